From an optimization exercise on the open Yosys and OpenROAD flow, aimed at small area; shortcuts taken in it are not production practice. RTL that was checked went through simulation tests only; none was proved equivalent to the original. The runs stand in the order in which they began. Some may have run side by side, so a run need not build on the results above it, and the first need not be the original design. The series may have gaps, and a smaller design here may also do less where the tests do not look. The RTL of runs 5 to 7 and 22 was laid out without a check of its function.

`flow/config.mk`:
```
export PLATFORM = sky130hd
export DESIGN_NAME = dns_name_label_encoder
export DESIGN_NICKNAME = dns_name_label_encoder
export VERILOG_FILES = /design/flow/design.v
export SDC_FILE = /design/flow/constraint.sdc
export NUM_CORES = 4
export LEC_CHECK = 0
export CAP_MARGIN = 20
export CORE_MARGIN = 2
export CORE_UTILIZATION = 40
export SLEW_MARGIN = 20
```
`flow/constraint.sdc`:
```
create_clock -name core_clock -period 5.5 [get_ports {clk}]
set_input_delay 1.1000 -clock core_clock [delete_from_list [all_inputs] [get_ports {clk}]]
set_output_delay 1.1000 -clock core_clock [all_outputs]
set_load 0.01 [all_outputs]
```
`flow/design.v`:
```
package dnsle_pkg;
  localparam int MAX_LABEL   = 62;
  localparam int STORE_DEPTH = 62;
  localparam int ADDR_W      = $clog2(STORE_DEPTH);
  localparam int CNT_W       = $clog2(MAX_LABEL + 1);
  localparam int BYTE_W      = 8;
  localparam int LEN_W       = 16;
  localparam logic [BYTE_W-1:0] DOT_CHAR  = 8'd46;
  localparam logic [BYTE_W-1:0] TERM_BYTE = 8'd0;
  typedef struct packed {
    logic              valid;
    logic [BYTE_W-1:0] byte_val;
    logic              last;
    logic [LEN_W-1:0]  enc_len;
    logic              ovf;
  } out_word_t;
endpackage
module dnsle_label_ram #(
  parameter int DEPTH  = 62,
  parameter int WIDTH  = 8,
  parameter int ADDR_W = $clog2(DEPTH)
) (
  input  logic              clk,
  input  logic              wr_en,
  input  logic [ADDR_W-1:0] wr_addr,
  input  logic [WIDTH-1:0]  wr_data,
  input  logic              rd_en,
  input  logic [ADDR_W-1:0] rd_addr,
  output logic [WIDTH-1:0]  rd_data
);
  logic [WIDTH-1:0] mem [DEPTH];
  logic [WIDTH-1:0] rd_data_r;
  always_ff @(posedge clk) begin
    if (wr_en) begin
      mem[wr_addr] <= wr_data;
    end
  end
  always_ff @(posedge clk) begin
    if (rd_en) begin
      rd_data_r <= mem[rd_addr];
    end
  end
  assign rd_data = rd_data_r;
endmodule
module dnsle_out_stage (
  input  logic                      clk,
  input  logic                      rst_n,
  input  dnsle_pkg::out_word_t      push,
  output logic                      can_push,
  output logic                      out_valid,
  input  logic                      out_ready,
  output logic [dnsle_pkg::BYTE_W-1:0] out_byte,
  output logic                      out_last_of_run,
  output logic [dnsle_pkg::LEN_W-1:0]  out_encoded_length,
  output logic                      out_label_overflow
);
  logic                         valid_r;
  logic [dnsle_pkg::BYTE_W-1:0] byte_r;
  logic                         last_r;
  logic [dnsle_pkg::LEN_W-1:0]  len_r;
  logic                         ovf_r;
  assign can_push = !valid_r || out_ready;
  always_ff @(posedge clk) begin
    if (!rst_n) begin
      valid_r <= 1'b0;
    end else if (push.valid && can_push) begin
      valid_r <= 1'b1;
    end else if (out_ready) begin
      valid_r <= 1'b0;
    end
  end
  always_ff @(posedge clk) begin
    if (push.valid && can_push) begin
      byte_r <= push.byte_val;
      last_r <= push.last;
      len_r  <= push.enc_len;
      ovf_r  <= push.ovf;
    end
  end
  assign out_valid          = valid_r;
  assign out_byte           = byte_r;
  assign out_last_of_run    = last_r;
  assign out_encoded_length = len_r;
  assign out_label_overflow = ovf_r;
endmodule
module dnsle_ctrl (
  input  logic                               clk,
  input  logic                               rst_n,
  input  logic                               in_valid,
  output logic                               in_ready,
  input  logic                               in_mode,
  input  logic [dnsle_pkg::BYTE_W-1:0]       in_char_code,
  output logic                               wr_en,
  output logic [dnsle_pkg::ADDR_W-1:0]       wr_addr,
  output logic [dnsle_pkg::BYTE_W-1:0]       wr_data,
  output logic                               rd_en,
  output logic [dnsle_pkg::ADDR_W-1:0]       rd_addr,
  input  logic [dnsle_pkg::BYTE_W-1:0]       rd_data,
  output dnsle_pkg::out_word_t               push,
  input  logic                               can_push
);
  typedef enum logic [1:0] {
    ST_IDLE,
    ST_FLUSH_LEN,
    ST_FLUSH_DATA,
    ST_TERM
  } state_t;
  localparam int CNT_W  = dnsle_pkg::CNT_W;
  localparam int ADDR_W = dnsle_pkg::ADDR_W;
  localparam int LEN_W  = dnsle_pkg::LEN_W;
  state_t                       state_r, state_nxt;
  logic [CNT_W-1:0]             count_r, count_nxt;
  logic [ADDR_W-1:0]            idx_r, idx_nxt;
  logic                         dot_r, dot_nxt;
  logic [LEN_W-1:0]             len_r, len_nxt;
  logic                         ovf_r, ovf_nxt;
  logic                         then_term_r, then_term_nxt;
  logic [dnsle_pkg::BYTE_W-1:0] char_r, char_nxt;
  logic                         apply_en;
  logic [dnsle_pkg::BYTE_W-1:0] apply_code;
  logic [CNT_W-1:0]             apply_cnt;
  logic                         flush_done;
  logic                         last_idx;
  logic [LEN_W:0]               len_inc;
  logic [LEN_W:0]               len_sum;
  logic [LEN_W-1:0]             len_sat;
  always_comb begin
    len_inc = (state_r == ST_TERM) ? (LEN_W+1)'(1) : (LEN_W+1)'(count_r) + (LEN_W+1)'(1);
    len_sum = {1'b0, len_r} + len_inc;
    len_sat = len_sum[LEN_W] ? {LEN_W{1'b1}} : len_sum[LEN_W-1:0];
  end
  assign last_idx = ((CNT_W'(idx_r) + CNT_W'(1)) == count_r);
  always_comb begin
    state_nxt     = state_r;
    count_nxt     = count_r;
    idx_nxt       = idx_r;
    dot_nxt       = dot_r;
    len_nxt       = len_r;
    ovf_nxt       = ovf_r;
    then_term_nxt = then_term_r;
    char_nxt      = char_r;
    in_ready      = 1'b0;
    push          = '0;
    rd_en         = 1'b0;
    rd_addr       = idx_r;
    wr_en         = 1'b0;
    wr_addr       = count_r[ADDR_W-1:0];
    wr_data       = in_char_code;
    apply_en      = 1'b0;
    apply_code    = in_char_code;
    apply_cnt     = count_r;
    flush_done    = 1'b0;
    case (state_r)
      ST_IDLE: begin
        in_ready = 1'b1;
        if (in_valid) begin
          if (in_mode) begin
            then_term_nxt = 1'b1;
            dot_nxt       = 1'b0;
            state_nxt     = (count_r != '0) ? ST_FLUSH_LEN : ST_TERM;
          end else if (dot_r) begin
            then_term_nxt = 1'b0;
            char_nxt      = in_char_code;
            dot_nxt       = 1'b0;
            state_nxt     = ST_FLUSH_LEN;
          end else begin
            apply_en = 1'b1;
          end
        end
      end
      ST_FLUSH_LEN: begin
        if (can_push) begin
          push.valid    = 1'b1;
          push.byte_val = dnsle_pkg::BYTE_W'(count_r);
          push.last     = (count_r == '0) && !then_term_r;
          push.ovf      = ovf_r;
          if (count_r == '0) begin
            flush_done = 1'b1;
          end else begin
            rd_en     = 1'b1;
            rd_addr   = '0;
            idx_nxt   = '0;
            state_nxt = ST_FLUSH_DATA;
          end
        end
      end
      ST_FLUSH_DATA: begin
        if (can_push) begin
          push.valid    = 1'b1;
          push.byte_val = rd_data;
          push.last     = last_idx && !then_term_r;
          push.ovf      = ovf_r;
          if (last_idx) begin
            flush_done = 1'b1;
          end else begin
            rd_en   = 1'b1;
            rd_addr = idx_r + ADDR_W'(1);
            idx_nxt = idx_r + ADDR_W'(1);
          end
        end
      end
      ST_TERM: begin
        if (can_push) begin
          push.valid    = 1'b1;
          push.byte_val = dnsle_pkg::TERM_BYTE;
          push.last     = 1'b1;
          push.enc_len  = len_sat;
          push.ovf      = ovf_r;
          count_nxt     = '0;
          dot_nxt       = 1'b0;
          len_nxt       = '0;
          ovf_nxt       = 1'b0;
          then_term_nxt = 1'b0;
          state_nxt     = ST_IDLE;
        end
      end
      default: begin
        state_nxt = ST_IDLE;
      end
    endcase
    if (flush_done) begin
      len_nxt   = len_sat;
      count_nxt = '0;
      apply_cnt = '0;
      if (then_term_r) begin
        state_nxt = ST_TERM;
      end else begin
        apply_en   = 1'b1;
        apply_code = char_r;
        state_nxt  = ST_IDLE;
      end
    end
    if (apply_en) begin
      if (apply_code == dnsle_pkg::DOT_CHAR) begin
        dot_nxt = 1'b1;
      end else if (apply_cnt < CNT_W'(dnsle_pkg::MAX_LABEL)) begin
        wr_en     = 1'b1;
        wr_addr   = apply_cnt[ADDR_W-1:0];
        wr_data   = apply_code;
        count_nxt = apply_cnt + CNT_W'(1);
      end else begin
        ovf_nxt = 1'b1;
      end
    end
  end
  always_ff @(posedge clk) begin
    if (!rst_n) begin
      state_r     <= ST_IDLE;
      count_r     <= '0;
      idx_r       <= '0;
      dot_r       <= 1'b0;
      len_r       <= '0;
      ovf_r       <= 1'b0;
      then_term_r <= 1'b0;
      char_r      <= '0;
    end else begin
      state_r     <= state_nxt;
      count_r     <= count_nxt;
      idx_r       <= idx_nxt;
      dot_r       <= dot_nxt;
      len_r       <= len_nxt;
      ovf_r       <= ovf_nxt;
      then_term_r <= then_term_nxt;
      char_r      <= char_nxt;
    end
  end
endmodule
module dns_name_label_encoder (
  input  logic        clk,
  input  logic        rst_n,
  input  logic        in_valid,
  output logic        in_ready,
  input  logic        in_mode,
  input  logic [7:0]  in_char_code,
  output logic        out_valid,
  input  logic        out_ready,
  output logic [7:0]  out_byte,
  output logic        out_last_of_run,
  output logic [15:0] out_encoded_length,
  output logic        out_label_overflow
);
  logic                               wr_en;
  logic [dnsle_pkg::ADDR_W-1:0]       wr_addr;
  logic [dnsle_pkg::BYTE_W-1:0]       wr_data;
  logic                               rd_en;
  logic [dnsle_pkg::ADDR_W-1:0]       rd_addr;
  logic [dnsle_pkg::BYTE_W-1:0]       rd_data;
  dnsle_pkg::out_word_t               push;
  logic                               can_push;
  dnsle_label_ram #(
    .DEPTH  (dnsle_pkg::STORE_DEPTH),
    .WIDTH  (dnsle_pkg::BYTE_W),
    .ADDR_W (dnsle_pkg::ADDR_W)
  ) u_ram (
    .clk     (clk),
    .wr_en   (wr_en),
    .wr_addr (wr_addr),
    .wr_data (wr_data),
    .rd_en   (rd_en),
    .rd_addr (rd_addr),
    .rd_data (rd_data)
  );
  dnsle_ctrl u_ctrl (
    .clk          (clk),
    .rst_n        (rst_n),
    .in_valid     (in_valid),
    .in_ready     (in_ready),
    .in_mode      (in_mode),
    .in_char_code (in_char_code),
    .wr_en        (wr_en),
    .wr_addr      (wr_addr),
    .wr_data      (wr_data),
    .rd_en        (rd_en),
    .rd_addr      (rd_addr),
    .rd_data      (rd_data),
    .push         (push),
    .can_push     (can_push)
  );
  dnsle_out_stage u_out (
    .clk                (clk),
    .rst_n              (rst_n),
    .push               (push),
    .can_push           (can_push),
    .out_valid          (out_valid),
    .out_ready          (out_ready),
    .out_byte           (out_byte),
    .out_last_of_run    (out_last_of_run),
    .out_encoded_length (out_encoded_length),
    .out_label_overflow (out_label_overflow)
  );
endmodule
```
`flow/run.sh`:
```
#!/bin/bash
# synth_recipe.tcl (not shown) runs the flow's synth.tcl, then flattens the netlist and writes it again
# the make line also repeats each setting of config.mk as NAME=value (left out here)
make -C /OpenROAD-flow-scripts/flow DESIGN_CONFIG=/design/flow/config.mk WORK_HOME=/design/flow/orfs CLKGATE_MAP_FILE= SYNTH_SCRIPT=/design/flow/synth_recipe.tcl finish
```
==> key figures, run 1 <==
Timing
  – Setup repair after global routing missed its margin: no
  – FMAX: 0.206 GHz
  – Setup TNS: 0 ns
  – Fin crit period: 4.86 ns
  – Worst Skew: 0.0340 ns
  – Slew Viols, Final: 0
  – Fin. Hold Viols: 0
  – Final worst-path cycle share: 88.3%
  – Final setup fails: 0
  – Max_slew headroom: 36.9%
  – WHS: 0.478 ns
  – Least-Margin Pin Slew: around 0.94 ns

Yosys
  – Syn Inst Count: 1780
  – Post-Syn Nets: about 1800
  – EDFF count, synth: 530
  – Asr flop ratio synth: 0%
  – Seq cells post-synth: roughly 570
  – Sequential area share after synthesis: 70.3%
  – Cell area after synthesis: 23800 um^2
  – Syn_area_per_cell: 13.4 um^2
  – Primary FF master, synth: edfxtp_1
  – Post-synth top area cell: edfxtp_1
  – Top post-synthesis cells by area: edfxtp_1, mux2i_1, nand2_1
  – Distinct cell type count after synthesis: 79
  – Post-synth top area share: 66.8%
  – Synth warn: 3

Detailed routing
  – Wirelength, routed: 62.3 mm
  – Antenna Nets Post-Route: 0
  – Drt via density: roughly 5.7
  – Wire length per cell: 23.1 um
  – Number of DRC markers in iteration 0: 1649
  – # DRC: 0
  – DRT Pass-1 Iters: 5
  – Via count: 15300

Min path
  – WHS Endpoint: u_ctrl.len_r[5]$_SDFFE_PN0P_
  – Hold Crit Depth: 2
  – Worst hold start: u_ctrl.len_r[5]$_SDFFE_PN0P_
  – Worst min-delay path category: reg2reg

Floorplan
  – DIE WIDTH: around 250 um
  – Die Height: 248 um
  – IO Pins: 41
  – Floorplan core area: about 59000 um^2
  – # rows: 89
  – Starting Density: 40.4%
  – Full die area: 61600 um^2

Status
  – Status: finished clean

Placed design
  – Port buffer count: 40
  – GPL Wtd Cong: 0.866
  – Detail Placement HPWL: 40.5 mm

GRT
  – Global-route wire length before repair: 94.1 mm
  – Pin count of the biggest net entering global routing: 84
  – Vias in the first global route: roughly 15000
  – Initial antenna violation count: 1
  – GRT Overall Usage: 20.3%
  – Met1 Use GR: 28.3%
  – Met3 global-route usage: 3.04%
  – GRT busiest layer: met2
  – GRT overflow: 0
  – Grt met2 use: 33.0%

Clock network
  – Total CTS buffers: 59
  – Clock-pin slew on the worst setup and hold paths: ~0.06 ns
  – H-tree depth: 2
  – TritonCTS clock tree: done
  – Clk sinks: roughly 570
  – Clk buf depth: 3
  – Worst skew pair latency: 0.64 ns
  – PostCTS Resize Cnt: 0
  – Clk root buf: clkbuf_16
  – Post-cts hold buffer count: 0
  – Post-CTS setup buffers: 0

Worst setup path
  – FF-to-FF path depth: 12
  – R2R Setup Slk: 0.64 ns
  – CP Capture Type: flop
  – Nature of the critical path startpoint: flop
  – CP Class: reg2reg
  – R2R Path End: u_ram.mem[54][5]$_DFFE_PP_
  – Worst R2R Start: u_ctrl.idx_r[1]$_SDFF_PN0_
  – CP Max Fanout: 10
  – Arrival @ worst endpoint: 5.10 ns
  – CP Data Required Time: 5.74 ns

Finish
  – Fill count: 5181
  – Area delta synth->final: 15.2%
  – Proportion of layout cells with a drive suffix above 1: 10.5%
  – Area of the multi-input gates: 6630 um^2
  – Sequential Area: 16800 um^2
  – Final layout net count: 1906
  – Diode count: 0

Job
  – Max Cap Viol: 0
## cell usage after synthesis (11+ instances only)
master	count
a21oi_1	53
nand3_1	91
o21ai_0	54
xor2_1	11
a31oi_1	40
mux2i_1	111
nand2_1	294
clkbuf_1	47
a22oi_1	17
o22ai_1	28
nor2_1	137
buf_2	33
and2_1	11
a221oi_1	40
nand4_1	16
edfxtp_1	530
and3_1	20
inv_1	15
ha_1	16
dfxtp_1	42
## cell usage in the layout, fill, tap and decap left out, types with 11 or more instances in the layout
cell type / Yosys / layout
a22oi_1: 17 / 17
o22ai_1: 28 / 28
a21oi_1: 53 / 53
dfxtp_1: 42 / 42
and3_1: 20 / 20
ha_1: 16 / 16
buf_4: 5 / 86
inv_1: 15 / 15
edfxtp_1: 530 / 530
a221oi_1: 40 / 40
a31oi_1: 40 / 40
nor2_1: 137 / 134
clkbuf_1: 47 / 18
clkdlybuf4s50_1: 0 / 40
mux2i_1: 111 / 111
clkinv_1: 3 / 17
nand4_1: 16 / 16
xor2_1: 11 / 11
nand3_1: 91 / 91
o21ai_0: 54 / 54
clkbuf_16: 0 / 60
nand2_1: 294 / 294
## how the worst max path moves through the flow
stage                               start                            to  slack (ns)
3_5_place_dp                    out_ready  u_ram.rd_data_r[5]$_DFFE_PP_        0.38
5_1_grt        u_ctrl.idx_r[0]$_SDFF_PN0_    u_ram.mem[54][5]$_DFFE_PP_        0.38
3_3_place_gp                    out_ready  u_ram.rd_data_r[5]$_DFFE_PP_        0.41
2_1_floorplan  u_ctrl.idx_r[2]$_SDFF_PN0_    u_ram.mem[36][0]$_DFFE_PP_        1.41
4_1_cts        u_ctrl.idx_r[1]$_SDFF_PN0_    u_ram.mem[54][5]$_DFFE_PP_        0.72
6_report       u_ctrl.idx_r[1]$_SDFF_PN0_    u_ram.mem[54][5]$_DFFE_PP_        0.64
## cell families (layout without fill, tap and decap cells)
group | count (synthesis) | in the layout | share of synthesized area [%]
AOI/OAI and AO/OA | 309 | 309 | 9.09
muxes | 119 | 119 | 5.04
and+or+nand+nor | 629 | 629 | 11.8
DFF | 572 | 572 | 70.3
adders and majority gates | 17 | 17 | 0.924
xor gates and xnor gates | 20 | 20 | 0.735
buffers and inverters | 114 | 256 | 2.08
## cell type report
type	count	share of cell area, %
Inverter	18	0.246
Clock inverter	29	1.18
Sequential cell	572	61.0
Tap cell	773	3.52
Clock buffer	78	5.71
Multi-Input combinational cell	1094	24.1
Timing Repair Buffer	131	4.17
## state kept, by name, indices dropped and copies added (netlist names)
| name | flops |
|---|---|
| u_ctrl.len_r | 16 |
| u_out.byte_r | 8 |
| u_out.valid_r | 1 |
| u_ctrl.char_r | 8 |
| u_out.len_r | 16 |
| u_ctrl.ovf_r | 1 |
| u_out.ovf_r | 1 |
| u_out.last_r | 1 |
| u_ctrl.idx_r | 6 |
| u_ctrl.state_r | 2 |
| u_ram.mem | 496 |
| u_ctrl.then_term_r | 1 |
| u_ctrl.dot_r | 1 |
| u_ram.rd_data_r | 8 |
| u_ctrl.count_r | 6 |
## per-layer routing
metal  vias up  routed length, um
met3        93               4150
li1       6950                  -
met4         0               1540
met2       557              29500
met5         -                  0
met1      7727              27100
## metrics by stage
step                instances  setup WS (ns)  area, um^2  utilization (%)
finish                   2695          0.642       27500             46.5
global placement         2588          0.408       25600             43.3
detailed placement       2588          0.380       25600             43.3
global route             2695          0.383       27500             46.5
CTS                      2695          0.719       27400             46.5
floorplan                1780           1.41       23800                -
## critical path, cell delays in order (launching register included)
cell and delay, ns:
dfxtp_1 0.44, ha_1 0.30, nand3_1 0.18, o21a_1 0.21, a31oi_1 0.57, a31oi_4 0.20
a2111oi_4 0.29, buf_4 0.25, o21bai_4 0.23, nand2_4 0.10, a21oi_1 0.37, nand4_1 0.54
nor2_1 0.77
Power of run 1 is not shown: the default activity estimate is doubtful for this run.
==> run 2: changes to the inputs <==
==> flow/design.v (replaced) <==
package dnsle_pkg;
  localparam int MAX_LABEL = 62;
  localparam int RING_DEPTH = MAX_LABEL + 1;
  localparam int CNT_W      = 6;
  localparam int BYTE_W     = 8;
  localparam int LEN_W      = 16;
  localparam logic [BYTE_W-1:0] DOT_CHAR = 8'd46;
endpackage
module dnsle_label_ram #(
  parameter int DEPTH = 63,
  parameter int WIDTH = 8
) (
  input  logic             clk,
  input  logic             wr_en,
  input  logic [WIDTH-1:0] wr_data,
  output logic [WIDTH-1:0] rd_data
);
  logic [DEPTH*WIDTH-1:0] ring_r;
  always_ff @(posedge clk) begin
    ring_r <= {ring_r[(DEPTH-1)*WIDTH-1:0],
               wr_en ? wr_data : ring_r[DEPTH*WIDTH-1 -: WIDTH]};
  end
  assign rd_data = ring_r[WIDTH-1:0];
endmodule
module dnsle_ctrl (
  input  logic        clk,
  input  logic        rst_n,
  input  logic        in_valid,
  output logic        in_ready,
  input  logic        in_mode,
  input  logic [7:0]  in_char_code,
  output logic        wr_en,
  input  logic [7:0]  rd_data,
  output logic        out_valid,
  input  logic        out_ready,
  output logic [7:0]  out_byte,
  output logic        out_last_of_run,
  output logic [15:0] out_encoded_length,
  output logic        out_label_overflow
);
  localparam int CNT_W = dnsle_pkg::CNT_W;
  localparam int LEN_W = dnsle_pkg::LEN_W;
  typedef enum logic [2:0] {
    ST_IDLE  = 3'd0,
    ST_LEN   = 3'd1,
    ST_DATA  = 3'd2,
    ST_TERM  = 3'd3,
    ST_TSHOW = 3'd4
  } state_t;
  state_t           state_r, state_nxt;
  logic [CNT_W-1:0] off_r, off_nxt;
  logic [CNT_W-1:0] count_r, count_nxt;
  logic             dot_r, dot_nxt;
  logic             ovf_r, ovf_nxt;
  logic             term_r, term_nxt;
  logic [LEN_W-1:0] enc_r, enc_nxt;
  logic             valid_r;
  logic [7:0]       byte_r;
  logic             last_r;
  logic             can_push;
  logic             push;
  logic [7:0]       push_byte;
  logic             push_last;
  logic             count_word;
  logic             hold_off;
  logic             flush_done;
  logic             is_dot;
  logic             writes;
  logic             at_slot;
  assign can_push = !valid_r || out_ready;
  assign is_dot   = (in_char_code == dnsle_pkg::DOT_CHAR);
  assign writes   = !in_mode && !is_dot &&
                    (dot_r || count_r != CNT_W'(dnsle_pkg::MAX_LABEL));
  assign at_slot  = (off_r == count_r);
  always_comb begin
    state_nxt  = state_r;
    count_nxt  = count_r;
    dot_nxt    = dot_r;
    ovf_nxt    = ovf_r;
    term_nxt   = term_r;
    enc_nxt    = enc_r;
    in_ready   = 1'b0;
    wr_en      = 1'b0;
    push       = 1'b0;
    push_byte  = count_r[7:0] ;
    push_last  = 1'b0;
    count_word = 1'b0;
    hold_off   = 1'b0;
    flush_done = 1'b0;
    case (state_r)
      ST_IDLE: begin
        in_ready = can_push && (!writes || at_slot);
        if (in_valid && in_ready) begin
          if (in_mode) begin
            term_nxt  = 1'b1;
            dot_nxt   = 1'b0;
            state_nxt = (count_r != '0) ? ST_LEN : ST_TERM;
          end else if (dot_r) begin
            term_nxt  = 1'b0;
            dot_nxt   = is_dot;
            wr_en     = !is_dot;
            state_nxt = ST_LEN;
          end else if (is_dot) begin
            dot_nxt = 1'b1;
          end else if (writes) begin
            wr_en     = 1'b1;
            count_nxt = count_r + CNT_W'(1);
          end else begin
            ovf_nxt = 1'b1;
          end
        end
      end
      ST_LEN: begin
        if (can_push) begin
          push       = 1'b1;
          push_byte  = 8'(count_r);
          push_last  = (count_r == '0);
          count_word = 1'b1;
          if (count_r == '0) flush_done = 1'b1;
          else               state_nxt  = ST_DATA;
        end
      end
      ST_DATA: begin
        if (can_push && off_r == CNT_W'(1)) begin
          push       = 1'b1;
          push_byte  = rd_data;
          push_last  = (count_r == CNT_W'(1)) && !term_r;
          count_word = 1'b1;
          hold_off   = 1'b1;
          count_nxt  = count_r - CNT_W'(1);
          if (count_r == CNT_W'(1)) flush_done = 1'b1;
        end
      end
      ST_TERM: begin
        if (can_push) begin
          push      = 1'b1;
          push_byte = 8'd0;
          push_last = 1'b1;
          state_nxt = ST_TSHOW;
        end
      end
      ST_TSHOW: begin
        if (out_ready) begin
          enc_nxt   = LEN_W'(1);
          ovf_nxt   = 1'b0;
          state_nxt = ST_IDLE;
        end
      end
      default: state_nxt = ST_IDLE;
    endcase
    if (flush_done) begin
      if (term_r) begin
        state_nxt = ST_TERM;
      end else begin
        count_nxt = dot_r ? CNT_W'(0) : CNT_W'(1);
        state_nxt = ST_IDLE;
      end
    end
    if (count_word && enc_r != '1) enc_nxt = enc_r + LEN_W'(1);
  end
  always_comb begin
    if (hold_off)                          off_nxt = off_r;
    else if (off_r == CNT_W'(dnsle_pkg::MAX_LABEL)) off_nxt = '0;
    else                                   off_nxt = off_r + CNT_W'(1);
  end
  always_ff @(posedge clk) begin
    if (!rst_n) begin
      state_r <= ST_IDLE;
      off_r   <= '0;
      count_r <= '0;
      dot_r   <= 1'b0;
      ovf_r   <= 1'b0;
      term_r  <= 1'b0;
      enc_r   <= LEN_W'(1);
      valid_r <= 1'b0;
    end else begin
      state_r <= state_nxt;
      off_r   <= off_nxt;
      count_r <= count_nxt;
      dot_r   <= dot_nxt;
      ovf_r   <= ovf_nxt;
      term_r  <= term_nxt;
      enc_r   <= enc_nxt;
      if (push)           valid_r <= 1'b1;
      else if (out_ready) valid_r <= 1'b0;
    end
  end
  always_ff @(posedge clk) begin
    if (push) begin
      byte_r <= push_byte;
      last_r <= push_last;
    end
  end
  assign out_valid          = valid_r;
  assign out_byte           = byte_r;
  assign out_last_of_run    = last_r;
  assign out_encoded_length = (state_r == ST_TSHOW) ? enc_r : '0;
  assign out_label_overflow = ovf_r;
endmodule
module dns_name_label_encoder (
  input  logic        clk,
  input  logic        rst_n,
  input  logic        in_valid,
  output logic        in_ready,
  input  logic        in_mode,
  input  logic [7:0]  in_char_code,
  output logic        out_valid,
  input  logic        out_ready,
  output logic [7:0]  out_byte,
  output logic        out_last_of_run,
  output logic [15:0] out_encoded_length,
  output logic        out_label_overflow
);
  logic       wr_en;
  logic [7:0] rd_data;
  dnsle_label_ram #(
    .DEPTH (dnsle_pkg::RING_DEPTH),
    .WIDTH (dnsle_pkg::BYTE_W)
  ) u_ram (
    .clk     (clk),
    .wr_en   (wr_en),
    .wr_data (in_char_code),
    .rd_data (rd_data)
  );
  dnsle_ctrl u_ctrl (
    .clk                (clk),
    .rst_n              (rst_n),
    .in_valid           (in_valid),
    .in_ready           (in_ready),
    .in_mode            (in_mode),
    .in_char_code       (in_char_code),
    .wr_en              (wr_en),
    .rd_data            (rd_data),
    .out_valid          (out_valid),
    .out_ready          (out_ready),
    .out_byte           (out_byte),
    .out_last_of_run    (out_last_of_run),
    .out_encoded_length (out_encoded_length),
    .out_label_overflow (out_label_overflow)
  );
endmodule
==> run 2 against run 1 <==
- clock skew decreased by 0.023 ns
- highest routed layer unchanged
- critical path depth decreased by 5
- first-iteration DRC count decreased by 80%
- count of clock-buffer cells in the layout decreased by 6
- non-clock buffer count decreased by 90
- synthesized cell count decreased by 53%
==> key figures, run 2 <==
Placed design
  – Detail Placement HPWL: 10.3 mm
  – Port buffer count: 40
  – GPL Wtd Cong: 0.808
  – Placed Instances: 1269

Worst setup path
  – FF-to-FF path depth: 6
  – CP Data Required Time: 4.40 ns
  – Nature of the critical path startpoint: input port
  – Arrival @ worst endpoint: 3.64 ns
  – Worst R2R Start: u_ctrl.state_r[1]$_SDFFE_PN0P_
  – CP Capture Type: output pin
  – R2R Path End: u_ctrl.enc_r[7]$_SDFFE_PN0P_
  – CP Max Fanout: 8
  – R2R Setup Slk: 2.50 ns
  – CP Class: in2out

GRT
  – GRT Overall Usage: 11.0%
  – Initial antenna violation count: 0
  – Vias in the first global route: 5786
  – GRT overflow: 0
  – Pin count of the biggest net entering global routing: 17
  – Global-route wire length before repair: between 20 and 30 mm

Yosys
  – Syn_area_per_cell: 15.3 um^2
  – Syn Inst Count: 843
  – Sequential area share after synthesis: 85.6%
  – Top post-synthesis cells by area: dfxtp_1, edfxtp_1, and2_1
  – Post-synth top area cell: dfxtp_1
  – EDFF count, synth: 9
  – Asr flop ratio synth: 0%
  – Cell area after synthesis: between 10000 and 15000 um^2
  – Seq cells post-synth: 548
  – Most common cell in the netlist: dfxtp_1
  – Post-synth top area share: 83.5%
  – Primary FF master, synth: dfxtp_1
  – Distinct cell type count after synthesis: 60
  – Post-synth top cells: dfxtp_1, nand2_1, nor2_1
  – Post-Syn Nets: 865
  – Synth warn: 3

Clock network
  – Worst skew pair latency: 0.56 ns
  – Post-CTS setup buffers: 0
  – Post-cts hold buffer count: 0
  – TritonCTS clock tree: done
  – Clk root buf: clkbuf_16
  – Total CTS buffers: 49
  – PostCTS Resize Cnt: 0
  – Clock-pin slew on the worst setup and hold paths: 0.06 ns
  – Clk sinks: between 500 and 600
  – H-tree depth: 2
  – Clk buf depth: 3

Min path
  – Hold Crit Depth: 0
  – WHS Endpoint: u_ram.ring_r[47]$_DFF_P_
  – Worst hold start: u_ram.ring_r[39]$_DFF_P_
  – Worst min-delay path category: reg2reg

Finish
  – Proportion of layout cells with a drive suffix above 1: 10.4%
  – Area delta synth->final: 19.3%
  – Max FFs per register: 504
  – Top flop regs: u_ram.ring_r (504), u_ctrl.enc_r (16), u_ctrl.byte_r (8)
  – Commonest cells after routing, fill and taps aside: dfxtp_1, clkbuf_16, clkdlybuf4s50_1
  – Biggest register: u_ram.ring_r
  – Final Core Density: 48.6%
  – Final non-filler cell total: ~1400
  – Final layout net count: 940
  – Most common cell after layout, fill and taps aside: dfxtp_1
  – Diode count: 0

Timing
  – Final setup fails: 0
  – Setup TNS: 0 ns
  – Fin. Hold Viols: 0
  – Slew Viols, Final: 0
  – Fin crit period: ~4.7 ns
  – Setup repair after global routing missed its margin: no
  – FMAX: about 0.21 GHz
  – Final worst-path cycle share: 86.1%
  – Worst Skew: approximately 0.011 ns
  – Least-Margin Pin Slew: 0.781 ns
  – Max_slew headroom: 47.5%

Floorplan
  – Die Height: 184 um
  – Full die area: 33800 um^2
  – DIE WIDTH: around 180 um
  – IO Pins: 41
  – Starting Density: 40.8%
  – # rows: 65
  – Floorplan core area: ~32000 um^2

Job
  – Max Cap Viol: 0

Detailed routing
  – Antenna Nets Post-Route: 0
  – # DRC: 0
  – DRT Pass-1 Iters: 4
  – Wire length per cell: 13.2 um
  – Number of DRC markers in iteration 0: 338
  – Drt via density: 4.31
  – Via count: 5854
  – Wirelength, routed: about 18 mm

Status
  – Status: finished clean
-- run 2: per-stage QoR --
stage	setup WS, ns	area [um^2]	hold slack, ns
finish	0.764	15400	0.319
global route	0.603	15400	0.315
CTS	0.735	15400	0.316
detailed placement	0.752	13800	0.312
global placement	0.797	13800	0.311
floorplan	2.14	12900	0.310
-- run 2: how the worst max path moves through the flow --
stage                                from        to  slack [ns]  cells past startpoint
after floorplan           in_char_code[4]  in_ready        2.14                      5
after CTS                 in_char_code[3]  in_ready        0.73                      7
after global placement    in_char_code[0]  in_ready        0.80                      7
after global routing      in_char_code[0]  in_ready        0.60                      7
final                     in_char_code[3]  in_ready        0.76                      7
after detailed placement  in_char_code[3]  in_ready        0.75                      7
-- run 2: cells by family after synthesis --
kind of cell | after synthesis | synth area share [%]
buffers and inverters | 28 | 0.958
and+or+nand+nor | 160 | 6.90
DFF | 548 | 85.6
AOI/OAI and AO/OA | 70 | 3.61
muxes | 13 | 1.09
xor gates and xnor gates | 15 | 1.02
adders and majority gates | 9 | 0.871
-- run 2: layer usage --
metal / global-route usage, % / share of wire (%)
met1: 15.0 / 48
met2: 16.4 / 43
met3: 3.17 / 5.2
met4: 4.83 / 3.4
met5: 0 / 0
-- run 2: final cells by class --
type	instances	area (um^2)
Timing Repair Buffer	41	408
Fill cell	2676	16300
Sequential cell	548	11100
Multi-Input combinational cell	267	1740
Clock inverter	17	240
Clock buffer	72	1420
Inverter	11	41.3
Tap cell	402	503
-- run 2: worst max-delay path: stages --
cell and delay, ns:
clkdlybuf4s50_1 0.49, nand4b_1 0.20, nor4_1 0.58, nor3_2 0.22, and2_1 0.26, nor2_1 0.21
clkdlybuf4s50_1 0.57
Power of run 2 is not shown: the default activity estimate is doubtful for this run.
==> run 3: changes to the inputs <==
--- a/flow/config.mk
+++ b/flow/config.mk
@@ -8,4 +8,6 @@
 export CAP_MARGIN = 20
 export CORE_MARGIN = 2
-export CORE_UTILIZATION = 40
+export CORE_UTILIZATION = 60
+export CTS_BUF_LIST = sky130_fd_sc_hd__clkbuf_4
+export CTS_CLUSTER_SIZE = 30
 export SLEW_MARGIN = 20
==> run 3 against run 2 <==
- design area shrank 2.1%
- largest cell class unchanged
- critical path type unchanged
- worst setup slack gained 0.33 ns
- final cell count shrank 0.44%
- still clean on timing, DRC and antenna
==> key figures, run 3 <==
Clock network
  – Total CTS buffers: 118
  – Worst skew pair latency: 0.74 ns
  – PostCTS Resize Cnt: 0
  – Clk buf depth: 3
  – Clk root buf: clkbuf_4
  – TritonCTS clock tree: done
  – Post-cts hold buffer count: 0
  – Clock-pin slew on the worst setup and hold paths: 0.07 ns
  – Clk sinks: ~550
  – Post-CTS setup buffers: 0
  – H-tree depth: 3

Floorplan
  – Floorplan core area: 21100 um^2
  – # rows: 53
  – Full die area: 22700 um^2
  – IO Pins: 41
  – DIE WIDTH: 151 um
  – Die Height: approximately 150 um
  – Starting Density: 61.3%

Timing
  – Fin crit period: approximately 4.4 ns
  – Least-Margin Pin Slew: 0.745 ns
  – Final worst-path cycle share: 80.1%
  – Slew Viols, Final: 0
  – Max_slew headroom: 49.6%
  – Worst Skew: 0.0423 ns
  – FMAX: 0.227 GHz
  – Fin. Hold Viols: 0
  – Setup repair after global routing missed its margin: no
  – Final setup fails: 0
  – Setup TNS: 0 ns

Worst setup path
  – Crit path from: in_char_code[0]
  – CP Class: in2out
  – Worst R2R Start: u_ctrl.state_r[1]$_SDFFE_PN0P_
  – R2R Path End: u_ctrl.enc_r[7]$_SDFFE_PN0P_
  – Nature of the critical path startpoint: input port
  – CP Capture Type: output pin
  – FF-to-FF path depth: 6
  – R2R Setup Slk: around 2.4 ns
  – Worst Setup EP: in_ready
  – CP Max Fanout: 8
  – CP Data Required Time: 4.40 ns
  – Arrival @ worst endpoint: 3.30 ns

Finish
  – Final layout net count: ~1000
  – Fill count: 1391
  – Max FFs per register: 504
  – Final Core Density: 71.6%
  – Area of the multi-input gates: 1740 um^2
  – Most common cell after layout, fill and taps aside: dfxtp_1
  – Sequential Area: 11100 um^2
  – Proportion of layout cells with a drive suffix above 1: 19.5%
  – Commonest cells after routing, fill and taps aside: dfxtp_1, clkbuf_4, clkdlybuf4s50_1
  – Biggest register: u_ram.ring_r
  – Top flop regs: u_ram.ring_r (504), u_ctrl.enc_r (16), u_ctrl.byte_r (8)
  – Final non-filler cell total: 1352
  – Design area: 15100 um^2
  – Area delta synth->final: 16.8%

Placed design
  – Port buffer count: 40
  – Placed Area: 13600 um^2
  – Placed Instances: 1143
  – GPL Wtd Cong: 0.819
  – Detail Placement HPWL: 11.0 mm

Detailed routing
  – Wire length per cell: 14.4 um
  – Met3 wire length: 699 um
  – M1 WL: about 9.5 mm
  – Number of DRC markers in iteration 0: 283
  – DRT Pass-1 Iters: 4
  – Wirelength, routed: 19.4 mm
  – Metal2 WL: 8.85 mm
  – Drt via density: roughly 4.6
  – Top sig layer: met4
  – # DRC: 0
  – Antenna Nets Post-Route: 0
  – Via count: 6273

GRT
  – Pin count of the biggest net entering global routing: 20
  – GRT overflow: 0
  – Vias in the first global route: 6621
  – GRT Overall Usage: 17.8%
  – Global-route wire length before repair: 31.5 mm
  – Initial antenna violation count: 1

Yosys
  – EDFF count, synth: 9
  – Top post-synthesis cells by area: dfxtp_1, edfxtp_1, and2_1
  – Seq cells post-synth: 548
  – Post-synth top area cell: dfxtp_1
  – Post-synth top cells: dfxtp_1, nand2_1, nor2_1
  – Synth warn: 3
  – Syn Inst Count: 843
  – Post-synth top area share: 83.5%
  – Syn_area_per_cell: 15.3 um^2
  – Distinct cell type count after synthesis: 60
  – Post-Syn Nets: slightly below 900
  – Most common cell in the netlist: dfxtp_1
  – Cell area after synthesis: between 10000 and 15000 um^2
  – Sequential area share after synthesis: 85.6%
  – Primary FF master, synth: dfxtp_1
  – Asr flop ratio synth: 0%

Job
  – Max Cap Viol: 0

Min path
  – Worst min-delay path category: reg2reg

Status
  – Status: finished clean
==> run 3: per-layer routing <==
layer  track usage [%]  vias up
met3              5.57       35
met2              27.2      121
met5                 0        -
met1              23.5     2971
met4              8.13        0
li1                  -     3146
==> run 3: area by class of cell <==
class                      instances  area share (%)
sequential                       548            73.2
clock buffer                     178            8.85
antenna                            1          0.0166
multi-input combinational        267            11.5
tap                              275            2.28
inverter                          11           0.273
clock inverter                    30            1.06
timing repair buffer              42            2.75
==> run 3: worst min path at each step <==
stage	start	slack, ns	depth (start not counted)	end
after floorplan	u_ram.ring_r[92]$_DFF_P_	0.31	0	u_ram.ring_r[100]$_DFF_P_
after global placement	u_ram.ring_r[490]$_DFF_P_	0.31	0	u_ram.ring_r[498]$_DFF_P_
after detailed placement	u_ram.ring_r[141]$_DFF_P_	0.31	0	u_ram.ring_r[149]$_DFF_P_
after CTS	u_ram.ring_r[472]$_DFF_P_	0.30	0	u_ram.ring_r[480]$_DFF_P_
after global routing	u_ram.ring_r[444]$_DFF_P_	0.29	0	u_ram.ring_r[452]$_DFF_P_
final	u_ram.ring_r[166]$_DFF_P_	0.30	0	u_ram.ring_r[174]$_DFF_P_
==> run 3: logic make-up (layout without fill, tap and decap cells) <==
kind of cell	after synthesis	in the layout	synth area share (%)
muxes	13	13	1.09
and+or+nand+nor	160	160	6.90
adders and majority gates	9	9	0.871
buffers and inverters	28	261	0.958
xor gates and xnor gates	15	15	1.02
AOI/OAI and AO/OA	70	70	3.61
other	0	1	0
DFF	548	548	85.6
==> run 3: critical path: stages <==
cell and delay [ns]:
clkdlybuf4s50_1 0.47, nand4b_1 0.20, nor4_1 0.08, buf_4 0.16, nor3_2 0.42, and2_1 0.31
nor2_1 0.07, clkdlybuf4s50_1 0.48
==> run 3: through the flow <==
step	setup WS, ns	hold slack, ns
floorplan	2.14	0.310
global placement	1.14	0.310
CTS	1.09	0.298
detailed placement	1.12	0.312
finish	1.10	0.300
global route	0.916	0.288
Power of run 3 is not shown: the default activity estimate is doubtful for this run.
==> run 4: changes to the inputs <==
--- a/flow/config.mk
+++ b/flow/config.mk
@@ -9,5 +9,6 @@
 export CORE_MARGIN = 2
 export CORE_UTILIZATION = 60
-export CTS_BUF_LIST = sky130_fd_sc_hd__clkbuf_4
-export CTS_CLUSTER_SIZE = 30
+export CTS_BUF_LIST = sky130_fd_sc_hd__clkbuf_8
+export CTS_CLUSTER_DIAMETER = 60
+export CTS_CLUSTER_SIZE = 20
 export SLEW_MARGIN = 20
==> run 4 against run 3 <==
- design area decreased by 6.3%
- area after synthesis unchanged
- sequential cell count unchanged
- still clean
- sequential share of layout area increased by 4.9 points
- global-route usage decreased by 1.7 points
- count of clock-buffer cells in the layout decreased by 141
==> key figures, run 4 <==
Yosys
  – Sequential area share after synthesis: 85.6%
  – Top post-synthesis cells by area: dfxtp_1, edfxtp_1, and2_1
  – EDFF count, synth: 9
  – Syn_area_per_cell: 15.3 um^2
  – Syn Inst Count: 843
  – Primary FF master, synth: dfxtp_1
  – Asr flop ratio synth: 0%
  – Post-Syn Nets: 865
  – Synth warn: 3
  – Post-synth top cells: dfxtp_1, nand2_1, nor2_1
  – Seq cells post-synth: 548
  – Post-synth top area share: 83.5%
  – Distinct cell type count after synthesis: 60
  – Post-synth top area cell: dfxtp_1
  – Most common cell in the netlist: dfxtp_1
  – Cell area after synthesis: 12900 um^2

Finish
  – Biggest register: u_ram.ring_r
  – Commonest cells after routing, fill and taps aside: dfxtp_1, clkdlybuf4s50_1, clkbuf_8
  – Proportion of layout cells with a drive suffix above 1: 7.03%
  – Max FFs per register: 504
  – Final layout net count: 927
  – Diode count: 0
  – Most common cell after layout, fill and taps aside: dfxtp_1
  – Area delta synth->final: 9.46%
  – Top flop regs: u_ram.ring_r (504), u_ctrl.enc_r (16), u_ctrl.byte_r (8)

Floorplan
  – Starting Density: 61.3%
  – DIE WIDTH: roughly 150 um
  – Floorplan core area: 21100 um^2
  – # rows: 53
  – Full die area: 22700 um^2
  – IO Pins: 41
  – Die Height: 151 um

Worst setup path
  – Worst R2R Start: u_ctrl.state_r[1]$_SDFFE_PN0P_
  – R2R Path End: u_ctrl.enc_r[7]$_SDFFE_PN0P_
  – Crit path from: in_char_code[0]
  – CP Capture Type: output pin
  – Arrival @ worst endpoint: between 3 and 4 ns
  – Nature of the critical path startpoint: input port
  – CP Class: in2out
  – R2R Setup Slk: about 2.4 ns
  – FF-to-FF path depth: 6
  – CP Data Required Time: roughly 4.4 ns
  – CP Max Fanout: 8
  – Worst Setup EP: in_ready

Detailed routing
  – Drt via density: ~4.8
  – # DRC: 0
  – Number of DRC markers in iteration 0: 268
  – Antenna Nets Post-Route: 0
  – Via count: ~5700
  – DRT Pass-1 Iters: 4
  – Wirelength, routed: 18.1 mm
  – Wire length per cell: 15.2 um

Status
  – Status: finished clean

Timing
  – Slew Viols, Final: 0
  – Setup repair after global routing missed its margin: no
  – Final worst-path cycle share: between 80% and 90%
  – Fin crit period: 4.43 ns
  – FMAX: ~0.23 GHz
  – Least-Margin Pin Slew: ~0.74 ns
  – Max_slew headroom: 50.0%
  – Final setup fails: 0
  – Setup TNS: 0 ns
  – Fin. Hold Viols: 0
  – Worst Skew: approximately 0.043 ns

GRT
  – Global-route wire length before repair: 28.7 mm
  – GRT Overall Usage: ~16%
  – Pin count of the biggest net entering global routing: 22
  – Vias in the first global route: roughly 5800
  – Initial antenna violation count: 0
  – GRT overflow: 0

Min path
  – Worst min-delay path category: reg2reg

Clock network
  – H-tree depth: 2
  – Clock-pin slew on the worst setup and hold paths: 0.11 ns
  – TritonCTS clock tree: done
  – PostCTS Resize Cnt: 0
  – Worst skew pair latency: 0.55 ns
  – Clk root buf: clkbuf_8
  – Post-CTS setup buffers: 0
  – Clk sinks: 548
  – Total CTS buffers: 35
  – Clk buf depth: 3
  – Post-cts hold buffer count: 0

Placed design
  – Detail Placement HPWL: approximately 11 mm
  – Port buffer count: 40
  – GPL Wtd Cong: 0.819

Job
  – Max Cap Viol: 0
run 4: how the worst min path moves through the flow:
| stage | slack (ns) | cells after the start | to | startpoint |
|---|---|---|---|---|
| finish | 0.29 | 0 | u_ram.ring_r[45]$_DFF_P_ | u_ram.ring_r[37]$_DFF_P_ |
| global route | 0.28 | 0 | u_ram.ring_r[21]$_DFF_P_ | u_ram.ring_r[13]$_DFF_P_ |
| CTS | 0.29 | 0 | u_ram.ring_r[27]$_DFF_P_ | u_ram.ring_r[19]$_DFF_P_ |
| detailed placement | 0.31 | 0 | u_ram.ring_r[149]$_DFF_P_ | u_ram.ring_r[141]$_DFF_P_ |
| global placement | 0.31 | 0 | u_ram.ring_r[498]$_DFF_P_ | u_ram.ring_r[490]$_DFF_P_ |
| floorplan | 0.31 | 0 | u_ram.ring_r[100]$_DFF_P_ | u_ram.ring_r[92]$_DFF_P_ |
run 4: cells by family (layout without fill, tap and decap cells):
kind of cell             after synthesis  count (layout)  share of synthesized area [%]
XOR/XNOR                              15              15                           1.02
buffers and inverters                 28              96                          0.958
AO/OA/AOI/OAI                         70              70                           3.61
multiplexers                          13              13                           1.09
AND/OR/NAND/NOR                      160             160                           6.90
flip-flops                           548             548                           85.6
adder cells (fa/ha/maj)                9               9                          0.871
run 4: per-stage QoR:
stage	std cells	util [%]	area (um^2)	hold slack, ns	setup WS, ns
after detailed placement	1143	64.5	13600	0.312	1.12
final	1186	67.1	14200	0.294	1.07
after global placement	1143	64.5	13600	0.310	1.14
after floorplan	843	-	12900	0.310	2.14
after CTS	1186	67.1	14200	0.293	1.08
after global routing	1186	67.1	14200	0.280	0.967
run 4: cell type report:
cell class	instances	area, um^2
inverters	11	41.3
multi-input cells	267	1740
fillers	1448	6940
clock buffers	37	509
repair buffers	42	415
flip-flops and latches	548	11100
clock inverters	6	36.3
well taps	275	344
run 4: critical path: stages:
cell	delay (ns)
clkdlybuf4s50_1	0.47
nand4b_1	0.20
nor4_1	0.08
buf_4	0.16
nor3_2	0.44
and2_1	0.32
nor2_1	0.07
clkdlybuf4s50_1	0.48
run 4: per-layer routing:
metal | global-route usage [%] | wire length, um
met2 | 24.1 | 7660
met1 | 23.7 | 9160
met4 | 5.65 | 421
met3 | 3.19 | 815
met5 | 0 | 0
Power of run 4 is not shown: the default activity estimate is doubtful for this run.
==> run 5: changes to the inputs <==
--- a/flow/design.v
+++ b/flow/design.v
@@ -41,10 +41,9 @@
   localparam int CNT_W = dnsle_pkg::CNT_W;
   localparam int LEN_W = dnsle_pkg::LEN_W;
-  typedef enum logic [2:0] {
-    ST_IDLE  = 3'd0,
-    ST_LEN   = 3'd1,
-    ST_DATA  = 3'd2,
-    ST_TERM  = 3'd3,
-    ST_TSHOW = 3'd4
+  typedef enum logic [1:0] {
+    ST_IDLE  = 2'd0,
+    ST_DATA  = 2'd1,
+    ST_TERM  = 2'd2,
+    ST_TSHOW = 2'd3
   } state_t;
   state_t           state_r, state_nxt;
@@ -57,9 +56,7 @@
   logic             valid_r;
   logic [7:0]       byte_r;
-  logic             last_r;
   logic             can_push;
   logic             push;
   logic [7:0]       push_byte;
-  logic             push_last;
   logic             count_word;
   logic             hold_off;
@@ -68,6 +65,8 @@
   logic             writes;
   logic             at_slot;
+  logic             empty;
   assign can_push = !valid_r || out_ready;
   assign is_dot   = (in_char_code == dnsle_pkg::DOT_CHAR);
+  assign empty    = (count_r == '0);
   assign writes   = !in_mode && !is_dot &&
                     (dot_r || count_r != CNT_W'(dnsle_pkg::MAX_LABEL));
@@ -83,6 +82,5 @@
     wr_en      = 1'b0;
     push       = 1'b0;
-    push_byte  = count_r[7:0] ;
-    push_last  = 1'b0;
+    push_byte  = count_r[7:0];
     count_word = 1'b0;
     hold_off   = 1'b0;
@@ -92,13 +90,13 @@
         in_ready = can_push && (!writes || at_slot);
         if (in_valid && in_ready) begin
-          if (in_mode) begin
-            term_nxt  = 1'b1;
-            dot_nxt   = 1'b0;
-            state_nxt = (count_r != '0) ? ST_LEN : ST_TERM;
-          end else if (dot_r) begin
-            term_nxt  = 1'b0;
-            dot_nxt   = is_dot;
-            wr_en     = !is_dot;
-            state_nxt = ST_LEN;
+          if (in_mode || dot_r) begin
+            term_nxt   = in_mode;
+            dot_nxt    = !in_mode && is_dot;
+            wr_en      = writes;
+            push       = !(in_mode && empty);
+            count_word = !(in_mode && empty);
+            if (in_mode && empty) state_nxt = ST_TERM;
+            else if (empty)       flush_done = 1'b1;
+            else                  state_nxt = ST_DATA;
           end else if (is_dot) begin
             dot_nxt = 1'b1;
@@ -111,19 +109,8 @@
         end
       end
-      ST_LEN: begin
-        if (can_push) begin
-          push       = 1'b1;
-          push_byte  = 8'(count_r);
-          push_last  = (count_r == '0);
-          count_word = 1'b1;
-          if (count_r == '0) flush_done = 1'b1;
-          else               state_nxt  = ST_DATA;
-        end
-      end
       ST_DATA: begin
         if (can_push && off_r == CNT_W'(1)) begin
           push       = 1'b1;
           push_byte  = rd_data;
-          push_last  = (count_r == CNT_W'(1)) && !term_r;
           count_word = 1'b1;
           hold_off   = 1'b1;
@@ -136,9 +123,8 @@
           push      = 1'b1;
           push_byte = 8'd0;
-          push_last = 1'b1;
           state_nxt = ST_TSHOW;
         end
       end
-      ST_TSHOW: begin
+      default: begin
         if (out_ready) begin
           enc_nxt   = LEN_W'(1);
@@ -147,11 +133,10 @@
         end
       end
-      default: state_nxt = ST_IDLE;
     endcase
     if (flush_done) begin
-      if (term_r) begin
+      if (term_nxt) begin
         state_nxt = ST_TERM;
       end else begin
-        count_nxt = dot_r ? CNT_W'(0) : CNT_W'(1);
+        count_nxt = dot_nxt ? CNT_W'(0) : CNT_W'(1);
         state_nxt = ST_IDLE;
       end
@@ -160,7 +145,7 @@
   end
   always_comb begin
-    if (hold_off)                          off_nxt = off_r;
+    if (hold_off)                                   off_nxt = off_r;
     else if (off_r == CNT_W'(dnsle_pkg::MAX_LABEL)) off_nxt = '0;
-    else                                   off_nxt = off_r + CNT_W'(1);
+    else                                            off_nxt = off_r + CNT_W'(1);
   end
   always_ff @(posedge clk) begin
@@ -187,12 +172,9 @@
   end
   always_ff @(posedge clk) begin
-    if (push) begin
-      byte_r <= push_byte;
-      last_r <= push_last;
-    end
+    if (push) byte_r <= push_byte;
   end
   assign out_valid          = valid_r;
   assign out_byte           = byte_r;
-  assign out_last_of_run    = last_r;
+  assign out_last_of_run    = (state_r == ST_IDLE) || (state_r == ST_TSHOW);
   assign out_encoded_length = (state_r == ST_TSHOW) ? enc_r : '0;
   assign out_label_overflow = ovf_r;
==> flow/flow/run.sh (new file) <==
#!/bin/bash
# Layout flow: the standard ORFS layout, with two changes passed to ORFS
# through its own variables:
#  - clock tree synthesis without dummy loads (CTS_ARGS), with the clock
#    buffer list and sink clustering from config.mk;
#  - port buffers of the smallest buffer cell (BUFFER_PORTS_ARGS).
# Each tool's full output is kept in the ORFS logs under orfs/logs, and the
# make output in flow_make.log here.
set -euo pipefail
export CTS_ARGS="-sink_clustering_enable -repair_clock_nets -dont_use_dummy_load -sink_clustering_size 20 -sink_clustering_max_diameter 60 -buf_list sky130_fd_sc_hd__clkbuf_8"
export BUFFER_PORTS_ARGS="-buffer_cell sky130_fd_sc_hd__buf_1"
bash standard.sh > flow_make.log 2>&1
==> flow/standard.sh (new file) <==
#!/bin/bash
# synth_recipe.tcl (not shown) runs the flow's synth.tcl, then flattens the netlist and writes it again
# the make line also repeats each setting of config.mk as NAME=value (left out here)
make -C /OpenROAD-flow-scripts/flow DESIGN_CONFIG=/design/flow/config.mk WORK_HOME=/design/flow/orfs CLKGATE_MAP_FILE= SYNTH_SCRIPT=/design/flow/synth_recipe.tcl "${@:-finish}"
removed: flow/run.sh
==> run 5 against run 4 <==
- first-iteration DRC count increased by 6.0%
- routed wire length increased by 0.58%
- worst hold slack got worse by 0.0020 ns
- count of clock-buffer cells in the layout decreased by 2
- non-clock buffer count decreased by 2
- die area increased by 0.81%
- sequential cell count decreased by 2
- core utilization decreased by 1.3 points
- sequential share of layout area increased by 0.95 points
- via count decreased by 0.94%
- still clean on timing, DRC and antenna
- largest cell class unchanged
==> key figures, run 5 <==
Finish
  – Area delta synth->final: 6.77%
  – Diode count: 0
  – Final non-filler cell total: 1188
  – Max FFs per register: 504
  – Final layout net count: about 940
  – Most common cell after layout, fill and taps aside: dfxtp_1
  – Biggest register: u_ram.ring_r
  – Commonest cells after routing, fill and taps aside: dfxtp_1, buf_1, clkbuf_8
  – Top flop regs: u_ram.ring_r (504), u_ctrl.enc_r (16), u_ctrl.byte_r (8)
  – Proportion of layout cells with a drive suffix above 1: 6.35%
  – Design area: 13900 um^2

Clock network
  – Clk sinks: 546
  – Clk buf depth: 3
  – Total CTS buffers: 35
  – Post-cts hold buffer count: 0
  – H-tree depth: 2
  – Worst skew pair latency: ~0.56 ns
  – Post-CTS setup buffers: 0
  – PostCTS Resize Cnt: 0
  – Clk root buf: clkbuf_8
  – Clock-pin slew on the worst setup and hold paths: 0.11 ns
  – TritonCTS clock tree: done

Timing
  – Setup repair after global routing missed its margin: no
  – Least-Margin Pin Slew: 0.941 ns
  – Max_slew headroom: between 30% and 40%
  – Final setup fails: 0
  – Final worst-path cycle share: roughly 68%
  – Setup slack after layout: 1.77 ns
  – Worst Skew: between 0.1 and 0.15 ns
  – Slew Viols, Final: 0
  – Fin. Hold Viols: 0
  – Setup TNS: 0 ns
  – Fin crit period: 3.73 ns
  – FMAX: 0.268 GHz

Yosys
  – Top post-synthesis cells by area: dfxtp_1, edfxtp_1, ha_1
  – Seq cells post-synth: 546
  – Post-synth top cells: dfxtp_1, nand2_1, nor2_1
  – Cell area after synthesis: 13000 um^2
  – Post-Syn Nets: 882
  – Primary FF master, synth: dfxtp_1
  – EDFF count, synth: 8
  – Distinct cell type count after synthesis: 62
  – Asr flop ratio synth: 0%
  – Syn Inst Count: 854
  – Syn_area_per_cell: 15.3 um^2
  – Post-synth top area cell: dfxtp_1
  – Post-synth top area share: 82.6%
  – Most common cell in the netlist: dfxtp_1
  – Sequential area share after synthesis: 84.5%
  – Synth warn: 3

Job
  – Max Cap Viol: 0

Detailed routing
  – Drt via density: 4.78
  – Number of DRC markers in iteration 0: 284
  – Wire length per cell: ~15 um
  – Antenna Nets Post-Route: 0
  – DRT Pass-1 Iters: 4
  – Wirelength, routed: 18.2 mm
  – Via count: 5683
  – # DRC: 0

GRT
  – GRT overflow: 0
  – Global-route wire length before repair: 29.2 mm
  – Pin count of the biggest net entering global routing: 22
  – GRT Overall Usage: between 15 and 20%
  – Vias in the first global route: 5633
  – Initial antenna violation count: 0

Worst setup path
  – CP Capture Type: output pin
  – Arrival @ worst endpoint: 2.63 ns
  – CP Class: in2out
  – CP Max Fanout: 4
  – Nature of the critical path startpoint: input port
  – CP Data Required Time: approximately 4.4 ns

Min path
  – Worst min-delay path category: reg2reg

Floorplan
  – DIE WIDTH: 151 um
  – # rows: 53
  – Starting Density: 61.6%
  – IO Pins: 41
  – Floorplan core area: 21200 um^2
  – Die Height: 151 um
  – Full die area: approximately 23000 um^2

Placed design
  – Port buffer count: 40
  – Placed Instances: 1153
  – GPL Wtd Cong: slightly above 0.8
  – Placed Area: 13400 um^2
  – Place WS: roughly 1.8 ns
  – Detail Placement HPWL: 11.2 mm

Status
  – Status: finished clean
-- run 5: routing by layer --
| metal | global-route usage, % | vias to the layer above | share of wire [%] |
|---|---|---|---|
| li1 | - | 2898 | - |
| met1 | 23.2 | 2682 | 50 |
| met3 | 3.37 | 29 | 3.3 |
| met2 | 25.5 | 74 | 45 |
| met4 | 5.79 | 0 | 1.9 |
| met5 | 0 | - | 0 |
-- run 5: final timing paths --
check,slack [ns],start,to,depth (start not counted)
setup reg to reg,2.15,u_ctrl.state_r[0]$_SDFFE_PN0P_,u_ctrl.byte_r[4]$_DFFE_PP_,7
hold / removal,0.29,u_ram.ring_r[39]$_DFF_P_,u_ram.ring_r[47]$_DFF_P_,0
setup / recovery,1.77,in_char_code[4],in_ready,7
hold reg to reg,0.29,u_ram.ring_r[39]$_DFF_P_,u_ram.ring_r[47]$_DFF_P_,0
-- run 5: kinds of logic (layout without fill, tap and decap cells) --
| family | Yosys count | after routing | synth area share [%] |
|---|---|---|---|
| DFF | 546 | 546 | 84.5 |
| and+or+nand+nor | 158 | 158 | 6.54 |
| AOI/OAI and AO/OA | 73 | 73 | 4.03 |
| buffers and inverters | 29 | 88 | 1.12 |
| xor gates and xnor gates | 22 | 22 | 1.48 |
| adders and majority gates | 15 | 15 | 1.44 |
| muxes | 11 | 11 | 0.931 |
-- run 5: layout make-up --
| type | count | area, um^2 |
|---|---|---|
| timing repair buffer | 40 | 150 |
| fill | 1489 | 7240 |
| multi-input combinational | 279 | 1880 |
| sequential | 546 | 11000 |
| clock buffer | 35 | 482 |
| inverter | 13 | 48.8 |
| tap | 275 | 344 |
-- run 5: through the flow --
stage / hold slack [ns] / utilization (%)
4_1_cts: 0.292 / 65.8
3_3_place_gp: 0.311 / 63.5
6_report: 0.292 / 65.8
2_1_floorplan: 0.310 / -
3_5_place_dp: 0.312 / 63.5
5_1_grt: 0.292 / 65.8
-- run 5: worst max-delay path, cell delays in order --
cell      delay [ns]
buf_1           0.11
nor4b_1         0.38
nand4_1         0.28
o211ai_2        0.19
or2_1           0.22
and3_1          0.18
buf_1           0.16
Power of run 5 is not shown: the default activity estimate is doubtful for this run.
==> run 6: changes to the inputs <==
==> flow/run.sh (new file) <==
#!/bin/bash
# synth_recipe.tcl (not shown) runs the flow's synth.tcl, then flattens the netlist and writes it again
# the make line also repeats each setting of config.mk as NAME=value (left out here)
make -C /OpenROAD-flow-scripts/flow DESIGN_CONFIG=/design/flow/config.mk WORK_HOME=/design/flow/orfs CLKGATE_MAP_FILE= SYNTH_SCRIPT=/design/flow/synth_recipe.tcl finish
removed: flow/flow/run.sh
removed: flow/standard.sh
==> run 6 against run 5 <==
- still clean
- final cell count is 0.84% higher
- count of clock-buffer cells in the layout is the same
- worst setup slack got worse by 0.78 ns
- critical path type unchanged
- critical endpoint unchanged
==> key figures, run 6 <==
Finish
  – Final layout net count: 944
  – Max FFs per register: 504
  – Proportion of layout cells with a drive suffix above 1: roughly 7%
  – Final Core Density: 67.4%
  – Biggest register: u_ram.ring_r
  – Area delta synth->final: 9.42%
  – Top flop regs: u_ram.ring_r (504), u_ctrl.enc_r (16), u_ctrl.byte_r (8)
  – Diode count: 0
  – Most common cell after layout, fill and taps aside: dfxtp_1
  – Commonest cells after routing, fill and taps aside: dfxtp_1, clkdlybuf4s50_1, clkbuf_8

Clock network
  – Post-CTS setup buffers: 0
  – Clk sinks: 546
  – Total CTS buffers: 35
  – Clk root buf: clkbuf_8
  – Post-cts hold buffer count: 0
  – Worst skew pair latency: 0.56 ns
  – TritonCTS clock tree: done
  – Clock-pin slew on the worst setup and hold paths: 0.11 ns
  – PostCTS Resize Cnt: 0
  – H-tree depth: 2
  – Clk buf depth: 3

GRT
  – Pin count of the biggest net entering global routing: 22
  – Met3 global-route usage: 3.73%
  – Vias in the first global route: 5846
  – Grt met2 use: 25.7%
  – Initial antenna violation count: 0
  – GRT Overall Usage: between 10% and 20%
  – GRT overflow: 0
  – Met1 Use GR: 22.5%
  – GRT busiest layer: met2
  – Global-route wire length before repair: 29.2 mm

Worst setup path
  – Arrival @ worst endpoint: 3.41 ns
  – WP buf/inv: 2
  – CP Data Required Time: 4.40 ns
  – CP Capture Type: output pin
  – FF-to-FF path depth: 7
  – R2R Setup Slk: about 2.2 ns
  – Crit-path max cell delay: 0.54 ns
  – Cell Chain, Critical Path: clkdlybuf4s50_1 > nor4b_1 > nand4_1 > o211ai_2 > or2_1 > and3_1 > clkdlybuf4s50_1
  – R2R Path End: u_ctrl.byte_r[1]$_DFFE_PP_
  – Worst R2R Start: u_ctrl.state_r[0]$_SDFFE_PN0P_
  – Crit path max-delay family: simple AND/OR/NAND/NOR gates
  – CP Class: in2out
  – Most used cell, CP: clkdlybuf4s50_1
  – CP Max Fanout: 4
  – Nature of the critical path startpoint: input port
  – Worst path slowest cell: clkdlybuf4s50_1

Yosys
  – EDFF count, synth: 8
  – Primary FF master, synth: dfxtp_1
  – Syn Inst Count: 854
  – Asr flop ratio synth: 0%
  – Post-synth top cells: dfxtp_1, nand2_1, nor2_1
  – Distinct cell type count after synthesis: 62
  – Syn_area_per_cell: between 15 and 20 um^2
  – Post-Syn Nets: 882
  – Cell area after synthesis: around 13000 um^2
  – Sequential area share after synthesis: 84.5%
  – Top post-synthesis cells by area: dfxtp_1, edfxtp_1, ha_1
  – Most common cell in the netlist: dfxtp_1
  – Post-synth top area cell: dfxtp_1
  – Synth warn: 3
  – Post-synth top area share: ~83%
  – Seq cells post-synth: between 500 and 600

Detailed routing
  – Drt via density: 4.81
  – Number of DRC markers in iteration 0: approximately 240
  – DRT Pass-1 Iters: 4
  – Wirelength, routed: 18.2 mm
  – Antenna Nets Post-Route: 0
  – Wire length per cell: 15.2 um
  – # DRC: 0
  – Via count: 5757

Min path
  – Worst hold start: u_ram.ring_r[9]$_DFF_P_
  – Worst min-delay path category: reg2reg
  – WHS Endpoint: u_ram.ring_r[17]$_DFF_P_
  – Hold Crit Depth: 0

Timing
  – Worst Skew: between 0.03 and 0.04 ns
  – Setup TNS: 0 ns
  – Final worst-path cycle share: 82.0%
  – Fin. Hold Viols: 0
  – Slew Viols, Final: 0
  – FMAX: 0.222 GHz
  – Final setup fails: 0
  – Max_slew headroom: 38.8%
  – Least-Margin Pin Slew: 0.919 ns
  – Fin crit period: approximately 4.5 ns
  – Setup repair after global routing missed its margin: no

Job
  – Max Cap Viol: 0

Placed design
  – GPL Wtd Cong: 0.800
  – Port buffer count: 40
  – Detail Placement HPWL: between 10 and 15 mm

Floorplan
  – DIE WIDTH: 151 um
  – # rows: between 50 and 60
  – IO Pins: 41
  – Starting Density: between 60% and 70%
  – Die Height: roughly 150 um
  – Full die area: 22900 um^2
  – Floorplan core area: 21200 um^2

Status
  – Status: finished clean
==> run 6: cell count changes in the layout (fill, tap and decap cells not counted) <==
cell,previous run,this run
inv_6,0,1
buf_4,0,1
inv_8,0,1
clkinv_2,0,1
clkinv_8,0,1
clkdlybuf4s50_1,0,40
buf_1,40,0
inv_12,0,1
a21oi_1,20,21
inv_1,13,15
inv_16,0,1
a21oi_2,1,0
clkinvlp_4,0,1
==> run 6: worst max-delay path by stage <==
| stage | start | end | cells after the start |
|---|---|---|---|
| 2_1_floorplan | in_char_code[4] | in_ready | 5 |
| 3_3_place_gp | in_char_code[4] | in_ready | 7 |
| 3_5_place_dp | in_char_code[4] | in_ready | 7 |
| 4_1_cts | in_char_code[7] | in_ready | 7 |
| 5_1_grt | in_char_code[4] | in_ready | 7 |
| 6_report | in_char_code[7] | in_ready | 7 |
==> run 6: final cells by class <==
type	instances	area [um^2]
Tap cell	275	344
Inverter	13	48.8
Multi-Input combinational cell	279	1880
Sequential cell	546	11000
Timing Repair Buffer	41	408
Fill cell	1476	6890
Clock inverter	9	92.6
Clock buffer	35	482
==> run 6: routing by layer <==
layer  up-vias  share of wire (%)
met3        33                3.6
met2        82                 45
met5         -                  0
met4         0                1.8
met1      2725                 49
li1       2917                  -
==> run 6: through the flow <==
step	cell area, um^2	setup slack, ns	std cells	hold WS [ns]
final	14300	0.987	1198	0.322
after global routing	14300	0.766	1198	0.320
after CTS	14300	0.974	1198	0.314
after detailed placement	13700	0.986	1154	0.312
after global placement	13700	1.05	1154	0.313
after floorplan	13000	2.29	854	0.310
==> run 6: kinds of logic (layout without fill, tap and decap cells) <==
family,Yosys count,count (layout),share of synthesized area [%]
adders and majority gates,15,15,1.44
DFF,546,546,84.5
muxes,11,11,0.931
and+or+nand+nor,158,158,6.54
xor gates and xnor gates,22,22,1.48
AOI/OAI and AO/OA,73,73,4.03
buffers and inverters,29,98,1.12
Power of run 6 is not shown: the default activity estimate is doubtful for this run.
==> run 7: changes to the inputs <==
==> flow/flow/run.sh (new file) <==
#!/bin/bash
# Layout flow: the standard ORFS layout (standard.sh), with these changes
# passed to ORFS through its own variables:
#  - synthesis maps logic with an area-oriented ABC script (abc_area.script
#    here) in place of ORFS's speed script; the synthesis script is
#    otherwise the standard flow's synth_recipe.tcl unchanged, so registers and names are
#    those of the standard synthesis;
#  - clock tree synthesis without dummy loads, with clkbuf_8 buffers and sink
#    clusters of at most 20 flip-flops (CTS_ARGS);
#  - port buffers of the smallest buffer cell (BUFFER_PORTS_ARGS).
# Each tool's full output is kept in the ORFS logs under orfs/logs, and the
# make output in flow_make.log here.
set -euo pipefail
here=$(pwd)
{
  printf 'proc abc {args} {\n'
  printf '  set i [lsearch $args -script]\n'
  printf '  if {$i >= 0} { lset args [expr {$i + 1}] %s/flow/abc_area.script }\n' "$here"
  printf '  yosys abc {*}$args\n'
  printf '}\n'
  cat synth_recipe.tcl
} > own_synth.tcl
sed -E "s#SYNTH_SCRIPT=[^ ]+#SYNTH_SCRIPT=$here/own_synth.tcl#" standard.sh > own_standard.sh
grep -q "SYNTH_SCRIPT=$here/own_synth.tcl" own_standard.sh
export CTS_ARGS="-sink_clustering_enable -repair_clock_nets -dont_use_dummy_load -sink_clustering_size 20 -sink_clustering_max_diameter 60 -buf_list sky130_fd_sc_hd__clkbuf_8"
export BUFFER_PORTS_ARGS="-buffer_cell sky130_fd_sc_hd__buf_1"
bash own_standard.sh > flow_make.log 2>&1
==> flow/flow/abc_area.script (new file) <==
&get -n
&st
&dch
&nf -R 1000
&st
&syn2
&if -g -K 6
&synch2
&nf -R 1000
&put
==> flow/standard.sh (new file) <==
#!/bin/bash
# synth_recipe.tcl (not shown) runs the flow's synth.tcl, then flattens the netlist and writes it again
# the make line also repeats each setting of config.mk as NAME=value (left out here)
make -C /OpenROAD-flow-scripts/flow DESIGN_CONFIG=/design/flow/config.mk WORK_HOME=/design/flow/orfs CLKGATE_MAP_FILE= SYNTH_SCRIPT=/design/flow/synth_recipe.tcl "${@:-finish}"
removed: flow/run.sh
==> run 7 against run 6 <==
- first-iteration DRC count is 15% higher
- area after synthesis decreased by 2.6%
- sequential share of layout area rose by 3.4 points
- critical endpoint unchanged
- die area down 2.5%
- count of clock-buffer cells in the layout shrank 1
==> key figures, run 7 <==
Status
  – Status: finished clean

Timing
  – Final worst-path cycle share: 75.7%
  – Slew Viols, Final: 0
  – FMAX: ~0.24 GHz
  – Setup repair after global routing missed its margin: no
  – Final setup fails: 0
  – Least-Margin Pin Slew: 1.18 ns
  – Max_slew headroom: 20.9%
  – Setup TNS: 0 ns
  – Fin crit period: 4.16 ns
  – Fin. Hold Viols: 0
  – Worst Skew: 0.0541 ns

Yosys
  – Distinct cell type count after synthesis: 39
  – Syn Inst Count: 826
  – Most common cell in the netlist: dfxtp_1
  – Post-synth top cells: dfxtp_1, nand2_1, o21ai_0
  – Sequential area share after synthesis: 86.7%
  – Seq cells post-synth: 546
  – Syn_area_per_cell: ~15 um^2
  – Primary FF master, synth: dfxtp_1
  – Post-synth top area cell: dfxtp_1
  – Synth warn: 3
  – Post-synth top area share: 84.8%
  – Top post-synthesis cells by area: dfxtp_1, edfxtp_1, nand2_1
  – Asr flop ratio synth: 0%
  – Post-Syn Nets: 854
  – Cell area after synthesis: between 10000 and 15000 um^2
  – EDFF count, synth: 8

Detailed routing
  – Wirelength, routed: about 16 mm
  – Antenna Nets Post-Route: 0
  – Via count: 5594
  – Drt via density: roughly 4.8
  – Number of DRC markers in iteration 0: 270
  – Wire length per cell: 13.9 um
  – DRT Pass-1 Iters: 5
  – # DRC: 0

Clock network
  – Post-CTS setup buffers: 0
  – Clk buf depth: 3
  – Clk root buf: clkbuf_8
  – H-tree depth: 2
  – Total CTS buffers: 34
  – PostCTS Resize Cnt: 0
  – Clock-pin slew on the worst setup and hold paths: 0.10 ns
  – Clk sinks: about 550
  – Worst skew pair latency: 0.54 ns
  – TritonCTS clock tree: done
  – Post-cts hold buffer count: 0

Job
  – Max Cap Viol: 0

GRT
  – Global-route wire length before repair: 26.8 mm
  – Vias in the first global route: approximately 5500
  – GRT Overall Usage: 15.3%
  – Initial antenna violation count: 0
  – GRT overflow: 0
  – Pin count of the biggest net entering global routing: 21

Floorplan
  – Floorplan core area: 20900 um^2
  – # rows: 53
  – Die Height: 149 um
  – DIE WIDTH: around 150 um
  – IO Pins: 41
  – Starting Density: 60.8%
  – Full die area: 22300 um^2

Placed design
  – Detail Placement HPWL: 9.88 mm
  – Placed Instances: 1141
  – GPL Wtd Cong: 0.810
  – Port buffer count: 40
  – Placed Area: 13200 um^2

Finish
  – Sequential Area: roughly 11000 um^2
  – Biggest register: u_ram.ring_r
  – Max FFs per register: 504
  – Final layout net count: 930
  – Top flop regs: u_ram.ring_r (504), u_ctrl.enc_r (16), u_ctrl.byte_r (8)
  – Most common cell after layout, fill and taps aside: dfxtp_1
  – Final non-filler cell total: ~1200
  – Design area: about 14000 um^2
  – Fill count: 1516
  – Area of the multi-input gates: 1640 um^2
  – Diode count: 0
  – Final Core Density: between 60% and 70%
  – Proportion of layout cells with a drive suffix above 1: 3.78%
  – Commonest cells after routing, fill and taps aside: dfxtp_1, nand2_1, buf_1
  – Area delta synth->final: 7.58%

Min path
  – Worst min-delay path category: reg2reg
  – Worst hold start: u_ram.ring_r[44]$_DFF_P_

Worst setup path
  – Nature of the critical path startpoint: input port
  – Crit path from: in_char_code[4]
  – CP Max Fanout: 3
  – Arrival @ worst endpoint: 3.06 ns
  – CP Capture Type: output pin
  – CP Class: in2out
  – CP Data Required Time: 4.40 ns
  – Worst R2R Start: u_ctrl.count_r[0]$_SDFF_PN0_
run 7: cell count changes after synthesis, moves of 9 or more:
cell,change
o21ai_0,+19
clkinv_1,+13
and2_1,-20
inv_1,-13
and2_0,+26
nand2_1,+23
mux2_2,-9
run 7: path summary, 6_finish.rpt:
| check | endpoint | slack [ns] | depth (start not counted) |
|---|---|---|---|
| setup / recovery | in_ready | 1.34 | 7 |
| hold reg to reg | u_ram.ring_r[52]$_DFF_P_ | 0.28 | 0 |
| hold / removal | u_ram.ring_r[52]$_DFF_P_ | 0.28 | 0 |
| setup reg to reg | u_ctrl.enc_r[12]$_SDFFE_PN0P_ | 1.94 | 14 |
run 7: cell type report:
| cell class | instances | share of cell area (%) |
|---|---|---|
| flip-flops and latches | 546 | 80.6 |
| multi-input cells | 267 | 12.0 |
| clock buffers | 34 | 3.43 |
| well taps | 275 | 2.52 |
| repair buffers | 40 | 1.10 |
| inverters | 13 | 0.357 |
run 7: kinds of logic after synthesis:
kind of cell | share of synthesized area (%)
flip-flops | 86.7
AND/OR/NAND/NOR | 5.96
AO/OA/AOI/OAI | 3.29
XOR/XNOR | 1.31
adder cells (fa/ha/maj) | 1.48
buffers and inverters | 0.384
multiplexers | 0.867
run 7: worst max-delay path: stages:
cell      delay, ns
buf_1          0.08
nand2b_1       0.14
nor4_1         0.94
or3b_1         0.27
nand2b_1       0.16
and3_1         0.20
buf_1          0.17
run 7: routing by layer:
metal / vias to the layer above / routed length (um) / GRT usage (%)
met5: - / 0 / 0
met3: 29 / 959 / 3.87
met2: 133 / 6580 / 21.5
li1: 2809 / - / -
met1: 2623 / 8370 / 22.5
met4: 0 / 393 / 6.48
run 7: per-stage QoR:
| step | setup WS (ns) | hold WS, ns |
|---|---|---|
| 3_5_place_dp | 0.973 | 0.312 |
| 4_1_cts | 1.43 | 0.271 |
| 5_1_grt | 1.21 | 0.277 |
| 2_1_floorplan | 2.11 | 0.310 |
| 6_report | 1.34 | 0.279 |
| 3_3_place_gp | 1.28 | 0.311 |
Power of run 7 is not shown: the default activity estimate is doubtful for this run.
==> run 8: changes to the inputs <==
==> flow/design.v (replaced) <==
package dnsle_pkg;
  localparam int MAX_LABEL = 62;
  localparam int RING_DEPTH = MAX_LABEL + 1;
  localparam int CNT_W      = 6;
  localparam int BYTE_W     = 8;
  localparam int LEN_W      = 16;
  localparam logic [BYTE_W-1:0] DOT_CHAR = 8'd46;
endpackage
module dnsle_label_ram #(
  parameter int DEPTH = 63,
  parameter int WIDTH = 8
) (
  input  logic             clk,
  input  logic             wr_en,
  input  logic [WIDTH-1:0] wr_data,
  output logic [WIDTH-1:0] rd_data
);
  logic [DEPTH*WIDTH-1:0] ring_r;
  always_ff @(posedge clk) begin
    ring_r <= {ring_r[(DEPTH-1)*WIDTH-1:0],
               wr_en ? wr_data : ring_r[DEPTH*WIDTH-1 -: WIDTH]};
  end
  assign rd_data = ring_r[WIDTH-1:0];
endmodule
module dnsle_ctrl (
  input  logic        clk,
  input  logic        rst_n,
  input  logic        in_valid,
  output logic        in_ready,
  input  logic        in_mode,
  input  logic [7:0]  in_char_code,
  output logic        wr_en,
  input  logic [7:0]  rd_data,
  output logic        out_valid,
  input  logic        out_ready,
  output logic [7:0]  out_byte,
  output logic        out_last_of_run,
  output logic [15:0] out_encoded_length,
  output logic        out_label_overflow
);
  localparam int CNT_W = dnsle_pkg::CNT_W;
  localparam int LEN_W = dnsle_pkg::LEN_W;
  localparam logic [1:0] ST_IDLE  = 2'b00;
  localparam logic [1:0] ST_TSHOW = 2'b01;
  localparam logic [1:0] ST_DATA  = 2'b10;
  localparam logic [1:0] ST_TERM  = 2'b11;
  logic [1:0]       state_r;
  logic [CNT_W-1:0] off_r;
  logic [CNT_W-1:0] count_r;
  logic             dot_r;
  logic             ovf_r;
  logic             term_r;
  logic [LEN_W-1:0] enc_r;
  logic             valid_r;
  logic [7:0]       byte_r;
  logic st_idle, st_data, st_term, st_tshow;
  logic can_push, is_dot, empty, full, at_slot, closes, writes, take;
  logic consume, last, push, cnt_up, cnt_down;
  assign st_idle  = (state_r == ST_IDLE);
  assign st_data  = (state_r == ST_DATA);
  assign st_term  = (state_r == ST_TERM);
  assign st_tshow = (state_r == ST_TSHOW);
  assign can_push = !valid_r || out_ready;
  assign is_dot   = (in_char_code == dnsle_pkg::DOT_CHAR);
  assign empty    = (count_r == '0);
  assign full     = (count_r == CNT_W'(dnsle_pkg::MAX_LABEL));
  assign at_slot  = (off_r == count_r);
  assign closes   = in_mode || dot_r;
  assign writes   = !in_mode && !is_dot && (dot_r || !full);
  assign in_ready = st_idle && can_push && (!writes || at_slot);
  assign take     = in_valid && in_ready;
  assign wr_en    = take && writes;
  assign consume  = st_data && can_push && (off_r == CNT_W'(1));
  assign last     = (count_r == CNT_W'(1));
  assign push     = (take && closes && !(in_mode && empty)) || consume ||
                    (st_term && can_push);
  assign cnt_up   = wr_en && (!closes || empty);
  assign cnt_down = consume && !(last && !term_r && !dot_r);
  always_ff @(posedge clk) begin
    if (!rst_n) begin
      state_r <= ST_IDLE;
      off_r   <= '0;
      count_r <= '0;
      dot_r   <= 1'b0;
      ovf_r   <= 1'b0;
      valid_r <= 1'b0;
    end else begin
      case (state_r)
        ST_IDLE: begin
          if (take && closes) begin
            if (in_mode && empty) state_r <= ST_TERM;
            else if (!empty)      state_r <= ST_DATA;
          end
        end
        ST_DATA:  if (consume && last) state_r <= term_r ? ST_TERM : ST_IDLE;
        ST_TERM:  if (can_push) state_r <= ST_TSHOW;
        default:  if (out_ready) state_r <= ST_IDLE;
      endcase
      if (consume)                                    off_r <= off_r;
      else if (off_r == CNT_W'(dnsle_pkg::MAX_LABEL)) off_r <= '0;
      else                                            off_r <= off_r + CNT_W'(1);
      if (cnt_up)        count_r <= count_r + CNT_W'(1);
      else if (cnt_down) count_r <= count_r - CNT_W'(1);
      if (take) dot_r <= !in_mode && is_dot;
      if (st_tshow && out_ready)                          ovf_r <= 1'b0;
      else if (take && !in_mode && !dot_r && !is_dot && full) ovf_r <= 1'b1;
      if (push)           valid_r <= 1'b1;
      else if (out_ready) valid_r <= 1'b0;
    end
  end
  always_ff @(posedge clk) begin
    if (take && closes) term_r <= in_mode;
  end
  always_ff @(posedge clk) begin
    if (!rst_n || (st_tshow && out_ready)) enc_r <= '0;
    else if (push && enc_r != '1)          enc_r <= enc_r + LEN_W'(1);
  end
  always_ff @(posedge clk) begin
    if (push) byte_r <= st_data ? rd_data : 8'(count_r);
  end
  assign out_valid          = valid_r;
  assign out_byte           = byte_r;
  assign out_last_of_run    = !state_r[1];
  assign out_encoded_length = st_tshow ? enc_r : '0;
  assign out_label_overflow = ovf_r;
endmodule
module dns_name_label_encoder (
  input  logic        clk,
  input  logic        rst_n,
  input  logic        in_valid,
  output logic        in_ready,
  input  logic        in_mode,
  input  logic [7:0]  in_char_code,
  output logic        out_valid,
  input  logic        out_ready,
  output logic [7:0]  out_byte,
  output logic        out_last_of_run,
  output logic [15:0] out_encoded_length,
  output logic        out_label_overflow
);
  logic       wr_en;
  logic [7:0] rd_data;
  dnsle_label_ram #(
    .DEPTH (dnsle_pkg::RING_DEPTH),
    .WIDTH (dnsle_pkg::BYTE_W)
  ) u_ram (
    .clk     (clk),
    .wr_en   (wr_en),
    .wr_data (in_char_code),
    .rd_data (rd_data)
  );
  dnsle_ctrl u_ctrl (
    .clk                (clk),
    .rst_n              (rst_n),
    .in_valid           (in_valid),
    .in_ready           (in_ready),
    .in_mode            (in_mode),
    .in_char_code       (in_char_code),
    .wr_en              (wr_en),
    .rd_data            (rd_data),
    .out_valid          (out_valid),
    .out_ready          (out_ready),
    .out_byte           (out_byte),
    .out_last_of_run    (out_last_of_run),
    .out_encoded_length (out_encoded_length),
    .out_label_overflow (out_label_overflow)
  );
endmodule
==> run 8 against run 7 <==
- still clean
- area after synthesis fell by 2.1%
- routed wire length fell by 5.4%
- register-to-register slack barely moved
- synthesized cell count fell by 6.2%
- critical path type unchanged
- critical endpoint unchanged
==> key figures, run 8 <==
Status
  – Status: finished clean

Yosys
  – Cell area after synthesis: 12400 um^2
  – Syn_area_per_cell: 16.0 um^2
  – Post-synth top area cell: dfxtp_1
  – Primary FF master, synth: dfxtp_1
  – Sequential area share after synthesis: around nine tenths
  – Distinct cell type count after synthesis: 35
  – Syn Inst Count: slightly below 800
  – EDFF count, synth: 9
  – Post-synth top cells: dfxtp_1, nor2_1, nand2_1
  – Top post-synthesis cells by area: dfxtp_1, edfxtp_1, xor2_1
  – Post-synth top area share: approximately 86%
  – Synth warn: 2
  – Seq cells post-synth: 546
  – Post-Syn Nets: 796
  – Asr flop ratio synth: 0%
  – Most common cell in the netlist: dfxtp_1

Detailed routing
  – Via count: 5148
  – Wire length per cell: 13.8 um
  – Number of DRC markers in iteration 0: 304
  – # DRC: 0
  – DRT Pass-1 Iters: 4
  – Antenna Nets Post-Route: 0
  – Drt via density: 4.59
  – Wirelength, routed: 15.4 mm

Worst setup path
  – Worst Setup EP: in_ready
  – Crit path from: in_char_code[5]
  – CP Max Fanout: 2
  – Nature of the critical path startpoint: input port
  – Crit-path max cell delay: 0.47 ns
  – Crit path max-delay family: simple AND/OR/NAND/NOR gates
  – Crit. path cell count: 8
  – WP buf/inv: 2
  – Worst R2R Start: u_ctrl.state_r[1]$_SDFFE_PN0P_
  – Worst path slowest cell: nor4b_1
  – CP Capture Type: output pin
  – CP Class: in2out
  – Arrival @ worst endpoint: 2.79 ns
  – R2R Path End: u_ctrl.enc_r[10]$_SDFFE_PP0P_
  – Cell Chain, Critical Path: buf_1 > nor4b_1 > nand4_1 > nand2b_1 > or2_0 > nand2b_1 > and3_1 > buf_1
  – R2R Setup Slk: just under 2 ns
  – CP Data Required Time: 4.40 ns
  – FF-to-FF path depth: 10

Timing
  – Final worst-path cycle share: 70.8%
  – Setup slack after layout: approximately 1.6 ns
  – Max_slew headroom: roughly a third
  – Setup TNS: 0 ns
  – WHS: about 0.30 ns
  – Setup repair after global routing missed its margin: no
  – Worst Skew: 0.0561 ns
  – Least-Margin Pin Slew: 1.00 ns
  – Slew Viols, Final: 0
  – Fin crit period: between 3 and 4 ns
  – Final setup fails: 0
  – Fin. Hold Viols: 0
  – FMAX: 0.257 GHz

Job
  – Max Cap Viol: 0

Placed design
  – Placed Instances: 1087
  – Port buffer count: 40
  – Detail Placement HPWL: between 9 and 10 mm
  – GPL Wtd Cong: around 0.8
  – Place WS: 1.27 ns

Floorplan
  – # rows: 52
  – Starting Density: 61.2%
  – Full die area: 21900 um^2
  – Floorplan core area: a little over 20000 um^2
  – IO Pins: 41
  – DIE WIDTH: 148 um
  – Die Height: between 100 and 150 um

Clock network
  – Worst skew pair latency: roughly 0.55 ns
  – Post-cts hold buffer count: 0
  – Clk buf depth: 3
  – Total CTS buffers: 35
  – H-tree depth: 2
  – Clk sinks: around 550
  – Clock-pin slew on the worst setup and hold paths: approximately 0.10 ns
  – PostCTS Resize Cnt: 0
  – Clk root buf: clkbuf_8
  – TritonCTS clock tree: done
  – Post-CTS setup buffers: 0

Finish
  – Commonest cells after routing, fill and taps aside: dfxtp_1, nor2_1, buf_1
  – Diode count: 0
  – Most common cell after layout, fill and taps aside: dfxtp_1
  – Biggest register: u_ram.ring_r
  – Max FFs per register: ~500
  – Final layout net count: 875
  – Final non-filler cell total: 1122
  – Proportion of layout cells with a drive suffix above 1: 4.46%
  – Area delta synth->final: 7.97%
  – Top flop regs: u_ram.ring_r (504), u_ctrl.enc_r (16), u_ctrl.byte_r (8)

GRT
  – GRT overflow: 0
  – Vias in the first global route: 5359
  – GRT Overall Usage: 15.0%
  – Global-route wire length before repair: approximately 26 mm
  – Initial antenna violation count: 0
  – Pin count of the biggest net entering global routing: 21

Min path
  – Worst min-delay path category: reg2reg
## run 8: worst min path at each step
stage | from | endpoint | slack (ns) | cells past startpoint
floorplan | u_ram.ring_r[92]$_DFF_P_ | u_ram.ring_r[100]$_DFF_P_ | 0.31 | 0
global placement | u_ram.ring_r[494]$_DFF_P_ | u_ram.ring_r[502]$_DFF_P_ | 0.31 | 0
detailed placement | u_ram.ring_r[166]$_DFF_P_ | u_ram.ring_r[174]$_DFF_P_ | 0.31 | 0
CTS | u_ram.ring_r[13]$_DFF_P_ | u_ram.ring_r[21]$_DFF_P_ | 0.30 | 0
global route | u_ram.ring_r[13]$_DFF_P_ | u_ram.ring_r[21]$_DFF_P_ | 0.29 | 0
finish | u_ram.ring_r[13]$_DFF_P_ | u_ram.ring_r[21]$_DFF_P_ | 0.30 | 0
## run 8: cell families after synthesis
kind of cell | synth area share [%]
fa+ha+maj | 0.805
xor+xnor | 2.04
flops | 88.6
mux | 1.26
simple gates | 5.46
buf+inv | 0.302
compound gates | 1.49
## run 8: cell type report
cell class / count / area [um^2]
Sequential cell: 546 / 11000
Fill cell: 1473 / 6880
Multi-Input combinational cell: 219 / 1380
Clock buffer: 35 / 482
Tap cell: 270 / 338
Timing Repair Buffer: 42 / 165
Inverter: 10 / 37.5
## run 8: metrics by stage
step / area, um^2 / utilization [%]
2_1_floorplan: 12400 / -
3_3_place_gp: 12900 / 63.7
3_5_place_dp: 12900 / 63.7
4_1_cts: 13400 / 66.1
5_1_grt: 13400 / 66.1
6_report: 13400 / 66.1
## run 8: per-layer routing
layer / vias up / GRT usage [%] / wire [um]
met4: 0 / 5.43 / 329
met1: 2404 / 21.4 / 7690
met5: - / 0 / 0
li1: 2614 / - / -
met3: 34 / 3.55 / 590
met2: 96 / 22.7 / 6810
Power of run 8 is not shown: the default activity estimate is doubtful for this run.
==> run 9: changes to the inputs <==
==> flow/run.sh (new file) <==
#!/bin/bash
# synth_recipe.tcl (not shown) runs the flow's synth.tcl, then flattens the netlist and writes it again
# the make line also repeats each setting of config.mk as NAME=value (left out here)
make -C /OpenROAD-flow-scripts/flow DESIGN_CONFIG=/design/flow/config.mk WORK_HOME=/design/flow/orfs CLKGATE_MAP_FILE= SYNTH_SCRIPT=/design/flow/synth_recipe.tcl finish
removed: flow/flow/run.sh
removed: flow/flow/abc_area.script
removed: flow/standard.sh
==> run 9 against run 8 <==
- still clean
- design area increased by 3.1%
- critical path depth is 2 lower
- routed wire length increased by 5.0%
- worst hold slack better by 0.016 ns
- worst setup slack got worse by 0.45 ns
- via count increased by 3.5%
- core utilization rose by 0.14 points
- sequential cell count stayed put
- non-clock buffer count down 2
- largest cell class unchanged
==> key figures, run 9 <==
Status
  – Status: finished clean

Yosys
  – Cell area after synthesis: around 13000 um^2
  – Post-synth top area share: 84.8%
  – Synth warn: 2
  – Syn_area_per_cell: roughly 16 um^2
  – Post-synth top cells: dfxtp_1, nand2_1, nor2_1
  – Sequential area share after synthesis: 86.9%
  – Distinct cell type count after synthesis: 49
  – Primary FF master, synth: dfxtp_1
  – Seq cells post-synth: 546
  – Most common cell in the netlist: dfxtp_1
  – Post-synth top area cell: dfxtp_1
  – Top post-synthesis cells by area: dfxtp_1, edfxtp_1, mux2_2
  – Asr flop ratio synth: 0%
  – Post-Syn Nets: 827
  – EDFF count, synth: 9
  – Syn Inst Count: 806

Floorplan
  – Starting Density: 60.7%
  – Die Height: ~150 um
  – # rows: 53
  – Full die area: between 20000 and 25000 um^2
  – Floorplan core area: approximately 21000 um^2
  – DIE WIDTH: 149 um
  – IO Pins: between 40 and 50

Worst setup path
  – CP Data Required Time: approximately 4.4 ns
  – Nature of the critical path startpoint: input port
  – CP Class: in2out
  – CP Capture Type: output pin
  – CP Max Fanout: 3
  – Arrival @ worst endpoint: 3.24 ns

Detailed routing
  – Via count: 5327
  – DRT Pass-1 Iters: 4
  – Drt via density: about 4.6
  – Antenna Nets Post-Route: 0
  – # DRC: 0
  – Number of DRC markers in iteration 0: approximately 290
  – Wirelength, routed: 16.2 mm
  – Wire length per cell: 14.1 um

Clock network
  – Post-CTS setup buffers: 0
  – Clk root buf: clkbuf_8
  – Clock-pin slew on the worst setup and hold paths: 0.12 ns
  – Clk sinks: 546
  – H-tree depth: 1
  – TritonCTS clock tree: done
  – Total CTS buffers: 31
  – Worst skew pair latency: 0.59 ns
  – PostCTS Resize Cnt: 0
  – Clk buf depth: 3
  – Post-cts hold buffer count: 0

Timing
  – FMAX: 0.230 GHz
  – WHS: about 0.32 ns
  – Setup TNS: 0 ns
  – Final worst-path cycle share: 78.9%
  – Final setup fails: 0
  – Fin. Hold Viols: 0
  – Setup slack after layout: approximately 1.2 ns
  – Least-Margin Pin Slew: 1.05 ns
  – Slew Viols, Final: 0
  – Fin crit period: 4.34 ns
  – Setup repair after global routing missed its margin: no
  – Worst Skew: 0.0350 ns
  – Max_slew headroom: 30.1%

Job
  – Max Cap Viol: 0

GRT
  – Pin count of the biggest net entering global routing: 22
  – GRT overflow: 0
  – Global-route wire length before repair: 26.9 mm
  – Initial antenna violation count: 0
  – GRT Overall Usage: 15.1%
  – Vias in the first global route: 5335

Finish
  – Biggest register: u_ram.ring_r
  – Diode count: 0
  – Proportion of layout cells with a drive suffix above 1: 5.73%
  – Max FFs per register: 504
  – Most common cell after layout, fill and taps aside: dfxtp_1
  – Top flop regs: u_ram.ring_r (504), u_ctrl.enc_r (16), u_ctrl.byte_r (8)
  – Final layout net count: 888
  – Fill count: 1515
  – Final non-filler cell total: 1147
  – Commonest cells after routing, fill and taps aside: dfxtp_1, clkdlybuf4s50_1, nand2_1
  – Area delta synth->final: 9.22%

Placed design
  – Port buffer count: 40
  – Detail Placement HPWL: 9.80 mm
  – Placed Instances: between 1000 and 1500
  – GPL Wtd Cong: about 0.83
  – Place WS: roughly 1.1 ns

Min path
  – Worst min-delay path category: reg2reg
## run 9: changes by cell type in the layout (fill, tap and decap cells not counted), sizes merged, moves of 7 or more
cell | before | now
clkdlybuf4s50 | 0 | 40
xor2 | 21 | 3
xnor2 | 8 | 15
inv | 0 | 15
a21oi | 6 | 16
clkinv | 10 | 2
nor2 | 41 | 29
buf | 42 | 0
## run 9: logic make-up after synthesis
family                     Yosys count  share of synthesized area [%]
DFF                                546                           86.9
and+or+nand+nor                    143                           6.00
AOI/OAI and AO/OA                   49                           2.53
buffers and inverters               23                          0.809
muxes                               19                           1.62
xor gates and xnor gates            18                           1.30
adders and majority gates            8                          0.790
## run 9: worst paths after layout
path	start	end	slack, ns	depth (start not counted)
max	in_char_code[4]	in_ready	1.16	6
min	u_ram.ring_r[28]$_DFF_P_	u_ram.ring_r[36]$_DFF_P_	0.32	0
max reg2reg	u_ctrl.state_r[1]$_SDFFE_PN0P_	u_ctrl.enc_r[13]$_SDFFE_PP0P_	2.50	7
min reg2reg	u_ram.ring_r[28]$_DFF_P_	u_ram.ring_r[36]$_DFF_P_	0.32	0
## run 9: metal layers
metal / part of all wire [%] / track usage, % / vias to the layer above
li1: - / - / 2707
met1: 52 / 22.4 / 2518
met2: 43 / 23.1 / 79
met3: 3.4 / 2.60 / 23
met4: 1.7 / 4.29 / 0
met5: 0 / 0 / -
## run 9: worst max-delay path, cell delays in order
cell	delay, ns
clkdlybuf4s50_1	0.48
nor4b_1	0.55
a21oi_1	0.20
o21ai_1	0.19
o211a_1	0.17
clkdlybuf4s50_1	0.55
## run 9: cell type report
cell class	count	area, um^2	share of cell area [%]
tap	275	344	2.49
multi-input combinational	237	1550	11.2
clock buffer	31	427	3.08
clock inverter	7	58.8	0.425
sequential	546	11000	79.6
timing repair buffer	40	400	2.89
inverter	11	41.3	0.298
## run 9: through the flow
stage               area (um^2)  util [%]
floorplan                 12700         -
global placement          13400      63.9
detailed placement        13400      63.9
CTS                       13800      66.3
global route              13800      66.3
finish                    13800      66.3
Power of run 9 is not shown: the default activity estimate is doubtful for this run.
==> run 10: changes to the inputs <==
==> flow/flow/run.sh (new file) <==
#!/bin/bash
# Layout flow: the standard ORFS layout (standard.sh), with these changes
# passed to ORFS through its own variables:
#  - synthesis maps logic with an area-oriented ABC script (abc_area.script
#    here) in place of ORFS's speed script; the synthesis script is
#    otherwise the standard flow's synth_recipe.tcl unchanged, so registers and names are
#    those of the standard synthesis;
#  - clock tree synthesis without dummy loads, with clkbuf_8 buffers and sink
#    clusters of at most 20 flip-flops (CTS_ARGS);
#  - port buffers of the smallest buffer cell (BUFFER_PORTS_ARGS).
# Each tool's full output is kept in the ORFS logs under orfs/logs, and the
# make output in flow_make.log here.
set -euo pipefail
here=$(pwd)
{
  printf 'proc abc {args} {\n'
  printf '  set i [lsearch $args -script]\n'
  printf '  if {$i >= 0} { lset args [expr {$i + 1}] %s/flow/abc_area.script }\n' "$here"
  printf '  yosys abc {*}$args\n'
  printf '}\n'
  cat synth_recipe.tcl
} > own_synth.tcl
sed -E "s#SYNTH_SCRIPT=[^ ]+#SYNTH_SCRIPT=$here/own_synth.tcl#" standard.sh > own_standard.sh
grep -q "SYNTH_SCRIPT=$here/own_synth.tcl" own_standard.sh
export CTS_ARGS="-sink_clustering_enable -repair_clock_nets -dont_use_dummy_load -sink_clustering_size 30 -sink_clustering_max_diameter 60 -buf_list sky130_fd_sc_hd__clkbuf_16"
export BUFFER_PORTS_ARGS="-buffer_cell sky130_fd_sc_hd__buf_1"
bash own_standard.sh > flow_make.log 2>&1
==> flow/flow/abc_area.script (new file) <==
strash
dch -f
map -a
strash
dch -f
map -a
strash
dch -f
map -a
topo
==> flow/standard.sh (new file) <==
#!/bin/bash
# synth_recipe.tcl (not shown) runs the flow's synth.tcl, then flattens the netlist and writes it again
# the make line also repeats each setting of config.mk as NAME=value (left out here)
make -C /OpenROAD-flow-scripts/flow DESIGN_CONFIG=/design/flow/config.mk WORK_HOME=/design/flow/orfs CLKGATE_MAP_FILE= SYNTH_SCRIPT=/design/flow/synth_recipe.tcl "${@:-finish}"
--- a/flow/config.mk
+++ b/flow/config.mk
@@ -9,6 +9,3 @@
 export CORE_MARGIN = 2
 export CORE_UTILIZATION = 60
-export CTS_BUF_LIST = sky130_fd_sc_hd__clkbuf_8
-export CTS_CLUSTER_DIAMETER = 60
-export CTS_CLUSTER_SIZE = 20
 export SLEW_MARGIN = 20
removed: flow/run.sh
==> run 10 against run 9 <==
- still clean
- first-iteration DRC count up 11%
- count of clock-buffer cells in the layout shrank 6
- sequential share of layout area rose by 2.0 points
- sequential cell count did not move
- critical path depth up 11
- register-to-register slack got worse by 1.1 ns
- global-route usage increased by 2.7 points
- area after synthesis shrank 2.3%
- worst hold slack got worse by 0.012 ns
- die area decreased by 2.2%
- maximum frequency grew 0.14%
==> key figures, run 10 <==
Status
  – Status: finished clean

Clock network
  – H-tree depth: 1
  – Post-CTS setup buffers: 0
  – Clk root buf: clkbuf_16
  – Total CTS buffers: 25
  – Clk buf depth: 3
  – Clk sinks: 546
  – Clock-pin slew on the worst setup and hold paths: 0.10 ns
  – Worst skew pair latency: 0.53 ns
  – PostCTS Resize Cnt: 0
  – TritonCTS clock tree: done
  – Post-cts hold buffer count: 0

Detailed routing
  – Antenna Nets Post-Route: 0
  – # DRC: 0
  – Via count: around 5400
  – DRT Pass-1 Iters: 6
  – Drt via density: 4.63
  – Wirelength, routed: 18.7 mm
  – Number of DRC markers in iteration 0: 326
  – Wire length per cell: 16.0 um

Yosys
  – Primary FF master, synth: dfxtp_1
  – Post-Syn Nets: between 800 and 900
  – Most common cell in the netlist: dfxtp_1
  – Syn_area_per_cell: 14.9 um^2
  – Post-synth top area share: 86.8%
  – Distinct cell type count after synthesis: 20
  – Post-synth top cells: dfxtp_1, clkinv_1, nor2_1
  – Post-synth top area cell: dfxtp_1
  – Sequential area share after synthesis: 89.0%
  – Synth warn: 2
  – Asr flop ratio synth: 0%
  – Syn Inst Count: approximately 830
  – Top post-synthesis cells by area: dfxtp_1, edfxtp_1, clkinv_1
  – Seq cells post-synth: between 500 and 600
  – EDFF count, synth: 9
  – Cell area after synthesis: 12400 um^2

Finish
  – Commonest cells after routing, fill and taps aside: dfxtp_1, clkinv_1, nor2_1
  – Proportion of layout cells with a drive suffix above 1: 3.00%
  – Max FFs per register: 504
  – Final non-filler cell total: 1170
  – Final layout net count: 923
  – Top flop regs: u_ram.ring_r (504), u_ctrl.enc_r (16), u_ctrl.byte_r (8)
  – Fill count: 1321
  – Most common cell after layout, fill and taps aside: dfxtp_1
  – Area delta synth->final: 9.05%
  – Diode count: 0
  – Biggest register: u_ram.ring_r

Timing
  – Fin. Hold Viols: 0
  – Final setup fails: 0
  – Worst Skew: around 0.048 ns
  – Max_slew headroom: 45.8%
  – Final worst-path cycle share: 78.8%
  – Setup repair after global routing missed its margin: no
  – Slew Viols, Final: 0
  – Setup TNS: 0 ns
  – Setup slack after layout: 1.17 ns
  – Least-Margin Pin Slew: about 0.8 ns
  – Fin crit period: 4.33 ns
  – FMAX: 0.231 GHz

GRT
  – Vias in the first global route: about 5600
  – Global-route wire length before repair: 30.4 mm
  – Pin count of the biggest net entering global routing: 31
  – GRT overflow: 0
  – Initial antenna violation count: 0
  – GRT Overall Usage: 17.7%

Worst setup path
  – CP Capture Type: flop
  – CP Data Required Time: 5.91 ns
  – CP Class: in2reg
  – Arrival @ worst endpoint: roughly 4.8 ns
  – CP Max Fanout: 7
  – Nature of the critical path startpoint: input port

Floorplan
  – Full die area: 21800 um^2
  – Die Height: 148 um
  – Floorplan core area: approximately 20000 um^2
  – # rows: 52
  – DIE WIDTH: 148 um
  – Starting Density: 61.2%
  – IO Pins: 41

Min path
  – Worst min-delay path category: reg2reg

Placed design
  – Place WS: 0.671 ns
  – GPL Wtd Cong: 0.829
  – Port buffer count: 40
  – Placed Instances: 1145
  – Detail Placement HPWL: 10.3 mm

Job
  – Max Cap Viol: 0
-- run 10: per-stage QoR --
step	instance area [um^2]	hold WS, ns	utilization [%]
after floorplan	12400	0.310	-
final	13500	0.305	66.8
after CTS	13500	0.304	66.8
after detailed placement	12900	0.312	63.7
after global routing	13500	0.309	66.8
after global placement	12900	0.309	63.7
-- run 10: final cells by class --
type | instances | area, um^2 | area share, %
Tap cell | 270 | 338 | 2.50
Inverter | 67 | 251 | 1.86
Clock buffer | 25 | 626 | 4.63
Timing Repair Buffer | 41 | 158 | 1.17
Multi-Input combinational cell | 221 | 1110 | 8.25
Sequential cell | 546 | 11000 | 81.6
-- run 10: final timing paths --
path	to	startpoint	slack, ns	cells after the start
worst max-delay path	u_ctrl.enc_r[15]$_SDFFE_PP0P_	in_char_code[5]	1.17	17
worst min-delay path	u_ram.ring_r[136]$_DFF_P_	u_ram.ring_r[128]$_DFF_P_	0.30	0
worst max register to register	u_ctrl.enc_r[15]$_SDFFE_PP0P_	u_ctrl.count_r[3]$_SDFFE_PN0P_	1.38	16
worst min register to register	u_ram.ring_r[136]$_DFF_P_	u_ram.ring_r[128]$_DFF_P_	0.30	0
-- run 10: critical path, cell delays in order --
cell and delay, ns:
buf_1 0.08, clkinv_1 0.16, nor4_1 0.23, nand4_1 0.18
nand2_1 0.09, nor2_1 0.05, a21oi_1 0.20, nand2_1 0.13
a21oi_1 0.26, a21oi_1 0.21, nor2_1 0.24, clkinv_1 0.21
nor4_1 0.65, nand2_1 0.14, or4_2 0.58, o21ai_0 0.17
a21oi_1 0.05
-- run 10: logic make-up (layout without fill, tap and decap cells) --
group	after synthesis	count (layout)	synth area share (%)
flops	546	546	89.0
buf+inv	67	133	2.03
compound gates	78	78	3.61
simple gates	135	135	4.59
fa+ha+maj	8	8	0.808
-- run 10: routing by layer --
metal / GRT usage [%] / share of wire [%]
met2: 28.4 / 46
met4: 3.70 / 1.2
met3: 3.06 / 4.1
met5: 0 / 0
met1: 25.8 / 49
Power of run 10 is not shown: the default activity estimate is doubtful for this run.
==> run 11: changes to the inputs <==
--- a/flow/flow/run.sh
+++ b/flow/flow/run.sh
@@ -23,5 +23,5 @@
 sed -E "s#SYNTH_SCRIPT=[^ ]+#SYNTH_SCRIPT=$here/own_synth.tcl#" standard.sh > own_standard.sh
 grep -q "SYNTH_SCRIPT=$here/own_synth.tcl" own_standard.sh
-export CTS_ARGS="-sink_clustering_enable -repair_clock_nets -dont_use_dummy_load -sink_clustering_size 30 -sink_clustering_max_diameter 60 -buf_list sky130_fd_sc_hd__clkbuf_16"
+export CTS_ARGS="-sink_clustering_enable -repair_clock_nets -dont_use_dummy_load -sink_clustering_size 24 -sink_clustering_max_diameter 50 -buf_list sky130_fd_sc_hd__clkbuf_8"
 export BUFFER_PORTS_ARGS="-buffer_cell sky130_fd_sc_hd__buf_1"
 bash own_standard.sh > flow_make.log 2>&1
--- a/flow/config.mk
+++ b/flow/config.mk
@@ -8,4 +8,4 @@
 export CAP_MARGIN = 20
 export CORE_MARGIN = 2
-export CORE_UTILIZATION = 60
+export CORE_UTILIZATION = 80
 export SLEW_MARGIN = 20
==> run 11 against run 10 <==
- the flow now stops in detailed placement
- area after synthesis is the same
- synthesized cell count is the same
==> key figures, run 11 <==
Status
  – Status: did not finish
  – Exit stage: detailed placement
  – Stop err: [ERROR DPL-0033] detailed placement checks failed during check placement.

Floorplan
  – # rows: 45
  – Die Height: 128 um
  – DIE WIDTH: ~130 um
  – Starting Density: 81.8%
  – IO Pins: 41

Placed design
  – Port buffer count: 40
  – GPL Wtd Cong: 0.927
  – Detail Placement HPWL: 14.7 mm

Yosys
  – Post-synth top cells: dfxtp_1, clkinv_1, nor2_1
  – Syn Inst Count: 834
  – Asr flop ratio synth: 0%
  – Primary FF master, synth: dfxtp_1
  – Post-synth top area share: 86.8%
  – Seq cells post-synth: 546
  – Syn_area_per_cell: 14.9 um^2
  – Sequential area share after synthesis: 89.0%
  – Synth warn: 2
  – Distinct cell type count after synthesis: 20
  – Post-Syn Nets: 855
  – EDFF count, synth: 9
  – Post-synth top area cell: dfxtp_1
  – Cell area after synthesis: 12400 um^2
  – Top post-synthesis cells by area: dfxtp_1, edfxtp_1, clkinv_1
  – Most common cell in the netlist: dfxtp_1
==> run 11: worst min path at each step <==
| stage | from | to | slack, ns | cells after the start |
|---|---|---|---|---|
| floorplan | u_ram.ring_r[92]$_DFF_P_ | u_ram.ring_r[100]$_DFF_P_ | 0.31 | 0 |
| global placement | u_ram.ring_r[275]$_DFF_P_ | u_ram.ring_r[283]$_DFF_P_ | 0.31 | 0 |
==> run 11: cells by family after synthesis <==
group / after synthesis / synth area share [%]
simple gates: 135 / 4.59
compound gates: 78 / 3.61
flops: 546 / 89.0
buf+inv: 67 / 2.03
fa+ha+maj: 8 / 0.808
==> run 11: metrics by stage <==
step,std cells,area [um^2]
floorplan,834,12400
global placement,1064,12800
==> run 12: changes to the inputs <==
--- a/flow/flow/run.sh
+++ b/flow/flow/run.sh
@@ -23,5 +23,5 @@
 sed -E "s#SYNTH_SCRIPT=[^ ]+#SYNTH_SCRIPT=$here/own_synth.tcl#" standard.sh > own_standard.sh
 grep -q "SYNTH_SCRIPT=$here/own_synth.tcl" own_standard.sh
-export CTS_ARGS="-sink_clustering_enable -repair_clock_nets -dont_use_dummy_load -sink_clustering_size 24 -sink_clustering_max_diameter 50 -buf_list sky130_fd_sc_hd__clkbuf_8"
+export CTS_ARGS="-sink_clustering_enable -repair_clock_nets -dont_use_dummy_load -sink_clustering_size 20 -sink_clustering_max_diameter 60 -buf_list sky130_fd_sc_hd__clkbuf_8"
 export BUFFER_PORTS_ARGS="-buffer_cell sky130_fd_sc_hd__buf_1"
 bash own_standard.sh > flow_make.log 2>&1
--- a/flow/config.mk
+++ b/flow/config.mk
@@ -8,4 +8,4 @@
 export CAP_MARGIN = 20
 export CORE_MARGIN = 2
-export CORE_UTILIZATION = 80
+export CORE_UTILIZATION = 75
 export SLEW_MARGIN = 20
==> run 12 against run 11 <==
- synthesized cell count stayed put
- the run now finishes clean
- area after synthesis stayed put
==> key figures, run 12 <==
Status
  – Status: finished clean

Worst setup path
  – CP Data Required Time: 5.99 ns
  – CP Capture Type: flop
  – Arrival @ worst endpoint: about 5.3 ns
  – Nature of the critical path startpoint: input port
  – CP Class: in2reg
  – CP Max Fanout: 7

Placed design
  – Port buffer count: 40
  – GPL Wtd Cong: 0.896
  – Detail Placement HPWL: about 13 mm
  – Placed Instances: about 1100

Yosys
  – Multiplexer share of the synthesized area: 0%
  – Most common cell in the netlist: dfxtp_1
  – Fraction of the mapped netlist area in adder cells: 0.808%
  – Xor and xnor fraction of the mapped netlist area: 0%
  – Post-synth top area share: 86.8%
  – Top post-synthesis cells by area: dfxtp_1, edfxtp_1, clkinv_1
  – Sequential area share after synthesis: 89.0%
  – Synth warn: 2
  – Post-synth top cells: dfxtp_1, clkinv_1, nor2_1
  – Largest family of logic cells by synthesized area: simple AND/OR/NAND/NOR gates
  – Post-Syn Nets: between 800 and 900
  – Compound-cell area share of the yosys netlist: 3.61%
  – EDFF count, synth: 9
  – Simple-Gate Fraction of Synth Area: 4.59%
  – Asr flop ratio synth: 0%
  – Cell area after synthesis: between 10000 and 15000 um^2
  – Syn Inst Count: 834
  – Seq cells post-synth: about 550
  – Post-synth top area cell: dfxtp_1
  – Primary FF master, synth: dfxtp_1
  – Syn_area_per_cell: 14.9 um^2
  – Distinct cell type count after synthesis: 20

Clock network
  – Total CTS buffers: 31
  – Post-cts hold buffer count: 0
  – PostCTS Resize Cnt: 0
  – Worst skew pair latency: 0.60 ns
  – Post-CTS setup buffers: 0
  – TritonCTS clock tree: done
  – Clk root buf: clkbuf_8
  – H-tree depth: 1
  – Clk buf depth: 3
  – Clk sinks: 546
  – Clock-pin slew on the worst setup and hold paths: 0.12 ns

Detailed routing
  – Via count: 5832
  – # DRC: 0
  – DRT Pass-1 Iters: 6
  – Wire length per cell: 18.7 um
  – Wirelength, routed: 21.0 mm
  – Antenna Nets Post-Route: 0
  – Drt via density: ~5.2
  – Number of DRC markers in iteration 0: 346

Timing
  – Slew Viols, Final: 0
  – Fin. Hold Viols: 0
  – Setup TNS: 0 ns
  – Least-Margin Pin Slew: between 1 and 1.5 ns
  – FMAX: 0.209 GHz
  – Final worst-path cycle share: between 80% and 90%
  – Final setup fails: 0
  – Worst Skew: between 0.05 and 0.06 ns
  – Max_slew headroom: approximately a quarter
  – Fin crit period: 4.78 ns
  – Setup repair after global routing missed its margin: no

Finish
  – Top flop regs: u_ram.ring_r (504), u_ctrl.enc_r (16), u_ctrl.byte_r (8)
  – Diode count: 0
  – Most common cell after layout, fill and taps aside: dfxtp_1
  – Sequential Area: between 10000 and 15000 um^2
  – Final non-filler cell total: around 1100
  – Final layout net count: 929
  – Area of the multi-input gates: about 1100 um^2
  – Commonest cells after routing, fill and taps aside: dfxtp_1, clkinv_1, nor2_1
  – Area delta synth->final: 6.90%
  – Proportion of layout cells with a drive suffix above 1: 3.64%
  – Biggest register: u_ram.ring_r
  – Fill count: 747
  – Max FFs per register: roughly 500

Job
  – Max Cap Viol: 0

Floorplan
  – DIE WIDTH: 133 um
  – Floorplan core area: ~16000 um^2
  – # rows: 46
  – Starting Density: ~77%
  – Full die area: 17600 um^2
  – IO Pins: 41
  – Die Height: 133 um

GRT
  – Met3 global-route usage: 5.36%
  – GRT Overall Usage: 24.6%
  – GRT busiest layer: met2
  – Grt met2 use: 38.5%
  – Met1 Use GR: 34.0%
  – Vias in the first global route: 6058
  – GRT overflow: 0
  – Initial antenna violation count: 1
  – Pin count of the biggest net entering global routing: 21
  – Global-route wire length before repair: 33.4 mm

Min path
  – Worst min-delay path category: reg2reg
-- run 12: cell counts after synthesis --
No cell type changed its count.
-- run 12: critical path, stage by stage --
cell	delay (ns)
buf_1	0.08
clkinv_1	0.16
nor4_1	0.23
nand4_1	0.19
nand2_1	0.10
nor2_1	0.06
a21oi_1	0.22
nand2_1	0.14
a21oi_1	0.28
a21oi_1	0.22
nor2_1	0.28
clkinv_1	0.23
nor4_1	0.90
nand2_1	0.16
or4_2	0.61
o21ai_0	0.21
a21oi_1	0.09
-- run 12: cell type report --
cell class	instances	share of cell area, %
multi-input cells	221	8.42
inverters	67	1.90
well taps	216	2.04
flip-flops and latches	546	83.2
clock buffers	31	3.22
repair buffers	41	1.19
-- run 12: worst paths after layout --
check / start / depth (start not counted) / slack [ns] / endpoint
setup / recovery: in_char_code[5] / 17 / 0.72 / u_ctrl.enc_r[15]$_SDFFE_PP0P_
setup reg to reg: u_ctrl.count_r[3]$_SDFFE_PN0P_ / 16 / 0.78 / u_ctrl.enc_r[15]$_SDFFE_PP0P_
hold / removal: u_ram.ring_r[10]$_DFF_P_ / 0 / 0.28 / u_ram.ring_r[18]$_DFF_P_
hold reg to reg: u_ram.ring_r[10]$_DFF_P_ / 0 / 0.28 / u_ram.ring_r[18]$_DFF_P_
-- run 12: cell families after synthesis --
| group | Yosys count |
|---|---|
| simple gates | 135 |
| compound gates | 78 |
| buf+inv | 67 |
| flops | 546 |
| fa+ha+maj | 8 |
-- run 12: routing by layer --
metal  wire (um)  part of all wire (%)  up-vias
li1            -                     -     2778
met1        9260                    44     2717
met2        9490                    45      263
met3        1490                   7.1       72
met4         704                   3.4        2
met5          13                 0.062        -
-- run 12: metrics by stage --
stage / setup WS (ns) / hold slack (ns) / util [%] / area [um^2]
2_1_floorplan: 1.23 / 0.310 / - / 12400
3_5_place_dp: 0.428 / 0.312 / 80.1 / 12800
5_1_grt: 0.455 / 0.272 / 82.8 / 13200
6_report: 0.722 / 0.284 / 82.8 / 13200
4_1_cts: 0.891 / 0.276 / 82.8 / 13200
3_3_place_gp: 0.811 / 0.312 / 80.1 / 12800
Power of run 12 is not shown: the default activity estimate is doubtful for this run.
==> run 13: changes to the inputs <==
--- a/flow/design.v
+++ b/flow/design.v
@@ -77,4 +77,17 @@
   assign cnt_up   = wr_en && (!closes || empty);
   assign cnt_down = consume && !(last && !term_r && !dot_r);
+  logic [CNT_W-1:0] cnt_tog;
+  always_comb begin
+    cnt_tog[0] = cnt_up || cnt_down;
+    for (int i = 1; i < CNT_W; i++)
+      cnt_tog[i] = cnt_tog[i-1] && (count_r[i-1] ? cnt_up : cnt_down);
+  end
+  logic [CNT_W-1:0] off_tog;
+  logic             off_wrap;
+  assign off_wrap = !consume && (off_r == CNT_W'(dnsle_pkg::MAX_LABEL));
+  always_comb begin
+    off_tog[0] = !consume;
+    for (int i = 1; i < CNT_W; i++) off_tog[i] = off_tog[i-1] && off_r[i-1];
+  end
   always_ff @(posedge clk) begin
     if (!rst_n) begin
@@ -97,9 +110,6 @@
         default:  if (out_ready) state_r <= ST_IDLE;
       endcase
-      if (consume)                                    off_r <= off_r;
-      else if (off_r == CNT_W'(dnsle_pkg::MAX_LABEL)) off_r <= '0;
-      else                                            off_r <= off_r + CNT_W'(1);
-      if (cnt_up)        count_r <= count_r + CNT_W'(1);
-      else if (cnt_down) count_r <= count_r - CNT_W'(1);
+      off_r <= (off_r ^ off_tog) & ~{CNT_W{off_wrap}};
+      count_r <= count_r ^ cnt_tog;
       if (take) dot_r <= !in_mode && is_dot;
       if (st_tshow && out_ready)                          ovf_r <= 1'b0;
@@ -112,8 +122,10 @@
     if (take && closes) term_r <= in_mode;
   end
+  logic [LEN_W-1:0] enc_n;
   always_ff @(posedge clk) begin
-    if (!rst_n || (st_tshow && out_ready)) enc_r <= '0;
-    else if (push && enc_r != '1)          enc_r <= enc_r + LEN_W'(1);
+    if (!rst_n || (st_tshow && out_ready)) enc_n <= '1;
+    else if (push && enc_n != '0)          enc_n <= enc_n - LEN_W'(1);
   end
+  assign enc_r = ~enc_n;
   always_ff @(posedge clk) begin
     if (push) byte_r <= st_data ? rd_data : 8'(count_r);
==> run 13 against run 12 <==
- die area shrank 1.1%
- count of clock-buffer cells in the layout is the same
- critical path type is now reg2reg
- sequential share of layout area rose by 0.83 points
- global-route usage fell by 3.0 points
- routed wire length shrank 13%
- sequential cell count did not move
- first-iteration DRC count rose by 11%
==> key figures, run 13 <==
Detailed routing
  – Number of DRC markers in iteration 0: between 300 and 400
  – DRT Pass-1 Iters: 5
  – # DRC: 0
  – Antenna Nets Post-Route: 0
  – Wirelength, routed: 18.2 mm
  – Via count: about 5300
  – Drt via density: 4.95
  – Wire length per cell: 16.8 um

Placed design
  – Detail Placement HPWL: 11.9 mm
  – Port buffer count: 40
  – GPL Wtd Cong: just under 0.9

Yosys
  – Post-Syn Nets: slightly above 800
  – Seq cells post-synth: 546
  – Synth warn: 2
  – Most common cell in the netlist: dfxtp_1
  – Top post-synthesis cells by area: dfxtp_1, edfxtp_1, nor2_1
  – Distinct cell type count after synthesis: 29
  – Post-synth top cells: dfxtp_1, nor2_1, nand2_1
  – Syn Inst Count: 791
  – Sequential area share after synthesis: 90.0%
  – Asr flop ratio synth: 0%
  – Post-synth top area cell: dfxtp_1
  – Cell area after synthesis: 12200 um^2
  – EDFF count, synth: 9
  – Syn_area_per_cell: 15.5 um^2
  – Primary FF master, synth: dfxtp_1
  – Post-synth top area share: 87.8%

Timing
  – Setup repair after global routing missed its margin: no
  – Max_slew headroom: around 37%
  – Final worst-path cycle share: 84.8%
  – Slew Viols, Final: 0
  – FMAX: 0.214 GHz
  – Least-Margin Pin Slew: 0.933 ns
  – Fin crit period: 4.66 ns
  – Fin. Hold Viols: 0
  – Worst Skew: between 0.04 and 0.05 ns
  – Final setup fails: 0
  – Setup TNS: 0 ns

Clock network
  – Clk root buf: clkbuf_8
  – Clk buf depth: 3
  – TritonCTS clock tree: done
  – Post-CTS setup buffers: 0
  – Worst skew pair latency: 0.57 ns
  – Clock-pin slew on the worst setup and hold paths: about 0.12 ns
  – H-tree depth: 1
  – Clk sinks: about 550
  – Post-cts hold buffer count: 0
  – PostCTS Resize Cnt: 0
  – Total CTS buffers: 31

Worst setup path
  – CP Data Required Time: roughly 6 ns
  – CP Capture Type: flop
  – CP Max Fanout: 11
  – R2R Setup Slk: about 0.84 ns
  – CP Class: reg2reg
  – Crit path from: u_ctrl.count_r[4]$_SDFF_PN0_
  – Nature of the critical path startpoint: flop
  – Worst R2R Start: u_ctrl.count_r[4]$_SDFF_PN0_
  – Arrival @ worst endpoint: 5.17 ns

Floorplan
  – Starting Density: about three quarters
  – Full die area: 17400 um^2
  – DIE WIDTH: 132 um
  – IO Pins: 41
  – Floorplan core area: 15900 um^2
  – Die Height: 132 um
  – # rows: 46

Finish
  – Biggest register: u_ram.ring_r
  – Most common cell after layout, fill and taps aside: dfxtp_1
  – Max FFs per register: between 500 and 600
  – Proportion of layout cells with a drive suffix above 1: slightly below 5%
  – Fill count: 755
  – Area of the multi-input gates: 1070 um^2
  – Final layout net count: 884
  – Commonest cells after routing, fill and taps aside: dfxtp_1, nor2_1, nand2_1
  – Sequential Area: around 11000 um^2
  – Diode count: 0
  – Area delta synth->final: 7.04%
  – Top flop regs: u_ram.ring_r (504), u_ctrl.enc_n (16), u_ctrl.byte_r (8)

GRT
  – Initial antenna violation count: 0
  – Vias in the first global route: 5495
  – GRT overflow: 0
  – GRT Overall Usage: 21.6%
  – Global-route wire length before repair: a little under 30 mm
  – Pin count of the biggest net entering global routing: 21

Min path
  – Worst hold start: u_ram.ring_r[290]$_DFF_P_
  – Worst min-delay path category: reg2reg

Job
  – Max Cap Viol: 0

Status
  – Status: finished clean
run 13: final cells by class:
class	count	share of cell area, %
Inverter	41	1.17
Multi-Input combinational cell	204	8.19
Timing Repair Buffer	42	1.26
Clock buffer	31	3.25
Tap cell	216	2.06
Sequential cell	546	84.1
run 13: worst paths after layout:
path                                  endpoint  depth (start not counted)
hold / removal       u_ram.ring_r[298]$_DFF_P_                          0
setup / recovery  u_ctrl.count_r[5]$_SDFF_PN0_                         15
setup reg to reg  u_ctrl.count_r[5]$_SDFF_PN0_                         15
hold reg to reg      u_ram.ring_r[298]$_DFF_P_                          0
run 13: cell families after synthesis:
family                   count (synthesis)  synth area share (%)
buffers and inverters                   41                  1.26
AND/OR/NAND/NOR                        125                  4.31
AO/OA/AOI/OAI                           66                  3.25
flip-flops                             546                  90.0
XOR/XNOR                                 2                 0.143
multiplexers                             6                 0.552
adder cells (fa/ha/maj)                  5                 0.511
run 13: stage by stage:
step	util (%)	setup slack (ns)	cells	hold WS (ns)	instance area [um^2]
3_5_place_dp	79.6	0.499	1049	0.312	12700
5_1_grt	82.2	0.530	1080	0.265	13100
4_1_cts	82.2	0.987	1080	0.269	13100
3_3_place_gp	79.6	1.10	1049	0.311	12700
6_report	82.2	0.836	1080	0.270	13100
2_1_floorplan	-	0.987	791	0.310	12200
run 13: routing by layer:
layer / track usage, % / share of wire (%)
met1: 30.1 / 46
met5: 0 / 0
met2: 35.0 / 46
met4: 7.73 / 3.2
met3: 3.58 / 4.6
run 13: critical path, stage by stage, from the launching register on:
cell and delay (ns):
dfxtp_1 0.38, clkinv_1 0.25, nand2_1 0.14, o2111ai_1 0.14, or4_2 0.68, a2111oi_0 0.69
nand3_1 0.17, buf_4 0.25, nor2_1 0.30, clkinv_1 0.24, a21oi_1 0.31, o211ai_1 0.22
nor2_1 0.32, o2111a_1 0.29, a21oi_1 0.08, o21a_1 0.11
Power of run 13 is not shown: the default activity estimate is doubtful for this run.
==> run 14: changes to the inputs <==
--- a/flow/flow/run.sh
+++ b/flow/flow/run.sh
@@ -23,5 +23,5 @@
 sed -E "s#SYNTH_SCRIPT=[^ ]+#SYNTH_SCRIPT=$here/own_synth.tcl#" standard.sh > own_standard.sh
 grep -q "SYNTH_SCRIPT=$here/own_synth.tcl" own_standard.sh
-export CTS_ARGS="-sink_clustering_enable -repair_clock_nets -dont_use_dummy_load -sink_clustering_size 20 -sink_clustering_max_diameter 60 -buf_list sky130_fd_sc_hd__clkbuf_8"
+export CTS_ARGS="-sink_clustering_enable -repair_clock_nets -dont_use_dummy_load -sink_clustering_size 22 -sink_clustering_max_diameter 40 -buf_list sky130_fd_sc_hd__clkbuf_8"
 export BUFFER_PORTS_ARGS="-buffer_cell sky130_fd_sc_hd__buf_1"
 bash own_standard.sh > flow_make.log 2>&1
==> run 14 against run 13 <==
- die area is the same
- still clean
- area after synthesis stayed put
- critical path type unchanged
- global-route usage rose by 1.1 points
- non-clock buffer count is the same
- largest cell class unchanged
- final cell count grew 0.56%
- highest routed layer unchanged
- worst setup slack better by 0.0027 ns
- worst hold slack better by 0.021 ns
- synthesized cell count did not move
- maximum frequency about the same
- sequential cell count unchanged
- first-iteration DRC count is 8.3% higher
==> key figures, run 14 <==
Status
  – Status: finished clean

Yosys
  – Syn_area_per_cell: 15.5 um^2
  – Synth warn: 2
  – Asr flop ratio synth: 0%
  – Post-Syn Nets: 809
  – Seq cells post-synth: 546
  – Most common cell in the netlist: dfxtp_1
  – Cell area after synthesis: 12200 um^2
  – Post-synth top cells: dfxtp_1, nor2_1, nand2_1
  – EDFF count, synth: 9
  – Top post-synthesis cells by area: dfxtp_1, edfxtp_1, nor2_1
  – Syn Inst Count: roughly 800
  – Primary FF master, synth: dfxtp_1
  – Post-synth top area cell: dfxtp_1
  – Sequential area share after synthesis: 90.0%
  – Post-synth top area share: 87.8%
  – Distinct cell type count after synthesis: 29

Placed design
  – Port buffer count: 40
  – Placed Area: 12700 um^2
  – Place WS: between 0.4 and 0.5 ns
  – Detail Placement HPWL: between 10 and 15 mm
  – Placed Instances: 1049
  – GPL Wtd Cong: 0.873

Worst setup path
  – FF-to-FF path depth: 15
  – Arrival @ worst endpoint: 5.09 ns
  – CP Max Fanout: 11
  – CP Capture Type: flop
  – R2R Path End: u_ctrl.count_r[5]$_SDFF_PN0_
  – Worst R2R Start: u_ctrl.count_r[4]$_SDFF_PN0_
  – R2R Setup Slk: 0.84 ns
  – Nature of the critical path startpoint: flop
  – CP Class: reg2reg
  – CP Data Required Time: about 5.9 ns

Finish
  – Area delta synth->final: 7.71%
  – Biggest register: u_ram.ring_r
  – Fill count: 744
  – Most common cell after layout, fill and taps aside: dfxtp_1
  – Commonest cells after routing, fill and taps aside: dfxtp_1, nor2_1, nand2_1
  – Top flop regs: u_ram.ring_r (504), u_ctrl.enc_n (16), u_ctrl.byte_r (8)
  – Final non-filler cell total: ~1100
  – Max FFs per register: 504
  – Diode count: 0
  – Final layout net count: 890
  – Proportion of layout cells with a drive suffix above 1: 5.52%
  – Design area: 13200 um^2

Clock network
  – Post-cts hold buffer count: 0
  – Post-CTS setup buffers: 0
  – Worst skew pair latency: between 0.5 and 0.6 ns
  – Clk root buf: clkbuf_8
  – Total CTS buffers: 37
  – H-tree depth: 2
  – TritonCTS clock tree: done
  – Clk buf depth: 3
  – Clk sinks: 546
  – PostCTS Resize Cnt: 0
  – Clock-pin slew on the worst setup and hold paths: 0.12 ns

Floorplan
  – IO Pins: 41
  – DIE WIDTH: 132 um
  – Floorplan core area: approximately 16000 um^2
  – Full die area: ~17000 um^2
  – Starting Density: 76.8%
  – Die Height: 132 um
  – # rows: 46

GRT
  – Vias in the first global route: between 5000 and 6000
  – Grt met2 use: 35.8%
  – GRT overflow: 0
  – Pin count of the biggest net entering global routing: 23
  – GRT busiest layer: met2
  – Global-route wire length before repair: 30.2 mm
  – Met1 Use GR: between 30% and 40%
  – GRT Overall Usage: 22.7%
  – Met3 global-route usage: 4.96%
  – Initial antenna violation count: 0

Detailed routing
  – Number of DRC markers in iteration 0: 416
  – Drt via density: between 4 and 5
  – # DRC: 0
  – Wirelength, routed: 18.8 mm
  – Antenna Nets Post-Route: 0
  – Wire length per cell: 17.3 um
  – Via count: 5405
  – DRT Pass-1 Iters: 5

Timing
  – Setup slack after layout: roughly 0.84 ns
  – Fin crit period: 4.66 ns
  – Setup TNS: 0 ns
  – Fin. Hold Viols: 0
  – Setup repair after global routing missed its margin: no
  – Slew Viols, Final: 0
  – Least-Margin Pin Slew: 0.946 ns
  – Worst Skew: 0.0703 ns
  – FMAX: around 0.21 GHz
  – Final setup fails: 0
  – Max_slew headroom: between 30% and 40%
  – Final worst-path cycle share: 84.8%

Min path
  – WHS Endpoint: u_ram.ring_r[272]$_DFF_P_
  – Hold Crit Depth: 0
  – Worst min-delay path category: reg2reg
  – Worst hold start: u_ram.ring_r[264]$_DFF_P_

Job
  – Max Cap Viol: 0
run 14: changes by cell type in the layout (fill, tap and decap cells not counted):
| cell | delta |
|---|---|
| clkbuf_8 | +6 |
run 14: worst max path at each step:
stage / from / cells after the start / end / slack, ns
floorplan: in_char_code[4] / 16 / u_ctrl.enc_n[15]$_SDFFE_PP1P_ / 0.99
global placement: in_char_code[5] / 18 / u_ctrl.enc_n[15]$_SDFFE_PP1P_ / 1.10
detailed placement: in_char_code[4] / 16 / u_ctrl.count_r[5]$_SDFF_PN0_ / 0.50
CTS: u_ctrl.count_r[4]$_SDFF_PN0_ / 15 / u_ctrl.count_r[5]$_SDFF_PN0_ / 0.96
global route: u_ctrl.count_r[4]$_SDFF_PN0_ / 15 / u_ctrl.count_r[5]$_SDFF_PN0_ / 0.54
finish: u_ctrl.count_r[4]$_SDFF_PN0_ / 15 / u_ctrl.count_r[5]$_SDFF_PN0_ / 0.84
run 14: metal layers:
metal | part of all wire (%) | wire length (um)
met2 | 47 | 8810
met5 | 0 | 0
met3 | 5.7 | 1070
met1 | 44 | 8320
met4 | 3.3 | 620
run 14: logic make-up after synthesis:
| family | after synthesis | synth area share [%] |
|---|---|---|
| flops | 546 | 90.0 |
| simple gates | 125 | 4.31 |
| compound gates | 66 | 3.25 |
| buf+inv | 41 | 1.26 |
| mux | 6 | 0.552 |
| fa+ha+maj | 5 | 0.511 |
| xor+xnor | 2 | 0.143 |
run 14: critical path, stage by stage (launching register included):
cell and delay, ns:
dfxtp_1 0.38, clkinv_1 0.26, nand2_1 0.14, o2111ai_1 0.14, or4_2 0.68, a2111oi_0 0.68
nand3_1 0.18, buf_4 0.25, nor2_1 0.30, clkinv_1 0.22, a21oi_1 0.31, o211ai_1 0.21
nor2_1 0.32, o2111a_1 0.29, a21oi_1 0.08, o21a_1 0.11
run 14: final cells by class:
cell class	instances	area, um^2	area share (%)
Multi-Input combinational cell	204	1070	8.14
Tap cell	216	270	2.05
Timing Repair Buffer	42	165	1.25
Clock buffer	37	509	3.86
Sequential cell	546	11000	83.5
Inverter	41	154	1.17
run 14: metrics by stage:
stage | hold WS (ns) | util, %
after floorplan | 0.310 | -
after global placement | 0.311 | 79.6
after detailed placement | 0.312 | 79.6
after CTS | 0.286 | 82.8
after global routing | 0.289 | 82.8
final | 0.291 | 82.8
Power of run 14 is not shown: the default activity estimate is doubtful for this run.
==> run 15: changes to the inputs <==
--- a/flow/flow/run.sh
+++ b/flow/flow/run.sh
@@ -23,5 +23,5 @@
 sed -E "s#SYNTH_SCRIPT=[^ ]+#SYNTH_SCRIPT=$here/own_synth.tcl#" standard.sh > own_standard.sh
 grep -q "SYNTH_SCRIPT=$here/own_synth.tcl" own_standard.sh
-export CTS_ARGS="-sink_clustering_enable -repair_clock_nets -dont_use_dummy_load -sink_clustering_size 22 -sink_clustering_max_diameter 40 -buf_list sky130_fd_sc_hd__clkbuf_8"
+export CTS_ARGS="-sink_clustering_enable -repair_clock_nets -dont_use_dummy_load -sink_clustering_size 34 -sink_clustering_max_diameter 50 -buf_list sky130_fd_sc_hd__clkbuf_16"
 export BUFFER_PORTS_ARGS="-buffer_cell sky130_fd_sc_hd__buf_1"
 bash own_standard.sh > flow_make.log 2>&1
==> run 15 against run 14 <==
- still clean on timing, DRC and antenna
- clock skew is 0.0066 ns lower
- area after synthesis stayed put
- via count is 6.6% higher
- design area is 1.8% higher
- final cell count is 0.64% lower
- core utilization is 1.5 points higher
- critical path depth is 2 higher
- largest cell class unchanged
- highest routed layer unchanged
==> key figures, run 15 <==
Worst setup path
  – FF-to-FF path depth: 15
  – CP Class: in2reg
  – R2R Setup Slk: 0.37 ns
  – Worst R2R Start: u_ctrl.count_r[4]$_SDFF_PN0_
  – R2R Path End: u_ctrl.count_r[5]$_SDFF_PN0_
  – Arrival @ worst endpoint: 5.70 ns
  – CP Capture Type: flop
  – CP Max Fanout: 11
  – Nature of the critical path startpoint: input port
  – CP Data Required Time: 5.98 ns

Job
  – Max Cap Viol: 0

Clock network
  – TritonCTS clock tree: done
  – Post-CTS setup buffers: 0
  – Total CTS buffers: 30
  – Clock-pin slew on the worst setup and hold paths: 0.10 ns
  – Clk sinks: 546
  – Post-cts hold buffer count: 0
  – Worst skew pair latency: 0.58 ns
  – H-tree depth: 1
  – Clk root buf: clkbuf_16
  – Clk buf depth: 3
  – PostCTS Resize Cnt: 0

Timing
  – Final worst-path cycle share: 95.0%
  – Worst Skew: 0.0637 ns
  – Fin. Hold Viols: 0
  – Slew Viols, Final: 0
  – Setup repair after global routing missed its margin: no
  – Least-Margin Pin Slew: approximately 0.93 ns
  – Setup TNS: 0 ns
  – Fin crit period: 5.22 ns
  – FMAX: 0.191 GHz
  – Final setup fails: 0
  – Max_slew headroom: a little under two fifths

Yosys
  – Sequential area share after synthesis: 90.0%
  – Seq cells post-synth: about 550
  – Primary FF master, synth: dfxtp_1
  – Syn Inst Count: 791
  – EDFF count, synth: 9
  – Cell area after synthesis: roughly 12000 um^2
  – Post-synth top area cell: dfxtp_1
  – Synth warn: 2
  – Most common cell in the netlist: dfxtp_1
  – Post-synth top cells: dfxtp_1, nor2_1, nand2_1
  – Asr flop ratio synth: 0%
  – Post-Syn Nets: 809
  – Distinct cell type count after synthesis: 29
  – Top post-synthesis cells by area: dfxtp_1, edfxtp_1, nor2_1
  – Syn_area_per_cell: 15.5 um^2
  – Post-synth top area share: 87.8%

Finish
  – Area delta synth->final: 9.68%
  – Most common cell after layout, fill and taps aside: dfxtp_1
  – Final layout net count: 883
  – Fill count: around 660
  – Commonest cells after routing, fill and taps aside: dfxtp_1, nor2_1, nand2_1
  – Diode count: 0
  – Max FFs per register: 504
  – Proportion of layout cells with a drive suffix above 1: 4.75%
  – Top flop regs: u_ram.ring_r (504), u_ctrl.enc_n (16), u_ctrl.byte_r (8)
  – Final non-filler cell total: 1079
  – Biggest register: u_ram.ring_r

Detailed routing
  – Drt via density: around 5.3
  – Wirelength, routed: 23.1 mm
  – Number of DRC markers in iteration 0: 633
  – Via count: 5761
  – Wire length per cell: 21.4 um
  – Antenna Nets Post-Route: 0
  – DRT Pass-1 Iters: 6
  – # DRC: 0

Placed design
  – Port buffer count: 40
  – GPL Wtd Cong: 0.873
  – Placed Instances: 1049
  – Detail Placement HPWL: 11.9 mm

GRT
  – GRT Overall Usage: 27.5%
  – Global-route wire length before repair: 36.0 mm
  – GRT overflow: 0
  – Vias in the first global route: 6208
  – Initial antenna violation count: 0
  – Pin count of the biggest net entering global routing: 32

Min path
  – WHS Endpoint: u_ram.ring_r[98]$_DFF_P_
  – Worst min-delay path category: reg2reg
  – Worst hold start: u_ram.ring_r[90]$_DFF_P_
  – Hold Crit Depth: 0

Status
  – Status: finished clean

Floorplan
  – Starting Density: 76.8%
  – Full die area: 17400 um^2
  – IO Pins: 41
  – DIE WIDTH: 132 um
  – Die Height: 132 um
  – Floorplan core area: 15900 um^2
  – # rows: 46
[run 15: critical path, cell delays in order]
cell       delay [ns]
buf_1            0.07
clkinv_1         0.11
nor4_1           0.37
nand4_1          0.37
clkinv_1         0.16
nor3_1           0.08
a2111oi_0        0.78
nand3_1          0.20
buf_4            0.26
nor2_1           0.33
clkinv_1         0.22
a21oi_1          0.32
o211ai_1         0.27
nor2_1           0.38
o2111a_1         0.35
a21oi_1          0.15
o21a_1           0.16
[run 15: how the worst max path moves through the flow]
| stage | from | endpoint | slack (ns) | cells after the start |
|---|---|---|---|---|
| 2_1_floorplan | in_char_code[4] | u_ctrl.enc_n[15]$_SDFFE_PP1P_ | 0.99 | 16 |
| 3_3_place_gp | in_char_code[5] | u_ctrl.enc_n[15]$_SDFFE_PP1P_ | 1.10 | 18 |
| 3_5_place_dp | in_char_code[4] | u_ctrl.count_r[5]$_SDFF_PN0_ | 0.50 | 16 |
| 4_1_cts | in_char_code[5] | u_ctrl.count_r[5]$_SDFF_PN0_ | 0.42 | 17 |
| 5_1_grt | in_char_code[5] | u_ctrl.count_r[5]$_SDFF_PN0_ | 0.01 | 17 |
| 6_report | in_char_code[5] | u_ctrl.count_r[5]$_SDFF_PN0_ | 0.28 | 17 |
[run 15: stage by stage]
| step | util (%) | instance area (um^2) | hold slack (ns) | setup slack (ns) |
|---|---|---|---|---|
| global route | 84.3 | 13400 | 0.274 | 0.0109 |
| detailed placement | 79.6 | 12700 | 0.312 | 0.499 |
| CTS | 84.3 | 13400 | 0.279 | 0.420 |
| floorplan | - | 12200 | 0.310 | 0.987 |
| global placement | 79.6 | 12700 | 0.311 | 1.10 |
| finish | 84.3 | 13400 | 0.280 | 0.276 |
[run 15: kinds of logic (layout without fill, tap and decap cells)]
logic type | after synthesis | in the layout | synth area share [%]
AO/OA/AOI/OAI | 66 | 66 | 3.25
XOR/XNOR | 2 | 2 | 0.143
adder cells (fa/ha/maj) | 5 | 5 | 0.511
buffers and inverters | 41 | 113 | 1.26
flip-flops | 546 | 546 | 90.0
multiplexers | 6 | 6 | 0.552
AND/OR/NAND/NOR | 125 | 125 | 4.31
[run 15: per-layer routing]
layer	up-vias	track usage, %	routed length (um)
met5	-	0	0
met4	0	12.3	1120
met3	83	5.84	1550
met2	267	47.6	11400
met1	2753	33.6	9050
li1	2658	-	-
[run 15: final cells by class]
cell class                      instances  area, um^2  share of cell area [%]
Sequential cell                       546       11000                    82.0
Multi-Input combinational cell        204        1070                    7.99
Clock buffer                           30         751                    5.59
Tap cell                              216         270                    2.01
Timing Repair Buffer                   42         165                    1.23
Inverter                               41         154                    1.15
Power of run 15 is not shown: the default activity estimate is doubtful for this run.
==> run 16: changes to the inputs <==
--- a/flow/flow/run.sh
+++ b/flow/flow/run.sh
@@ -23,5 +23,5 @@
 sed -E "s#SYNTH_SCRIPT=[^ ]+#SYNTH_SCRIPT=$here/own_synth.tcl#" standard.sh > own_standard.sh
 grep -q "SYNTH_SCRIPT=$here/own_synth.tcl" own_standard.sh
-export CTS_ARGS="-sink_clustering_enable -repair_clock_nets -dont_use_dummy_load -sink_clustering_size 34 -sink_clustering_max_diameter 50 -buf_list sky130_fd_sc_hd__clkbuf_16"
+export CTS_ARGS="-sink_clustering_enable -repair_clock_nets -dont_use_dummy_load -sink_clustering_size 20 -sink_clustering_max_diameter 60 -buf_list sky130_fd_sc_hd__clkbuf_8"
 export BUFFER_PORTS_ARGS="-buffer_cell sky130_fd_sc_hd__buf_1"
 bash own_standard.sh > flow_make.log 2>&1
--- a/flow/config.mk
+++ b/flow/config.mk
@@ -8,4 +8,4 @@
 export CAP_MARGIN = 20
 export CORE_MARGIN = 2
-export CORE_UTILIZATION = 75
+export CORE_UTILIZATION = 78
 export SLEW_MARGIN = 20
==> run 16 against run 15 <==
- the run now fails in detailed placement
- synthesized cell count unchanged
- area after synthesis unchanged
==> key figures, run 16 <==
Status
  – Status: did not finish
  – Exit stage: detailed placement
  – Stop err: [ERROR DPL-0033] detailed placement checks failed during check placement.

Yosys
  – Most common cell in the netlist: dfxtp_1
  – Sequential area share after synthesis: between 80% and 90%
  – EDFF count, synth: 9
  – Top post-synthesis cells by area: dfxtp_1, edfxtp_1, nor2_1
  – Asr flop ratio synth: 0%
  – Post-Syn Nets: 809
  – Syn Inst Count: 791
  – Distinct cell type count after synthesis: 29
  – Multiplexer share of the synthesized area: 0.552%
  – Cell area after synthesis: 12200 um^2
  – Simple-Gate Fraction of Synth Area: between 4 and 5%
  – Post-synth top area share: 87.8%
  – Syn_area_per_cell: 15.5 um^2
  – Fraction of the mapped netlist area in adder cells: 0.511%
  – Largest family of logic cells by synthesized area: simple AND/OR/NAND/NOR gates
  – Primary FF master, synth: dfxtp_1
  – Post-synth top area cell: dfxtp_1
  – Post-synth top cells: dfxtp_1, nor2_1, nand2_1
  – Xor and xnor fraction of the mapped netlist area: less than 1%
  – Seq cells post-synth: ~550
  – Compound-cell area share of the yosys netlist: about 3.2%
  – Synth warn: 2

Placed design
  – Port buffer count: 40
  – Detail Placement HPWL: between 10 and 15 mm
  – GPL Wtd Cong: 0.802

Floorplan
  – # rows: 45
  – Die Height: about 130 um
  – Starting Density: 80.3%
  – IO Pins: 41
  – DIE WIDTH: 129 um
==> run 16: cell counts after synthesis <==
Identical to the previous run, type by type.
==> run 16: kinds of logic after synthesis <==
kind of cell,Yosys count
AOI/OAI and AO/OA,66
xor gates and xnor gates,2
adders and majority gates,5
buffers and inverters,41
DFF,546
muxes,6
and+or+nand+nor,125
==> run 16: worst max path at each step <==
stage                        startpoint                             to  slack (ns)  cells after the start
after floorplan         in_char_code[4]  u_ctrl.enc_n[15]$_SDFFE_PP1P_        0.99                     16
after global placement  in_char_code[4]   u_ctrl.count_r[5]$_SDFF_PN0_        0.87                     15
==> run 16: through the flow <==
stage	cell area [um^2]	hold WS, ns	setup slack, ns	std cells
2_1_floorplan	12200	0.310	0.987	791
3_3_place_gp	12700	0.312	0.866	1043
==> run 17: changes to the inputs <==
--- a/flow/config.mk
+++ b/flow/config.mk
@@ -8,4 +8,4 @@
 export CAP_MARGIN = 20
 export CORE_MARGIN = 2
-export CORE_UTILIZATION = 78
+export CORE_UTILIZATION = 70
 export SLEW_MARGIN = 20
==> run 17 against run 16 <==
- the run now finishes clean
- area after synthesis is the same
- synthesized cell count is the same
==> key figures, run 17 <==
Clock network
  – Post-cts hold buffer count: 0
  – Worst skew pair latency: 0.58 ns
  – TritonCTS clock tree: done
  – Clk sinks: ~550
  – H-tree depth: 1
  – Total CTS buffers: 31
  – Clk buf depth: 3
  – Post-CTS setup buffers: 0
  – Clk root buf: clkbuf_8
  – PostCTS Resize Cnt: 0
  – Clock-pin slew on the worst setup and hold paths: about 0.11 ns

Yosys
  – Compound-cell area share of the yosys netlist: 3.25%
  – Largest family of logic cells by synthesized area: simple AND/OR/NAND/NOR gates
  – Synth warn: 2
  – Sequential area share after synthesis: 90.0%
  – Cell area after synthesis: around 12000 um^2
  – Top post-synthesis cells by area: dfxtp_1, edfxtp_1, nor2_1
  – Simple-Gate Fraction of Synth Area: approximately 4.3%
  – Post-synth top cells: dfxtp_1, nor2_1, nand2_1
  – Post-Syn Nets: slightly above 800
  – Post-synth top area share: 87.8%
  – Seq cells post-synth: around 550
  – Asr flop ratio synth: 0%
  – Multiplexer share of the synthesized area: 0.552%
  – Xor and xnor fraction of the mapped netlist area: 0.143%
  – Most common cell in the netlist: dfxtp_1
  – Primary FF master, synth: dfxtp_1
  – Syn_area_per_cell: 15.5 um^2
  – Post-synth top area cell: dfxtp_1
  – Syn Inst Count: approximately 790
  – EDFF count, synth: 9
  – Fraction of the mapped netlist area in adder cells: 0.511%
  – Distinct cell type count after synthesis: 29

GRT
  – GRT Overall Usage: roughly a fifth
  – Vias in the first global route: 5444
  – Met1 Use GR: 28.2%
  – Initial antenna violation count: 0
  – Pin count of the biggest net entering global routing: 21
  – GRT busiest layer: met2
  – Grt met2 use: 30.8%
  – Global-route wire length before repair: 28.2 mm
  – Met3 global-route usage: 4.40%
  – GRT overflow: 0

Detailed routing
  – Wirelength, routed: 17.6 mm
  – DRT Pass-1 Iters: 5
  – Antenna Nets Post-Route: 0
  – # DRC: 0
  – Wire length per cell: 16.1 um
  – Via count: 5327
  – Number of DRC markers in iteration 0: 306
  – Drt via density: 4.88

Floorplan
  – IO Pins: 41
  – Die Height: 136 um
  – # rows: 48
  – DIE WIDTH: ~140 um
  – Starting Density: 71.3%
  – Full die area: ~19000 um^2
  – Floorplan core area: 17200 um^2

Min path
  – Worst min-delay path category: reg2reg

Worst setup path
  – CP Class: reg2out
  – CP Capture Type: output pin
  – Nature of the critical path startpoint: flop
  – R2R Setup Slk: 1.45 ns
  – Arrival @ worst endpoint: 2.97 ns
  – CP Data Required Time: 4.40 ns
  – CP Max Fanout: 8

Finish
  – Final layout net count: 886
  – Fill count: 971
  – Top flop regs: u_ram.ring_r (504), u_ctrl.enc_n (16), u_ctrl.byte_r (8)
  – Area delta synth->final: 7.25%
  – Commonest cells after routing, fill and taps aside: dfxtp_1, nor2_1, nand2_1
  – Final Core Density: 76.5%
  – Most common cell after layout, fill and taps aside: dfxtp_1
  – Biggest register: u_ram.ring_r
  – Proportion of layout cells with a drive suffix above 1: 5.08%
  – Max FFs per register: 504
  – Diode count: 0

Timing
  – Max_slew headroom: 53.0%
  – FMAX: 0.246 GHz
  – Fin. Hold Viols: 0
  – Setup repair after global routing missed its margin: no
  – Fin crit period: ~4 ns
  – Setup TNS: 0 ns
  – Least-Margin Pin Slew: 0.699 ns
  – Final setup fails: 0
  – Final worst-path cycle share: 74.0%
  – Setup slack after layout: ~1.4 ns
  – Slew Viols, Final: 0
  – Worst Skew: 0.0470 ns

Placed design
  – Port buffer count: 40
  – GPL Wtd Cong: 0.841
  – Place WS: 1.12 ns
  – Detail Placement HPWL: 11.2 mm

Job
  – Max Cap Viol: 0

Status
  – Status: finished clean
run 17: cell counts after synthesis:
Identical to the previous run, type by type.
run 17: cell families after synthesis:
group,after synthesis
muxes,6
AOI/OAI and AO/OA,66
adders and majority gates,5
xor gates and xnor gates,2
and+or+nand+nor,125
buffers and inverters,41
DFF,546
run 17: area by class of cell:
cell class	instances	area, um^2	area share (%)
repair buffers	44	180	1.37
flip-flops and latches	546	11000	83.9
well taps	225	282	2.14
multi-input cells	204	1070	8.17
inverters	41	154	1.17
clock buffers	31	427	3.25
run 17: metrics by stage:
step,instances,hold WS (ns),area (um^2)
after floorplan,791,0.310,12200
after global placement,1060,0.311,12700
after detailed placement,1060,0.312,12700
after CTS,1091,0.268,13100
after global routing,1091,0.279,13100
final,1091,0.271,13100
run 17: worst paths after layout:
kind,startpoint,end,cells after the start
setup reg to reg,u_ctrl.count_r[4]$_SDFF_PN0_,u_ctrl.count_r[5]$_SDFF_PN0_,16
hold / removal,u_ram.ring_r[131]$_DFF_P_,u_ram.ring_r[139]$_DFF_P_,0
hold reg to reg,u_ram.ring_r[131]$_DFF_P_,u_ram.ring_r[139]$_DFF_P_,0
setup / recovery,u_ctrl.count_r[4]$_SDFF_PN0_,in_ready,7
run 17: critical path, cell delays in order (launching register included):
cell and delay [ns]:
dfxtp_1 0.39, clkinv_1 0.23, nand2_1 0.13, o2111ai_1 0.12
or4_2 0.71, a2111oi_0 0.39, buf_4 0.19, buf_1 0.22
run 17: layer usage:
layer | vias up | part of all wire, % | wire length (um)
met1 | 2494 | 47 | 8280
met2 | 134 | 45 | 7840
met4 | 0 | 2.6 | 461
met5 | - | 0 | 0
met3 | 40 | 5.6 | 980
li1 | 2659 | - | -
Power of run 17 is not shown: the default activity estimate is doubtful for this run.
==> run 18: changes to the inputs <==
--- a/flow/flow/run.sh
+++ b/flow/flow/run.sh
@@ -23,5 +23,5 @@
 sed -E "s#SYNTH_SCRIPT=[^ ]+#SYNTH_SCRIPT=$here/own_synth.tcl#" standard.sh > own_standard.sh
 grep -q "SYNTH_SCRIPT=$here/own_synth.tcl" own_standard.sh
-export CTS_ARGS="-sink_clustering_enable -repair_clock_nets -dont_use_dummy_load -sink_clustering_size 20 -sink_clustering_max_diameter 60 -buf_list sky130_fd_sc_hd__clkbuf_8"
+export CTS_ARGS="-sink_clustering_enable -repair_clock_nets -dont_use_dummy_load -sink_clustering_size 20 -sink_clustering_max_diameter 45 -buf_list sky130_fd_sc_hd__clkbuf_8"
 export BUFFER_PORTS_ARGS="-buffer_cell sky130_fd_sc_hd__buf_1"
 bash own_standard.sh > flow_make.log 2>&1
==> flow/flow/abc_area.script (replaced) <==
strash
dch -f
amap
strash
dch -f
amap
topo
--- a/flow/config.mk
+++ b/flow/config.mk
@@ -8,4 +8,4 @@
 export CAP_MARGIN = 20
 export CORE_MARGIN = 2
-export CORE_UTILIZATION = 70
+export CORE_UTILIZATION = 75
 export SLEW_MARGIN = 20
==> run 18 against run 17 <==
- design area about the same
- critical path depth rose by 14
- area after synthesis is 0.48% lower
- sequential cell count did not move
- global-route usage up 4.2 points
- via count grew 4.6%
- critical endpoint is now u_ctrl.enc_n[11]$_SDFFE_PP1P_
==> key figures, run 18 <==
Status
  – Status: finished clean

Yosys
  – Fraction of the mapped netlist area in adder cells: less than 1%
  – EDFF count, synth: 9
  – Top post-synthesis cells by area: dfxtp_1, edfxtp_1, nor2_1
  – Multiplexer share of the synthesized area: 0%
  – Syn_area_per_cell: 15.7 um^2
  – Synth warn: 2
  – Most common cell in the netlist: dfxtp_1
  – Distinct cell type count after synthesis: 25
  – Post-synth top area share: slightly below 90%
  – Sequential area share after synthesis: 90.4%
  – Asr flop ratio synth: 0%
  – Primary FF master, synth: dfxtp_1
  – Simple-Gate Fraction of Synth Area: 4.57%
  – Post-synth top area cell: dfxtp_1
  – Seq cells post-synth: 546
  – Post-Syn Nets: 793
  – Post-synth top cells: dfxtp_1, nor2_1, clkinv_1, nand2_1, a21oi_1
  – Cell area after synthesis: 12200 um^2
  – Compound-cell area share of the yosys netlist: 3.54%
  – Xor and xnor fraction of the mapped netlist area: less than 1%
  – Largest family of logic cells by synthesized area: simple AND/OR/NAND/NOR gates
  – Syn Inst Count: 775

Timing
  – Worst Skew: 0.0538 ns
  – Slew Viols, Final: 0
  – FMAX: 0.202 GHz
  – Max_slew headroom: between 30% and 40%
  – Final worst-path cycle share: 90.0%
  – Fin crit period: 4.95 ns
  – Setup repair after global routing missed its margin: no
  – Setup TNS: 0 ns
  – Final setup fails: 0
  – Fin. Hold Viols: 0
  – WHS: 0.286 ns
  – Least-Margin Pin Slew: between 1 and 1.5 ns

Detailed routing
  – DRT Pass-1 Iters: 6
  – Antenna Nets Post-Route: 0
  – Wirelength, routed: 19.8 mm
  – Wire length per cell: 18.5 um
  – Via count: ~5600
  – # DRC: 0
  – Number of DRC markers in iteration 0: 415
  – Drt via density: 5.21

Clock network
  – Clk sinks: ~550
  – Worst skew pair latency: ~0.55 ns
  – Total CTS buffers: 36
  – TritonCTS clock tree: done
  – Post-CTS setup buffers: 0
  – H-tree depth: 2
  – Clk buf depth: 3
  – Post-cts hold buffer count: 0
  – Clk root buf: clkbuf_8
  – Clock-pin slew on the worst setup and hold paths: about 0.10 ns
  – PostCTS Resize Cnt: 0

Floorplan
  – DIE WIDTH: approximately 130 um
  – Floorplan core area: 15900 um^2
  – # rows: 46
  – Die Height: 131 um
  – Full die area: 17300 um^2
  – IO Pins: 41
  – Starting Density: 76.7%

GRT
  – Global-route wire length before repair: roughly 32 mm
  – Initial antenna violation count: 0
  – Vias in the first global route: 5827
  – Pin count of the biggest net entering global routing: 21
  – GRT overflow: 0
  – GRT Overall Usage: between 20% and 30%

Worst setup path
  – CP Data Required Time: 5.88 ns
  – Arrival @ worst endpoint: 5.33 ns
  – Worst R2R Start: u_ctrl.off_r[3]$_SDFF_PN0_
  – CP Max Fanout: 7
  – Crit path from: in_char_code[5]
  – Nature of the critical path startpoint: input port
  – Worst path slowest cell: or3_1
  – CP Capture Type: flop
  – Crit-path max cell delay: 0.39 ns
  – CP Class: in2reg
  – Cell Chain, Critical Path: buf_1 > nand2_1 > nor4_1 > buf_4 > clkinv_1 > nand3_1 > a31oi_1 > nor3_1 > nand2_1 > nor2_1 > clkinv_1 > o221ai_1 > o41ai_2 > nor2_1 > nand3_1 > or3_1 > or3_1 > nor2_1 > clkinv_1 > o21ai_0 > o211ai_1

Min path
  – Worst hold start: u_ram.ring_r[381]$_DFF_P_
  – Worst min-delay path category: reg2reg

Placed design
  – GPL Wtd Cong: 0.872
  – Port buffer count: 40
  – Placed Area: approximately 13000 um^2
  – Placed Instances: 1034
  – Detail Placement HPWL: 11.7 mm

Finish
  – Top flop regs: u_ram.ring_r (504), u_ctrl.enc_n (16), u_ctrl.byte_r (8)
  – Proportion of layout cells with a drive suffix above 1: 4.80%
  – Diode count: 0
  – Commonest cells after routing, fill and taps aside: dfxtp_1, nor2_1, buf_1
  – Final non-filler cell total: about 1100
  – Fill count: 746
  – Max FFs per register: 504
  – Most common cell after layout, fill and taps aside: dfxtp_1
  – Design area: 13100 um^2
  – Biggest register: u_ram.ring_r
  – Final layout net count: 874
  – Area delta synth->final: 7.81%

Job
  – Max Cap Viol: 0
run 18: final cells by class:
type                            count  area [um^2]  share of cell area (%)
Tap cell                          216          270                    2.06
Inverter                           29          109                   0.828
Sequential cell                   546        11000                    83.9
Clock buffer                       36          495                    3.77
Multi-Input combinational cell    200         1070                    8.17
Timing Repair Buffer               43          173                    1.31
run 18: routing by layer:
layer | up-vias | share of wire [%] | track usage, %
met5 | - | 0 | 0
li1 | 2634 | - | -
met1 | 2601 | 43 | 31.1
met4 | 0 | 4.8 | 11.4
met3 | 96 | 5.8 | 5.40
met2 | 240 | 47 | 38.7
run 18: cells by family after synthesis:
| logic type | after synthesis |
|---|---|
| buffers and inverters | 29 |
| XOR/XNOR | 1 |
| AND/OR/NAND/NOR | 126 |
| AO/OA/AOI/OAI | 68 |
| adder cells (fa/ha/maj) | 5 |
| flip-flops | 546 |
run 18: path summary, 6_finish.rpt:
check	endpoint	slack [ns]	cells past startpoint
worst max-delay path	u_ctrl.enc_n[11]$_SDFFE_PP1P_	0.55	21
worst min-delay path	u_ram.ring_r[389]$_DFF_P_	0.29	0
worst max register to register	u_ctrl.enc_n[11]$_SDFFE_PP1P_	0.66	19
worst min register to register	u_ram.ring_r[389]$_DFF_P_	0.29	0
run 18: stage by stage:
stage | utilization (%) | setup WS [ns]
6_report | 82.7 | 0.553
5_1_grt | 82.7 | 0.293
4_1_cts | 82.6 | 0.681
3_5_place_dp | 79.5 | 0.293
3_3_place_gp | 79.5 | 0.640
2_1_floorplan | - | 0.317
run 18: worst max-delay path: cells and delay by family:
family | cells | cell delay, ns
AOI/OAI and AO/OA | 5 | 1.10
and+or+nand+nor | 11 | 2.50
buffers and inverters | 5 | 0.63
Power of run 18 is not shown: the default activity estimate is doubtful for this run.
==> run 19: changes to the inputs <==
--- a/flow/flow/run.sh
+++ b/flow/flow/run.sh
@@ -23,5 +23,5 @@
 sed -E "s#SYNTH_SCRIPT=[^ ]+#SYNTH_SCRIPT=$here/own_synth.tcl#" standard.sh > own_standard.sh
 grep -q "SYNTH_SCRIPT=$here/own_synth.tcl" own_standard.sh
-export CTS_ARGS="-sink_clustering_enable -repair_clock_nets -dont_use_dummy_load -sink_clustering_size 20 -sink_clustering_max_diameter 45 -buf_list sky130_fd_sc_hd__clkbuf_8"
+export CTS_ARGS="-sink_clustering_enable -repair_clock_nets -dont_use_dummy_load -sink_clustering_size 18 -sink_clustering_max_diameter 60 -buf_list sky130_fd_sc_hd__clkbuf_8"
 export BUFFER_PORTS_ARGS="-buffer_cell sky130_fd_sc_hd__buf_1"
 bash own_standard.sh > flow_make.log 2>&1
==> run 19 against run 18 <==
- design area about the same
- sequential cell count unchanged
- core utilization barely moved
- first-iteration DRC count fell by 6.5%
- area after synthesis stayed put
- sequential share of layout area is essentially flat
- worst hold slack better by 0.0010 ns
- non-clock buffer count unchanged
- routed wire length shrank 5.6%
- final cell count unchanged
- synthesized cell count stayed put
- maximum frequency increased by 2.3%
==> key figures, run 19 <==
Status
  – Status: finished clean

GRT
  – Initial antenna violation count: 1
  – Pin count of the biggest net entering global routing: 19
  – Vias in the first global route: between 5000 and 6000
  – GRT Overall Usage: 22.4%
  – Global-route wire length before repair: 30.0 mm
  – GRT overflow: 0

Floorplan
  – Full die area: 17300 um^2
  – Starting Density: between 70% and 80%
  – # rows: 46
  – IO Pins: 41
  – DIE WIDTH: 131 um
  – Die Height: 131 um
  – Floorplan core area: 15900 um^2

Detailed routing
  – Drt via density: approximately 5.1
  – Wire length per cell: 17.5 um
  – Number of DRC markers in iteration 0: 388
  – Via count: 5485
  – DRT Pass-1 Iters: 6
  – Wirelength, routed: 18.7 mm
  – # DRC: 0
  – Antenna Nets Post-Route: 0

Worst setup path
  – Crit-path max cell delay: approximately 0.4 ns
  – FF-to-FF path depth: 19
  – Cell Chain, Critical Path: buf_1 > nand2_1 > nor4_1 > buf_4 > clkinv_1 > nand3_1 > a31oi_1 > nor3_1 > nand2_1 > nor2_1 > clkinv_1 > o221ai_1 > o41ai_2 > nor2_1 > nand3_1 > or3_1 > or3_1 > nor3_1 > clkinv_1 > nor3_1 > o221ai_1
  – CP Max Fanout: 7
  – Arrival @ worst endpoint: approximately 5.2 ns
  – CP Class: in2reg
  – Worst path slowest cell: or3_1
  – Nature of the critical path startpoint: input port
  – CP Data Required Time: 5.87 ns
  – Worst R2R Start: u_ctrl.count_r[2]$_SDFF_PN0_
  – CP Capture Type: flop
  – Crit path from: in_char_code[5]

Finish
  – Biggest register: u_ram.ring_r
  – Diode count: 0
  – Proportion of layout cells with a drive suffix above 1: 4.68%
  – Fill count: approximately 780
  – Area delta synth->final: 7.76%
  – Area of the multi-input gates: 1070 um^2
  – Most common cell after layout, fill and taps aside: dfxtp_1
  – Max FFs per register: 504
  – Commonest cells after routing, fill and taps aside: dfxtp_1, nor2_1, buf_1
  – Top flop regs: u_ram.ring_r (504), u_ctrl.enc_n (16), u_ctrl.byte_r (8)
  – Final layout net count: 874
  – Sequential Area: ~11000 um^2

Timing
  – Least-Margin Pin Slew: 1.09 ns
  – FMAX: 0.207 GHz
  – Fin. Hold Viols: 0
  – Slew Viols, Final: 0
  – Fin crit period: 4.84 ns
  – Final setup fails: 0
  – Setup repair after global routing missed its margin: no
  – WHS: 0.287 ns
  – Setup TNS: 0 ns
  – Worst Skew: 0.0562 ns
  – Final worst-path cycle share: 87.9%
  – Max_slew headroom: 27.0%

Clock network
  – Clk sinks: 546
  – Worst skew pair latency: 0.56 ns
  – Clk buf depth: 3
  – Clk root buf: clkbuf_8
  – Post-CTS setup buffers: 0
  – PostCTS Resize Cnt: 0
  – H-tree depth: 2
  – Post-cts hold buffer count: 0
  – Total CTS buffers: 36
  – TritonCTS clock tree: done
  – Clock-pin slew on the worst setup and hold paths: 0.10 ns

Yosys
  – Post-synth top cells: dfxtp_1, nor2_1, clkinv_1, nand2_1, a21oi_1
  – Asr flop ratio synth: 0%
  – Seq cells post-synth: 546
  – Distinct cell type count after synthesis: 25
  – Post-synth top area share: between 80% and 90%
  – EDFF count, synth: 9
  – Most common cell in the netlist: dfxtp_1
  – Primary FF master, synth: dfxtp_1
  – Cell area after synthesis: 12200 um^2
  – Syn_area_per_cell: approximately 16 um^2
  – Top post-synthesis cells by area: dfxtp_1, edfxtp_1, nor2_1
  – Synth warn: 2
  – Post-Syn Nets: approximately 800
  – Syn Inst Count: slightly below 800
  – Sequential area share after synthesis: 90.4%
  – Post-synth top area cell: dfxtp_1

Placed design
  – GPL Wtd Cong: 0.872
  – Port buffer count: 40
  – Detail Placement HPWL: 11.7 mm

Job
  – Max Cap Viol: 0

Min path
  – Hold Crit Depth: 0
  – Worst hold start: u_ram.ring_r[239]$_DFF_P_
  – Worst min-delay path category: reg2reg
## run 19: cell counts after synthesis
No cell type changed its count.
## run 19: logic make-up after synthesis
kind of cell               share of synthesized area [%]
DFF                                                 90.4
and+or+nand+nor                                     4.57
AOI/OAI and AO/OA                                   3.54
buffers and inverters                              0.893
adders and majority gates                          0.513
xor gates and xnor gates                          0.0719
## run 19: cell type report
cell class / instances / share of cell area [%]
clock buffers: 36 / 3.77
inverters: 29 / 0.829
multi-input cells: 200 / 8.13
flip-flops and latches: 546 / 83.9
well taps: 216 / 2.06
repair buffers: 43 / 1.31
## run 19: worst max-delay path, delay by kind of cell
kind	cells	cell delay [ns]
AO/OA/AOI/OAI	4	0.70
buffers and inverters	5	0.66
AND/OR/NAND/NOR	12	2.76
## run 19: path summary, 6_finish.rpt
kind / endpoint / slack [ns]
worst max register to register: u_ctrl.enc_n[15]$_SDFFE_PP1P_ / 0.74
worst min-delay path: u_ram.ring_r[247]$_DFF_P_ / 0.29
worst max-delay path: u_ctrl.enc_n[15]$_SDFFE_PP1P_ / 0.66
worst min register to register: u_ram.ring_r[247]$_DFF_P_ / 0.29
## run 19: stage by stage
step | cell area, um^2 | utilization [%] | instances | setup slack [ns]
after global placement | 12600 | 79.5 | 1034 | 0.640
after CTS | 13100 | 82.6 | 1070 | 0.827
after detailed placement | 12600 | 79.5 | 1034 | 0.293
final | 13100 | 82.7 | 1070 | 0.665
after floorplan | 12200 | - | 775 | 0.317
after global routing | 13100 | 82.7 | 1070 | 0.375
## run 19: metal layers
layer / GRT usage (%) / part of all wire [%] / up-vias
li1: - / - / 2637
met1: 30.5 / 44 / 2540
met2: 35.7 / 46 / 234
met3: 4.55 / 6.0 / 74
met4: 9.60 / 3.9 / 0
met5: 0 / 0 / -
Power of run 19 is not shown: the default activity estimate is doubtful for this run.
==> run 20: changes to the inputs <==
--- a/flow/design.v
+++ b/flow/design.v
@@ -44,5 +44,4 @@
   localparam logic [1:0] ST_TSHOW = 2'b01;
   localparam logic [1:0] ST_DATA  = 2'b10;
-  localparam logic [1:0] ST_TERM  = 2'b11;
   logic [1:0]       state_r;
   logic [CNT_W-1:0] off_r;
@@ -54,10 +53,9 @@
   logic             valid_r;
   logic [7:0]       byte_r;
-  logic st_idle, st_data, st_term, st_tshow;
+  logic st_idle, st_data, st_tshow;
   logic can_push, is_dot, empty, full, at_slot, closes, writes, take;
   logic consume, last, push, cnt_up, cnt_down;
   assign st_idle  = (state_r == ST_IDLE);
-  assign st_data  = (state_r == ST_DATA);
-  assign st_term  = (state_r == ST_TERM);
+  assign st_data  = state_r[1];
   assign st_tshow = (state_r == ST_TSHOW);
   assign can_push = !valid_r || out_ready;
@@ -71,8 +69,8 @@
   assign take     = in_valid && in_ready;
   assign wr_en    = take && writes;
-  assign consume  = st_data && can_push && (off_r == CNT_W'(1));
+  assign consume  = st_data && !empty && can_push && (off_r == CNT_W'(1));
   assign last     = (count_r == CNT_W'(1));
-  assign push     = (take && closes && !(in_mode && empty)) || consume ||
-                    (st_term && can_push);
+  assign push     = (take && closes && !(in_mode && empty)) ||
+                    (st_data && can_push && (empty || off_r == CNT_W'(1)));
   assign cnt_up   = wr_en && (!closes || empty);
   assign cnt_down = consume && !(last && !term_r && !dot_r);
@@ -100,12 +98,9 @@
     end else begin
       case (state_r)
-        ST_IDLE: begin
-          if (take && closes) begin
-            if (in_mode && empty) state_r <= ST_TERM;
-            else if (!empty)      state_r <= ST_DATA;
-          end
+        ST_IDLE:  if (take && closes && (in_mode || !empty)) state_r <= ST_DATA;
+        ST_DATA: begin
+          if (empty && can_push)                 state_r <= ST_TSHOW;
+          else if (consume && last && !term_r)   state_r <= ST_IDLE;
         end
-        ST_DATA:  if (consume && last) state_r <= term_r ? ST_TERM : ST_IDLE;
-        ST_TERM:  if (can_push) state_r <= ST_TSHOW;
         default:  if (out_ready) state_r <= ST_IDLE;
       endcase
@@ -129,5 +124,5 @@
   assign enc_r = ~enc_n;
   always_ff @(posedge clk) begin
-    if (push) byte_r <= st_data ? rd_data : 8'(count_r);
+    if (push) byte_r <= consume ? rd_data : 8'(count_r);
   end
   assign out_valid          = valid_r;
--- a/flow/flow/run.sh
+++ b/flow/flow/run.sh
@@ -23,5 +23,5 @@
 sed -E "s#SYNTH_SCRIPT=[^ ]+#SYNTH_SCRIPT=$here/own_synth.tcl#" standard.sh > own_standard.sh
 grep -q "SYNTH_SCRIPT=$here/own_synth.tcl" own_standard.sh
-export CTS_ARGS="-sink_clustering_enable -repair_clock_nets -dont_use_dummy_load -sink_clustering_size 18 -sink_clustering_max_diameter 60 -buf_list sky130_fd_sc_hd__clkbuf_8"
+export CTS_ARGS="-sink_clustering_enable -repair_clock_nets -dont_use_dummy_load -sink_clustering_size 20 -sink_clustering_max_diameter 55 -buf_list sky130_fd_sc_hd__clkbuf_8"
 export BUFFER_PORTS_ARGS="-buffer_cell sky130_fd_sc_hd__buf_1"
 bash own_standard.sh > flow_make.log 2>&1
==> run 20 against run 19 <==
- worst hold slack worse by 0.020 ns
- worst setup slack worse by 0.079 ns
- via count is 2.1% lower
==> key figures, run 20 <==
Detailed routing
  – Antenna Nets Post-Route: 0
  – DRT Pass-1 Iters: 7
  – Drt via density: 5.08
  – Number of DRC markers in iteration 0: 482
  – # DRC: 0
  – Via count: 5369
  – Wire length per cell: 18.0 um
  – Wirelength, routed: 19.0 mm

Yosys
  – Synth warn: 2
  – Primary FF master, synth: dfxtp_1
  – Most common cell in the netlist: dfxtp_1
  – Cell area after synthesis: 12200 um^2
  – Asr flop ratio synth: 0%
  – Top post-synthesis cells by area: dfxtp_1, edfxtp_1, nor2_1
  – Syn_area_per_cell: 15.9 um^2
  – Post-synth top area cell: dfxtp_1
  – Post-Syn Nets: 786
  – Sequential area share after synthesis: 90.5%
  – Post-synth top area share: between 80 and 90%
  – Distinct cell type count after synthesis: 32
  – Syn Inst Count: 767
  – Post-synth top cells: dfxtp_1, nor2_1, clkinv_1
  – Seq cells post-synth: about 550
  – EDFF count, synth: 9

Finish
  – Max FFs per register: just over 500
  – Fill count: 763
  – Proportion of layout cells with a drive suffix above 1: 4.05%
  – Most common cell after layout, fill and taps aside: dfxtp_1
  – Final layout net count: 861
  – Commonest cells after routing, fill and taps aside: dfxtp_1, nor2_1, buf_1
  – Biggest register: u_ram.ring_r
  – Design area: approximately 13000 um^2
  – Top flop regs: u_ram.ring_r (504), u_ctrl.enc_n (16), u_ctrl.byte_r (8)
  – Area delta synth->final: 7.15%

Status
  – Status: finished clean

Placed design
  – Port buffer count: 40
  – Placed Area: roughly 13000 um^2
  – Detail Placement HPWL: 12.3 mm
  – GPL Wtd Cong: 0.854

Clock network
  – Clock-pin slew on the worst setup and hold paths: about 0.11 ns
  – Worst skew pair latency: 0.60 ns
  – PostCTS Resize Cnt: 0
  – Total CTS buffers: 31
  – Clk sinks: about 550
  – Clk root buf: clkbuf_8
  – TritonCTS clock tree: done
  – Post-CTS setup buffers: 0
  – Post-cts hold buffer count: 0
  – H-tree depth: 1
  – Clk buf depth: 3

Timing
  – Least-Margin Pin Slew: 0.730 ns
  – FMAX: 0.203 GHz
  – Slew Viols, Final: 0
  – Final setup fails: 0
  – Fin. Hold Viols: 0
  – Final worst-path cycle share: 89.4%
  – Max_slew headroom: 51.2%
  – Fin crit period: 4.91 ns
  – Worst Skew: 0.0525 ns
  – Setup TNS: 0 ns
  – Setup repair after global routing missed its margin: no

Worst setup path
  – Nature of the critical path startpoint: input port
  – CP Capture Type: flop
  – FF-to-FF path depth: 20
  – CP Class: in2reg
  – Arrival @ worst endpoint: 5.32 ns
  – CP Max Fanout: 5
  – CP Data Required Time: 5.91 ns

Floorplan
  – # rows: 46
  – Floorplan core area: 15900 um^2
  – Starting Density: 76.7%
  – IO Pins: between 40 and 50
  – Die Height: between 100 and 150 um
  – DIE WIDTH: 131 um
  – Full die area: 17300 um^2

Min path
  – Hold Crit Depth: 0
  – Worst min-delay path category: reg2reg

GRT
  – GRT overflow: 0
  – Vias in the first global route: 5444
  – GRT Overall Usage: 22.6%
  – Initial antenna violation count: 2
  – Met1 Use GR: 31.2%
  – Pin count of the biggest net entering global routing: 21
  – Met3 global-route usage: around 4.4%
  – Grt met2 use: a little over a third
  – Global-route wire length before repair: ~30 mm
  – GRT busiest layer: met2

Job
  – Max Cap Viol: 0
==> run 20: changes by cell type in the layout (fill, tap and decap cells not counted), sizes merged, moves of 3 or more <==
cell / change
nand2: -7
a21oi: -5
clkbuf: -5
clkinv: +4
a221oi: +3
nand3: -3
o211ai: -3
o21a: +3
or2: +3
==> run 20: final timing paths <==
kind	startpoint	endpoint	slack [ns]
setup / recovery	in_char_code[3]	u_ctrl.enc_n[15]$_SDFFE_PP1P_	0.59
hold / removal	u_ram.ring_r[269]$_DFF_P_	u_ram.ring_r[277]$_DFF_P_	0.27
setup reg to reg	u_ctrl.count_r[2]$_SDFF_PN0_	u_ctrl.enc_n[15]$_SDFFE_PP1P_	1.00
hold reg to reg	u_ram.ring_r[269]$_DFF_P_	u_ram.ring_r[277]$_DFF_P_	0.27
==> run 20: cells by family (layout without fill, tap and decap cells) <==
| kind of cell | count (synthesis) | after routing | share of synthesized area [%] |
|---|---|---|---|
| buffers and inverters | 33 | 106 | 1.02 |
| adders and majority gates | 6 | 6 | 0.616 |
| AOI/OAI and AO/OA | 65 | 65 | 3.58 |
| DFF | 546 | 546 | 90.5 |
| and+or+nand+nor | 117 | 117 | 4.31 |
| other | 0 | 1 | 0 |
==> run 20: metrics by stage <==
step / utilization, % / instances / worst slack (ns) / hold slack (ns)
4_1_cts: 82.1 / 1056 / 0.696 / 0.268
2_1_floorplan: - / 767 / 0.785 / 0.310
5_1_grt: 82.2 / 1056 / 0.301 / 0.266
6_report: 82.2 / 1057 / 0.586 / 0.268
3_5_place_dp: 79.4 / 1025 / 0.0778 / 0.312
3_3_place_gp: 79.4 / 1025 / 0.776 / 0.310
==> run 20: final cells by class <==
cell class / count / area, um^2 / area share, %
well taps: 216 / 270 / 2.07
repair buffers: 42 / 165 / 1.27
diodes: 1 / 2.50 / 0.0192
flip-flops and latches: 546 / 11000 / 84.4
clock buffers: 31 / 427 / 3.27
inverters: 33 / 124 / 0.949
multi-input cells: 188 / 1040 / 7.99
==> run 20: worst max-delay path, cell delays in order <==
cell	delay, ns
buf_1	0.11
nand4_1	0.11
nor4_1	0.52
clkinv_1	0.20
nand3_1	0.15
a31oi_1	0.06
nor4_1	0.41
nand2_1	0.19
nor2_1	0.20
o21a_1	0.14
or2_0	0.21
o31ai_1	0.22
clkinv_1	0.15
nand3_1	0.14
nor2_1	0.22
clkinv_1	0.16
nor2_1	0.17
clkinv_1	0.14
or3_1	0.41
nor2_1	0.13
o221ai_1	0.19
==> run 20: per-layer routing <==
layer,vias to the layer above,routed length (um)
met2,200,8890
met3,47,1060
met1,2523,8450
met5,-,0
li1,2599,-
met4,0,600
Power of run 20 is not shown: the default activity estimate is doubtful for this run.
==> run 21: changes to the inputs <==
--- a/flow/flow/run.sh
+++ b/flow/flow/run.sh
@@ -23,5 +23,5 @@
 sed -E "s#SYNTH_SCRIPT=[^ ]+#SYNTH_SCRIPT=$here/own_synth.tcl#" standard.sh > own_standard.sh
 grep -q "SYNTH_SCRIPT=$here/own_synth.tcl" own_standard.sh
-export CTS_ARGS="-sink_clustering_enable -repair_clock_nets -dont_use_dummy_load -sink_clustering_size 20 -sink_clustering_max_diameter 55 -buf_list sky130_fd_sc_hd__clkbuf_8"
+export CTS_ARGS="-sink_clustering_enable -repair_clock_nets -dont_use_dummy_load -sink_clustering_size 20 -sink_clustering_max_diameter 60 -buf_list sky130_fd_sc_hd__clkbuf_8"
 export BUFFER_PORTS_ARGS="-buffer_cell sky130_fd_sc_hd__buf_1"
 bash own_standard.sh > flow_make.log 2>&1
==> run 21 against run 20 <==
- routed wire length did not move
- sequential cell count stayed put
- critical path depth unchanged
- maximum frequency did not move
- die area stayed put
- worst setup slack is the same
- synthesized cell count unchanged
- global-route usage unchanged
- non-clock buffer count stayed put
- core utilization did not move
- design area unchanged
- first-iteration DRC count is the same
- critical endpoint unchanged
- highest routed layer unchanged
==> key figures, run 21 <==
Finish
  – Final Core Density: around 82%
  – Proportion of layout cells with a drive suffix above 1: 4.05%
  – Biggest register: u_ram.ring_r
  – Max FFs per register: just over 500
  – Commonest cells after routing, fill and taps aside: dfxtp_1, nor2_1, buf_1
  – Final layout net count: 861
  – Top flop regs: u_ram.ring_r (504), u_ctrl.enc_n (16), u_ctrl.byte_r (8)
  – Area delta synth->final: 7.15%
  – Most common cell after layout, fill and taps aside: dfxtp_1

Floorplan
  – # rows: 46
  – Starting Density: 76.7%
  – Floorplan core area: 15900 um^2
  – Full die area: 17300 um^2
  – IO Pins: 41
  – DIE WIDTH: 131 um
  – Die Height: between 100 and 150 um

Worst setup path
  – CP Capture Type: flop
  – CP Class: in2reg
  – Arrival @ worst endpoint: 5.32 ns
  – CP Data Required Time: approximately 5.9 ns
  – Nature of the critical path startpoint: input port
  – CP Max Fanout: 5
  – Worst path slowest cell: nor4_1
  – Crit-path max cell delay: 0.52 ns
  – Cell Chain, Critical Path: buf_1 > nand4_1 > nor4_1 > clkinv_1 > nand3_1 > a31oi_1 > nor4_1 > nand2_1 > nor2_1 > o21a_1 > or2_0 > o31ai_1 > clkinv_1 > nand3_1 > nor2_1 > clkinv_1 > nor2_1 > clkinv_1 > or3_1 > nor2_1 > o221ai_1

Detailed routing
  – Antenna Nets Post-Route: 0
  – Number of DRC markers in iteration 0: 482
  – Via count: 5369
  – # DRC: 0
  – Drt via density: roughly 5
  – Wirelength, routed: 19.0 mm
  – Wire length per cell: 18.0 um
  – DRT Pass-1 Iters: 7

GRT
  – GRT Overall Usage: 22.6%
  – Pin count of the biggest net entering global routing: 21
  – Vias in the first global route: 5444
  – Global-route wire length before repair: 30.1 mm
  – Initial antenna violation count: 2
  – GRT overflow: 0

Yosys
  – Syn Inst Count: 767
  – Simple-Gate Fraction of Synth Area: ~4.3%
  – Compound-cell area share of the yosys netlist: 3.58%
  – Post-synth top area share: 88.2%
  – Multiplexer share of the synthesized area: 0%
  – Seq cells post-synth: 546
  – Post-Syn Nets: 786
  – EDFF count, synth: 9
  – Asr flop ratio synth: 0%
  – Largest family of logic cells by synthesized area: simple AND/OR/NAND/NOR gates
  – Top post-synthesis cells by area: dfxtp_1, edfxtp_1, nor2_1
  – Sequential area share after synthesis: 90.5%
  – Xor and xnor fraction of the mapped netlist area: 0%
  – Fraction of the mapped netlist area in adder cells: 0.616%
  – Most common cell in the netlist: dfxtp_1
  – Synth warn: 2
  – Distinct cell type count after synthesis: 32
  – Post-synth top area cell: dfxtp_1
  – Cell area after synthesis: 12200 um^2
  – Primary FF master, synth: dfxtp_1
  – Syn_area_per_cell: 15.9 um^2
  – Post-synth top cells: dfxtp_1, nor2_1, clkinv_1

Clock network
  – Clk buf depth: 3
  – H-tree depth: 1
  – Total CTS buffers: 31
  – Post-cts hold buffer count: 0
  – Clk root buf: clkbuf_8
  – Post-CTS setup buffers: 0
  – TritonCTS clock tree: done
  – Worst skew pair latency: 0.60 ns
  – Clk sinks: between 500 and 600
  – Clock-pin slew on the worst setup and hold paths: 0.11 ns
  – PostCTS Resize Cnt: 0

Placed design
  – Detail Placement HPWL: 12.3 mm
  – Place WS: 0.0778 ns
  – GPL Wtd Cong: roughly 0.85
  – Port buffer count: 40

Min path
  – Worst min-delay path category: reg2reg

Timing
  – Final worst-path cycle share: 89.4%
  – Least-Margin Pin Slew: roughly 0.73 ns
  – Max_slew headroom: 51.2%
  – FMAX: between 0.2 and 0.25 GHz
  – Setup repair after global routing missed its margin: no
  – Setup slack after layout: between 0.5 and 0.6 ns
  – WHS: 0.268 ns
  – Fin crit period: 4.91 ns
  – Worst Skew: 0.0525 ns
  – Setup TNS: 0 ns
  – Slew Viols, Final: 0
  – Final setup fails: 0
  – Fin. Hold Viols: 0

Status
  – Status: finished clean

Job
  – Max Cap Viol: 0
==> run 21: stage by stage <==
step                      cell area (um^2)  cells
after floorplan                      12200    767
after global placement               12600   1025
after detailed placement             12600   1025
after CTS                            13000   1056
after global routing                 13100   1056
final                                13100   1057
==> run 21: metal layers <==
| layer | global-route usage, % | up-vias | wire length [um] |
|---|---|---|---|
| met5 | 0 | - | 0 |
| met4 | 7.43 | 0 | 600 |
| met3 | 4.44 | 47 | 1060 |
| met2 | 36.6 | 200 | 8890 |
| met1 | 31.2 | 2523 | 8450 |
| li1 | - | 2599 | - |
==> run 21: cell families after synthesis <==
kind of cell | after synthesis
compound gates | 65
fa+ha+maj | 6
buf+inv | 33
flops | 546
simple gates | 117
==> run 21: final cells by class <==
cell class / count / area [um^2]
sequential: 546 / 11000
fill: 763 / 2830
multi-input combinational: 188 / 1040
clock buffer: 31 / 427
tap: 216 / 270
timing repair buffer: 42 / 165
inverter: 33 / 124
antenna: 1 / 2.50
==> run 21: worst paths after layout <==
check	cells after the start	slack, ns	endpoint	start
min reg2reg	0	0.27	u_ram.ring_r[277]$_DFF_P_	u_ram.ring_r[269]$_DFF_P_
min	0	0.27	u_ram.ring_r[277]$_DFF_P_	u_ram.ring_r[269]$_DFF_P_
max reg2reg	20	1.00	u_ctrl.enc_n[15]$_SDFFE_PP1P_	u_ctrl.count_r[2]$_SDFF_PN0_
max	21	0.59	u_ctrl.enc_n[15]$_SDFFE_PP1P_	in_char_code[3]
==> run 21: worst max-delay path: cells and delay by family <==
kind	cells	cell delay [ns]
AND/OR/NAND/NOR	12	2.86
buffers and inverters	5	0.76
AO/OA/AOI/OAI	4	0.61
Power of run 21 is not shown: the default activity estimate is doubtful for this run.
==> run 22: changes to the inputs <==
--- a/flow/design.v
+++ b/flow/design.v
@@ -41,7 +41,8 @@
   localparam int CNT_W = dnsle_pkg::CNT_W;
   localparam int LEN_W = dnsle_pkg::LEN_W;
-  localparam logic [1:0] ST_IDLE  = 2'b00;
-  localparam logic [1:0] ST_TSHOW = 2'b01;
-  localparam logic [1:0] ST_DATA  = 2'b10;
+  localparam logic [1:0] ST_IDLE   = 2'b00;
+  localparam logic [1:0] ST_TSHOW  = 2'b01;
+  localparam logic [1:0] ST_DATA_C = 2'b10;
+  localparam logic [1:0] ST_DATA_T = 2'b11;
   logic [1:0]       state_r;
   logic [CNT_W-1:0] off_r;
@@ -49,5 +50,4 @@
   logic             dot_r;
   logic             ovf_r;
-  logic             term_r;
   logic [LEN_W-1:0] enc_r;
   logic             valid_r;
@@ -74,5 +74,5 @@
                     (st_data && can_push && (empty || off_r == CNT_W'(1)));
   assign cnt_up   = wr_en && (!closes || empty);
-  assign cnt_down = consume && !(last && !term_r && !dot_r);
+  assign cnt_down = consume && !(last && !state_r[0] && !dot_r);
   logic [CNT_W-1:0] cnt_tog;
   always_comb begin
@@ -98,10 +98,11 @@
     end else begin
       case (state_r)
-        ST_IDLE:  if (take && closes && (in_mode || !empty)) state_r <= ST_DATA;
-        ST_DATA: begin
-          if (empty && can_push)                 state_r <= ST_TSHOW;
-          else if (consume && last && !term_r)   state_r <= ST_IDLE;
+        ST_IDLE: begin
+          if (take && closes && (in_mode || !empty))
+            state_r <= in_mode ? ST_DATA_T : ST_DATA_C;
         end
-        default:  if (out_ready) state_r <= ST_IDLE;
+        ST_DATA_C: if (consume && last) state_r <= ST_IDLE;
+        ST_DATA_T: if (empty && can_push) state_r <= ST_TSHOW;
+        default:   if (out_ready) state_r <= ST_IDLE;
       endcase
       off_r <= (off_r ^ off_tog) & ~{CNT_W{off_wrap}};
@@ -113,7 +114,4 @@
       else if (out_ready) valid_r <= 1'b0;
     end
-  end
-  always_ff @(posedge clk) begin
-    if (take && closes) term_r <= in_mode;
   end
   logic [LEN_W-1:0] enc_n;
==> run 22 against run 21 <==
- routed wire length grew 4.9%
- synthesized cell count grew 1.0%
- first-iteration DRC count shrank 14%
- core utilization grew 0.22 points
- critical endpoint is now u_ctrl.count_r[5]$_SDFF_PN0_
- maximum frequency grew 18%
- global-route usage grew 1.4 points
- critical path type unchanged
==> key figures, run 22 <==
Status
  – Status: finished clean

Yosys
  – Primary FF master, synth: dfxtp_1
  – EDFF count, synth: 8
  – Sequential area share after synthesis: 89.9%
  – Cell area after synthesis: approximately 12000 um^2
  – Post-Syn Nets: 799
  – Asr flop ratio synth: 0%
  – Top post-synthesis cells by area: dfxtp_1, edfxtp_1, nor2_1
  – Most common cell in the netlist: dfxtp_1
  – Post-synth top area share: 87.9%
  – Synth warn: 2
  – Distinct cell type count after synthesis: 27
  – Syn_area_per_cell: 15.8 um^2
  – Seq cells post-synth: 545
  – Post-synth top area cell: dfxtp_1
  – Syn Inst Count: 775
  – Post-synth top cells: dfxtp_1, nor2_1, clkinv_1

Worst setup path
  – Crit path max-delay family: simple AND/OR/NAND/NOR gates
  – Crit path from: in_char_code[2]
  – Crit-path max cell delay: 0.35 ns
  – CP Data Required Time: 5.98 ns
  – WP buf/inv: 3
  – Worst Setup EP: u_ctrl.count_r[5]$_SDFF_PN0_
  – CP Class: in2reg
  – R2R Setup Slk: around 1.4 ns
  – CP Capture Type: flop
  – CP Max Fanout: 6
  – Cell Chain, Critical Path: buf_1 > nand3_1 > nor3_1 > nand4_1 > nand2_1 > nor2_1 > nor3_1 > nand2_1 > nor2_1 > buf_4 > o21ai_0 > a22oi_1 > o221ai_1 > clkinv_1 > o221ai_1 > nor2_1 > o221ai_1 > a211oi_1
  – Worst path slowest cell: nor3_1
  – R2R Path End: u_ctrl.count_r[5]$_SDFF_PN0_
  – Crit. path cell count: 18
  – Worst R2R Start: u_ctrl.count_r[3]$_SDFF_PN0_
  – Nature of the critical path startpoint: input port
  – Arrival @ worst endpoint: 4.64 ns
  – FF-to-FF path depth: 17

Placed design
  – Detail Placement HPWL: 12.1 mm
  – GPL Wtd Cong: between 0.7 and 0.8
  – Place WS: 1.02 ns
  – Port buffer count: 40
  – Placed Instances: roughly 1000

GRT
  – Global-route wire length before repair: 32.2 mm
  – Pin count of the biggest net entering global routing: 21
  – GRT Overall Usage: 23.9%
  – GRT overflow: 0
  – Vias in the first global route: about 5900
  – Initial antenna violation count: 0

Detailed routing
  – Via count: 5476
  – Wire length per cell: 18.7 um
  – Wirelength, routed: 19.9 mm
  – Drt via density: around 5
  – Number of DRC markers in iteration 0: 414
  – Antenna Nets Post-Route: 0
  – # DRC: 0
  – DRT Pass-1 Iters: 5

Clock network
  – Clk buf depth: 3
  – Worst skew pair latency: 0.59 ns
  – Post-CTS setup buffers: 0
  – H-tree depth: 1
  – Clock-pin slew on the worst setup and hold paths: 0.11 ns
  – Clk sinks: approximately 550
  – Total CTS buffers: 31
  – TritonCTS clock tree: done
  – Clk root buf: clkbuf_8
  – Post-cts hold buffer count: 0
  – PostCTS Resize Cnt: 0

Timing
  – Final setup fails: 0
  – Fin. Hold Viols: 0
  – Setup slack after layout: approximately 1.3 ns
  – Final worst-path cycle share: between 70% and 80%
  – Setup repair after global routing missed its margin: no
  – Setup TNS: 0 ns
  – FMAX: around 0.24 GHz
  – Fin crit period: 4.16 ns
  – Least-Margin Pin Slew: 0.925 ns
  – Max_slew headroom: around two fifths
  – Slew Viols, Final: 0
  – Worst Skew: 0.0569 ns

Finish
  – Max FFs per register: 504
  – Final non-filler cell total: 1064
  – Most common cell after layout, fill and taps aside: dfxtp_1
  – Area delta synth->final: 7.05%
  – Diode count: 0
  – Biggest register: u_ram.ring_r
  – Final layout net count: 874
  – Final Core Density: 82.4%
  – Proportion of layout cells with a drive suffix above 1: 3.89%
  – Commonest cells after routing, fill and taps aside: dfxtp_1, nor2_1, buf_1
  – Top flop regs: u_ram.ring_r (504), u_ctrl.enc_n (16), u_ctrl.byte_r (8)

Floorplan
  – # rows: between 40 and 50
  – Floorplan core area: 15900 um^2
  – Full die area: 17300 um^2
  – IO Pins: 41
  – DIE WIDTH: 132 um
  – Starting Density: 77.0%
  – Die Height: about 130 um

Job
  – Max Cap Viol: 0

Min path
  – Worst min-delay path category: reg2reg
run 22: cell count changes after synthesis, sizes merged, moves of 3 or more:
cell    delta
nor2b      +5
o211ai     +6
or2        -3
a211oi     +3
or3        -3
ha         +5
clkinv     +6
nand2      -4
a21oi      +5
nor2       -4
run 22: worst min path at each step:
stage                              startpoint                         to  slack (ns)  cells after the start
CTS                 u_ram.ring_r[130]$_DFF_P_  u_ram.ring_r[138]$_DFF_P_        0.27                      0
global placement    u_ram.ring_r[349]$_DFF_P_  u_ram.ring_r[357]$_DFF_P_        0.31                      0
detailed placement  u_ram.ring_r[187]$_DFF_P_  u_ram.ring_r[195]$_DFF_P_        0.31                      0
floorplan            u_ram.ring_r[92]$_DFF_P_  u_ram.ring_r[100]$_DFF_P_        0.31                      0
global route        u_ram.ring_r[170]$_DFF_P_  u_ram.ring_r[178]$_DFF_P_        0.27                      0
finish              u_ram.ring_r[130]$_DFF_P_  u_ram.ring_r[138]$_DFF_P_        0.27                      0
run 22: worst register-to-register path, delay by kind of cell (launching register included):
kind | cells | cell delay [ns]
and+or+nand+nor | 6 | 1.44
DFF | 1 | 0.36
buffers and inverters | 3 | 0.44
AOI/OAI and AO/OA | 8 | 1.75
run 22: through the flow:
stage,hold WS (ns),area (um^2)
2_1_floorplan,0.310,12200
3_3_place_gp,0.312,12700
3_5_place_dp,0.312,12700
4_1_cts,0.269,13100
5_1_grt,0.272,13100
6_report,0.265,13100
run 22: cell type report:
class,instances,area (um^2)
Sequential cell,545,11000
Fill cell,731,2800
Multi-Input combinational cell,191,1090
Clock buffer,31,427
Tap cell,216,270
Timing Repair Buffer,42,165
Inverter,39,146
run 22: kinds of logic (layout without fill, tap and decap cells):
kind of cell | Yosys count | in the layout | share of synthesized area [%]
compound gates | 72 | 72 | 3.76
fa+ha+maj | 11 | 11 | 1.13
buf+inv | 39 | 112 | 1.20
flops | 545 | 545 | 89.9
simple gates | 108 | 108 | 4.02
run 22: per-layer routing:
metal / vias up / share of wire (%) / GRT usage, %
met5: - / 0 / 0
met4: 0 / 2.0 / 5.74
met3: 36 / 5.3 / 3.90
met2: 195 / 51 / 42.4
met1: 2619 / 42 / 31.1
li1: 2626 / - / -
Power of run 22 is not shown: the default activity estimate is doubtful for this run.

## static timing again, ports no longer ideal
In the flow no input, the clock included, has a driving cell. The finished layouts below were timed again as built, in two steps.
Step 1 (the two cells are an assumption about what drives the block):
set clk [get_ports {clk}]
set_driving_cell -lib_cell sky130_fd_sc_hd__clkbuf_16 $clk
set_driving_cell -lib_cell sky130_fd_sc_hd__buf_2 [delete_from_list [all_inputs] $clk]
Step 2, shift: input delay + t, output delay - t, t = (earliest + latest rising clock arrival at the registers) / 2. This alone moves slack from input paths to output paths.
Three values: ideal ports, drivers, drivers and shift; two values: the first two.
| run | shift t [ns] | setup slack, ns | worst setup path after step 2 | worst slew at a driven data input, ns | pins driven straight from the clock port |
|---|---|---|---|---|---|
| run 1 | 0.685 | 0.642 / 0.642 / 0.289 | input to register | 0.04 | 1 |
| run 2 | 0.597 | 0.764 / 0.735 / 0.735 | input to output | 0.07 | 1 |
| run 3 | 0.755 | 1.095 / 1.067 / 1.067 | input to output | 0.04 | 1 |
| run 4 | 0.570 | 1.067 / 1.040 / 1.040 | input to output | 0.04 | 1 |
| run 5 | 0.551 | 1.768 / 1.745 / 1.745 | input to output | 0.08 | 1 |
| run 6 | 0.586 | 0.987 / 0.966 / 0.966 | input to output | 0.08 | 1 |
| run 7 | 0.561 | 1.335 / 1.312 / 0.830 | input to register | 0.05 | 1 |
| run 8 | 0.559 | 1.609 / 1.584 / 1.417 | input to register | 0.07 | 1 |
| run 9 | 0.612 | 1.160 / 1.139 / 1.139 | input to output | 0.08 | 1 |
| run 10 | 0.559 | 1.166 / 1.176 / 0.616 | input to register | 0.04 | 1 |
| run 12 | 0.613 | 0.722 / 0.741 / 0.128 | input to register | 0.04 | 1 |
| run 13 | 0.597 | 0.836 / 0.836 / 0.345 | input to register | 0.06 | 1 |
| run 14 | 0.571 | 0.839 / 0.839 / 0.309 | input to register | 0.06 | 1 |
| run 15 | 0.593 | 0.276 / 0.253 / -0.340 | input to register | 0.07 | 1 |
| run 17 | 0.603 | 1.428 / 1.390 / 1.038 | input to register | 0.06 | 1 |
| run 18 | 0.568 | 0.553 / 0.567 / -0.001 | input to register | 0.05 | 1 |
| run 19 | 0.571 | 0.665 / 0.680 / 0.109 | input to register | 0.06 | 1 |
| run 20 | 0.617 | 0.586 / 0.602 / -0.015 | input to register | 0.06 | 1 |
| run 21 | 0.617 | 0.586 / 0.602 / -0.015 | input to register | 0.06 | 1 |
| run 22 | 0.605 | 1.343 / 1.359 / 0.755 | input to register | 0.05 | 1 |
Met with ideal ports but missed after step 2: setup timing in run 15, run 18, run 20 and run 21. For run 15, which loses most, drivers alone change the setup slack by -0.023 ns; drivers and shift together by -0.616 ns.
